Source: an optimization exercise on an open RTL-to-GDS flow (aim: small area). Production flows keep margins and buffers that such runs may drop. At most, simulation tests tie the RTL to the original design; equivalence was not proved. Runs are listed by start time; runs that overlapped did not see each other's results, and the first one shown may already differ from the original design. Some runs may be left out. An edit can pass the tests and still lose a function that they never use. For runs 1 to 8 and 18 to 21, only the layout was checked, not whether the RTL still works.

==> flow/design.v <==
`timescale 1ns/1ps
module sw_top (
    input  logic          clk,
    input  logic          reset,
    input  logic          valid_i,
    input  logic [1:0]    data_ref_i,
    input  logic [1:0]    data_query_i,
    output logic          finish_o,
    output logic [20:0]   best_o
);
    logic [6:0]  cnt_q;      
    logic [5:0]  row_q;      
    logic [3:0]  col_q;      
    logic        bub_q;      
    logic        fin_q;
    logic        loaded, front, take, run, real_cell, row_end, done;
    assign loaded    = cnt_q[6];
    assign front     = (cnt_q[6:4] == 3'd0);
    assign take      = valid_i & ~loaded;
    assign run       = (cnt_q[6:4] != 3'd0);
    assign real_cell = run & ~bub_q;
    assign row_end   = (col_q == 4'd15);
    assign done      = loaded & (row_q == 6'd0) & (col_q == 4'd0);
    logic [31:0] qry_q;      
    logic [31:0] frt_q;      
    logic [95:0] bck_q;      
    always_ff @(posedge clk) begin
        if ((take & front) | run)
            qry_q <= {qry_q[29:0], run ? qry_q[31:30] : data_query_i};
        if ((take & front) | (real_cell & row_end & ~row_q[4] & ~row_q[5]))
            frt_q <= {frt_q[29:0], data_ref_i};
        if ((take & ~front) | (real_cell & row_end & (row_q[4] | row_q[5])))
            bck_q <= {bck_q[93:0], data_ref_i};
    end
    logic [1:0] qbase, rbase;
    assign qbase = qry_q[31:30];
    assign rbase = (row_q[4] | row_q[5]) ? bck_q[95:94] : frt_q[31:30];
    logic [3:0] ring_q [0:15];
    logic [3:0] ring_in;
    always_ff @(posedge clk) begin
        ring_q[0] <= ring_in;
        for (int k = 1; k < 16; k++) ring_q[k] <= ring_q[k-1];
    end
    logic [5:0] hl_q;        
    logic [2:0] vv_q;        
    logic       g_q;         
    logic [2:0] dd;
    logic       f;
    logic [2:0] u4, l4, m4, d4, dd_new, vv_new;
    logic       zx, f_new, g_new;
    logic [5:0] h_new;
    always_comb begin
        if (row_q == 6'd0) begin
            dd = 3'd2;
            f  = 1'b0;
        end else begin
            dd = ring_q[15][3:1];
            f  = ring_q[15][0];
        end
        u4 = dd + {2'b0, f};         
        l4 = vv_q + {2'b0, g_q};     
        zx = (hl_q + 6'd2) == {3'b0, vv_q};    
        if (rbase == qbase) begin
            m4 = 3'd6;
        end else begin
            m4 = 3'd3;
            if (u4 > m4) m4 = u4;
            if (l4 > m4) m4 = l4;
        end
        d4 = (zx && m4 == 3'd3) ? 3'd4 : m4;    
        f_new  = (u4 == d4);
        g_new  = (l4 == d4);
        dd_new = d4 - vv_q;
        vv_new = d4 - dd;
        h_new  = hl_q + {3'b0, dd_new} - 6'd2;
        ring_in = real_cell ? {dd_new, f_new} : ring_q[15];
    end
    always_ff @(posedge clk) begin
        if (row_end | ~run) begin
            hl_q <= '0;
            vv_q <= 3'd2;
            g_q  <= 1'b0;
        end else begin
            hl_q <= h_new;
            vv_q <= vv_new;
            g_q  <= g_new;
        end
    end
    logic [5:0] bs_q;
    logic [5:0] br_q;
    logic [3:0] bc_q;
    logic       upd;
    assign upd = real_cell & ({h_new, ~col_q} > {bs_q, ~bc_q});
    always_ff @(posedge clk) begin
        if (!run) begin
            bs_q <= '0;
        end else if (upd) begin
            bs_q <= h_new;
            br_q <= row_q;
            bc_q <= col_q;
        end
    end
    logic [17:0] out_q;
    logic        nz;
    assign nz = (bs_q != 6'd0);
    always_ff @(posedge clk or posedge reset) begin
        if (reset) begin
            cnt_q <= '0;
            row_q <= '0;
            col_q <= '0;
            bub_q <= 1'b0;
            fin_q <= 1'b0;
            out_q <= '0;
        end else begin
            fin_q <= done;
            if (done) begin
                cnt_q <= '0;
                out_q <= {bs_q, nz ? ({1'b0, br_q} + 7'd1) : 7'd0,
                                nz ? ({1'b0, bc_q} + 5'd1) : 5'd0};
            end else if (take) begin
                cnt_q <= cnt_q + 7'd1;
            end
            if (run & ~done) begin
                col_q <= col_q + 4'd1;
                if (row_end) begin
                    if (!bub_q) row_q <= row_q + 6'd1;
                    bub_q <= ~loaded & ((bub_q ? row_q[4] : row_q[3:0] == 4'd15));
                end
            end
        end
    end
    assign finish_o = fin_q;
    assign best_o   = {2'b00, out_q[17:12], out_q[11:5], 1'b0, out_q[4:0]};
endmodule
==> flow/run.sh <==
#!/bin/bash
# synth_recipe.tcl (not shown) runs the flow's synth.tcl, then flattens the netlist and writes it again
# the make line also repeats each setting of config.mk as NAME=value (left out here)
make -C /OpenROAD-flow-scripts/flow DESIGN_CONFIG=/design/flow/config.mk WORK_HOME=/design/flow/orfs CLKGATE_MAP_FILE= SYNTH_SCRIPT=/design/flow/synth_recipe.tcl finish
==> flow/config.mk <==
export PLATFORM = sky130hd
export DESIGN_NAME = sw_top
export DESIGN_NICKNAME = sw_top
export VERILOG_FILES = /design/flow/design.v
export SDC_FILE = /design/flow/constraint.sdc
export NUM_CORES = 4
export LEC_CHECK = 0
export CAP_MARGIN = 20
export CORE_MARGIN = 2
export CORE_UTILIZATION = 40
export SLEW_MARGIN = 20
==> flow/constraint.sdc <==
create_clock -name core_clock -period 11.0 [get_ports {clk}]
set_input_delay 2.2000 -clock core_clock [delete_from_list [all_inputs] [get_ports {clk}]]
set_output_delay 2.2000 -clock core_clock [all_outputs]
set_load 0.01 [all_outputs]
==> results.json, run 1 <==
{
  "status": "finished clean",
  "die_h_um": 162,
  "synth-edff-count": 170,
  "min_delay_worst_endpoint": "ring_q[6][0]",
  "r2r-start": "row_q[4]",
  "clk_latency_ns": 0.53,
  "rsz0062_at_grt": "false",
  "viasPerCell": 4.80,
  "final.period_utilization": 0.713,
  "setup-tns-final_ns": 0,
  "hold_viol_final": 0,
  "drive_gt1_frac": 0.0944,
  "ant_nets": 0,
  "dieArea_um2": 26200,
  "clkTransAtPathRegs_ns": 0.07,
  "worstHoldStart": "ring_q[5][0]",
  "synthCells": 633,
  "wirelength_um": 14500,
  "grt_max_degree": 97,
  "numCtsBuffers": 27,
  "hold_depth": 0,
  "grt_use_total": 0.114,
  "cts.path.max_buffers": 3,
  "ys_ff_latch": 287,
  "worstPathRequired_ns": 11.21,
  "core_um2": 24400,
  "setup_viol": 0,
  "drc": 0,
  "first_pass_iters": 4,
  "fin_crit_ns": 7.84,
  "yosys_warnings": 2,
  "netlist_area_um2": 9960,
  "maxSlewViolCount": 0,
  "gp_congestion": 0.790,
  "syn_avg_cell_area_um2": 15.7,
  "dp_cells": 975,
  "cts_tree": "built",
  "path_common_cell": "ha_1",
  "drv_cap": 0,
  "ctsResizeCount": 0,
  "regToRegSetupSlack_ns": 3.16,
  "path_max_fanout": 10,
  "rr_worst_depth": 31,
  "multi_input_area_um2": 2130,
  "fmax_ghz": 0.128,
  "hold_path_class": "flip-flop to flip-flop",
  "fillerInstances": 2121,
  "ys.flop_type": "edfxtp_1",
  "yosysUniqueCellTypes": 61,
  "design_area_um2": 11400,
  "final_cell_mix": "edfxtp_1 (170), dfxtp_1 (80), nand2_1 (42)",
  "grt_pass1_wl_um": 24500,
  "vias": 4909,
  "antenna_found_initial": 0,
  "path_class": "flip-flop to flip-flop",
  "synthToLayoutAreaGrowth_pct": 14.8,
  "grt_pass1_vias": 5012,
  "cp-end-kind": "flip-flop",
  "io_buffer_count": 25,
  "cts_sinks": 287,
  "dp_hpwl_um": 8790,
  "cts_max_level": 1,
  "cts_setup_buffers": 0,
  "wire_per_inst_um": 14.1,
  "placementRows": 57,
  "slew_headroom": 0.469,
  "floorplan.initialDensity": 0.408,
  "nets": 725,
  "synthArstFlopShare": 0.129,
  "holdWs_ns": 0.321,
  "antennaDiodeCount": 0,
  "start_kind": "flip-flop",
  "worstPathArrival_ns": 8.05,
  "final_common_cell": "edfxtp_1",
  "seq_area_um2": 7630,
  "synth-seq-area-share": 0.766,
  "fin_cells": 1023,
  "r2r_end": "bc_q[3]",
  "clock-root-buffer": "clkbuf_16",
  "max_stage_delay_ns": 0.50,
  "num_io_pins": 29,
  "tightest_slew_ns": 0.797,
  "grt_overflow": 0,
  "place_area_um2": 10600,
  "skew_ns": 0.00986,
  "die_w_um": 162,
  "holdBufCountCts": 0,
  "critical_path.slowest_cell": "dfrtp_1",
  "initialDrtViolationCount": 291
}
area by class of cell:
class	count	area share
Timing Repair Buffer	30	0.0255
Clock buffer	32	0.0645
Tap cell	324	0.0355
Inverter	36	0.0119
Clock inverter	16	0.00843
Sequential cell	287	0.668
Multi-Input combinational cell	298	0.186
layer usage:
layer	vias to the layer above	global-route usage	wire [um]
met3	34	0.0248	644
li1	2370	-	-
met5	-	0	0
met4	0	0.0370	349
met1	2408	0.157	6790
met2	97	0.181	6690
flip-flops by register name, indices dropped and copies added (netlist names):
| name | count |
|---|---|
| cnt_q | 7 |
| bck_q | 96 |
| frt_q | 32 |
| bub_q | 1 |
| ring_q | 64 |
| g_q | 1 |
| row_q | 6 |
| fin_q | 1 |
| qry_q | 32 |
| bs_q | 6 |
| vv_q | 3 |
| bc_q | 4 |
| col_q | 4 |
| hl_q | 6 |
| out_q | 18 |
| br_q | 6 |
kinds of logic after synthesis:
| group | share of synthesized area |
|---|---|
| muxes | 0.00829 |
| and+or+nand+nor | 0.0704 |
| adders and majority gates | 0.0500 |
| other | 0.000377 |
| DFF | 0.766 |
| xor gates and xnor gates | 0.0281 |
| AOI/OAI and AO/OA | 0.0540 |
| buffers and inverters | 0.0224 |
cell usage after synthesis, types with 3 or more instances:
library cell	count	share of area
dfrtp_1	37	0.093
inv_1	35	0.013
nor2b_1	4	0.0025
a21oi_1	10	0.0050
o2111ai_1	3	0.0026
buf_2	3	0.0015
nand2_1	42	0.016
nor2_1	34	0.013
xnor2_1	23	0.020
edfxtp_1	170	0.51
a31oi_1	4	0.0025
or3_1	3	0.0019
o21a_1	5	0.0038
ha_1	35	0.044
xor2_1	9	0.0079
nor3_1	5	0.0025
nand4_1	10	0.0063
o21ai_0	21	0.011
nand2b_1	4	0.0025
buf_4	4	0.0030
a21o_1	4	0.0030
o31ai_1	10	0.0075
a211oi_1	3	0.0023
fa_1	3	0.0060
mux2i_1	6	0.0060
dfxtp_1	80	0.16
clkbuf_1	4	0.0015
and2_1	9	0.0057
nand3_1	12	0.0060
worst max-delay path: cells and delay by family, from the launching register on:
| kind | cells | cell delay [ns] |
|---|---|---|
| buffers and inverters | 2 | 0.40 |
| adders and majority gates | 7 | 2.17 |
| and+or+nand+nor | 10 | 1.67 |
| xor gates and xnor gates | 3 | 0.50 |
| DFF | 1 | 0.50 |
| AOI/OAI and AO/OA | 9 | 2.27 |
metrics by stage:
step / util / worst slack [ns]
6_report: 0.469 / 3.16
5_1_grt: 0.469 / 2.54
4_1_cts: 0.468 / 3.23
3_5_place_dp: 0.434 / 3.29
3_3_place_gp: 0.434 / 3.57
2_1_floorplan: - / 2.26
how the worst max path moves through the flow:
| stage | end | startpoint | cells after the start |
|---|---|---|---|
| after floorplan | bck_q[0] | cnt_q[4] | 4 |
| after global placement | br_q[0] | row_q[4] | 33 |
| after detailed placement | br_q[4] | row_q[4] | 31 |
| after CTS | bc_q[3] | row_q[4] | 31 |
| after global routing | br_q[0] | row_q[4] | 32 |
| final | bc_q[3] | row_q[4] | 31 |
Power of run 1 is not shown: the default activity estimate is doubtful for this run.
==> inputs of run 2 (changes only) <==
--- a/flow/config.mk
+++ b/flow/config.mk
@@ -8,4 +8,7 @@
 export CAP_MARGIN = 20
 export CORE_MARGIN = 2
 export CORE_UTILIZATION = 40
+export CTS_BUF_LIST = sky130_fd_sc_hd__clkbuf_8
+export CTS_CLUSTER_DIAMETER = 60
+export CTS_CLUSTER_SIZE = 20
 export SLEW_MARGIN = 20
==> run 2 against run 1 <==
Against the previous run:
- still clean
- global-route usage down 0.15 points
- final cell count decreased by 1.7%
- fmax is 0.19% higher
- non-clock buffer count did not move
- critical endpoint is now bc_q[0]
- highest routed layer unchanged
==> results.json, run 2 <==
{
  "cts_sinks": 287,
  "setup_viol": 0,
  "hold_path_class": "flip-flop to flip-flop",
  "worstPathRequired_ns": 11.21,
  "clk_latency_ns": 0.52,
  "drv_cap": 0,
  "r2r_end": "bc_q[0]",
  "syn_avg_cell_area_um2": 15.7,
  "maxSlewViolCount": 0,
  "synthCells": 633,
  "ant_nets": 0,
  "ys_top_cells_by_count": "edfxtp_1 (170), dfxtp_1 (80), nand2_1 (42), dfrtp_1 (37)",
  "grt_overflow": 0,
  "synth-seq-area-share": 0.766,
  "yosysUniqueCellTypes": 61,
  "ys.flop_type": "edfxtp_1",
  "placementRows": 57,
  "grt_pass1_wl_um": 24100,
  "multi_input_area_um2": 2130,
  "first_pass_iters": 6,
  "synthArstFlopShare": 0.129,
  "ys_ff_latch": 287,
  "regToRegSetupSlack_ns": 3.18,
  "grt_use_total": 0.112,
  "fillerInstances": 2174,
  "fmax_ghz": 0.128,
  "synth_top_area_cell": "edfxtp_1",
  "viasPerCell": 4.83,
  "setup-tns-final_ns": 0,
  "drc": 0,
  "yosysMostFrequentCell": "edfxtp_1",
  "holdBufCountCts": 0,
  "grt.busiest_layer": "met2",
  "num_io_pins": 29,
  "drive_gt1_frac": 0.0674,
  "floorplan.initialDensity": 0.408,
  "vias": 4857,
  "path_max_fanout": 10,
  "clock-root-buffer": "clkbuf_8",
  "crit_family": "compound AO/OA/AOI/OAI gates",
  "fin_crit_ns": 7.82,
  "wire_per_inst_um": 14.2,
  "fin_cells": 1006,
  "worstHoldStart": "ring_q[5][0]",
  "use_met1": 0.157,
  "grt_pass1_vias": 4854,
  "reg.largest.list": "bck_q (96), ring_q (64)",
  "dieArea_um2": 26200,
  "netlist_area_um2": 9960,
  "slew_headroom": 0.475,
  "crit_buf_inv": 2,
  "cts.path.max_buffers": 3,
  "ctsResizeCount": 0,
  "nets": 716,
  "dp_hpwl_um": 8790,
  "min_delay_worst_endpoint": "ring_q[6][0]",
  "gp_congestion": 0.790,
  "tightest_slew_ns": 0.788,
  "path_class": "flip-flop to flip-flop",
  "synthToLayoutAreaGrowth_pct": 9.80,
  "r2r-start": "row_q[4]",
  "status": "finished clean",
  "core_um2": 24400,
  "grt_max_degree": 97,
  "hold_depth": 0,
  "initialDrtViolationCount": 346,
  "holdWs_ns": 0.333,
  "path_common_cell": "ha_1",
  "cts_max_level": 1,
  "seq_area_um2": 7630,
  "dp_cells": 975,
  "met2_usage": 0.180,
  "top_register": "bck_q",
  "final_cell_mix": "edfxtp_1 (170), dfxtp_1 (80), inv_1 (45)",
  "yosys_warnings": 2,
  "rsz0062_at_grt": "false",
  "max_stage_delay_ns": 0.51,
  "final_common_cell": "edfxtp_1",
  "yosys-top-cells-area": "edfxtp_1 (51%), dfxtp_1 (16%), dfrtp_1 (9.3%)",
  "skew_ns": 0.0123,
  "largest_reg_flops": 96,
  "cts_setup_buffers": 0,
  "critical_path.slowest_cell": "dfrtp_1",
  "cp-end-kind": "flip-flop",
  "synth-edff-count": 170,
  "rr_worst_depth": 31,
  "globalRouteMet3Util": 0.0227,
  "die_w_um": 162,
  "wirelength_um": 14200,
  "start_kind": "flip-flop",
  "numCtsBuffers": 18,
  "io_buffer_count": 25,
  "worstPathArrival_ns": 8.03,
  "hold_viol_final": 0,
  "die_h_um": 162,
  "clkTransAtPathRegs_ns": 0.12,
  "cts_tree": "built",
  "antennaDiodeCount": 0,
  "yosys.area.top_type_share": 0.513,
  "final.period_utilization": 0.711,
  "antenna_found_initial": 0
}
## run 2: how the worst max path moves through the flow
stage / from / endpoint / slack (ns) / cells after the start
final: row_q[4] / bc_q[0] / 3.18 / 31
after global routing: row_q[4] / bc_q[0] / 2.55 / 32
after CTS: row_q[4] / bc_q[3] / 3.24 / 31
after detailed placement: row_q[4] / br_q[4] / 3.29 / 31
after global placement: row_q[4] / br_q[0] / 3.57 / 33
after floorplan: cnt_q[4] / bck_q[0] / 2.26 / 4
## run 2: final cells by class
class                      count  area share
sequential                   287       0.698
multi-input combinational    298       0.195
tap                          324      0.0371
timing repair buffer          30      0.0267
clock buffer                  19      0.0239
inverter                      36      0.0125
clock inverter                12     0.00698
## run 2: logic make-up after synthesis
family,after synthesis,share of synthesized area
XOR/XNOR,32,0.0281
AO/OA/AOI/OAI,77,0.0540
AND/OR/NAND/NOR,140,0.0704
buffers and inverters,50,0.0224
multiplexers,8,0.00829
flip-flops,287,0.766
adder cells (fa/ha/maj),38,0.0500
other,1,0.000377
## run 2: stage by stage
| step | utilization | instance area [um^2] | worst slack (ns) |
|---|---|---|---|
| final | 0.448 | 10900 | 3.18 |
| after global routing | 0.448 | 10900 | 2.55 |
| after CTS | 0.448 | 10900 | 3.24 |
| after detailed placement | 0.434 | 10600 | 3.29 |
| after global placement | 0.434 | 10600 | 3.57 |
| after floorplan | - | 9970 | 2.26 |
## run 2: routing by layer
layer / vias to the layer above / part of all wire / wire length (um)
li1: 2332 / - / -
met1: 2379 / 0.48 / 6770
met2: 109 / 0.46 / 6480
met3: 37 / 0.044 / 630
met4: 0 / 0.025 / 362
met5: - / 0 / 0
Power of run 2 is not shown: the default activity estimate is doubtful for this run.
==> inputs of run 3 (changes only) <==
--- a/flow/config.mk
+++ b/flow/config.mk
@@ -7,8 +7,8 @@
 export LEC_CHECK = 0
 export CAP_MARGIN = 20
 export CORE_MARGIN = 2
-export CORE_UTILIZATION = 40
+export CORE_UTILIZATION = 65
 export CTS_BUF_LIST = sky130_fd_sc_hd__clkbuf_8
-export CTS_CLUSTER_DIAMETER = 60
-export CTS_CLUSTER_SIZE = 20
+export CTS_CLUSTER_DIAMETER = 50
+export CTS_CLUSTER_SIZE = 24
 export SLEW_MARGIN = 20
==> run 3 against run 2 <==
Against the previous run:
- critical endpoint is now br_q[0]
- hold slack worse by 0.0071 ns
- final area about the same
- first-iteration DRC count is 27% lower
- final cell count shrank 13%
- synthesized cell count is the same
- worst setup slack got worse by 0.026 ns
- fmax shrank 0.32%
- count of clock-buffer cells in the layout grew 3
- die area decreased by 38%
==> results.json, run 3 <==
{
  "status": "finished clean",
  "reg.largest.list": "bck_q (96), ring_q (64)",
  "cts_setup_buffers": 0,
  "dp_hpwl_um": 9050,
  "fin_crit_ns": 7.85,
  "cts_sinks": 287,
  "antenna_found_initial": 0,
  "setup_viol": 0,
  "ys_top_cells_by_count": "edfxtp_1 (170), dfxtp_1 (80), nand2_1 (42), dfrtp_1 (37)",
  "worstHoldStart": "ring_q[4][3]",
  "yosysMostFrequentCell": "edfxtp_1",
  "cts.path.max_buffers": 3,
  "start_kind": "flip-flop",
  "hold_viol_final": 0,
  "syn_avg_cell_area_um2": 15.7,
  "final_common_cell": "edfxtp_1",
  "synthToLayoutAreaGrowth_pct": 9.71,
  "top_register": "bck_q",
  "dieArea_um2": 16300,
  "yosysUniqueCellTypes": 61,
  "worstPathArrival_ns": 8.10,
  "tightest_slew_ns": 0.793,
  "grt_pass1_vias": 4774,
  "grt_overflow": 0,
  "final_cell_mix": "edfxtp_1 (170), dfxtp_1 (80), nand2_1 (42)",
  "startpoint": "row_q[4]",
  "num_io_pins": 29,
  "rsz0062_at_grt": "false",
  "skew_ns": 0.0207,
  "drive_gt1_frac": 0.0899,
  "synthCells": 633,
  "netlist_area_um2": 9960,
  "vias": 4843,
  "ys.flop_type": "edfxtp_1",
  "yosys-top-cells-area": "edfxtp_1 (51%), dfxtp_1 (16%), dfrtp_1 (9.3%)",
  "die_h_um": 128,
  "drc": 0,
  "final.period_utilization": 0.713,
  "clkTransAtPathRegs_ns": 0.12,
  "wirelength_um": 14300,
  "regToRegSetupSlack_ns": 3.15,
  "io_buffer_count": 25,
  "yosys_warnings": 2,
  "synth_top_area_cell": "edfxtp_1",
  "floorplan.initialDensity": 0.660,
  "nets": 720,
  "cts_max_level": 1,
  "cp-end-kind": "flip-flop",
  "gp_congestion": 0.868,
  "ys_ff_latch": 287,
  "viasPerCell": 5.52,
  "clock-root-buffer": "clkbuf_8",
  "core_um2": 15100,
  "ant_nets": 0,
  "synth-seq-area-share": 0.766,
  "grt_use_total": 0.185,
  "first_pass_iters": 5,
  "drv_cap": 0,
  "die_w_um": 128,
  "synthArstFlopShare": 0.129,
  "critical_path.slowest_cell": "dfrtp_1",
  "grt_max_degree": 97,
  "holdBufCountCts": 0,
  "max_stage_delay_ns": 0.51,
  "setup-tns-final_ns": 0,
  "initialDrtViolationCount": 251,
  "place_area_um2": 10400,
  "ctsResizeCount": 0,
  "fin_util": 0.724,
  "largest_reg_flops": 96,
  "hold_path_class": "flip-flop to flip-flop",
  "placementRows": 45,
  "holdWs_ns": 0.326,
  "r2r-start": "row_q[4]",
  "design_area_um2": 10900,
  "antennaDiodeCount": 0,
  "yosys.area.top_type_share": 0.513,
  "wire_per_inst_um": 16.3,
  "worstPathRequired_ns": 11.25,
  "numCtsBuffers": 21,
  "cts_tree": "built",
  "grt_pass1_wl_um": 23900,
  "path_max_fanout": 10,
  "maxSlewViolCount": 0,
  "path_common_cell": "ha_1",
  "slew_headroom": 0.472,
  "path_class": "flip-flop to flip-flop",
  "fmax_ghz": 0.127,
  "clk_latency_ns": 0.56,
  "synth-edff-count": 170
}
==> run 3: cell types whose count changed in the layout (fill, tap and decap cells not counted), moves of 2 or more <==
cell / delta
inv_1: -9
clkinv_8: +4
clkbuf_8: +3
inv_8: +3
clkinv_4: +2
inv_6: +2
==> run 3: routing by layer <==
layer / up-vias / track usage / wire [um]
met3: 35 / 0.0338 / 618
met1: 2346 / 0.261 / 6740
li1: 2352 / - / -
met2: 110 / 0.298 / 6560
met4: 0 / 0.0608 / 359
met5: - / 0 / 0
==> run 3: worst paths after layout <==
check / end / cells after the start
max: br_q[0] / 33
min: ring_q[5][3] / 0
max reg2reg: br_q[0] / 33
min reg2reg: ring_q[5][3] / 0
max in group asynchronous: out_q[14] / 3
min in group asynchronous: cnt_q[1] / 3
==> run 3: cell families after synthesis <==
| kind of cell | synth area share |
|---|---|
| AOI/OAI and AO/OA | 0.0540 |
| xor gates and xnor gates | 0.0281 |
| adders and majority gates | 0.0500 |
| buffers and inverters | 0.0224 |
| DFF | 0.766 |
| muxes | 0.00829 |
| other | 0.000377 |
| and+or+nand+nor | 0.0704 |
==> run 3: cell type report <==
cell class	count	area, um^2
Clock buffer	22	303
Clock inverter	16	190
Fill cell	965	4160
Inverter	36	136
Multi-Input combinational cell	298	2130
Sequential cell	287	7630
Tap cell	188	235
Timing Repair Buffer	31	299
==> run 3: per-stage QoR <==
stage,std cells,worst slack [ns]
floorplan,635,2.26
global placement,840,3.61
detailed placement,840,3.26
CTS,878,3.19
global route,878,2.54
finish,878,3.15
==> run 3: worst max-delay path: cells and delay by family (launching register included) <==
kind            cells  cell delay, ns
compound gates      8            2.11
xor+xnor            3            0.49
fa+ha+maj           8            2.27
buf+inv             4            0.53
flops               1            0.51
simple gates       10            1.62
Power of run 3 is not shown: the default activity estimate is doubtful for this run.
==> inputs of run 4 (changes only) <==
--- a/flow/config.mk
+++ b/flow/config.mk
@@ -8,7 +8,7 @@
 export CAP_MARGIN = 20
 export CORE_MARGIN = 2
 export CORE_UTILIZATION = 65
-export CTS_BUF_LIST = sky130_fd_sc_hd__clkbuf_8
-export CTS_CLUSTER_DIAMETER = 50
-export CTS_CLUSTER_SIZE = 24
+export CTS_BUF_LIST = sky130_fd_sc_hd__clkbuf_4
+export CTS_CLUSTER_DIAMETER = 40
+export CTS_CLUSTER_SIZE = 10
 export SLEW_MARGIN = 20
==> run 4 against run 3 <==
Against the previous run:
- non-clock buffer count unchanged
- wire length up 2.1%
- count of clock-buffer cells in the layout up 35
- clock skew up 0.0051 ns
- critical path depth unchanged
- final cell count up 3.3%
- hold slack about the same
==> results.json, run 4 <==
{
  "status": "finished clean",
  "gp_congestion": 0.868,
  "antenna_found_initial": 0,
  "maxSlewViolCount": 0,
  "netlist_area_um2": 9960,
  "cts_setup_buffers": 0,
  "skew_ns": 0.0258,
  "rsz0062_at_grt": "false",
  "wire_per_inst_um": 16.1,
  "placementRows": 45,
  "fillerInstances": 977,
  "cts_sinks": 287,
  "setup-tns-final_ns": 0,
  "reg.largest.list": "bck_q (96), ring_q (64)",
  "path_common_cell": "ha_1",
  "yosys-top-cells-area": "edfxtp_1 (51%), dfxtp_1 (16%), dfrtp_1 (9.3%)",
  "fin_util": 0.727,
  "antennaDiodeCount": 0,
  "ys_ff_latch": 287,
  "hold_path_class": "flip-flop to flip-flop",
  "yosys.area.top_type_share": 0.513,
  "holdBufCountCts": 0,
  "wirelength_um": 14600,
  "ys.flop_type": "edfxtp_1",
  "setup_viol": 0,
  "first_pass_iters": 5,
  "drive_gt1_frac": 0.122,
  "drv_cap": 0,
  "syn_avg_cell_area_um2": 15.7,
  "cts_max_level": 2,
  "slew_headroom": 0.460,
  "cts_tree": "built",
  "dieArea_um2": 16300,
  "max_stage_delay_ns": 0.51,
  "grt_max_degree": 97,
  "final_cell_mix": "edfxtp_1 (170), dfxtp_1 (80), clkbuf_4 (57)",
  "hold_viol_final": 0,
  "final_common_cell": "edfxtp_1",
  "largest_reg_flops": 96,
  "die_w_um": 128,
  "drc": 0,
  "yosys_warnings": 2,
  "synth-edff-count": 170,
  "start_kind": "flip-flop",
  "top_register": "bck_q",
  "fmax_ghz": 0.128,
  "viasPerCell": 5.50,
  "cp-end-kind": "flip-flop",
  "cts.path.max_buffers": 3,
  "ctsResizeCount": 0,
  "io_buffer_count": 25,
  "yosysUniqueCellTypes": 61,
  "initialDrtViolationCount": 271,
  "ys_top_cells_by_count": "edfxtp_1 (170), dfxtp_1 (80), nand2_1 (42), dfrtp_1 (37)",
  "nets": 736,
  "fin_cells": 907,
  "final.period_utilization": 0.712,
  "path_class": "flip-flop to flip-flop",
  "synthToLayoutAreaGrowth_pct": 10.1,
  "synthArstFlopShare": 0.129,
  "grt_pass1_wl_um": 24400,
  "clock-root-buffer": "clkbuf_4",
  "core_um2": 15100,
  "fin_crit_ns": 7.83,
  "grt_use_total": 0.191,
  "worstPathRequired_ns": 11.30,
  "vias": 4984,
  "synthCells": 633,
  "holdWs_ns": 0.327,
  "synth-seq-area-share": 0.766,
  "numCtsBuffers": 37,
  "grt_overflow": 0,
  "dp_hpwl_um": 9050,
  "die_h_um": 128,
  "dp_cells": 840,
  "num_io_pins": 29,
  "critical_path.slowest_cell": "dfrtp_1",
  "path_max_fanout": 10,
  "worstPathArrival_ns": 8.13,
  "grt_pass1_vias": 4959,
  "synth_top_area_cell": "edfxtp_1",
  "floorplan.initialDensity": 0.660,
  "ant_nets": 0,
  "clk_latency_ns": 0.63,
  "clkTransAtPathRegs_ns": 0.11,
  "tightest_slew_ns": 0.810,
  "yosysMostFrequentCell": "edfxtp_1"
}
## run 4: kinds of logic after synthesis
family / count (synthesis) / share of synthesized area
multiplexers: 8 / 0.00829
other: 1 / 0.000377
buffers and inverters: 50 / 0.0224
AO/OA/AOI/OAI: 77 / 0.0540
XOR/XNOR: 32 / 0.0281
flip-flops: 287 / 0.766
adder cells (fa/ha/maj): 38 / 0.0500
AND/OR/NAND/NOR: 140 / 0.0704
## run 4: path summary, 6_finish.rpt
check | start | end | slack [ns] | cells past startpoint
worst min-delay path | ring_q[8][1] | ring_q[9][1] | 0.33 | 0
max in group asynchronous | reset | col_q[2] | 8.65 | 3
worst max register to register | row_q[4] | br_q[1] | 3.17 | 33
worst max-delay path | row_q[4] | br_q[1] | 3.17 | 33
worst min register to register | ring_q[8][1] | ring_q[9][1] | 0.33 | 0
min in group asynchronous | reset | out_q[7] | 2.00 | 3
## run 4: layout make-up
class | count | area, um^2 | share of cell area
Clock buffer | 57 | 428 | 0.0390
Tap cell | 188 | 235 | 0.0215
Clock inverter | 10 | 103 | 0.00936
Inverter | 36 | 136 | 0.0124
Multi-Input combinational cell | 298 | 2130 | 0.194
Sequential cell | 287 | 7630 | 0.696
Timing Repair Buffer | 31 | 299 | 0.0273
## run 4: through the flow
step | worst slack, ns | instance area, um^2
floorplan | 2.26 | 9970
global placement | 3.61 | 10400
detailed placement | 3.26 | 10400
CTS | 3.22 | 11000
global route | 2.48 | 11000
finish | 3.17 | 11000
## run 4: worst max-delay path: cells and delay by family, from the launching register on
family	cells	cell delay, ns
adder cells (fa/ha/maj)	8	2.25
AO/OA/AOI/OAI	8	2.10
AND/OR/NAND/NOR	10	1.64
buffers and inverters	4	0.52
flip-flops	1	0.51
XOR/XNOR	3	0.49
## run 4: routing by layer
layer,global-route usage,wire (um),part of all wire
met1,0.263,6810,0.47
met2,0.302,6760,0.46
met3,0.0447,682,0.047
met4,0.0718,331,0.023
met5,0,0,0
Power of run 4 is not shown: the default activity estimate is doubtful for this run.
==> inputs of run 5 (changes only) <==
--- a/flow/design.v
+++ b/flow/design.v
@@ -12,7 +12,6 @@
     logic [5:0]  row_q;      
     logic [3:0]  col_q;      
     logic        bub_q;      
-    logic        fin_q;
     logic        loaded, front, take, run, real_cell, row_end, done;
     assign loaded    = cnt_q[6];
     assign front     = (cnt_q[6:4] == 3'd0);
@@ -42,47 +41,45 @@
         for (int k = 1; k < 16; k++) ring_q[k] <= ring_q[k-1];
     end
     logic [5:0] hl_q;        
-    logic [2:0] vv_q;        
+    logic [2:0] l_q;         
     logic       g_q;         
-    logic [2:0] dd;
+    logic [2:0] u;
     logic       f;
-    logic [2:0] u4, l4, m4, d4, dd_new, vv_new;
+    logic [2:0] m4, d4, u_new, l_new;
     logic       zx, f_new, g_new;
     logic [5:0] h_new;
     always_comb begin
         if (row_q == 6'd0) begin
-            dd = 3'd2;
-            f  = 1'b0;
+            u = 3'd2;
+            f = 1'b0;
         end else begin
-            dd = ring_q[15][3:1];
-            f  = ring_q[15][0];
+            u = ring_q[15][3:1];
+            f = ring_q[15][0];
         end
-        u4 = dd + {2'b0, f};         
-        l4 = vv_q + {2'b0, g_q};     
-        zx = (hl_q + 6'd2) == {3'b0, vv_q};    
+        zx = (hl_q + {5'd0, g_q} + 6'd2) == {3'b0, l_q};
         if (rbase == qbase) begin
             m4 = 3'd6;
         end else begin
             m4 = 3'd3;
-            if (u4 > m4) m4 = u4;
-            if (l4 > m4) m4 = l4;
+            if (u > m4) m4 = u;
+            if (l_q > m4) m4 = l_q;
         end
         d4 = (zx && m4 == 3'd3) ? 3'd4 : m4;    
-        f_new  = (u4 == d4);
-        g_new  = (l4 == d4);
-        dd_new = d4 - vv_q;
-        vv_new = d4 - dd;
-        h_new  = hl_q + {3'b0, dd_new} - 6'd2;
-        ring_in = real_cell ? {dd_new, f_new} : ring_q[15];
+        f_new = (u == d4);
+        g_new = (l_q == d4);
+        u_new = d4 - l_q + {2'b0, g_q} + {2'b0, f_new};
+        l_new = d4 - u + {2'b0, f} + {2'b0, g_new};
+        h_new = hl_q + {3'b0, d4} - {3'b0, l_q} + {5'b0, g_q} - 6'd2;
+        ring_in = real_cell ? {u_new, f_new} : ring_q[15];
     end
     always_ff @(posedge clk) begin
         if (row_end | ~run) begin
             hl_q <= '0;
-            vv_q <= 3'd2;
+            l_q  <= 3'd2;
             g_q  <= 1'b0;
         end else begin
             hl_q <= h_new;
-            vv_q <= vv_new;
+            l_q  <= l_new;
             g_q  <= g_new;
         end
     end
@@ -100,28 +97,29 @@
             bc_q <= col_q;
         end
     end
-    logic [17:0] out_q;
+    logic [5:0]  osc_q;      
+    logic [9:0]  opos_q;     
     logic        nz;
-    assign nz = (bs_q != 6'd0);
+    assign nz = (osc_q != 6'd0);
+    always_ff @(posedge clk) begin
+        if (done) opos_q <= {br_q, bc_q};
+    end
     always_ff @(posedge clk or posedge reset) begin
         if (reset) begin
             cnt_q <= '0;
             row_q <= '0;
             col_q <= '0;
             bub_q <= 1'b0;
-            fin_q <= 1'b0;
-            out_q <= '0;
+            osc_q <= '0;
         end else begin
-            fin_q <= done;
             if (done) begin
                 cnt_q <= '0;
-                out_q <= {bs_q, nz ? ({1'b0, br_q} + 7'd1) : 7'd0,
-                                nz ? ({1'b0, bc_q} + 5'd1) : 5'd0};
+                osc_q <= bs_q;
             end else if (take) begin
                 cnt_q <= cnt_q + 7'd1;
             end
-            if (run & ~done) begin
-                col_q <= col_q + 4'd1;
+            col_q <= run ? col_q + 4'd1 : 4'd0;
+            if (run) begin
                 if (row_end) begin
                     if (!bub_q) row_q <= row_q + 6'd1;
                     bub_q <= ~loaded & ((bub_q ? row_q[4] : row_q[3:0] == 4'd15));
@@ -129,6 +127,8 @@
             end
         end
     end
-    assign finish_o = fin_q;
-    assign best_o   = {2'b00, out_q[17:12], out_q[11:5], 1'b0, out_q[4:0]};
+    assign finish_o = ~run & (col_q == 4'd1);
+    assign best_o   = {2'b00, osc_q,
+                       nz ? ({1'b0, opos_q[9:4]} + 7'd1) : 7'd0, 1'b0,
+                       nz ? ({1'b0, opos_q[3:0]} + 5'd1) : 5'd0};
 endmodule
==> flow/config.mk (replaced) <==
export PLATFORM = sky130hd
export DESIGN_NAME = sw_top
export DESIGN_NICKNAME = sw_top
export VERILOG_FILES = /design/flow/design.v
export SDC_FILE = /design/flow/constraint.sdc
export NUM_CORES = 4
export LEC_CHECK = 0
export CAP_MARGIN = 20
export CORE_MARGIN = 2
export CORE_UTILIZATION = 40
export CTS_BUF_LIST = sky130_fd_sc_hd__clkbuf_8
export CTS_CLUSTER_DIAMETER = 60
export CTS_CLUSTER_SIZE = 20
export SLEW_MARGIN = 20
==> run 5 against run 4 <==
Against the previous run:
- synthesized cell count shrank 6.8%
- fmax is 18% higher
- first-iteration DRC count shrank 24%
- register-to-register slack better by 1.2 ns
- non-clock buffer count unchanged
- sequential cell count is 3 lower
- critical endpoint is now bc_q[0]
- largest cell class unchanged
==> results.json, run 5 <==
{
  "status": "finished clean",
  "netlist_area_um2": 9770,
  "yosysMostFrequentCell": "edfxtp_1",
  "synthToLayoutAreaGrowth_pct": 10.9,
  "hold_viol_final": 0,
  "yosys-top-cells-area": "edfxtp_1 (55%), dfxtp_1 (16%), dfrtp_1 (6.1%)",
  "pre_cts_ws_ns": 4.39,
  "cp-end-kind": "flip-flop",
  "cts.path.max_buffers": 3,
  "rsz0062_at_grt": "false",
  "final_cell_mix": "edfxtp_1 (180), dfxtp_1 (80), inv_1 (48)",
  "top_register": "bck_q",
  "startpoint": "row_q[4]",
  "synth-edff-count": 180,
  "cts_setup_buffers": 0,
  "ctsResizeCount": 0,
  "yosysUniqueCellTypes": 55,
  "die_w_um": 160,
  "grt_use_total": 0.109,
  "fin_crit_ns": 6.66,
  "core_um2": 24200,
  "slew_headroom": 0.374,
  "wire_per_inst_um": 14.1,
  "endpoint": "bc_q[0]",
  "hold_path_class": "flip-flop to flip-flop",
  "nets": 682,
  "ys_top_cells_by_count": "edfxtp_1 (180), dfxtp_1 (80), inv_1 (40), ha_1 (35)",
  "clock-root-buffer": "clkbuf_8",
  "viasPerCell": 4.61,
  "reg.largest.list": "bck_q (96), ring_q (64)",
  "io_buffer_count": 25,
  "floorplan.initialDensity": 0.404,
  "antennaDiodeCount": 0,
  "r2r-start": "row_q[4]",
  "placementRows": 57,
  "largest_reg_flops": 96,
  "antenna_found_initial": 0,
  "finalWorstSetupSlack_ns": 4.34,
  "setup_viol": 0,
  "cts_max_level": 1,
  "cts_tree": "built",
  "ant_nets": 0,
  "clk_latency_ns": 0.55,
  "rr_worst_depth": 25,
  "grt_pass1_vias": 4507,
  "worstPathArrival_ns": 6.92,
  "ys_ff_latch": 284,
  "r2r_end": "bc_q[0]",
  "drive_gt1_frac": 0.0882,
  "num_io_pins": 29,
  "syn_avg_cell_area_um2": 16.6,
  "clkTransAtPathRegs_ns": 0.11,
  "vias": 4469,
  "grt_max_degree": 62,
  "yosys_warnings": 2,
  "drv_cap": 0,
  "holdBufCountCts": 0,
  "tightest_slew_ns": 0.939,
  "initialDrtViolationCount": 206,
  "grt_overflow": 0,
  "grt_pass1_wl_um": 22900,
  "skew_ns": 0.0374,
  "place_area_um2": 10400,
  "path_max_fanout": 12,
  "numCtsBuffers": 20,
  "dieArea_um2": 25700,
  "final_common_cell": "edfxtp_1",
  "final.period_utilization": 0.606,
  "cts_sinks": 284,
  "wirelength_um": 13600,
  "first_pass_iters": 4,
  "drc": 0,
  "start_kind": "flip-flop",
  "setup-tns-final_ns": 0,
  "synth_top_area_cell": "edfxtp_1",
  "path_class": "flip-flop to flip-flop",
  "regToRegSetupSlack_ns": 4.34,
  "synthArstFlopShare": 0.0845,
  "maxSlewViolCount": 0,
  "ys.flop_type": "edfxtp_1",
  "gp_congestion": 0.813,
  "fmax_ghz": 0.150,
  "die_h_um": 160,
  "dp_hpwl_um": 8480,
  "synthCells": 590,
  "design_area_um2": 10800,
  "worstPathRequired_ns": 11.25,
  "synth-seq-area-share": 0.778,
  "yosys.area.top_type_share": 0.553
}
run 5: logic make-up after synthesis:
kind of cell | count (synthesis) | synth area share
buffers and inverters | 53 | 0.0233
XOR/XNOR | 33 | 0.0310
other | 1 | 0.000384
AO/OA/AOI/OAI | 48 | 0.0360
adder cells (fa/ha/maj) | 43 | 0.0612
flip-flops | 284 | 0.778
multiplexers | 8 | 0.00909
AND/OR/NAND/NOR | 120 | 0.0607
run 5: layout make-up:
class	count	area, um^2
repair buffers	31	295
well taps	324	405
clock inverters	15	104
clock buffers	21	289
fillers	2070	13300
flip-flops and latches	284	7610
multi-input cells	255	1980
inverters	40	150
run 5: layer usage:
metal | track usage | vias up | part of all wire
li1 | - | 2173 | -
met1 | 0.153 | 2177 | 0.48
met2 | 0.167 | 84 | 0.45
met4 | 0.0455 | 0 | 0.035
met5 | 0 | - | 0
met3 | 0.0222 | 35 | 0.035
run 5: how the worst min path moves through the flow:
stage | start | to | slack, ns | cells after the start
2_1_floorplan | ring_q[9][0] | ring_q[10][0] | 0.31 | 0
3_3_place_gp | ring_q[14][0] | ring_q[15][0] | 0.31 | 0
6_report | ring_q[10][3] | ring_q[11][3] | 0.31 | 0
5_1_grt | ring_q[10][3] | ring_q[11][3] | 0.34 | 0
4_1_cts | ring_q[10][3] | ring_q[11][3] | 0.32 | 0
3_5_place_dp | ring_q[10][0] | ring_q[11][0] | 0.31 | 0
run 5: critical path, stage by stage (launching register included):
cell and delay, ns:
dfrtp_1 0.54, nor4_4 0.42, nand2_2 0.14, and2_4 0.21, inv_1 0.08, nor2_1 0.04
ha_1 0.29, nand3_1 0.09, o21ai_0 0.16, or2_2 0.36, a311oi_2 0.41, nand3_1 0.15
o21ai_0 0.45, fa_1 0.27, inv_1 0.04, ha_1 0.20, fa_1 0.41, a21o_1 0.20
a21oi_1 0.18, xnor2_1 0.15, ha_1 0.32, a21oi_1 0.09, nand2_1 0.08, nand2_1 0.06
a311oi_2 0.68, buf_4 0.33
run 5: per-stage QoR:
stage / utilization / std cells / hold slack [ns]
finish: 0.448 / 970 / 0.307
global route: 0.448 / 970 / 0.339
CTS: 0.448 / 970 / 0.323
detailed placement: 0.432 / 934 / 0.312
global placement: 0.431 / 934 / 0.311
floorplan: - / 592 / 0.310
Power of run 5 is not shown: the default activity estimate is doubtful for this run.
==> inputs of run 6 (changes only) <==
--- a/flow/config.mk
+++ b/flow/config.mk
@@ -9,6 +9,6 @@
 export CORE_MARGIN = 2
 export CORE_UTILIZATION = 40
 export CTS_BUF_LIST = sky130_fd_sc_hd__clkbuf_8
-export CTS_CLUSTER_DIAMETER = 60
-export CTS_CLUSTER_SIZE = 20
+export CTS_CLUSTER_DIAMETER = 45
+export CTS_CLUSTER_SIZE = 24
 export SLEW_MARGIN = 20
==> run 6 against run 5 <==
Against the previous run:
- global-route usage barely moved
- die area did not move
- utilization rose by 1.2 points
- synthesized cell count did not move
- final cell count rose by 1.4%
- register-to-register slack barely moved
- largest cell class unchanged
==> results.json, run 6 <==
{
  "yosysUniqueCellTypes": 55,
  "placementRows": 57,
  "grt_max_degree": 62,
  "wl_met2_um": 6240,
  "hold_viol_final": 0,
  "clk_latency_ns": 0.59,
  "slew_headroom": 0.371,
  "drv_cap": 0,
  "dr_wl_met3_um": 463,
  "worstPathRequired_ns": 11.29,
  "rr_worst_depth": 25,
  "worstPathArrival_ns": 6.94,
  "start_kind": "flip-flop",
  "netlist_area_um2": 9770,
  "num_io_pins": 29,
  "maxSlewViolCount": 0,
  "drive_gt1_frac": 0.117,
  "dieArea_um2": 25700,
  "synth-seq-area-share": 0.778,
  "cts_sinks": 284,
  "rsz0062_at_grt": "false",
  "drt-met1-wl_um": 6440,
  "skew_ns": 0.0422,
  "clkTransAtPathRegs_ns": 0.10,
  "vias": 4548,
  "cts_tree": "built",
  "cts.path.max_buffers": 3,
  "dr.max_layer_used": "met4",
  "fin_crit_ns": 6.66,
  "largest_reg_flops": 96,
  "setup-tns-final_ns": 0,
  "r2r_end": "br_q[1]",
  "reg.largest.list": "bck_q (96), ring_q (64)",
  "final.period_utilization": 0.605,
  "cts_setup_buffers": 0,
  "clock-root-buffer": "clkbuf_8",
  "fmax_ghz": 0.150,
  "yosysMostFrequentCell": "edfxtp_1",
  "antenna_found_initial": 0,
  "regToRegSetupSlack_ns": 4.34,
  "yosys.area.top_type_share": 0.553,
  "r2r-start": "row_q[4]",
  "viasPerCell": 4.62,
  "first_pass_iters": 4,
  "final_common_cell": "edfxtp_1",
  "ys_ff_latch": 284,
  "floorplan.initialDensity": 0.404,
  "synth-edff-count": 180,
  "initialDrtViolationCount": 276,
  "worstHoldStart": "ring_q[10][3]",
  "synth_top_area_cell": "edfxtp_1",
  "grt_pass1_vias": 4594,
  "max_stage_delay_ns": 0.68,
  "critical_path.slowest_cell": "a311oi_2",
  "die_h_um": 160,
  "wirelength_um": 13700,
  "min_delay_worst_endpoint": "ring_q[11][3]",
  "die_w_um": 160,
  "grt_overflow": 0,
  "final_cell_mix": "edfxtp_1 (180), dfxtp_1 (80), inv_1 (42)",
  "grt_use_total": 0.109,
  "core_um2": 24200,
  "status": "finished clean",
  "gp_congestion": 0.813,
  "tightest_slew_ns": 0.943,
  "fin_cells": 984,
  "cts_max_level": 1,
  "crit_buf_inv": 3,
  "grt_pass1_wl_um": 23000,
  "synthToLayoutAreaGrowth_pct": 13.8,
  "nets": 689,
  "synthArstFlopShare": 0.0845,
  "path_common_cell": "ha_1",
  "yosys_warnings": 2,
  "ctsResizeCount": 0,
  "cp.depth": 25,
  "crit_family": "compound AO/OA/AOI/OAI gates",
  "cp-end-kind": "flip-flop",
  "yosys-top-cells-area": "edfxtp_1 (55%), dfxtp_1 (16%), dfrtp_1 (6.1%)",
  "hold_path_class": "flip-flop to flip-flop",
  "syn_avg_cell_area_um2": 16.6,
  "hold_depth": 0,
  "drc": 0,
  "synthCells": 590,
  "ys_top_cells_by_count": "edfxtp_1 (180), dfxtp_1 (80), inv_1 (40), ha_1 (35)",
  "ys.flop_type": "edfxtp_1",
  "wire_per_inst_um": 13.9,
  "io_buffer_count": 25,
  "ant_nets": 0,
  "top_register": "bck_q",
  "numCtsBuffers": 27,
  "setup_viol": 0,
  "antennaDiodeCount": 0,
  "path_class": "flip-flop to flip-flop",
  "dp_hpwl_um": 8480,
  "dp_cells": 934,
  "path_max_fanout": 12,
  "holdBufCountCts": 0
}
run 6: stage by stage:
step,setup WS [ns],util,area (um^2),hold slack (ns)
after detailed placement,4.39,0.432,10400,0.312
after CTS,4.35,0.460,11100,0.326
final,4.34,0.460,11100,0.310
after floorplan,4.98,-,9780,0.310
after global placement,4.79,0.431,10400,0.311
after global routing,3.81,0.460,11100,0.331
run 6: cells by family (layout without fill, tap and decap cells):
family,count (synthesis),count (layout),share of synthesized area
compound gates,48,48,0.0360
mux,8,8,0.00909
simple gates,120,120,0.0607
flops,284,284,0.778
fa+ha+maj,43,43,0.0612
buf+inv,53,121,0.0233
xor+xnor,33,33,0.0310
other cells,1,3,0.000384
run 6: metal layers:
layer	GRT usage	vias up
met5	0	-
met4	0.0495	0
met3	0.0212	40
met2	0.169	90
met1	0.152	2215
li1	-	2203
run 6: layout make-up:
class | instances | area [um^2]
repair buffers | 31 | 295
inverters | 40 | 150
multi-input cells | 255 | 1980
fillers | 2039 | 13100
clock buffers | 30 | 413
flip-flops and latches | 284 | 7610
well taps | 324 | 405
clock inverters | 20 | 265
run 6: how the worst max path moves through the flow:
stage,start,to,slack (ns)
2_1_floorplan,row_q[4],bc_q[0],4.98
3_3_place_gp,row_q[4],br_q[4],4.79
3_5_place_dp,row_q[4],br_q[4],4.39
4_1_cts,row_q[4],br_q[0],4.35
5_1_grt,row_q[4],br_q[1],3.81
6_report,row_q[4],br_q[1],4.34
Power of run 6 is not shown: the default activity estimate is doubtful for this run.
==> inputs of run 7 (changes only) <==
--- a/flow/design.v
+++ b/flow/design.v
@@ -9,31 +9,33 @@
     output logic [20:0]   best_o
 );
     logic [6:0]  cnt_q;      
-    logic [5:0]  row_q;      
-    logic [3:0]  col_q;      
+    logic [5:0]  rp_q;       
+    logic [3:0]  qp_q;       
     logic        bub_q;      
-    logic        loaded, front, take, run, real_cell, row_end, done;
+    logic        loaded, front, take, run, real_cell, row_end, first_row, front_row, done;
     assign loaded    = cnt_q[6];
     assign front     = (cnt_q[6:4] == 3'd0);
     assign take      = valid_i & ~loaded;
-    assign run       = (cnt_q[6:4] != 3'd0);
+    assign run       = ~front;
     assign real_cell = run & ~bub_q;
-    assign row_end   = (col_q == 4'd15);
-    assign done      = loaded & (row_q == 6'd0) & (col_q == 4'd0);
+    assign row_end   = (qp_q == 4'd0);
+    assign first_row = (rp_q == 6'd1);
+    assign front_row = ((rp_q[5:4] == 2'd0) & (rp_q[3:0] != 4'd0)) | (rp_q == 6'd16);
+    assign done      = loaded & first_row & (qp_q == 4'd1);
     logic [31:0] qry_q;      
     logic [31:0] frt_q;      
     logic [95:0] bck_q;      
     always_ff @(posedge clk) begin
         if ((take & front) | run)
             qry_q <= {qry_q[29:0], run ? qry_q[31:30] : data_query_i};
-        if ((take & front) | (real_cell & row_end & ~row_q[4] & ~row_q[5]))
+        if ((take & front) | (real_cell & row_end & front_row))
             frt_q <= {frt_q[29:0], data_ref_i};
-        if ((take & ~front) | (real_cell & row_end & (row_q[4] | row_q[5])))
+        if ((take & ~front) | (real_cell & row_end & ~front_row))
             bck_q <= {bck_q[93:0], data_ref_i};
     end
     logic [1:0] qbase, rbase;
     assign qbase = qry_q[31:30];
-    assign rbase = (row_q[4] | row_q[5]) ? bck_q[95:94] : frt_q[31:30];
+    assign rbase = front_row ? frt_q[31:30] : bck_q[95:94];
     logic [3:0] ring_q [0:15];
     logic [3:0] ring_in;
     always_ff @(posedge clk) begin
@@ -49,7 +51,7 @@
     logic       zx, f_new, g_new;
     logic [5:0] h_new;
     always_comb begin
-        if (row_q == 6'd0) begin
+        if (first_row) begin
             u = 3'd2;
             f = 1'b0;
         end else begin
@@ -87,14 +89,15 @@
     logic [5:0] br_q;
     logic [3:0] bc_q;
     logic       upd;
-    assign upd = real_cell & ({h_new, ~col_q} > {bs_q, ~bc_q});
+    assign upd = real_cell & ((h_new > bs_q) |
+                 ((h_new == bs_q) & (qp_q != 4'd0) & ((bc_q == 4'd0) | (qp_q < bc_q))));
     always_ff @(posedge clk) begin
         if (!run) begin
             bs_q <= '0;
         end else if (upd) begin
             bs_q <= h_new;
-            br_q <= row_q;
-            bc_q <= col_q;
+            br_q <= rp_q;
+            bc_q <= qp_q;
         end
     end
     logic [5:0]  osc_q;      
@@ -107,8 +110,8 @@
     always_ff @(posedge clk or posedge reset) begin
         if (reset) begin
             cnt_q <= '0;
-            row_q <= '0;
-            col_q <= '0;
+            rp_q  <= 6'd1;
+            qp_q  <= 4'd1;
             bub_q <= 1'b0;
             osc_q <= '0;
         end else begin
@@ -118,17 +121,15 @@
             end else if (take) begin
                 cnt_q <= cnt_q + 7'd1;
             end
-            col_q <= run ? col_q + 4'd1 : 4'd0;
-            if (run) begin
-                if (row_end) begin
-                    if (!bub_q) row_q <= row_q + 6'd1;
-                    bub_q <= ~loaded & ((bub_q ? row_q[4] : row_q[3:0] == 4'd15));
-                end
+            qp_q <= run ? qp_q + 4'd1 : 4'd1;
+            if (run & row_end) begin
+                if (!bub_q) rp_q <= rp_q + 6'd1;
+                bub_q <= ~loaded & (rp_q[5:1] == 5'b01000);
             end
         end
     end
-    assign finish_o = ~run & (col_q == 4'd1);
+    assign finish_o = ~run & (qp_q == 4'd2);
     assign best_o   = {2'b00, osc_q,
-                       nz ? ({1'b0, opos_q[9:4]} + 7'd1) : 7'd0, 1'b0,
-                       nz ? ({1'b0, opos_q[3:0]} + 5'd1) : 5'd0};
+                       nz & (opos_q[9:4] == 6'd0), nz ? opos_q[9:4] : 6'd0, 1'b0,
+                       nz & (opos_q[3:0] == 4'd0), nz ? opos_q[3:0] : 4'd0};
 endmodule
--- a/flow/config.mk
+++ b/flow/config.mk
@@ -9,6 +9,6 @@
 export CORE_MARGIN = 2
 export CORE_UTILIZATION = 40
 export CTS_BUF_LIST = sky130_fd_sc_hd__clkbuf_8
-export CTS_CLUSTER_DIAMETER = 45
-export CTS_CLUSTER_SIZE = 24
+export CTS_CLUSTER_DIAMETER = 60
+export CTS_CLUSTER_SIZE = 20
 export SLEW_MARGIN = 20
==> run 7 against run 6 <==
Against the previous run:
- synthesized cell count shrank 3.2%
- final cell count shrank 4.0%
- final area shrank 3.7%
- utilization shrank 0.65 points
- register-to-register slack gained 0.08 ns
- still clean on timing, DRC and antenna
- synthesized area shrank 0.82%
- die area shrank 0.80%
- hold slack gained 0.022 ns
==> results.json, run 7 <==
{
  "status": "finished clean",
  "dp_cells": 912,
  "cts_tree": "built",
  "cts.path.max_buffers": 3,
  "synth-edff-count": 180,
  "worstPathArrival_ns": 6.80,
  "grt_max_degree": 97,
  "placementRows": 56,
  "dieArea_um2": 25500,
  "final_common_cell": "edfxtp_1",
  "die_w_um": 160,
  "slew_headroom": 0.365,
  "drc": 0,
  "multi_input_area_um2": 1920,
  "top_register": "bck_q",
  "core_um2": 23600,
  "clkTransAtPathRegs_ns": 0.12,
  "ys_top_cells_by_count": "edfxtp_1 (180), dfxtp_1 (80), inv_1 (39), ha_1 (34), nand2_1 (25)",
  "ys.flop_type": "edfxtp_1",
  "num_io_pins": 29,
  "setup_viol": 0,
  "ys_ff_latch": 284,
  "holdBufCountCts": 0,
  "seq_area_um2": 7610,
  "start_kind": "flip-flop",
  "yosysUniqueCellTypes": 50,
  "cts_max_level": 1,
  "rsz0062_at_grt": "false",
  "antennaDiodeCount": 0,
  "fmax_ghz": 0.152,
  "fin_util": 0.453,
  "dp_hpwl_um": 8460,
  "fin_cells": 945,
  "path_max_fanout": 13,
  "final.period_utilization": 0.598,
  "skew_ns": 0.0334,
  "hold_viol_final": 0,
  "synth_top_area_cell": "edfxtp_1",
  "fin_crit_ns": 6.58,
  "final_cell_mix": "edfxtp_1 (180), dfxtp_1 (80), inv_1 (47)",
  "initialDrtViolationCount": 288,
  "grt_pass1_vias": 4423,
  "synthArstFlopShare": 0.0845,
  "antenna_found_initial": 0,
  "drive_gt1_frac": 0.0703,
  "worstPathRequired_ns": 11.22,
  "die_h_um": 160,
  "yosys-top-cells-area": "edfxtp_1 (56%), dfxtp_1 (17%), dfrtp_1 (5.7%)",
  "synth-seq-area-share": 0.785,
  "yosysMostFrequentCell": "edfxtp_1",
  "drv_cap": 0,
  "grt_pass1_wl_um": 22300,
  "maxSlewViolCount": 0,
  "holdWs_ns": 0.332,
  "cts_sinks": 284,
  "synthCells": 571,
  "yosys_warnings": 2,
  "path_class": "flip-flop to flip-flop",
  "gp_congestion": 0.785,
  "netlist_area_um2": 9690,
  "vias": 4364,
  "ctsResizeCount": 0,
  "first_pass_iters": 4,
  "reg.largest.list": "bck_q (96), ring_q (64)",
  "yosys.area.top_type_share": 0.558,
  "syn_avg_cell_area_um2": 17.0,
  "hold_path_class": "flip-flop to flip-flop",
  "grt_use_total": 0.107,
  "wirelength_um": 13600,
  "grt_overflow": 0,
  "viasPerCell": 4.62,
  "tightest_slew_ns": 0.947,
  "synthToLayoutAreaGrowth_pct": 10.5,
  "clock-root-buffer": "clkbuf_8",
  "largest_reg_flops": 96,
  "clk_latency_ns": 0.52,
  "nets": 663,
  "fillerInstances": 2053,
  "io_buffer_count": 25,
  "setup-tns-final_ns": 0,
  "numCtsBuffers": 19,
  "ant_nets": 0,
  "floorplan.initialDensity": 0.411,
  "wire_per_inst_um": 14.4,
  "cts_setup_buffers": 0,
  "cp-end-kind": "flip-flop"
}
run 7: changes by cell type in the layout (fill, tap and decap cells not counted), sizes merged, moves of 3 or more:
| cell | previous run | this run |
|---|---|---|
| and2 | 6 | 17 |
| mux2i | 1 | 6 |
| nand2b | 3 | 8 |
| nor2 | 32 | 22 |
| nand2 | 33 | 25 |
| clkbuf | 30 | 19 |
| xnor2 | 21 | 16 |
| nor3 | 10 | 4 |
| a21oi | 10 | 7 |
run 7: kinds of logic (layout without fill, tap and decap cells):
logic type	Yosys count	in the layout	synth area share
compound gates	39	39	0.0261
xor+xnor	29	29	0.0298
fa+ha+maj	42	42	0.0604
buf+inv	51	104	0.0209
flops	284	284	0.785
mux	15	15	0.0170
other cells	1	3	0.000387
simple gates	110	110	0.0603
run 7: area by class of cell:
class                      instances  area share
multi-input combinational        238       0.179
clock inverter                    14     0.00760
tap                              319      0.0373
timing repair buffer              29      0.0262
inverter                          42      0.0147
sequential                       284       0.711
clock buffer                      19      0.0244
run 7: worst paths after layout:
kind | from | end | slack (ns) | cells past startpoint
min reg2reg | ring_q[8][2] | ring_q[9][2] | 0.33 | 0
max reg2reg | rp_q[5] | bc_q[2] | 4.42 | 26
max | rp_q[5] | bc_q[2] | 4.42 | 26
min | ring_q[8][2] | ring_q[9][2] | 0.33 | 0
min in group asynchronous | reset | osc_q[4] | 2.07 | 2
max in group asynchronous | reset | cnt_q[4] | 8.47 | 2
run 7: per-layer routing:
metal | vias to the layer above | global-route usage | share of wire
met5 | - | 0 | 0
met4 | 0 | 0.0397 | 0.035
met3 | 34 | 0.0216 | 0.038
met2 | 74 | 0.168 | 0.45
met1 | 2161 | 0.148 | 0.48
li1 | 2095 | - | -
run 7: worst max-delay path: stages, from the launching register on:
cell	delay, ns
dfrtp_1	0.46
nor3_2	0.34
a31oi_2	0.20
nand2b_1	0.14
inv_1	0.05
ha_1	0.29
nor2b_1	0.15
o21ai_1	0.08
a32oi_1	0.40
mux2i_1	0.35
nor4_1	0.15
nand2_1	0.11
clkinv_1	0.09
o21a_1	0.20
fa_1	0.53
inv_1	0.04
ha_1	0.21
fa_1	0.41
a21o_1	0.20
a21oi_1	0.17
xnor2_1	0.18
inv_1	0.08
ha_1	0.28
and4_1	0.19
a41oi_1	0.22
o211ai_1	0.40
inv_2	0.33
run 7: metrics by stage:
stage / worst slack, ns / instance area, um^2
final: 4.42 / 10700
after global routing: 3.96 / 10700
after CTS: 4.51 / 10700
after detailed placement: 4.52 / 10400
after global placement: 4.85 / 10400
after floorplan: 5.24 / 9700
Power of run 7 is not shown: default switching activity piles up to over one toggle a cycle in this logic, so the estimate is an artifact.
==> inputs of run 8 (changes only) <==
==> flow/flow/run.sh (new file) <==
#!/bin/bash
# The standard layout (standard.sh, unchanged synthesis, floorplan,
# power grid and placement) with two knobs changed:
#  - port buffers are sky130_fd_sc_hd__buf_1 instead of the default pick
#  - clock tree synthesis inserts no dummy loads
# Each run's full output goes to standard.log here; ORFS's own per-step logs
# are under orfs/logs/.
set -euo pipefail
export BUFFER_PORTS_ARGS="-buffer_cell sky130_fd_sc_hd__buf_1"
export CTS_ARGS="-sink_clustering_enable -repair_clock_nets -sink_clustering_size 20 -sink_clustering_max_diameter 60 -buf_list sky130_fd_sc_hd__clkbuf_8 -dont_use_dummy_load"
bash standard.sh > standard.log 2>&1
==> flow/standard.sh (new file) <==
#!/bin/bash
# synth_recipe.tcl (not shown) runs the flow's synth.tcl, then flattens the netlist and writes it again
# the make line also repeats each setting of config.mk as NAME=value (left out here)
make -C /OpenROAD-flow-scripts/flow DESIGN_CONFIG=/design/flow/config.mk WORK_HOME=/design/flow/orfs CLKGATE_MAP_FILE= SYNTH_SCRIPT=/design/flow/synth_recipe.tcl "${@:-finish}"
removed: flow/run.sh
==> run 8 against run 7 <==
Against the previous run:
- still clean on timing, DRC and antenna
- synthesized area did not move
- count of clock-buffer cells in the layout fell by 1
- non-clock buffer count did not move
- global-route usage fell by 0.19 points
- sequential cell count did not move
- sequential share of layout area rose by 1.7 points
- final cell count fell by 1.6%
- critical path depth did not move
- fmax fell by 2.6%
- critical path type unchanged
- largest cell class unchanged
==> results.json, run 8 <==
{
  "status": "finished clean",
  "maxSlewViolCount": 0,
  "vias": 4302,
  "path_max_fanout": 13,
  "yosysUniqueCellTypes": 50,
  "top_register": "bck_q",
  "synth_top_area_cell": "edfxtp_1",
  "die_h_um": 160,
  "core_um2": 23600,
  "synthToLayoutAreaGrowth_pct": 7.87,
  "cts_sinks": 284,
  "grt.busiest_layer": "met2",
  "syn_avg_cell_area_um2": 17.0,
  "placementRows": 56,
  "clk_latency_ns": 0.52,
  "critical_path.slowest_cell": "dfstp_2",
  "final.period_utilization": 0.614,
  "clkTransAtPathRegs_ns": 0.10,
  "globalRouteMet3Util": 0.0231,
  "worstHoldStart": "ring_q[0][3]",
  "dp_hpwl_um": 8290,
  "yosysMostFrequentCell": "edfxtp_1",
  "fin_crit_ns": 6.76,
  "path_common_cell": "ha_1",
  "dieArea_um2": 25500,
  "ys_top_cells_by_count": "edfxtp_1 (180), dfxtp_1 (80), inv_1 (39), ha_1 (34), nand2_1 (25)",
  "gp_congestion": 0.796,
  "ys_ff_latch": 284,
  "floorplan.initialDensity": 0.411,
  "crit_family": "adder cells",
  "wirelength_um": 13100,
  "grt_pass1_vias": 4414,
  "die_w_um": 160,
  "hold_viol_final": 0,
  "rsz0062_at_grt": "false",
  "use_met1": 0.144,
  "nets": 662,
  "synthArstFlopShare": 0.0845,
  "wire_per_inst_um": 14.1,
  "fmax_ghz": 0.148,
  "antennaDiodeCount": 0,
  "synth-seq-area-share": 0.785,
  "initialDrtViolationCount": 224,
  "drv_cap": 0,
  "holdBufCountCts": 0,
  "num_io_pins": 29,
  "setup_viol": 0,
  "slew_headroom": 0.329,
  "viasPerCell": 4.63,
  "cts_tree": "built",
  "cp-end-kind": "flip-flop",
  "yosys_warnings": 2,
  "cts_setup_buffers": 0,
  "grt_max_degree": 97,
  "ant_nets": 0,
  "reg.largest.list": "bck_q (96), ring_q (64)",
  "rr_worst_depth": 26,
  "r2r_end": "br_q[5]",
  "ys.flop_type": "edfxtp_1",
  "synth-edff-count": 180,
  "cts.path.max_buffers": 3,
  "io_buffer_count": 25,
  "max_stage_delay_ns": 0.59,
  "netlist_area_um2": 9690,
  "multi_input_area_um2": 1920,
  "final_cell_mix": "edfxtp_1 (180), dfxtp_1 (80), inv_1 (38)",
  "cts_max_level": 1,
  "numCtsBuffers": 18,
  "tightest_slew_ns": 1.00,
  "seq_area_um2": 7610,
  "setup-tns-final_ns": 0,
  "grt_overflow": 0,
  "min_delay_worst_endpoint": "ring_q[1][3]",
  "start_kind": "flip-flop",
  "grt_use_total": 0.105,
  "r2r-start": "rp_q[0]",
  "yosys.area.top_type_share": 0.558,
  "ctsResizeCount": 0,
  "antenna_found_initial": 0,
  "clock-root-buffer": "clkbuf_8",
  "met2_usage": 0.166,
  "largest_reg_flops": 96,
  "path_class": "flip-flop to flip-flop",
  "grt_pass1_wl_um": 22000,
  "final_common_cell": "edfxtp_1",
  "hold_depth": 0,
  "worstPathRequired_ns": 11.16,
  "drive_gt1_frac": 0.0622,
  "drc": 0,
  "hold_path_class": "flip-flop to flip-flop",
  "skew_ns": 0.0496,
  "worstPathArrival_ns": 6.92,
  "regToRegSetupSlack_ns": 4.24,
  "crit_buf_inv": 5,
  "yosys-top-cells-area": "edfxtp_1 (56%), dfxtp_1 (17%), dfrtp_1 (5.7%)",
  "synthCells": 571,
  "fillerInstances": 2062,
  "first_pass_iters": 4
}
-- run 8: cell counts after synthesis --
Identical to the previous run, type by type.
-- run 8: final cells by class --
type | count | share of cell area
clock buffers | 18 | 0.0237
inverters | 42 | 0.0151
multi-input cells | 238 | 0.183
flip-flops and latches | 284 | 0.728
well taps | 319 | 0.0382
repair buffers | 29 | 0.0118
-- run 8: worst max path at each step --
stage	start	to	slack, ns	cells past startpoint
detailed placement	rp_q[5]	bc_q[0]	4.42	26
finish	rp_q[0]	br_q[5]	4.24	26
floorplan	rp_q[0]	bc_q[0]	5.24	27
CTS	rp_q[2]	br_q[0]	4.32	26
global placement	rp_q[5]	bc_q[0]	4.85	26
global route	rp_q[2]	br_q[0]	3.75	26
-- run 8: cell families (layout without fill, tap and decap cells) --
group                      Yosys count  in the layout  synth area share
adders and majority gates           42             42            0.0604
other                                1              3          0.000387
buffers and inverters               51             89            0.0209
DFF                                284            284             0.785
muxes                               15             15            0.0170
and+or+nand+nor                    110            110            0.0603
xor gates and xnor gates            29             29            0.0298
AOI/OAI and AO/OA                   39             39            0.0261
-- run 8: per-layer routing --
metal  up-vias  share of wire
met5         -              0
li1       2078              -
met4         0          0.030
met2        88           0.46
met1      2108           0.47
met3        28          0.042
-- run 8: through the flow --
stage | cell area [um^2] | cells | util | hold WS (ns) | worst slack [ns]
floorplan | 9700 | 573 | - | 0.310 | 5.24
global placement | 10200 | 912 | 0.432 | 0.314 | 4.85
detailed placement | 10200 | 912 | 0.432 | 0.312 | 4.42
CTS | 10400 | 930 | 0.442 | 0.290 | 4.32
global route | 10500 | 930 | 0.443 | 0.296 | 3.75
finish | 10500 | 930 | 0.443 | 0.299 | 4.24
Power of run 8 is left out for the same reason.
==> inputs of run 9 (changes only) <==
--- a/flow/design.v
+++ b/flow/design.v
@@ -47,7 +47,7 @@
     logic       g_q;         
     logic [2:0] u;
     logic       f;
-    logic [2:0] m4, d4, u_new, l_new;
+    logic [2:0] m4, d4, t, u_new, l_new;
     logic       zx, f_new, g_new;
     logic [5:0] h_new;
     always_comb begin
@@ -58,7 +58,7 @@
             u = ring_q[15][3:1];
             f = ring_q[15][0];
         end
-        zx = (hl_q + {5'd0, g_q} + 6'd2) == {3'b0, l_q};
+        zx = (hl_q[5:3] == 3'd0) & (({1'b0, hl_q[2:0]} + {3'd0, g_q} + 4'd2) == {1'b0, l_q});
         if (rbase == qbase) begin
             m4 = 3'd6;
         end else begin
@@ -69,9 +69,10 @@
         d4 = (zx && m4 == 3'd3) ? 3'd4 : m4;    
         f_new = (u == d4);
         g_new = (l_q == d4);
-        u_new = d4 - l_q + {2'b0, g_q} + {2'b0, f_new};
+        t     = d4 - l_q + {2'b0, g_q};         
+        u_new = t + {2'b0, f_new};
         l_new = d4 - u + {2'b0, f} + {2'b0, g_new};
-        h_new = hl_q + {3'b0, d4} - {3'b0, l_q} + {5'b0, g_q} - 6'd2;
+        h_new = hl_q + {3'b0, t} - 6'd2;
         ring_in = real_cell ? {u_new, f_new} : ring_q[15];
     end
     always_ff @(posedge clk) begin
@@ -100,6 +101,8 @@
             bc_q <= qp_q;
         end
     end
+    logic [6:0]  cnt_inc;
+    assign cnt_inc = cnt_q + {6'd0, take};
     logic [5:0]  osc_q;      
     logic [9:0]  opos_q;     
     logic        nz;
@@ -115,15 +118,11 @@
             bub_q <= 1'b0;
             osc_q <= '0;
         end else begin
-            if (done) begin
-                cnt_q <= '0;
-                osc_q <= bs_q;
-            end else if (take) begin
-                cnt_q <= cnt_q + 7'd1;
-            end
+            cnt_q <= {cnt_inc[6] & ~done, cnt_inc[5:0]};
+            if (done) osc_q <= bs_q;
             qp_q <= run ? qp_q + 4'd1 : 4'd1;
+            rp_q <= rp_q + {5'd0, real_cell & row_end};
             if (run & row_end) begin
-                if (!bub_q) rp_q <= rp_q + 6'd1;
                 bub_q <= ~loaded & (rp_q[5:1] == 5'b01000);
             end
         end
==> flow/flow/run.sh (replaced) <==
#!/bin/bash
# The standard layout (standard.sh: unchanged synthesis, floorplan,
# power grid and placement) with two knobs changed:
#  - port buffers are sky130_fd_sc_hd__buf_1 instead of the default pick
#  - clock tree synthesis with these options and no dummy loads
# The run's full output goes to standard.log here; ORFS's own per-step logs
# are under orfs/logs/.
set -euo pipefail
export BUFFER_PORTS_ARGS="-buffer_cell sky130_fd_sc_hd__buf_1"
export CTS_ARGS="-sink_clustering_enable -repair_clock_nets -sink_clustering_size 12 -sink_clustering_max_diameter 50 -buf_list sky130_fd_sc_hd__clkbuf_4 -dont_use_dummy_load"
bash standard.sh > standard.log 2>&1
--- a/flow/config.mk
+++ b/flow/config.mk
@@ -8,7 +8,4 @@
 export CAP_MARGIN = 20
 export CORE_MARGIN = 2
 export CORE_UTILIZATION = 40
-export CTS_BUF_LIST = sky130_fd_sc_hd__clkbuf_8
-export CTS_CLUSTER_DIAMETER = 60
-export CTS_CLUSTER_SIZE = 20
 export SLEW_MARGIN = 20
==> run 9 against run 8 <==
Against the previous run:
- final area down 1.4%
- synthesized cell count shrank 1.9%
- register-to-register slack lost 1.3 ns
- critical endpoint is now bs_q[2]
- first-iteration DRC count down 0.45%
- global-route usage is 0.45 points higher
- clock skew up 0.037 ns
- hold slack got worse by 0.0079 ns
- wire length shrank 0.30%
- final cell count is 0.22% higher
- largest cell class unchanged
- critical path depth grew 8
- still clean on timing, DRC and antenna
==> results.json, run 9 <==
{
  "status": "finished clean",
  "initialDrtViolationCount": 223,
  "netlist_area_um2": 9550,
  "final_cell_mix": "edfxtp_1 (180), dfxtp_1 (80), ha_1 (37)",
  "path_class": "flip-flop to flip-flop",
  "io_buffer_count": 25,
  "cts.path.max_buffers": 3,
  "hold_viol_final": 0,
  "drc": 0,
  "core_um2": 23500,
  "worstPathRequired_ns": 11.48,
  "num_io_pins": 29,
  "vias": 4276,
  "drive_gt1_frac": 0.0802,
  "synth-edff-count": 180,
  "grt_overflow": 0,
  "skew_ns": 0.0865,
  "wirelength_um": 13100,
  "drv_cap": 0,
  "top_register": "bck_q",
  "tightest_slew_ns": 0.925,
  "maxSlewViolCount": 0,
  "cts_sinks": 284,
  "max_stage_delay_ns": 0.63,
  "grt_use_total": 0.110,
  "worstPathArrival_ns": 8.56,
  "fmax_ghz": 0.124,
  "numCtsBuffers": 29,
  "grt_pass1_wl_um": 21800,
  "critical_path.slowest_cell": "o21a_1",
  "placementRows": 56,
  "cts_tree": "built",
  "gp_congestion": 0.787,
  "ctsResizeCount": 0,
  "setup-tns-final_ns": 0,
  "die_h_um": 159,
  "die_w_um": 159,
  "ant_nets": 0,
  "crit_buf_inv": 5,
  "clk_latency_ns": 0.68,
  "floorplan.initialDensity": 0.407,
  "cts_max_level": 1,
  "cp-end-kind": "flip-flop",
  "fin_crit_ns": 8.07,
  "hold_path_class": "flip-flop to flip-flop",
  "nets": 661,
  "largest_reg_flops": 96,
  "path_max_fanout": 16,
  "ys_ff_latch": 284,
  "yosys.area.top_type_share": 0.566,
  "grt_pass1_vias": 4457,
  "reg.largest.list": "bck_q (96), ring_q (64)",
  "yosys_warnings": 2,
  "synthArstFlopShare": 0.0845,
  "first_pass_iters": 4,
  "rsz0062_at_grt": "false",
  "yosys-top-cells-area": "edfxtp_1 (57%), dfxtp_1 (17%), dfrtp_1 (5.8%)",
  "wire_per_inst_um": 14.0,
  "synth_top_area_cell": "edfxtp_1",
  "clkTransAtPathRegs_ns": 0.12,
  "synth-seq-area-share": 0.796,
  "cts_setup_buffers": 0,
  "final_common_cell": "edfxtp_1",
  "holdBufCountCts": 0,
  "dieArea_um2": 25100,
  "ys.flop_type": "edfxtp_1",
  "synthCells": 560,
  "yosysUniqueCellTypes": 51,
  "viasPerCell": 4.59,
  "grt_max_degree": 97,
  "synthToLayoutAreaGrowth_pct": 7.90,
  "setup_viol": 0,
  "start_kind": "flip-flop",
  "ys_top_cells_by_count": "edfxtp_1 (180), dfxtp_1 (80), ha_1 (37), inv_1 (36), nand2_1 (33)",
  "syn_avg_cell_area_um2": 17.1,
  "slew_headroom": 0.383,
  "final.period_utilization": 0.734,
  "crit_family": "simple AND/OR/NAND/NOR gates",
  "path_common_cell": "ha_1",
  "yosysMostFrequentCell": "edfxtp_1",
  "dp_hpwl_um": 8020,
  "clock-root-buffer": "clkbuf_4",
  "antenna_found_initial": 1
}
run 9: cell types whose count changed after synthesis, sizes merged, moves of 3 or more:
cell	before	now
nor2	22	30
fa	8	4
o31ai	3	0
nand2b	8	4
nor2b	4	1
ha	34	37
inv	41	37
nand2	25	33
o21ai	12	8
a211oi	0	3
mux2	9	5
nand3	12	6
run 9: metrics by stage:
step | std cells | util | setup WS [ns] | hold slack [ns] | cell area, um^2
4_1_cts | 929 | 0.438 | 2.90 | 0.286 | 10300
3_3_place_gp | 900 | 0.428 | 3.43 | 0.313 | 10100
5_1_grt | 932 | 0.439 | 2.25 | 0.268 | 10300
3_5_place_dp | 900 | 0.429 | 2.99 | 0.312 | 10100
6_report | 932 | 0.439 | 2.93 | 0.291 | 10300
2_1_floorplan | 562 | - | 3.67 | 0.310 | 9560
run 9: cell type report:
cell class,instances,area [um^2]
Clock buffer,29,218
Timing Repair Buffer,28,136
Multi-Input combinational cell,233,1800
Antenna cell,2,5.00
Inverter,37,139
Sequential cell,284,7610
Fill cell,2066,13200
Tap cell,319,399
run 9: path summary, 6_finish.rpt:
kind                               start            end  slack, ns  cells past startpoint
hold reg to reg            ring_q[13][0]  ring_q[14][0]       0.29                      0
max in group asynchronous          reset        rp_q[5]       8.72                      2
hold / removal             ring_q[13][0]  ring_q[14][0]       0.29                      0
min in group asynchronous          reset          bub_q       1.68                      2
setup reg to reg                 rp_q[1]        bs_q[2]       2.93                     34
setup / recovery                 rp_q[1]        bs_q[2]       2.93                     34
run 9: worst register-to-register path, delay by kind of cell (launching register included):
kind                       cells  cell delay, ns
buffers and inverters          5            0.34
and+or+nand+nor               13            2.23
adders and majority gates      7            2.17
muxes                          1            0.40
DFF                            1            0.45
xor gates and xnor gates       3            0.57
AOI/OAI and AO/OA              5            1.76
run 9: logic make-up after synthesis:
family / Yosys count / synth area share
adder cells (fa/ha/maj): 41 / 0.0568
other: 1 / 0.000392
AO/OA/AOI/OAI: 34 / 0.0251
AND/OR/NAND/NOR: 114 / 0.0606
multiplexers: 12 / 0.0136
XOR/XNOR: 29 / 0.0280
flip-flops: 284 / 0.796
buffers and inverters: 45 / 0.0189
run 9: per-layer routing:
layer  up-vias  global-route usage  wire length (um)
met2        62               0.175              6020
li1       2076                   -                 -
met1      2106               0.147              6150
met5         -                   0                 0
met4         0              0.0386               395
met3        32              0.0267               531
Power of run 9 is left out for the same reason.
==> inputs of run 10 (changes only) <==
--- a/flow/flow/run.sh
+++ b/flow/flow/run.sh
@@ -7,5 +7,5 @@
 # are under orfs/logs/.
 set -euo pipefail
 export BUFFER_PORTS_ARGS="-buffer_cell sky130_fd_sc_hd__buf_1"
-export CTS_ARGS="-sink_clustering_enable -repair_clock_nets -sink_clustering_size 12 -sink_clustering_max_diameter 50 -buf_list sky130_fd_sc_hd__clkbuf_4 -dont_use_dummy_load"
+export CTS_ARGS="-sink_clustering_enable -repair_clock_nets -sink_clustering_size 16 -sink_clustering_max_diameter 60 -buf_list sky130_fd_sc_hd__clkbuf_4 sky130_fd_sc_hd__clkbuf_8 -dont_use_dummy_load"
 bash standard.sh > standard.log 2>&1
==> run 10 against run 9 <==
Against the previous run:
- synthesized cell count unchanged
- the flow now stops in 4_1_cts
- synthesized area stayed put
==> results.json, run 10 <==
{
  "status": "aborted with a tool error",
  "haltStage": "4_1_cts",
  "error": "[ERROR STA-0564] clock_tree_synthesis positional arguments not supported.",
  "dp_cells": 900,
  "io_buffer_count": 25,
  "die_h_um": 159,
  "yosys.area.top_type_share": 0.566,
  "placementRows": 56,
  "synth-edff-count": 180,
  "num_io_pins": 29,
  "dp_hpwl_um": 8020,
  "floorplan.initialDensity": 0.407,
  "synth_top_area_cell": "edfxtp_1",
  "ys.flop_type": "edfxtp_1",
  "pre_cts_ws_ns": 2.99,
  "netlist_area_um2": 9550,
  "syn_avg_cell_area_um2": 17.1,
  "ys_top_cells_by_count": "edfxtp_1 (180), dfxtp_1 (80), ha_1 (37), inv_1 (36), nand2_1 (33)",
  "synthArstFlopShare": 0.0845,
  "die_w_um": 159,
  "yosysMostFrequentCell": "edfxtp_1",
  "yosysUniqueCellTypes": 51,
  "ys_ff_latch": 284,
  "yosys-top-cells-area": "edfxtp_1 (57%), dfxtp_1 (17%), dfrtp_1 (5.8%)",
  "gp_congestion": 0.787,
  "synth-seq-area-share": 0.796,
  "synthCells": 560,
  "yosys_warnings": 2
}
[run 10: cell counts after synthesis]
No cell type changed its count.
[run 10: worst max path at each step]
stage / startpoint / endpoint / slack [ns] / cells past startpoint
floorplan: rp_q[1] / bs_q[1] / 3.67 / 35
detailed placement: rp_q[1] / bs_q[2] / 2.99 / 34
global placement: rp_q[1] / bs_q[1] / 3.43 / 34
[run 10: cell families after synthesis]
| family | synth area share |
|---|---|
| DFF | 0.796 |
| and+or+nand+nor | 0.0606 |
| buffers and inverters | 0.0189 |
| adders and majority gates | 0.0568 |
| AOI/OAI and AO/OA | 0.0251 |
| xor gates and xnor gates | 0.0280 |
| muxes | 0.0136 |
| other | 0.000392 |
[run 10: per-stage QoR]
| step | hold slack, ns | cell area, um^2 |
|---|---|---|
| after floorplan | 0.310 | 9560 |
| after detailed placement | 0.312 | 10100 |
| after global placement | 0.313 | 10100 |
==> inputs of run 11 (changes only) <==
--- a/flow/flow/run.sh
+++ b/flow/flow/run.sh
@@ -7,5 +7,5 @@
 # are under orfs/logs/.
 set -euo pipefail
 export BUFFER_PORTS_ARGS="-buffer_cell sky130_fd_sc_hd__buf_1"
-export CTS_ARGS="-sink_clustering_enable -repair_clock_nets -sink_clustering_size 16 -sink_clustering_max_diameter 60 -buf_list sky130_fd_sc_hd__clkbuf_4 sky130_fd_sc_hd__clkbuf_8 -dont_use_dummy_load"
+export CTS_ARGS="-sink_clustering_enable -repair_clock_nets -sink_clustering_size 20 -sink_clustering_max_diameter 60 -buf_list sky130_fd_sc_hd__clkbuf_8 -dont_use_dummy_load"
 bash standard.sh > standard.log 2>&1
--- a/flow/config.mk
+++ b/flow/config.mk
@@ -7,5 +7,5 @@
 export LEC_CHECK = 0
 export CAP_MARGIN = 20
 export CORE_MARGIN = 2
-export CORE_UTILIZATION = 40
+export CORE_UTILIZATION = 50
 export SLEW_MARGIN = 20
==> run 11 against run 10 <==
Against the previous run:
- now clean on timing, DRC and antenna
- synthesized cell count unchanged
- synthesized area unchanged
==> results.json, run 11 <==
{
  "floorplan.initialDensity": 0.511,
  "clk_latency_ns": 0.53,
  "drc": 0,
  "num_io_pins": 29,
  "reg.largest.list": "bck_q (96), ring_q (64)",
  "cp-end-kind": "flip-flop",
  "yosysMostFrequentCell": "edfxtp_1",
  "r2r-start": "rp_q[1]",
  "path_class": "flip-flop to flip-flop",
  "ctsResizeCount": 0,
  "grt_pass1_wl_um": 20900,
  "clock-root-buffer": "clkbuf_8",
  "r2r_end": "bs_q[2]",
  "path_common_cell": "ha_1",
  "io_buffer_count": 25,
  "fmax_ghz": 0.125,
  "start_kind": "flip-flop",
  "viasPerCell": 5.05,
  "slew_headroom": 0.377,
  "setup-tns-final_ns": 0,
  "wirelength_um": 12600,
  "wire_per_inst_um": 15.1,
  "die_h_um": 142,
  "worstPathArrival_ns": 8.34,
  "synth-edff-count": 180,
  "clkTransAtPathRegs_ns": 0.11,
  "yosys_warnings": 2,
  "hold_viol_final": 0,
  "first_pass_iters": 5,
  "ys_ff_latch": 284,
  "grt_overflow": 0,
  "final_cell_mix": "edfxtp_1 (180), dfxtp_1 (80), ha_1 (37)",
  "yosys-top-cells-area": "edfxtp_1 (57%), dfxtp_1 (17%), dfrtp_1 (5.8%)",
  "synthToLayoutAreaGrowth_pct": 7.24,
  "top_register": "bck_q",
  "rsz0062_at_grt": "false",
  "cts.path.max_buffers": 3,
  "drive_gt1_frac": 0.0648,
  "tightest_slew_ns": 0.934,
  "rr_worst_depth": 34,
  "holdBufCountCts": 0,
  "synthArstFlopShare": 0.0845,
  "critical_path.slowest_cell": "o21a_1",
  "placementRows": 50,
  "skew_ns": 0.0747,
  "gp_congestion": 0.809,
  "synth_top_area_cell": "edfxtp_1",
  "hold_path_class": "flip-flop to flip-flop",
  "cts_sinks": 284,
  "fin_crit_ns": 7.99,
  "grt_max_degree": 97,
  "final.period_utilization": 0.726,
  "vias": 4223,
  "largest_reg_flops": 96,
  "cts_setup_buffers": 0,
  "maxSlewViolCount": 0,
  "dieArea_um2": 20200,
  "cts_tree": "built",
  "yosys.area.top_type_share": 0.566,
  "grt_pass1_vias": 4258,
  "antenna_found_initial": 0,
  "die_w_um": 142,
  "cts_max_level": 1,
  "initialDrtViolationCount": 250,
  "grt_use_total": 0.130,
  "netlist_area_um2": 9550,
  "worstPathRequired_ns": 11.35,
  "synthCells": 560,
  "drv_cap": 0,
  "numCtsBuffers": 19,
  "final_common_cell": "edfxtp_1",
  "syn_avg_cell_area_um2": 17.1,
  "yosysUniqueCellTypes": 51,
  "endpoint": "bs_q[2]",
  "path_max_fanout": 16,
  "antennaDiodeCount": 0,
  "core_um2": 18700,
  "ant_nets": 0,
  "dp_hpwl_um": 7710,
  "fin_cells": 836,
  "synth-seq-area-share": 0.796,
  "fin_util": 0.548,
  "status": "finished clean",
  "max_stage_delay_ns": 0.65,
  "ys.flop_type": "edfxtp_1",
  "nets": 652,
  "dp_cells": 816,
  "startpoint": "rp_q[1]",
  "ys_top_cells_by_count": "edfxtp_1 (180), dfxtp_1 (80), ha_1 (37), inv_1 (36), nand2_1 (33)",
  "regToRegSetupSlack_ns": 3.01,
  "setup_viol": 0
}
## run 11: cells by family after synthesis
family / count (synthesis) / synth area share
flops: 284 / 0.796
fa+ha+maj: 41 / 0.0568
mux: 12 / 0.0136
other cells: 1 / 0.000392
buf+inv: 45 / 0.0189
compound gates: 34 / 0.0251
xor+xnor: 29 / 0.0280
simple gates: 114 / 0.0606
## run 11: how the worst min path moves through the flow
stage | cells past startpoint | end | startpoint
after floorplan | 0 | ring_q[10][0] | ring_q[9][0]
after global placement | 0 | ring_q[15][0] | ring_q[14][0]
after detailed placement | 0 | ring_q[3][2] | ring_q[2][2]
after CTS | 0 | ring_q[3][1] | ring_q[2][1]
after global routing | 0 | ring_q[15][3] | ring_q[14][3]
final | 0 | ring_q[3][1] | ring_q[2][1]
## run 11: layout make-up
cell class,count,area [um^2]
clock buffer,19,262
fill,1480,8460
sequential,284,7610
inverter,37,139
tap,234,293
timing repair buffer,29,144
multi-input combinational,233,1800
## run 11: per-layer routing
layer  vias up  GRT usage  share of wire
met5         -          0              0
met3        38     0.0276          0.034
met4         0     0.0505          0.037
met1      2081      0.182           0.48
met2        63      0.201           0.44
li1       2041          -              -
## run 11: per-stage QoR
stage          hold slack, ns  instance area [um^2]  worst slack, ns
2_1_floorplan           0.310                  9560             3.67
3_3_place_gp            0.313                  9960             3.42
3_5_place_dp            0.312                  9960             3.12
4_1_cts                 0.322                 10200             2.96
5_1_grt                 0.332                 10200             2.46
6_report                0.312                 10200             3.01
## run 11: critical path: cells and delay by family, from the launching register on
| kind | cells | cell delay, ns |
|---|---|---|
| AND/OR/NAND/NOR | 13 | 2.16 |
| flip-flops | 1 | 0.44 |
| buffers and inverters | 5 | 0.33 |
| XOR/XNOR | 3 | 0.52 |
| AO/OA/AOI/OAI | 5 | 1.78 |
| multiplexers | 1 | 0.40 |
| adder cells (fa/ha/maj) | 7 | 2.17 |
Power of run 11 is left out for the same reason.
==> inputs of run 12 (changes only) <==
--- a/flow/config.mk
+++ b/flow/config.mk
@@ -7,5 +7,5 @@
 export LEC_CHECK = 0
 export CAP_MARGIN = 20
 export CORE_MARGIN = 2
-export CORE_UTILIZATION = 50
+export CORE_UTILIZATION = 40
 export SLEW_MARGIN = 20
==> run 12 against run 11 <==
Against the previous run:
- still clean
- first-iteration DRC count increased by 38%
- wire length rose by 2.4%
- sequential share of layout area shrank 0.63 points
- critical endpoint unchanged
==> results.json, run 12 <==
{
  "status": "finished clean",
  "path_class": "flip-flop to flip-flop",
  "path_max_fanout": 16,
  "clock-root-buffer": "clkbuf_8",
  "clk_latency_ns": 0.52,
  "nets": 650,
  "dieArea_um2": 25100,
  "drive_gt1_frac": 0.0633,
  "cts_max_level": 1,
  "ys_ff_latch": 284,
  "hold_viol_final": 0,
  "pre_cts_ws_ns": 2.99,
  "top_register": "bck_q",
  "setup-tns-final_ns": 0,
  "cts_sinks": 284,
  "final_common_cell": "edfxtp_1",
  "yosys-top-cells-area": "edfxtp_1 (57%), dfxtp_1 (17%), dfrtp_1 (5.8%)",
  "rr_worst_depth": 34,
  "ys_top_cells_by_count": "edfxtp_1 (180), dfxtp_1 (80), ha_1 (37), inv_1 (36), nand2_1 (33)",
  "largest_reg_flops": 96,
  "worstPathRequired_ns": 11.40,
  "ys.flop_type": "edfxtp_1",
  "io_buffer_count": 25,
  "clkTransAtPathRegs_ns": 0.12,
  "critical_path.slowest_cell": "o21a_1",
  "ctsResizeCount": 0,
  "rsz0062_at_grt": "false",
  "grt_max_degree": 97,
  "seq_area_um2": 7610,
  "cp-end-kind": "flip-flop",
  "path_common_cell": "ha_1",
  "final.period_utilization": 0.729,
  "netlist_area_um2": 9550,
  "fmax_ghz": 0.125,
  "synth-edff-count": 180,
  "synth-seq-area-share": 0.796,
  "viasPerCell": 4.59,
  "antenna_found_initial": 0,
  "r2r_end": "bs_q[2]",
  "wirelength_um": 12900,
  "tightest_slew_ns": 0.932,
  "hold_depth": 0,
  "holdWs_ns": 0.326,
  "core_um2": 23500,
  "dp_hpwl_um": 8020,
  "fin_crit_ns": 8.02,
  "yosysMostFrequentCell": "edfxtp_1",
  "setup_viol": 0,
  "cts_tree": "built",
  "grt_pass1_wl_um": 21600,
  "holdBufCountCts": 0,
  "skew_ns": 0.0272,
  "max_stage_delay_ns": 0.63,
  "wire_per_inst_um": 14.1,
  "yosys.area.top_type_share": 0.566,
  "ant_nets": 0,
  "r2r-start": "rp_q[1]",
  "final_cell_mix": "edfxtp_1 (180), dfxtp_1 (80), ha_1 (37)",
  "drc": 0,
  "gp_congestion": 0.787,
  "numCtsBuffers": 18,
  "multi_input_area_um2": 1800,
  "initialDrtViolationCount": 344,
  "die_h_um": 159,
  "min_delay_worst_endpoint": "ring_q[6][2]",
  "syn_avg_cell_area_um2": 17.1,
  "grt_pass1_vias": 4346,
  "synthToLayoutAreaGrowth_pct": 8.16,
  "num_io_pins": 29,
  "floorplan.initialDensity": 0.407,
  "reg.largest.list": "bck_q (96), ring_q (64)",
  "worstHoldStart": "ring_q[5][2]",
  "antennaDiodeCount": 0,
  "vias": 4218,
  "cts_setup_buffers": 0,
  "yosysUniqueCellTypes": 51,
  "grt_use_total": 0.108,
  "die_w_um": 159,
  "hold_path_class": "flip-flop to flip-flop",
  "yosys_warnings": 2,
  "synth_top_area_cell": "edfxtp_1",
  "fillerInstances": 2052,
  "synthCells": 560,
  "first_pass_iters": 4,
  "finalWorstSetupSlack_ns": 2.98,
  "worstPathArrival_ns": 8.42,
  "grt_overflow": 0,
  "maxSlewViolCount": 0,
  "regToRegSetupSlack_ns": 2.98,
  "slew_headroom": 0.378,
  "cts.path.max_buffers": 3,
  "start_kind": "flip-flop",
  "placementRows": 56,
  "synthArstFlopShare": 0.0845,
  "drv_cap": 0
}
[run 12: changes by cell type in the layout (fill, tap and decap cells not counted)]
cell	previous run	this run
clkbuf_8	19	18
nand2_2	0	1
nand2_1	33	32
buf_4	3	2
[run 12: routing by layer]
| layer | track usage | vias to the layer above | wire [um] |
|---|---|---|---|
| met5 | 0 | - | 0 |
| met2 | 0.173 | 48 | 5970 |
| met3 | 0.0220 | 24 | 421 |
| li1 | - | 2038 | - |
| met1 | 0.149 | 2108 | 6190 |
| met4 | 0.0360 | 0 | 362 |
[run 12: logic make-up after synthesis]
logic type / Yosys count / share of synthesized area
buffers and inverters: 45 / 0.0189
XOR/XNOR: 29 / 0.0280
AO/OA/AOI/OAI: 34 / 0.0251
other: 1 / 0.000392
adder cells (fa/ha/maj): 41 / 0.0568
AND/OR/NAND/NOR: 114 / 0.0606
flip-flops: 284 / 0.796
multiplexers: 12 / 0.0136
[run 12: worst max-delay path by stage]
| stage | cells past startpoint | endpoint | startpoint | slack (ns) |
|---|---|---|---|---|
| detailed placement | 34 | bs_q[2] | rp_q[1] | 2.99 |
| finish | 34 | bs_q[2] | rp_q[1] | 2.98 |
| CTS | 34 | bs_q[2] | rp_q[1] | 2.93 |
| floorplan | 35 | bs_q[1] | rp_q[1] | 3.67 |
| global route | 34 | bs_q[2] | rp_q[1] | 2.33 |
| global placement | 34 | bs_q[1] | rp_q[1] | 3.43 |
[run 12: per-stage QoR]
stage,utilization,std cells,cell area [um^2]
finish,0.440,919,10300
global placement,0.428,900,10100
CTS,0.439,918,10300
detailed placement,0.429,900,10100
global route,0.440,919,10300
floorplan,-,562,9560
[run 12: cell type report]
| type | count | area share |
|---|---|---|
| Multi-Input combinational cell | 233 | 0.174 |
| Sequential cell | 284 | 0.736 |
| Tap cell | 319 | 0.0386 |
| Clock buffer | 18 | 0.0240 |
| Inverter | 37 | 0.0134 |
| Timing Repair Buffer | 28 | 0.0132 |
[run 12: critical path: cells and delay by family (launching register included)]
family,cells,cell delay [ns]
compound gates,5,1.74
xor+xnor,3,0.57
fa+ha+maj,7,2.16
buf+inv,5,0.34
flops,1,0.45
mux,1,0.40
simple gates,13,2.22
Power of run 12 is left out for the same reason.
==> inputs of run 13 (changes only) <==
--- a/flow/flow/run.sh
+++ b/flow/flow/run.sh
@@ -7,5 +7,5 @@
 # are under orfs/logs/.
 set -euo pipefail
 export BUFFER_PORTS_ARGS="-buffer_cell sky130_fd_sc_hd__buf_1"
-export CTS_ARGS="-sink_clustering_enable -repair_clock_nets -sink_clustering_size 20 -sink_clustering_max_diameter 60 -buf_list sky130_fd_sc_hd__clkbuf_8 -dont_use_dummy_load"
+export CTS_ARGS="-sink_clustering_enable -repair_clock_nets -sink_clustering_size 22 -sink_clustering_max_diameter 50 -buf_list sky130_fd_sc_hd__clkbuf_8 -dont_use_dummy_load"
 bash standard.sh > standard.log 2>&1
==> run 13 against run 12 <==
Against the previous run:
- still clean on timing, DRC and antenna
- via count barely moved
- sequential cell count did not move
- register-to-register slack got worse by 0.04 ns
- critical path depth did not move
- critical path type unchanged
==> results.json, run 13 <==
{
  "dp_hpwl_um": 8020,
  "pre_cts_ws_ns": 2.99,
  "drc": 0,
  "reg.largest.list": "bck_q (96), ring_q (64)",
  "die_h_um": 159,
  "holdBufCountCts": 0,
  "critical_path.slowest_cell": "o21a_1",
  "hold_depth": 0,
  "clk_latency_ns": 0.55,
  "grt.busiest_layer": "met2",
  "rr_worst_depth": 34,
  "yosys-top-cells-area": "edfxtp_1 (57%), dfxtp_1 (17%), dfrtp_1 (5.8%)",
  "synth_comb_area_leader": "simple AND/OR/NAND/NOR gates",
  "ctsResizeCount": 0,
  "final.period_utilization": 0.733,
  "initialDrtViolationCount": 286,
  "die_w_um": 159,
  "drive_gt1_frac": 0.0711,
  "cts_tree": "built",
  "slew_headroom": 0.375,
  "grt_overflow": 0,
  "final_cell_mix": "edfxtp_1 (180), dfxtp_1 (80), ha_1 (37)",
  "floorplan.initialDensity": 0.407,
  "netlist_area_um2": 9550,
  "synthMuxAreaShare": 0.0136,
  "synthSimpleGateAreaFrac": 0.0606,
  "maxSlewViolCount": 0,
  "status": "finished clean",
  "worstPathArrival_ns": 8.43,
  "path_class": "flip-flop to flip-flop",
  "wirelength_um": 12900,
  "io_buffer_count": 25,
  "synth-seq-area-share": 0.796,
  "gp_congestion": 0.787,
  "first_pass_iters": 4,
  "path_max_fanout": 16,
  "core_um2": 23500,
  "ant_nets": 0,
  "drv_cap": 0,
  "fmax_ghz": 0.124,
  "rsz0062_at_grt": "false",
  "r2r_end": "bs_q[2]",
  "use_met1": 0.147,
  "fillerInstances": 2047,
  "synth-edff-count": 180,
  "top_register": "bck_q",
  "vias": 4216,
  "num_io_pins": 29,
  "grt_max_degree": 97,
  "nets": 655,
  "met2_usage": 0.173,
  "max_stage_delay_ns": 0.63,
  "globalRouteMet3Util": 0.0259,
  "placementRows": 56,
  "dieArea_um2": 25100,
  "setup-tns-final_ns": 0,
  "regToRegSetupSlack_ns": 2.94,
  "yosysMostFrequentCell": "edfxtp_1",
  "cp-end-kind": "flip-flop",
  "antennaDiodeCount": 0,
  "synth_compound_area_frac": 0.0251,
  "fin_crit_ns": 8.06,
  "clkTransAtPathRegs_ns": 0.12,
  "synthXorXnorAreaFrac": 0.0280,
  "cts_max_level": 1,
  "yosys_warnings": 2,
  "largest_reg_flops": 96,
  "synthAdderAreaFrac": 0.0568,
  "syn_avg_cell_area_um2": 17.1,
  "yosysUniqueCellTypes": 51,
  "antenna_found_initial": 0,
  "finalWorstSetupSlack_ns": 2.94,
  "cts.path.max_buffers": 3,
  "ys.flop_type": "edfxtp_1",
  "synthCells": 560,
  "viasPerCell": 4.56,
  "cts_setup_buffers": 0,
  "start_kind": "flip-flop",
  "synthToLayoutAreaGrowth_pct": 8.88,
  "r2r-start": "rp_q[1]",
  "grt_pass1_vias": 4388,
  "hold_viol_final": 0,
  "synth_top_area_cell": "edfxtp_1",
  "tightest_slew_ns": 0.937,
  "hold_path_class": "flip-flop to flip-flop",
  "clock-root-buffer": "clkbuf_8",
  "endpoint": "bs_q[2]",
  "cts_sinks": 284,
  "grt_pass1_wl_um": 21700,
  "setup_viol": 0,
  "ys_ff_latch": 284,
  "final_common_cell": "edfxtp_1",
  "startpoint": "rp_q[1]",
  "skew_ns": 0.0654,
  "path_common_cell": "ha_1",
  "numCtsBuffers": 23,
  "ys_top_cells_by_count": "edfxtp_1 (180), dfxtp_1 (80), ha_1 (37), inv_1 (36), nand2_1 (33)",
  "wire_per_inst_um": 13.9,
  "yosys.area.top_type_share": 0.566,
  "synthArstFlopShare": 0.0845,
  "worstPathRequired_ns": 11.37,
  "grt_use_total": 0.109
}
[run 13: through the flow]
stage / utilization / instances / hold WS, ns / area (um^2)
final: 0.443 / 924 / 0.293 / 10400
after global routing: 0.443 / 924 / 0.309 / 10400
after CTS: 0.442 / 923 / 0.309 / 10400
after detailed placement: 0.429 / 900 / 0.312 / 10100
after global placement: 0.428 / 900 / 0.313 / 10100
after floorplan: - / 562 / 0.310 / 9560
[run 13: worst min-delay path by stage]
| stage | start | slack, ns | end |
|---|---|---|---|
| 2_1_floorplan | ring_q[9][0] | 0.31 | ring_q[10][0] |
| 3_3_place_gp | ring_q[13][0] | 0.31 | ring_q[14][0] |
| 3_5_place_dp | ring_q[7][3] | 0.31 | ring_q[8][3] |
| 4_1_cts | ring_q[4][3] | 0.31 | ring_q[5][3] |
| 5_1_grt | ring_q[8][3] | 0.31 | ring_q[9][3] |
| 6_report | ring_q[4][3] | 0.29 | ring_q[5][3] |
[run 13: area by class of cell]
| cell class | count | area [um^2] | share of cell area |
|---|---|---|---|
| flip-flops and latches | 284 | 7610 | 0.732 |
| repair buffers | 28 | 136 | 0.0131 |
| inverters | 37 | 139 | 0.0134 |
| multi-input cells | 233 | 1800 | 0.173 |
| clock buffers | 23 | 317 | 0.0304 |
| well taps | 319 | 399 | 0.0384 |
[run 13: worst max-delay path: cells and delay by family, from the launching register on]
family          cells  cell delay, ns
simple gates       13            2.22
mux                 1            0.40
compound gates      5            1.75
xor+xnor            3            0.57
flops               1            0.44
buf+inv             5            0.34
fa+ha+maj           7            2.17
[run 13: cells by family (layout without fill, tap and decap cells)]
logic type / count (synthesis) / in the layout
buffers and inverters: 45 / 88
DFF: 284 / 284
xor gates and xnor gates: 29 / 29
adders and majority gates: 41 / 41
muxes: 12 / 12
other: 1 / 3
and+or+nand+nor: 114 / 114
AOI/OAI and AO/OA: 34 / 34
[run 13: layer usage]
metal / wire [um] / vias to the layer above / part of all wire
met5: 0 / - / 0
met4: 348 / 0 / 0.027
met3: 489 / 27 / 0.038
met2: 5930 / 48 / 0.46
met1: 6120 / 2091 / 0.47
li1: - / 2050 / -
Power of run 13 is left out for the same reason.
==> inputs of run 14 (changes only) <==
--- a/flow/flow/run.sh
+++ b/flow/flow/run.sh
@@ -7,5 +7,5 @@
 # are under orfs/logs/.
 set -euo pipefail
 export BUFFER_PORTS_ARGS="-buffer_cell sky130_fd_sc_hd__buf_1"
-export CTS_ARGS="-sink_clustering_enable -repair_clock_nets -sink_clustering_size 22 -sink_clustering_max_diameter 50 -buf_list sky130_fd_sc_hd__clkbuf_8 -dont_use_dummy_load"
+export CTS_ARGS="-sink_clustering_enable -repair_clock_nets -sink_clustering_size 10 -sink_clustering_max_diameter 40 -buf_list sky130_fd_sc_hd__clkbuf_4 -dont_use_dummy_load"
 bash standard.sh > standard.log 2>&1
==> run 14 against run 13 <==
Against the previous run:
- highest routed layer unchanged
- via count up 2.4%
- worst setup slack improved by 0.075 ns
- die area is the same
- first-iteration DRC count shrank 1.0%
- sequential share of layout area is 0.24 points higher
- synthesized area did not move
- sequential cell count stayed put
- utilization is 0.14 points lower
- synthesized cell count unchanged
- final area fell by 0.32%
==> results.json, run 14 <==
{
  "fin_crit_ns": 7.98,
  "cts_max_level": 2,
  "drv_cap": 0,
  "ctsResizeCount": 0,
  "wirelength_um": 13100,
  "placementRows": 56,
  "status": "finished clean",
  "critical_path.slowest_cell": "o21a_1",
  "largest_reg_flops": 96,
  "drive_gt1_frac": 0.0921,
  "grt_max_degree": 97,
  "die_h_um": 159,
  "floorplan.initialDensity": 0.407,
  "gp_congestion": 0.787,
  "grt_overflow": 0,
  "final_common_cell": "edfxtp_1",
  "cts_tree": "built",
  "core_um2": 23500,
  "path_common_cell": "ha_1",
  "final.period_utilization": 0.726,
  "ys_ff_latch": 284,
  "drc": 0,
  "finalWorstSetupSlack_ns": 3.02,
  "dieArea_um2": 25100,
  "holdBufCountCts": 0,
  "path_class": "flip-flop to flip-flop",
  "synth_top_area_cell": "edfxtp_1",
  "synth-edff-count": 180,
  "io_buffer_count": 25,
  "numCtsBuffers": 37,
  "synthCells": 560,
  "syn_avg_cell_area_um2": 17.1,
  "hold_path_class": "flip-flop to flip-flop",
  "yosys_warnings": 2,
  "multi_input_area_um2": 1800,
  "grt_pass1_wl_um": 21900,
  "grt_pass1_vias": 4519,
  "tightest_slew_ns": 0.934,
  "ys_top_cells_by_count": "edfxtp_1 (180), dfxtp_1 (80), ha_1 (37), inv_1 (36), nand2_1 (33)",
  "synthToLayoutAreaGrowth_pct": 8.53,
  "slew_headroom": 0.377,
  "synth-seq-area-share": 0.796,
  "dp_hpwl_um": 8020,
  "first_pass_iters": 4,
  "yosys.area.top_type_share": 0.566,
  "cts_sinks": 284,
  "cts.path.max_buffers": 3,
  "yosys-top-cells-area": "edfxtp_1 (57%), dfxtp_1 (17%), dfrtp_1 (5.8%)",
  "holdWs_ns": 0.315,
  "setup_viol": 0,
  "netlist_area_um2": 9550,
  "num_io_pins": 29,
  "yosysUniqueCellTypes": 51,
  "start_kind": "flip-flop",
  "initialDrtViolationCount": 283,
  "top_register": "bck_q",
  "antenna_found_initial": 1,
  "wire_per_inst_um": 13.9,
  "synthArstFlopShare": 0.0845,
  "maxSlewViolCount": 0,
  "pre_cts_ws_ns": 2.99,
  "hold_viol_final": 0,
  "vias": 4317,
  "worstPathRequired_ns": 11.45,
  "reg.largest.list": "bck_q (96), ring_q (64)",
  "setup-tns-final_ns": 0,
  "rsz0062_at_grt": "false",
  "fmax_ghz": 0.125,
  "clkTransAtPathRegs_ns": 0.10,
  "ys.flop_type": "edfxtp_1",
  "skew_ns": 0.0814,
  "seq_area_um2": 7610,
  "die_w_um": 159,
  "max_stage_delay_ns": 0.63,
  "viasPerCell": 4.59,
  "path_max_fanout": 16,
  "clock-root-buffer": "clkbuf_4",
  "yosysMostFrequentCell": "edfxtp_1",
  "cts_setup_buffers": 0,
  "worstPathArrival_ns": 8.44,
  "grt_use_total": 0.111,
  "final_cell_mix": "edfxtp_1 (180), dfxtp_1 (80), ha_1 (37), clkbuf_4 (37), inv_1 (36)",
  "nets": 669,
  "clk_latency_ns": 0.61,
  "ant_nets": 0,
  "cp-end-kind": "flip-flop",
  "fillerInstances": 2060
}
run 14: area by class of cell:
cell class,count,share of cell area
Antenna cell,2,0.000483
Clock buffer,37,0.0268
Inverter,37,0.0134
Multi-Input combinational cell,233,0.174
Sequential cell,284,0.734
Tap cell,319,0.0385
Timing Repair Buffer,28,0.0132
run 14: cell families after synthesis:
| group | Yosys count | share of synthesized area |
|---|---|---|
| buffers and inverters | 45 | 0.0189 |
| DFF | 284 | 0.796 |
| AOI/OAI and AO/OA | 34 | 0.0251 |
| xor gates and xnor gates | 29 | 0.0280 |
| and+or+nand+nor | 114 | 0.0606 |
| adders and majority gates | 41 | 0.0568 |
| muxes | 12 | 0.0136 |
| other | 1 | 0.000392 |
run 14: worst max-delay path, delay by kind of cell (launching register included):
| family | cells | cell delay, ns |
|---|---|---|
| adder cells (fa/ha/maj) | 7 | 2.16 |
| XOR/XNOR | 3 | 0.57 |
| buffers and inverters | 5 | 0.34 |
| flip-flops | 1 | 0.44 |
| AO/OA/AOI/OAI | 5 | 1.74 |
| multiplexers | 1 | 0.40 |
| AND/OR/NAND/NOR | 13 | 2.22 |
run 14: metrics by stage:
step           instance area, um^2  utilization  std cells
2_1_floorplan                 9560            -        562
3_5_place_dp                 10100        0.429        900
6_report                     10400        0.442        940
5_1_grt                      10400        0.442        940
3_3_place_gp                 10100        0.428        900
4_1_cts                      10300        0.440        937
run 14: routing by layer:
layer,vias to the layer above,track usage,share of wire
li1,2086,-,-
met1,2134,0.146,0.47
met2,67,0.174,0.46
met3,30,0.0291,0.043
met4,0,0.0480,0.025
met5,-,0,0
run 14: worst paths after layout:
path                                  to  slack (ns)     startpoint  depth (start not counted)
hold / removal             ring_q[15][2]        0.31  ring_q[14][2]                          0
max in group asynchronous        qp_q[2]        8.61          reset                          2
min in group asynchronous        rp_q[2]        1.80          reset                          2
setup / recovery                 bs_q[2]        3.02        rp_q[1]                         34
setup reg to reg                 bs_q[2]        3.02        rp_q[1]                         34
hold reg to reg            ring_q[15][2]        0.31  ring_q[14][2]                          0
Power of run 14 is left out for the same reason.
==> inputs of run 15 (changes only) <==
--- a/flow/flow/run.sh
+++ b/flow/flow/run.sh
@@ -7,5 +7,5 @@
 # are under orfs/logs/.
 set -euo pipefail
 export BUFFER_PORTS_ARGS="-buffer_cell sky130_fd_sc_hd__buf_1"
-export CTS_ARGS="-sink_clustering_enable -repair_clock_nets -sink_clustering_size 10 -sink_clustering_max_diameter 40 -buf_list sky130_fd_sc_hd__clkbuf_4 -dont_use_dummy_load"
+export CTS_ARGS="-sink_clustering_enable -repair_clock_nets -sink_clustering_size 20 -sink_clustering_max_diameter 60 -buf_list sky130_fd_sc_hd__clkbuf_8 -dont_use_dummy_load"
 bash standard.sh > standard.log 2>&1
--- a/flow/config.mk
+++ b/flow/config.mk
@@ -8,4 +8,5 @@
 export CAP_MARGIN = 20
 export CORE_MARGIN = 2
 export CORE_UTILIZATION = 40
+export PLACE_DENSITY = 0.75
 export SLEW_MARGIN = 20
==> run 15 against run 14 <==
Against the previous run:
- synthesized area is the same
- clock skew decreased by 0.031 ns
- critical path depth did not move
- critical endpoint unchanged
- worst setup slack gained 0.043 ns
- non-clock buffer count increased by 1
- first-iteration DRC count grew 7.1%
- largest cell class unchanged
- final cell count decreased by 2.1%
- hold slack got worse by 0.0056 ns
- sequential cell count stayed put
- still clean on timing, DRC and antenna
==> results.json, run 15 <==
{
  "status": "finished clean",
  "floorplan.initialDensity": 0.407,
  "holdBufCountCts": 0,
  "final_cell_mix": "edfxtp_1 (180), dfxtp_1 (80), ha_1 (37)",
  "clock-root-buffer": "clkbuf_8",
  "fmax_ghz": 0.126,
  "core_um2": 23500,
  "grt_use_total": 0.102,
  "start_kind": "flip-flop",
  "slew_headroom": 0.381,
  "rsz0062_at_grt": "false",
  "ctsResizeCount": 0,
  "startpoint": "rp_q[1]",
  "clkTransAtPathRegs_ns": 0.11,
  "cts_tree": "built",
  "num_io_pins": 29,
  "max_stage_delay_ns": 0.63,
  "largest_reg_flops": 96,
  "worstPathRequired_ns": 11.37,
  "wirelength_um": 12400,
  "die_w_um": 159,
  "maxSlewViolCount": 0,
  "dieArea_um2": 25100,
  "vias": 4165,
  "wire_per_inst_um": 13.5,
  "r2r_end": "bs_q[2]",
  "antennaDiodeCount": 0,
  "reg.largest.list": "bck_q (96), ring_q (64)",
  "path_class": "flip-flop to flip-flop",
  "dp_hpwl_um": 7790,
  "ys_top_cells_by_count": "edfxtp_1 (180), dfxtp_1 (80), ha_1 (37), inv_1 (36), nand2_1 (33)",
  "top_register": "bck_q",
  "r2r-start": "rp_q[1]",
  "hold_path_class": "flip-flop to flip-flop",
  "regToRegSetupSlack_ns": 3.06,
  "endpoint": "bs_q[2]",
  "placementRows": 56,
  "antenna_found_initial": 0,
  "cts.path.max_buffers": 3,
  "initialDrtViolationCount": 303,
  "hold_viol_final": 0,
  "drc": 0,
  "cts_max_level": 1,
  "drive_gt1_frac": 0.0632,
  "yosys.area.top_type_share": 0.566,
  "tightest_slew_ns": 0.927,
  "synth-edff-count": 180,
  "worstHoldStart": "ring_q[7][1]",
  "synth_top_area_cell": "edfxtp_1",
  "path_common_cell": "ha_1",
  "cts_setup_buffers": 0,
  "gp_congestion": 0.810,
  "yosys_warnings": 2,
  "skew_ns": 0.0506,
  "grt_pass1_wl_um": 20100,
  "first_pass_iters": 4,
  "ys.flop_type": "edfxtp_1",
  "synth-seq-area-share": 0.796,
  "yosysUniqueCellTypes": 51,
  "grt_overflow": 0,
  "grt_max_degree": 97,
  "cp-end-kind": "flip-flop",
  "yosysMostFrequentCell": "edfxtp_1",
  "final.period_utilization": 0.722,
  "synthToLayoutAreaGrowth_pct": 8.04,
  "rr_worst_depth": 34,
  "critical_path.slowest_cell": "o21a_1",
  "drv_cap": 0,
  "io_buffer_count": 25,
  "viasPerCell": 4.53,
  "synthCells": 560,
  "final_common_cell": "edfxtp_1",
  "fin_crit_ns": 7.94,
  "cts_sinks": 284,
  "yosys-top-cells-area": "edfxtp_1 (57%), dfxtp_1 (17%), dfrtp_1 (5.8%)",
  "path_max_fanout": 16,
  "syn_avg_cell_area_um2": 17.1,
  "numCtsBuffers": 18,
  "synthArstFlopShare": 0.0845,
  "netlist_area_um2": 9550,
  "grt_pass1_vias": 4035,
  "nets": 651,
  "die_h_um": 159,
  "ys_ff_latch": 284,
  "clk_latency_ns": 0.52,
  "setup_viol": 0,
  "ant_nets": 0,
  "setup-tns-final_ns": 0,
  "worstPathArrival_ns": 8.31
}
[run 15: cell count changes in the layout (fill, tap and decap cells not counted), sizes merged]
cell / before / now
diode: 2 / 0
buf: 28 / 29
clkbuf: 37 / 18
[run 15: metal layers]
| metal | wire length, um | up-vias | part of all wire | GRT usage |
|---|---|---|---|---|
| li1 | - | 2037 | - | - |
| met1 | 6260 | 2025 | 0.50 | 0.142 |
| met2 | 5370 | 74 | 0.43 | 0.158 |
| met3 | 389 | 29 | 0.031 | 0.0201 |
| met4 | 402 | 0 | 0.032 | 0.0395 |
| met5 | 0 | - | 0 | 0 |
[run 15: layout make-up]
type	count	area (um^2)
tap	319	399
clock buffer	18	248
timing repair buffer	29	128
sequential	284	7610
multi-input combinational	233	1800
fill	2034	13200
inverter	37	139
[run 15: critical path, delay by kind of cell, from the launching register on]
| family | cells | cell delay, ns |
|---|---|---|
| AOI/OAI and AO/OA | 5 | 1.78 |
| xor gates and xnor gates | 3 | 0.54 |
| adders and majority gates | 7 | 2.13 |
| buffers and inverters | 5 | 0.32 |
| DFF | 1 | 0.43 |
| muxes | 1 | 0.41 |
| and+or+nand+nor | 13 | 2.19 |
[run 15: kinds of logic after synthesis]
logic type | after synthesis | synth area share
and+or+nand+nor | 114 | 0.0606
muxes | 12 | 0.0136
buffers and inverters | 45 | 0.0189
AOI/OAI and AO/OA | 34 | 0.0251
DFF | 284 | 0.796
adders and majority gates | 41 | 0.0568
other | 1 | 0.000392
xor gates and xnor gates | 29 | 0.0280
[run 15: how the worst min path moves through the flow]
stage	cells after the start	slack [ns]	to
6_report	0	0.31	ring_q[8][1]
5_1_grt	0	0.32	ring_q[8][1]
4_1_cts	0	0.31	ring_q[8][1]
3_5_place_dp	0	0.31	ring_q[4][3]
3_3_place_gp	0	0.31	ring_q[13][0]
2_1_floorplan	0	0.31	ring_q[10][0]
[run 15: metrics by stage]
stage	cell area, um^2	cells	hold slack [ns]	setup slack [ns]	utilization
after floorplan	9560	562	0.310	3.67	-
after global placement	10100	902	0.310	3.41	0.429
after detailed placement	10100	902	0.312	3.13	0.429
after CTS	10300	920	0.305	3.09	0.440
after global routing	10300	920	0.318	2.49	0.440
final	10300	920	0.309	3.06	0.440
Power of run 15 is left out for the same reason.
==> inputs of run 16 (changes only) <==
--- a/flow/config.mk
+++ b/flow/config.mk
@@ -7,6 +7,6 @@
 export LEC_CHECK = 0
 export CAP_MARGIN = 20
 export CORE_MARGIN = 2
-export CORE_UTILIZATION = 40
-export PLACE_DENSITY = 0.75
+export CORE_UTILIZATION = 35
+export PLACE_DENSITY = 0.5
 export SLEW_MARGIN = 20
==> run 16 against run 15 <==
Against the previous run:
- final cell count rose by 2.6%
- wire length up 5.9%
- critical endpoint is now bs_q[1]
- die area rose by 14%
- final area up 0.53%
- utilization down 5.4 points
- sequential share of layout area decreased by 0.39 points
==> results.json, run 16 <==
{
  "yosys.area.top_type_share": 0.566,
  "dp_hpwl_um": 8140,
  "final.period_utilization": 0.729,
  "netlist_area_um2": 9550,
  "drc": 0,
  "cts_tree": "built",
  "cts_max_level": 1,
  "core_um2": 26900,
  "crit_family": "simple AND/OR/NAND/NOR gates",
  "place_area_um2": 10100,
  "setup_viol": 0,
  "syn_avg_cell_area_um2": 17.1,
  "holdBufCountCts": 0,
  "io_buffer_count": 25,
  "synth-edff-count": 180,
  "fillerInstances": 2499,
  "final_cell_mix": "edfxtp_1 (180), dfxtp_1 (80), ha_1 (37)",
  "ctsResizeCount": 0,
  "ys_top_cells_by_count": "edfxtp_1 (180), dfxtp_1 (80), ha_1 (37), inv_1 (36), nand2_1 (33)",
  "clock-root-buffer": "clkbuf_8",
  "critical_path.slowest_cell": "o21a_1",
  "drive_gt1_frac": 0.0663,
  "holdWs_ns": 0.321,
  "yosysMostFrequentCell": "edfxtp_1",
  "wire_per_inst_um": 13.9,
  "synthArstFlopShare": 0.0845,
  "cts_sinks": 284,
  "clkTransAtPathRegs_ns": 0.11,
  "clk_latency_ns": 0.53,
  "top_register": "bck_q",
  "antennaDiodeCount": 0,
  "num_io_pins": 29,
  "grt_pass1_vias": 4371,
  "grt_max_degree": 97,
  "reg.largest.list": "bck_q (96), ring_q (64)",
  "ys_ff_latch": 284,
  "hold_viol_final": 0,
  "maxSlewViolCount": 0,
  "synthCells": 560,
  "viasPerCell": 4.45,
  "cts_setup_buffers": 0,
  "yosys_warnings": 2,
  "nets": 653,
  "synth_top_area_cell": "edfxtp_1",
  "ant_nets": 0,
  "worstPathRequired_ns": 11.35,
  "die_w_um": 169,
  "cp-end-kind": "flip-flop",
  "placementRows": 60,
  "rsz0062_at_grt": "false",
  "tightest_slew_ns": 0.883,
  "start_kind": "flip-flop",
  "hold_path_class": "flip-flop to flip-flop",
  "dieArea_um2": 28600,
  "die_h_um": 169,
  "multi_input_area_um2": 1800,
  "grt_use_total": 0.0954,
  "skew_ns": 0.0695,
  "path_common_cell": "ha_1",
  "drv_cap": 0,
  "seq_area_um2": 7610,
  "worstPathArrival_ns": 8.37,
  "slew_headroom": 0.407,
  "yosysUniqueCellTypes": 51,
  "final_common_cell": "edfxtp_1",
  "vias": 4201,
  "status": "finished clean",
  "max_stage_delay_ns": 0.66,
  "largest_reg_flops": 96,
  "fin_util": 0.386,
  "crit_buf_inv": 5,
  "design_area_um2": 10400,
  "synthToLayoutAreaGrowth_pct": 8.62,
  "wirelength_um": 13200,
  "yosys-top-cells-area": "edfxtp_1 (57%), dfxtp_1 (17%), dfrtp_1 (5.8%)",
  "fin_crit_ns": 8.02,
  "first_pass_iters": 4,
  "grt_overflow": 0,
  "antenna_found_initial": 0,
  "cts.path.max_buffers": 3,
  "synth-seq-area-share": 0.796,
  "initialDrtViolationCount": 325,
  "floorplan.initialDensity": 0.355,
  "path_max_fanout": 16,
  "path_class": "flip-flop to flip-flop",
  "setup-tns-final_ns": 0,
  "fmax_ghz": 0.125,
  "ys.flop_type": "edfxtp_1",
  "gp_congestion": 0.736,
  "numCtsBuffers": 20,
  "grt_pass1_wl_um": 22300
}
[run 16: cells by family after synthesis]
logic type,count (synthesis),synth area share
AOI/OAI and AO/OA,34,0.0251
muxes,12,0.0136
and+or+nand+nor,114,0.0606
buffers and inverters,45,0.0189
adders and majority gates,41,0.0568
other,1,0.000392
xor gates and xnor gates,29,0.0280
DFF,284,0.796
[run 16: layer usage]
layer  part of all wire  GRT usage  vias to the layer above
met3              0.033     0.0217                       23
met4              0.023     0.0253                        0
met2               0.45      0.151                       47
li1                   -          -                     2042
met1               0.49      0.134                     2089
met5                  0          0                        -
[run 16: worst reg2reg max path: cells and delay by family, from the launching register on]
| kind | cells | cell delay, ns |
|---|---|---|
| XOR/XNOR | 3 | 0.56 |
| AND/OR/NAND/NOR | 13 | 2.23 |
| buffers and inverters | 5 | 0.35 |
| AO/OA/AOI/OAI | 5 | 1.77 |
| multiplexers | 1 | 0.41 |
| flip-flops | 1 | 0.44 |
| adder cells (fa/ha/maj) | 7 | 2.15 |
[run 16: worst paths after layout]
path / from / end / slack (ns) / cells after the start
max in group asynchronous: reset / qp_q[1] / 8.80 / 2
max: rp_q[1] / bs_q[1] / 2.98 / 34
min: ring_q[14][3] / ring_q[15][3] / 0.32 / 0
max reg2reg: rp_q[1] / bs_q[1] / 2.98 / 34
min reg2reg: ring_q[14][3] / ring_q[15][3] / 0.32 / 0
min in group asynchronous: reset / cnt_q[1] / 1.71 / 2
[run 16: stage by stage]
step / setup slack [ns] / cells
detailed placement: 3.07 / 924
CTS: 2.99 / 944
global placement: 3.39 / 924
global route: 2.46 / 944
finish: 2.98 / 944
floorplan: 3.67 / 562
[run 16: final cells by class]
cell class,count,area share
sequential,284,0.733
multi-input combinational,233,0.173
tap,341,0.0411
clock buffer,20,0.0265
inverter,37,0.0134
timing repair buffer,29,0.0123
Power of run 16 is left out for the same reason.
==> inputs of run 17 (changes only) <==
--- a/flow/design.v
+++ b/flow/design.v
@@ -43,46 +43,54 @@
         for (int k = 1; k < 16; k++) ring_q[k] <= ring_q[k-1];
     end
     logic [5:0] hl_q;        
-    logic [2:0] l_q;         
+    logic [2:0] vv_q;        
     logic       g_q;         
-    logic [2:0] u;
+    logic [2:0] dd;
     logic       f;
-    logic [2:0] m4, d4, t, u_new, l_new;
-    logic       zx, f_new, g_new;
+    logic [2:0] u, l, d4, dd_new, vv_new;
+    logic       zx, f_new, g_new, uh, lh, ul;
     logic [5:0] h_new;
     always_comb begin
         if (first_row) begin
-            u = 3'd2;
-            f = 1'b0;
+            dd = 3'd2;
+            f  = 1'b0;
         end else begin
-            u = ring_q[15][3:1];
-            f = ring_q[15][0];
+            dd = ring_q[15][3:1];
+            f  = ring_q[15][0];
         end
-        zx = (hl_q[5:3] == 3'd0) & (({1'b0, hl_q[2:0]} + {3'd0, g_q} + 4'd2) == {1'b0, l_q});
+        u = dd + {2'b0, f};
+        l = vv_q + {2'b0, g_q};
+        zx = (hl_q[5:3] == 3'd0) & (vv_q[2] | vv_q[1]) &
+             (hl_q[2:0] == {vv_q[2] & vv_q[1], ~vv_q[1], vv_q[0]});
+        uh = u[2];                       
+        lh = l[2];                       
+        ul = (u >= l);
         if (rbase == qbase) begin
-            m4 = 3'd6;
+            d4    = 3'd6;
+            f_new = (u == 3'd6);
+            g_new = (l == 3'd6);
+        end else if (uh | lh) begin
+            d4    = ul ? u : l;
+            f_new = ul;
+            g_new = (l >= u);
         end else begin
-            m4 = 3'd3;
-            if (u > m4) m4 = u;
-            if (l_q > m4) m4 = l_q;
+            d4    = zx ? 3'd4 : 3'd3;   
+            f_new = ~zx & (u == 3'd3);
+            g_new = ~zx & (l == 3'd3);
         end
-        d4 = (zx && m4 == 3'd3) ? 3'd4 : m4;    
-        f_new = (u == d4);
-        g_new = (l_q == d4);
-        t     = d4 - l_q + {2'b0, g_q};         
-        u_new = t + {2'b0, f_new};
-        l_new = d4 - u + {2'b0, f} + {2'b0, g_new};
-        h_new = hl_q + {3'b0, t} - 6'd2;
-        ring_in = real_cell ? {u_new, f_new} : ring_q[15];
+        dd_new = d4 - vv_q;
+        vv_new = d4 - dd;
+        h_new  = hl_q + {3'b0, dd_new} - 6'd2;
+        ring_in = real_cell ? {dd_new, f_new} : ring_q[15];
     end
     always_ff @(posedge clk) begin
         if (row_end | ~run) begin
             hl_q <= '0;
-            l_q  <= 3'd2;
+            vv_q <= 3'd2;
             g_q  <= 1'b0;
         end else begin
             hl_q <= h_new;
-            l_q  <= l_new;
+            vv_q <= vv_new;
             g_q  <= g_new;
         end
     end
--- a/flow/config.mk
+++ b/flow/config.mk
@@ -7,6 +7,5 @@
 export LEC_CHECK = 0
 export CAP_MARGIN = 20
 export CORE_MARGIN = 2
-export CORE_UTILIZATION = 35
-export PLACE_DENSITY = 0.5
+export CORE_UTILIZATION = 40
 export SLEW_MARGIN = 20
==> run 17 against run 16 <==
Against the previous run:
- still clean
- synthesized area fell by 0.93%
- clock skew is 0.045 ns lower
- final area decreased by 1.3%
- hold slack gained 0.0083 ns
- sequential share of layout area increased by 0.99 points
- non-clock buffer count fell by 1
- final cell count shrank 2.6%
- critical endpoint is now bc_q[3]
- highest routed layer unchanged
==> results.json, run 17 <==
{
  "status": "finished clean",
  "setup_viol": 0,
  "finalWorstSetupSlack_ns": 3.30,
  "max_stage_delay_ns": 0.80,
  "fin_crit_ns": 7.70,
  "maxSlewViolCount": 0,
  "critical_path.slowest_cell": "a31oi_1",
  "fmax_ghz": 0.130,
  "synth-seq-area-share": 0.804,
  "die_w_um": 158,
  "reg.largest.list": "bck_q (96), ring_q (64)",
  "top_register": "bck_q",
  "path_max_fanout": 12,
  "core_um2": 23300,
  "grt_use_total": 0.106,
  "holdBufCountCts": 0,
  "ctsResizeCount": 0,
  "dp_hpwl_um": 7780,
  "io_buffer_count": 25,
  "viasPerCell": 4.57,
  "placementRows": 56,
  "nets": 646,
  "clkTransAtPathRegs_ns": 0.11,
  "worstPathArrival_ns": 7.88,
  "drv_cap": 0,
  "yosys-top-cells-area": "edfxtp_1 (57%), dfxtp_1 (17%), dfrtp_1 (5.8%)",
  "cts_max_level": 1,
  "ant_nets": 0,
  "largest_reg_flops": 96,
  "fillerInstances": 2064,
  "drive_gt1_frac": 0.0600,
  "path_class": "flip-flop to flip-flop",
  "cp-end-kind": "flip-flop",
  "syn_avg_cell_area_um2": 16.9,
  "gp_congestion": 0.761,
  "numCtsBuffers": 18,
  "final_cell_mix": "edfxtp_1 (180), dfxtp_1 (80), inv_1 (35)",
  "ys_ff_latch": 284,
  "floorplan.initialDensity": 0.406,
  "synthArstFlopShare": 0.0845,
  "first_pass_iters": 4,
  "fin_util": 0.439,
  "wirelength_um": 12600,
  "grt_max_degree": 97,
  "antennaDiodeCount": 0,
  "start_kind": "flip-flop",
  "antenna_found_initial": 0,
  "hold_viol_final": 0,
  "yosys.area.top_type_share": 0.571,
  "synth_top_area_cell": "edfxtp_1",
  "clk_latency_ns": 0.52,
  "grt_overflow": 0,
  "vias": 4198,
  "synthToLayoutAreaGrowth_pct": 8.18,
  "cts_tree": "built",
  "yosysMostFrequentCell": "edfxtp_1",
  "worstPathRequired_ns": 11.19,
  "grt_pass1_vias": 4188,
  "clock-root-buffer": "clkbuf_8",
  "synth-edff-count": 180,
  "initialDrtViolationCount": 330,
  "rsz0062_at_grt": "false",
  "final_common_cell": "edfxtp_1",
  "ys_top_cells_by_count": "edfxtp_1 (180), dfxtp_1 (80), inv_1 (35), ha_1 (34), nor2_1 (30)",
  "ys.flop_type": "edfxtp_1",
  "wire_per_inst_um": 13.8,
  "tightest_slew_ns": 1.02,
  "num_io_pins": 29,
  "pre_cts_ws_ns": 3.39,
  "die_h_um": 158,
  "yosys_warnings": 2,
  "cts_setup_buffers": 0,
  "dieArea_um2": 24900,
  "final.period_utilization": 0.700,
  "path_common_cell": "ha_1",
  "yosysUniqueCellTypes": 53,
  "slew_headroom": 0.315,
  "cts.path.max_buffers": 3,
  "holdWs_ns": 0.329,
  "hold_path_class": "flip-flop to flip-flop",
  "synthCells": 560,
  "drc": 0,
  "grt_pass1_wl_um": 21100,
  "cts_sinks": 284,
  "netlist_area_um2": 9470,
  "setup-tns-final_ns": 0,
  "skew_ns": 0.0247
}
## run 17: changes by cell type in the layout (fill, tap and decap cells not counted), sizes merged, moves of 3 or more
cell and change:
ha -3, xor2 -4, nand2 -7, nand3 +8, a21oi +7, mux2 -5, o21ai +6
## run 17: worst max-delay path: cells and delay by family (launching register included)
family,cells,cell delay [ns]
flops,1,0.45
xor+xnor,4,0.77
simple gates,8,1.70
fa+ha+maj,8,2.40
buf+inv,2,0.35
compound gates,7,1.66
## run 17: routing by layer
metal,up-vias,share of wire,global-route usage
met3,30,0.035,0.0211
li1,2060,-,-
met5,-,0,0
met1,2055,0.49,0.149
met4,0,0.033,0.0398
met2,53,0.45,0.164
## run 17: area by class of cell
cell class	count	area (um^2)	area share
sequential	284	7610	0.743
multi-input combinational	232	1700	0.166
tap	319	399	0.0390
clock buffer	18	248	0.0242
inverter	38	143	0.0139
timing repair buffer	28	136	0.0133
## run 17: final timing paths
kind / depth (start not counted) / slack (ns) / endpoint / startpoint
worst min register to register: 0 / 0.33 / ring_q[6][3] / ring_q[5][3]
worst max register to register: 29 / 3.30 / bc_q[3] / rp_q[5]
worst max-delay path: 29 / 3.30 / bc_q[3] / rp_q[5]
min in group asynchronous: 2 / 1.85 / qp_q[2] / reset
max in group asynchronous: 2 / 8.55 / osc_q[3] / reset
worst min-delay path: 0 / 0.33 / ring_q[6][3] / ring_q[5][3]
## run 17: logic make-up after synthesis
| family | after synthesis | synth area share |
|---|---|---|
| muxes | 6 | 0.00635 |
| DFF | 284 | 0.804 |
| xor gates and xnor gates | 24 | 0.0230 |
| buffers and inverters | 46 | 0.0197 |
| other | 1 | 0.000396 |
| and+or+nand+nor | 111 | 0.0582 |
| adders and majority gates | 37 | 0.0513 |
| AOI/OAI and AO/OA | 51 | 0.0371 |
## run 17: through the flow
stage	cells	area [um^2]
5_1_grt	919	10200
2_1_floorplan	562	9470
4_1_cts	918	10200
6_report	919	10200
3_5_place_dp	900	9960
3_3_place_gp	900	9960
Power of run 17 is left out for the same reason.
==> inputs of run 18 (changes only) <==
--- a/flow/design.v
+++ b/flow/design.v
@@ -12,7 +12,7 @@
     logic [5:0]  rp_q;       
     logic [3:0]  qp_q;       
     logic        bub_q;      
-    logic        loaded, front, take, run, real_cell, row_end, first_row, front_row, done;
+    logic        loaded, front, take, run, real_cell, row_end, first_row, front_row, first_cell, done;
     assign loaded    = cnt_q[6];
     assign front     = (cnt_q[6:4] == 3'd0);
     assign take      = valid_i & ~loaded;
@@ -21,7 +21,8 @@
     assign row_end   = (qp_q == 4'd0);
     assign first_row = (rp_q == 6'd1);
     assign front_row = ((rp_q[5:4] == 2'd0) & (rp_q[3:0] != 4'd0)) | (rp_q == 6'd16);
-    assign done      = loaded & first_row & (qp_q == 4'd1);
+    assign first_cell = first_row & (qp_q == 4'd1);
+    assign done      = loaded & first_cell;
     logic [31:0] qry_q;      
     logic [31:0] frt_q;      
     logic [95:0] bck_q;      
@@ -98,12 +99,10 @@
     logic [5:0] br_q;
     logic [3:0] bc_q;
     logic       upd;
-    assign upd = real_cell & ((h_new > bs_q) |
+    assign upd = real_cell & (first_cell | (h_new > bs_q) |
                  ((h_new == bs_q) & (qp_q != 4'd0) & ((bc_q == 4'd0) | (qp_q < bc_q))));
     always_ff @(posedge clk) begin
-        if (!run) begin
-            bs_q <= '0;
-        end else if (upd) begin
+        if (upd) begin
             bs_q <= h_new;
             br_q <= rp_q;
             bc_q <= qp_q;
==> run 18 against run 17 <==
Against the previous run:
- sequential share of layout area up 0.66 points
- still clean
- hold slack worse by 0.018 ns
- clock skew up 0.042 ns
- final cell count down 2.3%
- die area down 0.13%
- sequential cell count unchanged
- via count down 2.1%
- synthesized area down 0.13%
- critical path depth up 1
- register-to-register slack better by 0.25 ns
- largest cell class unchanged
- fmax up 3.3%
==> results.json, run 18 <==
{
  "status": "finished clean",
  "grt_overflow": 0,
  "holdWs_ns": 0.311,
  "finalWorstSetupSlack_ns": 3.55,
  "wirelength_um": 12600,
  "ant_nets": 0,
  "cp-end-kind": "flip-flop",
  "path_class": "flip-flop to flip-flop",
  "crit_family": "adder cells",
  "ctsResizeCount": 0,
  "synthArstFlopShare": 0.0845,
  "antennaDiodeCount": 0,
  "skew_ns": 0.0662,
  "vias": 4111,
  "max_stage_delay_ns": 0.60,
  "slew_headroom": 0.461,
  "tightest_slew_ns": 0.808,
  "core_um2": 23300,
  "ys.flop_type": "edfxtp_1",
  "regToRegSetupSlack_ns": 3.55,
  "drv_cap": 0,
  "yosys.area.top_type_share": 0.591,
  "start_kind": "flip-flop",
  "viasPerCell": 4.58,
  "synthToLayoutAreaGrowth_pct": 8.22,
  "synth-edff-count": 186,
  "dp_hpwl_um": 7750,
  "worstPathArrival_ns": 7.62,
  "fmax_ghz": 0.134,
  "path_max_fanout": 11,
  "drive_gt1_frac": 0.0708,
  "r2r_end": "bs_q[0]",
  "clk_latency_ns": 0.53,
  "pre_cts_ws_ns": 3.71,
  "final_common_cell": "edfxtp_1",
  "clock-root-buffer": "clkbuf_8",
  "ys_top_cells_by_count": "edfxtp_1 (186), dfxtp_1 (74), ha_1 (34), inv_1 (25), dfrtp_1 (22)",
  "cts_sinks": 284,
  "yosys_warnings": 2,
  "cts_max_level": 1,
  "netlist_area_um2": 9450,
  "floorplan.initialDensity": 0.405,
  "grt_pass1_wl_um": 21000,
  "drc": 0,
  "maxSlewViolCount": 0,
  "nets": 625,
  "grt_max_degree": 97,
  "top_register": "bck_q",
  "reg.largest.list": "bck_q (96), ring_q (64)",
  "die_h_um": 158,
  "largest_reg_flops": 96,
  "crit_buf_inv": 2,
  "wire_per_inst_um": 14.1,
  "syn_avg_cell_area_um2": 17.7,
  "path_common_cell": "ha_1",
  "yosysUniqueCellTypes": 51,
  "cts_setup_buffers": 0,
  "hold_path_class": "flip-flop to flip-flop",
  "antenna_found_initial": 0,
  "final.period_utilization": 0.677,
  "cts_tree": "built",
  "die_w_um": 158,
  "setup-tns-final_ns": 0,
  "io_buffer_count": 25,
  "r2r-start": "rp_q[5]",
  "initialDrtViolationCount": 351,
  "grt_use_total": 0.106,
  "hold_depth": 0,
  "fin_crit_ns": 7.45,
  "dieArea_um2": 24900,
  "rsz0062_at_grt": "false",
  "synth_top_area_cell": "edfxtp_1",
  "grt_pass1_vias": 4055,
  "rr_worst_depth": 30,
  "yosys-top-cells-area": "edfxtp_1 (59%), dfxtp_1 (16%), dfrtp_1 (5.8%)",
  "cts.path.max_buffers": 3,
  "synthCells": 534,
  "yosysMostFrequentCell": "edfxtp_1",
  "holdBufCountCts": 0,
  "first_pass_iters": 4,
  "worstPathRequired_ns": 11.16,
  "hold_viol_final": 0,
  "critical_path.slowest_cell": "or4_4",
  "worstHoldStart": "ring_q[5][2]",
  "placementRows": 56,
  "numCtsBuffers": 19,
  "num_io_pins": 29,
  "final_cell_mix": "edfxtp_1 (186), dfxtp_1 (74), ha_1 (34)",
  "ys_ff_latch": 284,
  "min_delay_worst_endpoint": "ring_q[6][2]",
  "clkTransAtPathRegs_ns": 0.12,
  "setup_viol": 0,
  "gp_congestion": 0.798,
  "synth-seq-area-share": 0.811
}
-- run 18: cell types whose count changed after synthesis, moves of 9 or more --
cell / delta
inv_1: -10
nor2_1: -18
o21ai_1: -9
o21ai_0: +13
-- run 18: cell families (layout without fill, tap and decap cells) --
group | after synthesis | count (layout) | share of synthesized area
and+or+nand+nor | 104 | 104 | 0.0606
buffers and inverters | 32 | 75 | 0.0150
DFF | 284 | 284 | 0.811
xor gates and xnor gates | 23 | 23 | 0.0221
adders and majority gates | 37 | 37 | 0.0514
other | 1 | 3 | 0.000397
AOI/OAI and AO/OA | 46 | 46 | 0.0312
muxes | 7 | 7 | 0.00794
-- run 18: worst max path at each step --
| stage | slack [ns] | cells past startpoint | from | endpoint |
|---|---|---|---|---|
| after floorplan | 4.17 | 29 | rp_q[2] | bc_q[0] |
| after global placement | 4.05 | 30 | rp_q[2] | bc_q[0] |
| after detailed placement | 3.71 | 30 | rp_q[2] | bc_q[1] |
| after CTS | 3.61 | 30 | rp_q[5] | bs_q[0] |
| after global routing | 2.96 | 30 | rp_q[2] | bs_q[0] |
| final | 3.55 | 30 | rp_q[5] | bs_q[0] |
-- run 18: layout make-up --
type / instances / area (um^2)
Clock buffer: 19 / 262
Fill cell: 2057 / 13100
Inverter: 25 / 93.8
Multi-Input combinational cell: 220 / 1660
Sequential cell: 284 / 7670
Tap cell: 319 / 399
Timing Repair Buffer: 31 / 150
-- run 18: layer usage --
layer | GRT usage | wire length, um | part of all wire
met3 | 0.0233 | 464 | 0.037
met4 | 0.0325 | 296 | 0.023
met1 | 0.152 | 6060 | 0.48
met5 | 0 | 0 | 0
met2 | 0.161 | 5810 | 0.46
-- run 18: stage by stage --
step,utilization,area (um^2),std cells
floorplan,-,9460,536
global placement,0.426,9950,878
detailed placement,0.426,9950,878
CTS,0.438,10200,897
global route,0.438,10200,898
finish,0.438,10200,898
Power of run 18 is not shown: the default activity estimate is doubtful for this run.
==> inputs of run 19 (changes only) <==
--- a/flow/config.mk
+++ b/flow/config.mk
@@ -8,4 +8,5 @@
 export CAP_MARGIN = 20
 export CORE_MARGIN = 2
 export CORE_UTILIZATION = 40
+export GPL_TIMING_DRIVEN = 0
 export SLEW_MARGIN = 20
==> run 19 against run 18 <==
Against the previous run:
- synthesized cell count did not move
- die area is the same
- utilization grew 0.23 points
- non-clock buffer count grew 3
- hold slack got worse by 0.017 ns
- sequential share of layout area shrank 0.38 points
- highest routed layer unchanged
==> results.json, run 19 <==
{
  "nets": 629,
  "yosys-top-cells-area": "edfxtp_1 (59%), dfxtp_1 (16%), dfrtp_1 (5.8%)",
  "cts.path.max_buffers": 3,
  "min_delay_worst_endpoint": "ring_q[11][3]",
  "fmax_ghz": 0.132,
  "worstPathRequired_ns": 11.13,
  "drt-met1-wl_um": 6100,
  "maxSlewViolCount": 0,
  "grt_overflow": 0,
  "start_kind": "flip-flop",
  "ys_ff_latch": 284,
  "ys.flop_type": "edfxtp_1",
  "yosysUniqueCellTypes": 51,
  "fin_crit_ns": 7.58,
  "dr.max_layer_used": "met4",
  "regToRegSetupSlack_ns": 3.42,
  "numCtsBuffers": 20,
  "r2r_end": "br_q[1]",
  "path_max_fanout": 16,
  "num_io_pins": 29,
  "synth-edff-count": 186,
  "initialDrtViolationCount": 222,
  "cp-end-kind": "flip-flop",
  "top_register": "bck_q",
  "die_h_um": 158,
  "r2r-start": "rp_q[2]",
  "wire_per_inst_um": 14.0,
  "wirelength_um": 12600,
  "grt_max_degree": 36,
  "io_buffer_count": 25,
  "yosysMostFrequentCell": "edfxtp_1",
  "dieArea_um2": 24900,
  "skew_ns": 0.0434,
  "hold_depth": 0,
  "hold_path_class": "flip-flop to flip-flop",
  "setup-tns-final_ns": 0,
  "final_cell_mix": "edfxtp_1 (186), dfxtp_1 (74), ha_1 (34)",
  "tightest_slew_ns": 0.931,
  "clkTransAtPathRegs_ns": 0.11,
  "cts_setup_buffers": 0,
  "first_pass_iters": 5,
  "synth-seq-area-share": 0.811,
  "vias": 4104,
  "antenna_found_initial": 0,
  "die_w_um": 158,
  "drive_gt1_frac": 0.0772,
  "holdBufCountCts": 0,
  "fin_util": 0.441,
  "core_um2": 23300,
  "dp_hpwl_um": 8080,
  "critical_path.slowest_cell": "a21oi_2",
  "netlist_area_um2": 9450,
  "grt_pass1_vias": 4195,
  "path_class": "flip-flop to flip-flop",
  "clk_latency_ns": 0.52,
  "rr_worst_depth": 29,
  "antennaDiodeCount": 0,
  "gp_congestion": 0.785,
  "finalWorstSetupSlack_ns": 3.42,
  "pre_cts_ws_ns": 3.42,
  "worstPathArrival_ns": 7.72,
  "final_common_cell": "edfxtp_1",
  "syn_avg_cell_area_um2": 17.7,
  "dr_wl_met3_um": 455,
  "placementRows": 56,
  "cts_max_level": 1,
  "rsz0062_at_grt": "false",
  "viasPerCell": 4.55,
  "setup_viol": 0,
  "status": "finished clean",
  "wl_met2_um": 5820,
  "floorplan.initialDensity": 0.405,
  "slew_headroom": 0.379,
  "reg.largest.list": "bck_q (96), ring_q (64)",
  "fin_cells": 902,
  "synthToLayoutAreaGrowth_pct": 8.78,
  "grt_pass1_wl_um": 21300,
  "largest_reg_flops": 96,
  "yosys.area.top_type_share": 0.591,
  "cts_sinks": 284,
  "ant_nets": 0,
  "worstHoldStart": "ring_q[10][3]",
  "final.period_utilization": 0.689,
  "hold_viol_final": 0,
  "clock-root-buffer": "clkbuf_8",
  "drv_cap": 0,
  "synthCells": 534,
  "cts_tree": "built",
  "max_stage_delay_ns": 0.71,
  "fillerInstances": 2030,
  "ctsResizeCount": 0,
  "drc": 0,
  "ys_top_cells_by_count": "edfxtp_1 (186), dfxtp_1 (74), ha_1 (34), inv_1 (25), dfrtp_1 (22)",
  "yosys_warnings": 2,
  "synth_top_area_cell": "edfxtp_1",
  "dp_cells": 882,
  "synthArstFlopShare": 0.0845,
  "path_common_cell": "ha_1",
  "grt_use_total": 0.107
}
==> run 19: cell types whose count changed in the layout (fill, tap and decap cells not counted), sizes merged <==
| cell | previous run | this run |
|---|---|---|
| buf | 31 | 30 |
| clkbuf | 19 | 24 |
==> run 19: per-layer routing <==
metal / GRT usage / vias to the layer above
met1: 0.146 / 2025
met3: 0.0241 / 22
met4: 0.0294 / 0
met2: 0.172 / 52
met5: 0 / -
li1: - / 2005
==> run 19: worst max-delay path: cells and delay by family (launching register included) <==
family	cells	cell delay, ns
AO/OA/AOI/OAI	8	1.83
AND/OR/NAND/NOR	8	1.59
XOR/XNOR	4	0.95
adder cells (fa/ha/maj)	8	2.29
buffers and inverters	1	0.06
flip-flops	1	0.47
==> run 19: cell type report <==
| type | instances | area [um^2] | area share |
|---|---|---|---|
| Multi-Input combinational cell | 220 | 1660 | 0.162 |
| Tap cell | 319 | 399 | 0.0388 |
| Timing Repair Buffer | 27 | 134 | 0.0130 |
| Clock buffer | 20 | 275 | 0.0268 |
| Buffer | 7 | 47.5 | 0.00462 |
| Inverter | 25 | 93.8 | 0.00913 |
| Sequential cell | 284 | 7670 | 0.746 |
==> run 19: worst max path at each step <==
| stage | start | end | slack, ns | depth (start not counted) |
|---|---|---|---|---|
| 4_1_cts | rp_q[2] | br_q[1] | 3.39 | 29 |
| 3_5_place_dp | rp_q[2] | br_q[2] | 3.42 | 29 |
| 5_1_grt | rp_q[2] | br_q[1] | 2.70 | 29 |
| 6_report | rp_q[2] | br_q[1] | 3.42 | 29 |
| 3_3_place_gp | rp_q[2] | br_q[1] | 3.16 | 29 |
| 2_1_floorplan | rp_q[2] | bc_q[0] | 4.17 | 29 |
==> run 19: per-stage QoR <==
| stage | area [um^2] | hold WS [ns] |
|---|---|---|
| floorplan | 9460 | 0.310 |
| global placement | 9950 | 0.310 |
| detailed placement | 10000 | 0.312 |
| CTS | 10300 | 0.294 |
| global route | 10300 | 0.298 |
| finish | 10300 | 0.295 |
==> run 19: logic make-up (layout without fill, tap and decap cells) <==
family / after synthesis / count (layout) / synth area share
muxes: 7 / 7 / 0.00794
other: 1 / 3 / 0.000397
AOI/OAI and AO/OA: 46 / 46 / 0.0312
buffers and inverters: 32 / 79 / 0.0150
DFF: 284 / 284 / 0.811
xor gates and xnor gates: 23 / 23 / 0.0221
and+or+nand+nor: 104 / 104 / 0.0606
adders and majority gates: 37 / 37 / 0.0514
Power of run 19 is not shown: the default activity estimate is doubtful for this run.
==> inputs of run 20 (changes only) <==
--- a/flow/config.mk
+++ b/flow/config.mk
@@ -5,8 +5,8 @@
 export SDC_FILE = /design/flow/constraint.sdc
 export NUM_CORES = 4
 export LEC_CHECK = 0
-export CAP_MARGIN = 20
+export CAP_MARGIN = 5
 export CORE_MARGIN = 2
 export CORE_UTILIZATION = 40
 export GPL_TIMING_DRIVEN = 0
-export SLEW_MARGIN = 20
+export SLEW_MARGIN = 5
==> run 20 against run 19 <==
Against the previous run:
- still clean
- count of clock-buffer cells in the layout down 1
- hold slack gained 0.0066 ns
- utilization shrank 0.11 points
- sequential share of layout area is 0.19 points higher
- fmax shrank 1.3%
- final area down 0.26%
- worst setup slack got worse by 0.096 ns
- non-clock buffer count shrank 1
- register-to-register slack worse by 0.096 ns
- sequential cell count did not move
- critical path type unchanged
- critical endpoint is now bc_q[1]
==> results.json, run 20 <==
{
  "ant_nets": 0,
  "ys_ff_latch": 284,
  "grt_pass1_wl_um": 21100,
  "yosysUniqueCellTypes": 51,
  "syn_avg_cell_area_um2": 17.7,
  "num_io_pins": 29,
  "nets": 627,
  "ctsResizeCount": 0,
  "yosys.area.top_type_share": 0.591,
  "antennaDiodeCount": 0,
  "max_stage_delay_ns": 0.68,
  "yosysMostFrequentCell": "edfxtp_1",
  "fin_crit_ns": 7.68,
  "synthArstFlopShare": 0.0845,
  "path_max_fanout": 16,
  "grt_use_total": 0.106,
  "final_common_cell": "edfxtp_1",
  "path_class": "flip-flop to flip-flop",
  "wire_per_inst_um": 14.2,
  "drc": 0,
  "hold_path_class": "flip-flop to flip-flop",
  "cts_tree": "built",
  "ys.flop_type": "edfxtp_1",
  "grt_pass1_vias": 4150,
  "grt_overflow": 0,
  "top_register": "bck_q",
  "clkTransAtPathRegs_ns": 0.11,
  "cts_max_level": 1,
  "yosys-top-cells-area": "edfxtp_1 (59%), dfxtp_1 (16%), dfrtp_1 (5.8%)",
  "first_pass_iters": 4,
  "critical_path.slowest_cell": "a21oi_2",
  "fin_util": 0.440,
  "maxSlewViolCount": 0,
  "skew_ns": 0.0499,
  "synth-seq-area-share": 0.811,
  "worstPathRequired_ns": 11.13,
  "worstPathArrival_ns": 7.81,
  "placementRows": 56,
  "dp_hpwl_um": 7950,
  "die_h_um": 158,
  "die_w_um": 158,
  "slew_headroom": 0.385,
  "cts_sinks": 284,
  "dieArea_um2": 24900,
  "final.period_utilization": 0.698,
  "setup_viol": 0,
  "start_kind": "flip-flop",
  "synthCells": 534,
  "io_buffer_count": 25,
  "setup-tns-final_ns": 0,
  "antenna_found_initial": 0,
  "tightest_slew_ns": 0.922,
  "drive_gt1_frac": 0.0740,
  "floorplan.initialDensity": 0.405,
  "initialDrtViolationCount": 292,
  "cp-end-kind": "flip-flop",
  "gp_congestion": 0.785,
  "cts.path.max_buffers": 3,
  "drv_cap": 0,
  "largest_reg_flops": 96,
  "synth-edff-count": 186,
  "clock-root-buffer": "clkbuf_8",
  "wirelength_um": 12800,
  "core_um2": 23300,
  "status": "finished clean",
  "cts_setup_buffers": 0,
  "netlist_area_um2": 9450,
  "holdBufCountCts": 0,
  "yosys_warnings": 2,
  "fmax_ghz": 0.130,
  "grt_max_degree": 67,
  "synth_top_area_cell": "edfxtp_1",
  "final_cell_mix": "edfxtp_1 (186), dfxtp_1 (74), ha_1 (34)",
  "rsz0062_at_grt": "false",
  "synthToLayoutAreaGrowth_pct": 8.50,
  "path_common_cell": "ha_1",
  "numCtsBuffers": 19,
  "hold_viol_final": 0,
  "vias": 4165,
  "ys_top_cells_by_count": "edfxtp_1 (186), dfxtp_1 (74), ha_1 (34), inv_1 (25), dfrtp_1 (22)",
  "reg.largest.list": "bck_q (96), ring_q (64)",
  "clk_latency_ns": 0.53,
  "viasPerCell": 4.63
}
run 20: cell counts after synthesis:
No cell type changed its count.
run 20: critical path: cells and delay by family, from the launching register on:
kind | cells | cell delay (ns)
adders and majority gates | 8 | 2.30
AOI/OAI and AO/OA | 8 | 1.84
and+or+nand+nor | 8 | 1.66
xor gates and xnor gates | 4 | 0.95
DFF | 1 | 0.48
buffers and inverters | 1 | 0.06
run 20: final timing paths:
path                               from            to  slack, ns  cells after the start
min in group asynchronous         reset       rp_q[1]       1.83                      2
max                             rp_q[2]       bc_q[1]       3.32                     29
max in group asynchronous         reset      osc_q[1]       8.58                      2
min reg2reg                ring_q[1][2]  ring_q[2][2]       0.30                      0
max reg2reg                     rp_q[2]       bc_q[1]       3.32                     29
min                        ring_q[1][2]  ring_q[2][2]       0.30                      0
run 20: layer usage:
metal	up-vias	global-route usage	share of wire	wire (um)
li1	1998	-	-	-
met1	2071	0.148	0.48	6090
met2	65	0.166	0.46	5840
met3	31	0.0222	0.037	467
met4	0	0.0377	0.030	385
met5	-	0	0	0
run 20: area by class of cell:
class,instances,area (um^2)
fill,2030,13100
sequential,284,7670
multi-input combinational,220,1660
tap,319,399
clock buffer,19,262
timing repair buffer,26,121
inverter,25,93.8
buffer,7,47.5
run 20: cells by family after synthesis:
| family | share of synthesized area |
|---|---|
| DFF | 0.811 |
| and+or+nand+nor | 0.0606 |
| AOI/OAI and AO/OA | 0.0312 |
| adders and majority gates | 0.0514 |
| buffers and inverters | 0.0150 |
| xor gates and xnor gates | 0.0221 |
| muxes | 0.00794 |
| other | 0.000397 |
run 20: through the flow:
step	cells	hold WS, ns	worst slack (ns)	area [um^2]
6_report	900	0.301	3.32	10300
5_1_grt	900	0.306	2.82	10300
4_1_cts	900	0.299	3.32	10300
3_5_place_dp	881	0.312	3.37	9990
3_3_place_gp	880	0.310	3.16	9950
2_1_floorplan	536	0.310	4.17	9460
Power of run 20 is not shown: the default activity estimate is doubtful for this run.
==> inputs of run 21 (changes only) <==
--- a/flow/design.v
+++ b/flow/design.v
@@ -49,7 +49,7 @@
     logic [2:0] dd;
     logic       f;
     logic [2:0] u, l, d4, dd_new, vv_new;
-    logic       zx, f_new, g_new, uh, lh, ul;
+    logic       zx, f_new, g_new, uh, lh, ul, lu;
     logic [5:0] h_new;
     always_comb begin
         if (first_row) begin
@@ -65,7 +65,12 @@
              (hl_q[2:0] == {vv_q[2] & vv_q[1], ~vv_q[1], vv_q[0]});
         uh = u[2];                       
         lh = l[2];                       
-        ul = (u >= l);
+        ul = 1'b1;
+        lu = 1'b1;
+        for (int k = 0; k < 3; k++) begin
+            ul = (u[k] & ~l[k]) | ((u[k] | ~l[k]) & ul);
+            lu = (l[k] & ~u[k]) | ((l[k] | ~u[k]) & lu);
+        end
         if (rbase == qbase) begin
             d4    = 3'd6;
             f_new = (u == 3'd6);
@@ -73,7 +78,7 @@
         end else if (uh | lh) begin
             d4    = ul ? u : l;
             f_new = ul;
-            g_new = (l >= u);
+            g_new = lu;
         end else begin
             d4    = zx ? 3'd4 : 3'd3;   
             f_new = ~zx & (u == 3'd3);
@@ -99,8 +104,16 @@
     logic [5:0] br_q;
     logic [3:0] bc_q;
     logic       upd;
-    assign upd = real_cell & (first_cell | (h_new > bs_q) |
-                 ((h_new == bs_q) & (qp_q != 4'd0) & ((bc_q == 4'd0) | (qp_q < bc_q))));
+    logic       tie;         
+    logic       c_col, c_sc;
+    always_comb begin
+        c_col = 1'b0;
+        for (int k = 0; k < 4; k++) c_col = (bc_q[k] & ~qp_q[k]) | ((bc_q[k] | ~qp_q[k]) & c_col);
+        tie = (qp_q != 4'd0) & ((bc_q == 4'd0) | c_col);
+        c_sc = tie;
+        for (int k = 0; k < 6; k++) c_sc = (h_new[k] & ~bs_q[k]) | ((h_new[k] | ~bs_q[k]) & c_sc);
+    end
+    assign upd = real_cell & (first_cell | c_sc);
     always_ff @(posedge clk) begin
         if (upd) begin
             bs_q <= h_new;
==> flow/config.mk (replaced) <==
export PLATFORM = sky130hd
export DESIGN_NAME = sw_top
export DESIGN_NICKNAME = sw_top
export VERILOG_FILES = /design/flow/design.v
export SDC_FILE = /design/flow/constraint.sdc
export NUM_CORES = 4
export LEC_CHECK = 0
export CAP_MARGIN = 20
export CORE_MARGIN = 2
export CORE_UTILIZATION = 40
export SLEW_MARGIN = 20
==> run 21 against run 20 <==
Against the previous run:
- still clean on timing, DRC and antenna
- fmax is 11% higher
- sequential cell count stayed put
- hold slack worse by 0.0022 ns
- first-iteration DRC count is 15% lower
- non-clock buffer count is 3 lower
- critical path depth is 6 lower
- synthesized cell count is 1.5% higher
- die area is 1.0% lower
- global-route usage is 0.15 points lower
- worst setup slack better by 0.73 ns
- sequential share of layout area is 0.93 points higher
- wire length is 0.34% higher
==> results.json, run 21 <==
{
  "ys_top_cells_by_count": "edfxtp_1 (186), dfxtp_1 (74), nand2_1 (31), inv_1 (27), nor2_1 (26)",
  "worstHoldStart": "ring_q[8][3]",
  "path_max_fanout": 12,
  "cts.path.max_buffers": 3,
  "io_buffer_count": 25,
  "nets": 619,
  "cp-end-kind": "flip-flop",
  "synthToLayoutAreaGrowth_pct": 8.29,
  "cts_tree": "built",
  "grt_pass1_wl_um": 20700,
  "start_kind": "flip-flop",
  "hold_depth": 0,
  "grt_max_degree": 97,
  "first_pass_iters": 4,
  "reg.largest.list": "bck_q (96), ring_q (64)",
  "yosys-top-cells-area": "edfxtp_1 (60%), dfxtp_1 (16%), dfrtp_1 (5.9%)",
  "rr_worst_depth": 23,
  "netlist_area_um2": 9350,
  "ys_ff_latch": 284,
  "largest_reg_flops": 96,
  "status": "finished clean",
  "gp_congestion": 0.741,
  "yosys_warnings": 2,
  "cts_setup_buffers": 0,
  "holdBufCountCts": 0,
  "fin_crit_ns": 6.95,
  "die_w_um": 157,
  "setup_viol": 0,
  "ant_nets": 0,
  "drc": 0,
  "tightest_slew_ns": 0.894,
  "dieArea_um2": 24600,
  "grt_use_total": 0.105,
  "path_class": "flip-flop to flip-flop",
  "r2r-start": "rp_q[1]",
  "clkTransAtPathRegs_ns": 0.11,
  "worstPathRequired_ns": 11.18,
  "r2r_end": "bs_q[1]",
  "wirelength_um": 12800,
  "yosysMostFrequentCell": "edfxtp_1",
  "synth-seq-area-share": 0.820,
  "grt_overflow": 0,
  "final_cell_mix": "edfxtp_1 (186), dfxtp_1 (74), nand2_1 (31)",
  "grt_pass1_vias": 4081,
  "floorplan.initialDensity": 0.411,
  "syn_avg_cell_area_um2": 17.3,
  "vias": 4170,
  "final_common_cell": "edfxtp_1",
  "initialDrtViolationCount": 249,
  "final.period_utilization": 0.632,
  "drv_cap": 0,
  "skew_ns": 0.0405,
  "numCtsBuffers": 19,
  "synth-edff-count": 186,
  "die_h_um": 157,
  "viasPerCell": 4.65,
  "yosys.area.top_type_share": 0.597,
  "rsz0062_at_grt": "false",
  "yosysUniqueCellTypes": 51,
  "hold_path_class": "flip-flop to flip-flop",
  "core_um2": 22800,
  "placementRows": 55,
  "wire_per_inst_um": 14.3,
  "worstPathArrival_ns": 7.13,
  "antennaDiodeCount": 0,
  "drive_gt1_frac": 0.0634,
  "cts_max_level": 1,
  "dp_hpwl_um": 7740,
  "slew_headroom": 0.387,
  "clk_latency_ns": 0.52,
  "synthCells": 542,
  "top_register": "bck_q",
  "hold_viol_final": 0,
  "ctsResizeCount": 0,
  "maxSlewViolCount": 0,
  "setup-tns-final_ns": 0,
  "antenna_found_initial": 0,
  "regToRegSetupSlack_ns": 4.05,
  "clock-root-buffer": "clkbuf_8",
  "ys.flop_type": "edfxtp_1",
  "synth_top_area_cell": "edfxtp_1",
  "synthArstFlopShare": 0.0845,
  "min_delay_worst_endpoint": "ring_q[9][3]",
  "fmax_ghz": 0.144,
  "num_io_pins": 29,
  "cts_sinks": 284
}
## run 21: cell types whose count changed after synthesis, moves of 6 or more
cell | before | now
nand2_1 | 20 | 31
nor2_1 | 12 | 26
ha_1 | 34 | 23
a21o_1 | 6 | 0
o21ai_0 | 16 | 7
and2_1 | 17 | 10
## run 21: worst max-delay path, cell delays in order (launching register included)
cell and delay [ns]:
dfrtp_1 0.46, or4_2 0.72, nor2_1 0.34, nor2b_1 0.12, ha_1 0.23, ha_1 0.19, xnor2_1 0.44, o21a_1 0.26
a221o_1 0.16, nand2_1 0.08, ha_1 0.22, fa_1 0.38, xor2_1 0.16, xnor2_1 0.23, ha_1 0.31, fa_1 0.47
xor2_1 0.22, a21oi_1 0.17, nand3_1 0.09, o31ai_1 0.21, nor3_1 0.08, maj3_1 0.35, a21oi_1 0.44, buf_4 0.30
## run 21: cell families after synthesis
kind of cell	share of synthesized area
flip-flops	0.820
AND/OR/NAND/NOR	0.0696
AO/OA/AOI/OAI	0.0247
buffers and inverters	0.0158
adder cells (fa/ha/maj)	0.0415
XOR/XNOR	0.0225
multiplexers	0.00562
other	0.000401
## run 21: final cells by class
| type | instances | area [um^2] |
|---|---|---|
| Multi-Input combinational cell | 224 | 1570 |
| Clock buffer | 19 | 262 |
| Timing Repair Buffer | 30 | 135 |
| Fill cell | 1979 | 12600 |
| Tap cell | 313 | 392 |
| Sequential cell | 284 | 7670 |
| Inverter | 27 | 101 |
## run 21: how the worst max path moves through the flow
stage / slack [ns] / from / end / depth (start not counted)
detailed placement: 4.15 / rp_q[1] / br_q[2] / 23
CTS: 4.10 / rp_q[1] / bs_q[1] / 23
global placement: 4.51 / rp_q[1] / br_q[1] / 23
global route: 3.65 / rp_q[1] / bs_q[1] / 23
finish: 4.05 / rp_q[1] / bs_q[1] / 23
floorplan: 4.03 / valid_i / bck_q[0] / 3
## run 21: through the flow
| step | cell area [um^2] | instances | hold WS, ns | setup WS, ns | util |
|---|---|---|---|---|---|
| 2_1_floorplan | 9360 | 544 | 0.310 | 4.03 | - |
| 5_1_grt | 10100 | 897 | 0.305 | 3.65 | 0.445 |
| 3_5_place_dp | 9860 | 878 | 0.312 | 4.15 | 0.433 |
| 4_1_cts | 10100 | 897 | 0.308 | 4.10 | 0.445 |
| 3_3_place_gp | 9860 | 878 | 0.311 | 4.51 | 0.433 |
| 6_report | 10100 | 897 | 0.299 | 4.05 | 0.445 |
## run 21: routing by layer
layer	track usage	share of wire
met4	0.0345	0.028
met5	0	0
met3	0.0226	0.039
met2	0.161	0.44
met1	0.149	0.49
Power of run 21 is not shown: the default activity estimate is doubtful for this run.
==> inputs of run 22 (changes only) <==
--- a/flow/design.v
+++ b/flow/design.v
@@ -51,14 +51,10 @@
     logic [2:0] u, l, d4, dd_new, vv_new;
     logic       zx, f_new, g_new, uh, lh, ul, lu;
     logic [5:0] h_new;
+    logic [3:0] dm;
     always_comb begin
-        if (first_row) begin
-            dd = 3'd2;
-            f  = 1'b0;
-        end else begin
-            dd = ring_q[15][3:1];
-            f  = ring_q[15][0];
-        end
+        dd = ring_q[15][3:1];
+        f  = ring_q[15][0];
         u = dd + {2'b0, f};
         l = vv_q + {2'b0, g_q};
         zx = (hl_q[5:3] == 3'd0) & (vv_q[2] | vv_q[1]) &
@@ -86,8 +82,9 @@
         end
         dd_new = d4 - vv_q;
         vv_new = d4 - dd;
-        h_new  = hl_q + {3'b0, dd_new} - 6'd2;
-        ring_in = real_cell ? {dd_new, f_new} : ring_q[15];
+        dm     = {1'b0, dd_new} - 4'd2;
+        h_new  = hl_q + {{2{dm[3]}}, dm};
+        ring_in = real_cell ? {dd_new, f_new} : (run ? ring_q[15] : 4'b0100);
     end
     always_ff @(posedge clk) begin
         if (row_end | ~run) begin
==> run 22 against run 21 <==
Against the previous run:
- first-iteration DRC count is 4.0% lower
- via count is 3.0% lower
- die area fell by 1.2%
- synthesized cell count shrank 4.2%
- critical path depth decreased by 3
- largest cell class unchanged
- critical path type unchanged
- count of clock-buffer cells in the layout grew 1
- critical endpoint is now bs_q[0]
- sequential share of layout area rose by 0.77 points
==> results.json, run 22 <==
{
  "wirelength_um": 12200,
  "largest_reg_flops": 96,
  "dieArea_um2": 24300,
  "viasPerCell": 4.77,
  "yosysUniqueCellTypes": 50,
  "cts_max_level": 1,
  "ant_nets": 0,
  "ys.flop_type": "edfxtp_1",
  "path_class": "flip-flop to flip-flop",
  "clock-root-buffer": "clkbuf_8",
  "setup_viol": 0,
  "grt_pass1_vias": 3987,
  "ctsResizeCount": 0,
  "final.period_utilization": 0.557,
  "hold_viol_final": 0,
  "hold_path_class": "flip-flop to flip-flop",
  "antenna_found_initial": 0,
  "wire_per_inst_um": 14.4,
  "fillerInstances": 1955,
  "yosys-top-cells-area": "edfxtp_1 (60%), dfxtp_1 (16%), dfrtp_1 (6.0%)",
  "num_io_pins": 29,
  "worstPathRequired_ns": 11.14,
  "drive_gt1_frac": 0.0675,
  "cts_setup_buffers": 0,
  "setup-tns-final_ns": 0,
  "maxSlewViolCount": 0,
  "rsz0062_at_grt": "false",
  "io_buffer_count": 25,
  "grt_overflow": 0,
  "drc": 0,
  "cts_sinks": 284,
  "antennaDiodeCount": 0,
  "syn_avg_cell_area_um2": 17.8,
  "worstPathArrival_ns": 6.27,
  "top_register": "bck_q",
  "holdBufCountCts": 0,
  "fin_util": 0.443,
  "skew_ns": 0.0380,
  "core_um2": 22600,
  "status": "finished clean",
  "clkTransAtPathRegs_ns": 0.11,
  "yosysMostFrequentCell": "edfxtp_1",
  "synthCells": 519,
  "synthToLayoutAreaGrowth_pct": 8.53,
  "synth_top_area_cell": "edfxtp_1",
  "start_kind": "flip-flop",
  "grt_max_degree": 97,
  "die_w_um": 156,
  "holdWs_ns": 0.300,
  "yosys_warnings": 2,
  "synth-seq-area-share": 0.830,
  "cp-end-kind": "flip-flop",
  "path_max_fanout": 16,
  "yosys.area.top_type_share": 0.605,
  "fmax_ghz": 0.163,
  "ys_top_cells_by_count": "edfxtp_1 (186), dfxtp_1 (74), nand2_1 (26), inv_1 (24), nor2_1 (23)",
  "first_pass_iters": 4,
  "nets": 596,
  "synth-edff-count": 186,
  "floorplan.initialDensity": 0.408,
  "grt_use_total": 0.103,
  "final_cell_mix": "edfxtp_1 (186), dfxtp_1 (74), nand2_1 (25), buf_1 (25)",
  "cts_tree": "built",
  "ys_ff_latch": 284,
  "placementRows": 55,
  "die_h_um": 156,
  "final_common_cell": "edfxtp_1",
  "numCtsBuffers": 20,
  "netlist_area_um2": 9240,
  "cts.path.max_buffers": 3,
  "clk_latency_ns": 0.52,
  "vias": 4044,
  "synthArstFlopShare": 0.0845,
  "tightest_slew_ns": 0.884,
  "initialDrtViolationCount": 239,
  "grt_pass1_wl_um": 20300,
  "reg.largest.list": "bck_q (96), ring_q (64)",
  "slew_headroom": 0.407,
  "dp_hpwl_um": 7340,
  "gp_congestion": 0.768,
  "fin_crit_ns": 6.13,
  "drv_cap": 0
}
run 22: changes by cell type after synthesis, sizes merged, moves of 3 or more:
cell    previous run  this run
inv               27        24
o22ai              0         3
nor2b             10         4
nand2             31        26
nor2              26        23
nand2b             9         2
and2              10        13
nand3             15         8
a22o               0         3
run 22: layout make-up:
class                      instances  area (um^2)  share of cell area
sequential                       284         7670               0.765
multi-input combinational        207         1500               0.149
tap                              285          357              0.0356
clock buffer                      20          275              0.0275
timing repair buffer              28          136              0.0136
inverter                          24         90.1             0.00898
run 22: critical path: stages, from the launching register on:
cell	delay [ns]
dfrtp_1	0.44
nor4_2	0.30
mux2i_1	0.63
mux2i_1	0.19
xnor2_1	0.34
or2_1	0.24
o21ai_0	0.16
ha_1	0.24
fa_1	0.37
xor2_1	0.16
xnor2_1	0.19
ha_1	0.26
inv_1	0.08
ha_1	0.24
a21oi_1	0.20
a21oi_1	0.11
o21a_1	0.18
nor2_1	0.11
xnor2_1	0.17
o221a_2	0.33
a311oi_4	0.78
run 22: path summary, 6_finish.rpt:
kind / cells after the start / slack, ns / from / end
min in group asynchronous: 2 / 1.72 / reset / rp_q[5]
max: 20 / 4.87 / rp_q[1] / bs_q[0]
max in group asynchronous: 2 / 8.86 / reset / cnt_q[0]
max reg2reg: 20 / 4.87 / rp_q[1] / bs_q[0]
min: 0 / 0.30 / ring_q[2][1] / ring_q[3][1]
min reg2reg: 0 / 0.30 / ring_q[2][1] / ring_q[3][1]
run 22: per-layer routing:
layer  track usage  vias to the layer above  wire (um)
met1         0.150                     2018       6160
met3        0.0225                       27        411
met5             0                        -          0
li1              -                     1942          -
met2         0.154                       57       5310
met4        0.0332                        0        355
run 22: kinds of logic after synthesis:
| family | Yosys count | share of synthesized area |
|---|---|---|
| simple gates | 104 | 0.0569 |
| compound gates | 41 | 0.0288 |
| mux | 8 | 0.00921 |
| flops | 284 | 0.830 |
| xor+xnor | 24 | 0.0228 |
| fa+ha+maj | 27 | 0.0382 |
| buf+inv | 30 | 0.0135 |
| other cells | 1 | 0.000406 |
run 22: metrics by stage:
step	worst slack [ns]	area [um^2]	cells
after floorplan	5.06	9250	521
after global placement	4.91	9710	827
after detailed placement	4.90	9720	827
after CTS	4.87	10000	847
after global routing	4.39	10000	848
final	4.87	10000	848
Power of run 22 is not shown: default switching activity piles up to over one toggle a cycle in this logic, so the estimate is an artifact.
==> inputs of run 23 (changes only) <==
--- a/flow/flow/run.sh
+++ b/flow/flow/run.sh
@@ -7,5 +7,5 @@
 # are under orfs/logs/.
 set -euo pipefail
 export BUFFER_PORTS_ARGS="-buffer_cell sky130_fd_sc_hd__buf_1"
-export CTS_ARGS="-sink_clustering_enable -repair_clock_nets -sink_clustering_size 20 -sink_clustering_max_diameter 60 -buf_list sky130_fd_sc_hd__clkbuf_8 -dont_use_dummy_load"
+export CTS_ARGS="-sink_clustering_enable -repair_clock_nets -sink_clustering_size 12 -sink_clustering_max_diameter 50 -buf_list sky130_fd_sc_hd__clkbuf_4 -dont_use_dummy_load"
 bash standard.sh > standard.log 2>&1
==> run 23 against run 22 <==
Against the previous run:
- final cell count rose by 1.1%
- via count rose by 1.7%
- utilization fell by 0.25 points
- highest routed layer unchanged
- fmax fell by 0.48%
- sequential share of layout area rose by 0.44 points
==> results.json, run 23 <==
{
  "slew_headroom": 0.400,
  "reg.largest.list": "bck_q (96), ring_q (64)",
  "die_h_um": 156,
  "floorplan.initialDensity": 0.408,
  "final.period_utilization": 0.560,
  "numCtsBuffers": 29,
  "final_common_cell": "edfxtp_1",
  "synthToLayoutAreaGrowth_pct": 7.91,
  "yosys_warnings": 2,
  "gp_congestion": 0.768,
  "clk_latency_ns": 0.65,
  "drc": 0,
  "tightest_slew_ns": 0.894,
  "start_kind": "flip-flop",
  "grt_overflow": 0,
  "grt_max_degree": 97,
  "cp-end-kind": "flip-flop",
  "hold_path_class": "flip-flop to flip-flop",
  "io_buffer_count": 25,
  "antennaDiodeCount": 0,
  "hold_viol_final": 0,
  "worstPathArrival_ns": 6.39,
  "max_stage_delay_ns": 0.76,
  "cts_max_level": 1,
  "yosys-top-cells-area": "edfxtp_1 (60%), dfxtp_1 (16%), dfrtp_1 (6.0%)",
  "viasPerCell": 4.80,
  "initialDrtViolationCount": 267,
  "clock-root-buffer": "clkbuf_4",
  "synthArstFlopShare": 0.0845,
  "critical_path.slowest_cell": "a311oi_4",
  "nets": 605,
  "yosys.area.top_type_share": 0.605,
  "core_um2": 22600,
  "worstPathRequired_ns": 11.23,
  "finalWorstSetupSlack_ns": 4.84,
  "cts.path.max_buffers": 3,
  "largest_reg_flops": 96,
  "grt_pass1_wl_um": 20600,
  "cts_setup_buffers": 0,
  "cts_sinks": 284,
  "fin_cells": 857,
  "synthCells": 519,
  "path_class": "flip-flop to flip-flop",
  "dp_cells": 827,
  "fmax_ghz": 0.162,
  "dp_hpwl_um": 7340,
  "vias": 4114,
  "die_w_um": 156,
  "fin_util": 0.440,
  "ant_nets": 0,
  "crit_family": "compound AO/OA/AOI/OAI gates",
  "wirelength_um": 12400,
  "num_io_pins": 29,
  "placementRows": 55,
  "wire_per_inst_um": 14.5,
  "drive_gt1_frac": 0.0822,
  "top_register": "bck_q",
  "syn_avg_cell_area_um2": 17.8,
  "setup_viol": 0,
  "cts_tree": "built",
  "drv_cap": 0,
  "ys_top_cells_by_count": "edfxtp_1 (186), dfxtp_1 (74), nand2_1 (26), inv_1 (24), nor2_1 (23)",
  "rsz0062_at_grt": "false",
  "synth-edff-count": 186,
  "status": "finished clean",
  "final_cell_mix": "edfxtp_1 (186), dfxtp_1 (74), clkbuf_4 (29)",
  "fin_crit_ns": 6.16,
  "yosysUniqueCellTypes": 50,
  "grt_use_total": 0.104,
  "holdBufCountCts": 0,
  "dieArea_um2": 24300,
  "grt_pass1_vias": 4073,
  "ys_ff_latch": 284,
  "antenna_found_initial": 0,
  "skew_ns": 0.0811,
  "setup-tns-final_ns": 0,
  "synth_top_area_cell": "edfxtp_1",
  "crit_chain": "nor4_2 -> mux2i_1 -> mux2i_1 -> xnor2_1 -> or2_1 -> o21ai_0 -> ha_1 -> fa_1 -> xor2_1 -> xnor2_1 -> ha_1 -> inv_1 -> ha_1 -> a21oi_1 -> a21oi_1 -> o21a_1 -> nor2_1 -> xnor2_1 -> o221a_2 -> a311oi_4",
  "path_max_fanout": 16,
  "synth-seq-area-share": 0.830,
  "pre_cts_ws_ns": 4.90,
  "maxSlewViolCount": 0,
  "first_pass_iters": 4,
  "ys.flop_type": "edfxtp_1",
  "clkTransAtPathRegs_ns": 0.12,
  "netlist_area_um2": 9240,
  "crit_buf_inv": 1,
  "ctsResizeCount": 0,
  "yosysMostFrequentCell": "edfxtp_1"
}
## run 23: cell counts after synthesis
Identical to the previous run, type by type.
## run 23: logic make-up (layout without fill, tap and decap cells)
group                    after synthesis  in the layout  synth area share
other                                  1              3          0.000406
adder cells (fa/ha/maj)               27             27            0.0382
XOR/XNOR                              24             24            0.0228
multiplexers                           8              8           0.00921
buffers and inverters                 30             81            0.0135
AO/OA/AOI/OAI                         41             41            0.0288
flip-flops                           284            284             0.830
AND/OR/NAND/NOR                      104            104            0.0569
## run 23: layout make-up
| class | count | area, um^2 |
|---|---|---|
| inverter | 24 | 90.1 |
| sequential | 284 | 7670 |
| clock buffer | 29 | 218 |
| fill | 1989 | 12700 |
| timing repair buffer | 28 | 136 |
| tap | 285 | 357 |
| multi-input combinational | 207 | 1500 |
## run 23: per-layer routing
metal / GRT usage / wire, um / vias to the layer above
met1: 0.154 / 6290 / 2051
met3: 0.0253 / 480 / 32
met4: 0.0328 / 340 / 0
li1: - / - / 1971
met5: 0 / 0 / -
met2: 0.154 / 5320 / 60
## run 23: final timing paths
kind                                    from      endpoint  slack, ns  cells past startpoint
worst max-delay path                 rp_q[1]       bc_q[1]       4.84                     20
worst min-delay path            ring_q[2][1]  ring_q[3][1]       0.31                      0
worst max register to register       rp_q[1]       bc_q[1]       4.84                     20
worst min register to register  ring_q[2][1]  ring_q[3][1]       0.31                      0
max in group asynchronous              reset         bub_q       8.94                      2
min in group asynchronous              reset      cnt_q[4]       1.59                      2
## run 23: metrics by stage
stage          hold slack, ns  area [um^2]
3_5_place_dp            0.312         9720
6_report                0.314         9970
2_1_floorplan           0.310         9250
3_3_place_gp            0.311         9710
4_1_cts                 0.312         9940
5_1_grt                 0.312         9970
Power of run 23 is left out for the same reason.
==> inputs of run 24 (changes only) <==
--- a/flow/flow/run.sh
+++ b/flow/flow/run.sh
@@ -7,5 +7,5 @@
 # are under orfs/logs/.
 set -euo pipefail
 export BUFFER_PORTS_ARGS="-buffer_cell sky130_fd_sc_hd__buf_1"
-export CTS_ARGS="-sink_clustering_enable -repair_clock_nets -sink_clustering_size 12 -sink_clustering_max_diameter 50 -buf_list sky130_fd_sc_hd__clkbuf_4 -dont_use_dummy_load"
+export CTS_ARGS="-sink_clustering_enable -repair_clock_nets -sink_clustering_size 16 -sink_clustering_max_diameter 50 -buf_list {sky130_fd_sc_hd__clkbuf_4 sky130_fd_sc_hd__clkbuf_8} -dont_use_dummy_load"
 bash standard.sh > standard.log 2>&1
==> run 24 against run 23 <==
Against the previous run:
- still clean
- synthesized cell count unchanged
- hold slack got worse by 0.0035 ns
- global-route usage decreased by 0.091 points
- non-clock buffer count unchanged
- count of clock-buffer cells in the layout decreased by 5
- critical path type unchanged
- critical endpoint unchanged
==> results.json, run 24 <==
{
  "grt_use_total": 0.103,
  "r2r-start": "rp_q[1]",
  "fmax_ghz": 0.163,
  "numCtsBuffers": 24,
  "maxSlewViolCount": 0,
  "fin_crit_ns": 6.13,
  "wire_per_inst_um": 14.5,
  "synthToLayoutAreaGrowth_pct": 9.13,
  "synth-seq-area-share": 0.830,
  "ctsResizeCount": 0,
  "worstPathArrival_ns": 6.24,
  "setup-tns-final_ns": 0,
  "regToRegSetupSlack_ns": 4.87,
  "skew_ns": 0.0741,
  "clk_latency_ns": 0.54,
  "floorplan.initialDensity": 0.408,
  "yosysUniqueCellTypes": 50,
  "grt_overflow": 0,
  "ys.flop_type": "edfxtp_1",
  "ys_top_cells_by_count": "edfxtp_1 (186), dfxtp_1 (74), nand2_1 (26), inv_1 (24), nor2_1 (23)",
  "status": "finished clean",
  "setup_viol": 0,
  "critical_path.slowest_cell": "a311oi_4",
  "netlist_area_um2": 9240,
  "r2r_end": "bc_q[1]",
  "syn_avg_cell_area_um2": 17.8,
  "path_class": "flip-flop to flip-flop",
  "final_common_cell": "edfxtp_1",
  "rr_worst_depth": 20,
  "yosys-top-cells-area": "edfxtp_1 (60%), dfxtp_1 (16%), dfrtp_1 (6.0%)",
  "start_kind": "flip-flop",
  "nets": 600,
  "top_register": "bck_q",
  "clkTransAtPathRegs_ns": 0.09,
  "synth_top_area_cell": "edfxtp_1",
  "drc": 0,
  "die_w_um": 156,
  "ant_nets": 0,
  "drive_gt1_frac": 0.0741,
  "hold_path_class": "flip-flop to flip-flop",
  "fin_cells": 852,
  "core_um2": 22600,
  "wirelength_um": 12400,
  "cts_max_level": 1,
  "drv_cap": 0,
  "initialDrtViolationCount": 204,
  "clock-root-buffer": "clkbuf_8",
  "num_io_pins": 29,
  "final.period_utilization": 0.557,
  "min_delay_worst_endpoint": "ring_q[8][3]",
  "worstHoldStart": "ring_q[7][3]",
  "rsz0062_at_grt": "false",
  "hold_viol_final": 0,
  "worstPathRequired_ns": 11.11,
  "cts_sinks": 284,
  "yosysMostFrequentCell": "edfxtp_1",
  "synthArstFlopShare": 0.0845,
  "synth-edff-count": 186,
  "yosys_warnings": 2,
  "synthCells": 519,
  "max_stage_delay_ns": 0.77,
  "gp_congestion": 0.768,
  "placementRows": 55,
  "cp-end-kind": "flip-flop",
  "yosys.area.top_type_share": 0.605,
  "grt_pass1_wl_um": 20400,
  "cts_setup_buffers": 0,
  "hold_depth": 0,
  "first_pass_iters": 4,
  "grt_max_degree": 97,
  "holdBufCountCts": 0,
  "path_max_fanout": 16,
  "die_h_um": 156,
  "grt_pass1_vias": 4018,
  "dieArea_um2": 24300,
  "cts.path.max_buffers": 3,
  "antenna_found_initial": 0,
  "final_cell_mix": "edfxtp_1 (186), dfxtp_1 (74), nand2_1 (25), buf_1 (25), clkbuf_8 (24)",
  "dp_hpwl_um": 7340,
  "vias": 4064,
  "cts_tree": "built",
  "largest_reg_flops": 96,
  "antennaDiodeCount": 0,
  "crit_chain": "nor4_2 -> mux2i_1 -> mux2i_1 -> xnor2_1 -> or2_1 -> o21ai_0 -> ha_1 -> fa_1 -> xor2_1 -> xnor2_1 -> ha_1 -> inv_1 -> ha_1 -> a21oi_1 -> a21oi_1 -> o21a_1 -> nor2_1 -> xnor2_1 -> o221a_2 -> a311oi_4",
  "tightest_slew_ns": 0.892,
  "reg.largest.list": "bck_q (96), ring_q (64)",
  "dp_cells": 827,
  "slew_headroom": 0.402,
  "ys_ff_latch": 284,
  "viasPerCell": 4.77,
  "io_buffer_count": 25
}
==> run 24: cell counts after synthesis <==
Identical to the previous run, type by type.
==> run 24: layout make-up <==
| class | count | area (um^2) |
|---|---|---|
| Multi-Input combinational cell | 207 | 1500 |
| Sequential cell | 284 | 7670 |
| Fill cell | 1961 | 12600 |
| Inverter | 24 | 90.1 |
| Tap cell | 285 | 357 |
| Timing Repair Buffer | 28 | 136 |
| Clock buffer | 24 | 330 |
==> run 24: how the worst max path moves through the flow <==
stage,from,end,slack [ns],depth (start not counted)
2_1_floorplan,rp_q[1],bc_q[0],5.06,20
3_5_place_dp,rp_q[1],br_q[1],4.90,20
6_report,rp_q[1],bc_q[1],4.87,20
5_1_grt,rp_q[1],bs_q[0],4.38,20
3_3_place_gp,rp_q[1],br_q[5],4.91,20
4_1_cts,rp_q[1],bc_q[1],4.87,20
==> run 24: worst max-delay path, delay by kind of cell, from the launching register on <==
family | cells | cell delay (ns)
AOI/OAI and AO/OA | 6 | 1.75
xor gates and xnor gates | 4 | 0.86
adders and majority gates | 4 | 1.11
buffers and inverters | 1 | 0.08
DFF | 1 | 0.43
muxes | 2 | 0.82
and+or+nand+nor | 3 | 0.65
==> run 24: per-layer routing <==
layer	global-route usage	up-vias	wire length, um
li1	-	1951	-
met3	0.0253	34	537
met5	0	-	0
met4	0.0367	0	409
met1	0.149	2017	6100
met2	0.154	62	5300
==> run 24: stage by stage <==
stage | util | instance area (um^2) | hold WS (ns) | setup WS, ns
final | 0.445 | 10100 | 0.310 | 4.87
after global routing | 0.445 | 10100 | 0.311 | 4.38
after CTS | 0.444 | 10100 | 0.309 | 4.87
after detailed placement | 0.430 | 9720 | 0.312 | 4.90
after global placement | 0.429 | 9710 | 0.311 | 4.91
after floorplan | - | 9250 | 0.310 | 5.06
==> run 24: cell families (layout without fill, tap and decap cells) <==
kind of cell | Yosys count | in the layout | synth area share
compound gates | 41 | 41 | 0.0288
mux | 8 | 8 | 0.00921
buf+inv | 30 | 76 | 0.0135
fa+ha+maj | 27 | 27 | 0.0382
simple gates | 104 | 104 | 0.0569
other cells | 1 | 3 | 0.000406
flops | 284 | 284 | 0.830
xor+xnor | 24 | 24 | 0.0228
Power of run 24 is left out for the same reason.
==> inputs of run 25 (changes only) <==
--- a/flow/flow/run.sh
+++ b/flow/flow/run.sh
@@ -7,5 +7,5 @@
 # are under orfs/logs/.
 set -euo pipefail
 export BUFFER_PORTS_ARGS="-buffer_cell sky130_fd_sc_hd__buf_1"
-export CTS_ARGS="-sink_clustering_enable -repair_clock_nets -sink_clustering_size 16 -sink_clustering_max_diameter 50 -buf_list {sky130_fd_sc_hd__clkbuf_4 sky130_fd_sc_hd__clkbuf_8} -dont_use_dummy_load"
+export CTS_ARGS="-sink_clustering_enable -repair_clock_nets -sink_clustering_size 12 -sink_clustering_max_diameter 50 -buf_list sky130_fd_sc_hd__clkbuf_4 -dont_use_dummy_load"
 bash standard.sh > standard.log 2>&1
--- a/flow/config.mk
+++ b/flow/config.mk
@@ -7,5 +7,5 @@
 export LEC_CHECK = 0
 export CAP_MARGIN = 20
 export CORE_MARGIN = 2
-export CORE_UTILIZATION = 40
+export CORE_UTILIZATION = 45
 export SLEW_MARGIN = 20
==> run 25 against run 24 <==
Against the previous run:
- still clean
- synthesized area stayed put
- worst setup slack better by 0.092 ns
- die area is 11% lower
- utilization is 4.8 points higher
- count of clock-buffer cells in the layout is 5 higher
- final area is 1.3% lower
- global-route usage is 1.1 points higher
- sequential share of layout area is 0.99 points higher
- critical endpoint is now bs_q[0]
==> results.json, run 25 <==
{
  "drive_gt1_frac": 0.0822,
  "reg.largest.list": "bck_q (96), ring_q (64)",
  "start_kind": "flip-flop",
  "fillerInstances": 1742,
  "yosysMostFrequentCell": "edfxtp_1",
  "drv_cap": 0,
  "synth_compound_area_frac": 0.0288,
  "clock-root-buffer": "clkbuf_4",
  "r2r-start": "rp_q[1]",
  "io_buffer_count": 25,
  "ys_top_cells_by_count": "edfxtp_1 (186), dfxtp_1 (74), nand2_1 (26), inv_1 (24), nor2_1 (23)",
  "final_cell_mix": "edfxtp_1 (186), dfxtp_1 (74), clkbuf_4 (29)",
  "ant_nets": 0,
  "placementRows": 52,
  "hold_viol_final": 0,
  "dieArea_um2": 21700,
  "wire_per_inst_um": 14.4,
  "hold_path_class": "flip-flop to flip-flop",
  "yosysUniqueCellTypes": 50,
  "gp_congestion": 0.797,
  "cts_max_level": 1,
  "yosys-top-cells-area": "edfxtp_1 (60%), dfxtp_1 (16%), dfrtp_1 (6.0%)",
  "synthCells": 519,
  "drc": 0,
  "rr_worst_depth": 20,
  "antenna_found_initial": 1,
  "min_delay_worst_endpoint": "ring_q[8][0]",
  "regToRegSetupSlack_ns": 4.97,
  "final_common_cell": "edfxtp_1",
  "fin_crit_ns": 6.03,
  "maxSlewViolCount": 0,
  "core_um2": 20200,
  "grt_overflow": 0,
  "vias": 4114,
  "initialDrtViolationCount": 251,
  "grt_use_total": 0.115,
  "synthSimpleGateAreaFrac": 0.0569,
  "fmax_ghz": 0.166,
  "synthArstFlopShare": 0.0845,
  "num_io_pins": 29,
  "final.period_utilization": 0.549,
  "r2r_end": "bs_q[0]",
  "nets": 605,
  "seq_area_um2": 7670,
  "yosys.area.top_type_share": 0.605,
  "netlist_area_um2": 9240,
  "yosys_warnings": 2,
  "synth-seq-area-share": 0.830,
  "synth_comb_area_leader": "simple AND/OR/NAND/NOR gates",
  "cts.path.max_buffers": 3,
  "cts_sinks": 284,
  "setup_viol": 0,
  "hold_depth": 0,
  "floorplan.initialDensity": 0.458,
  "synthToLayoutAreaGrowth_pct": 7.73,
  "synthXorXnorAreaFrac": 0.0228,
  "dp_hpwl_um": 7230,
  "tightest_slew_ns": 0.968,
  "multi_input_area_um2": 1500,
  "crit_chain": "nor4_2 -> mux2i_1 -> mux2i_1 -> xnor2_1 -> or2_1 -> o21ai_0 -> ha_1 -> fa_1 -> xor2_1 -> xnor2_1 -> ha_1 -> inv_1 -> ha_1 -> a21oi_1 -> a21oi_1 -> o21a_1 -> nor2_1 -> xnor2_1 -> o221a_2 -> a311oi_4",
  "ys.flop_type": "edfxtp_1",
  "cts_tree": "built",
  "max_stage_delay_ns": 0.77,
  "numCtsBuffers": 29,
  "worstPathArrival_ns": 6.34,
  "status": "finished clean",
  "grt_pass1_wl_um": 20100,
  "syn_avg_cell_area_um2": 17.8,
  "synthMuxAreaShare": 0.00921,
  "holdBufCountCts": 0,
  "synth_top_area_cell": "edfxtp_1",
  "clk_latency_ns": 0.68,
  "crit_family": "compound AO/OA/AOI/OAI gates",
  "ys_ff_latch": 284,
  "slew_headroom": 0.354,
  "skew_ns": 0.0936,
  "startpoint": "rp_q[1]",
  "path_max_fanout": 16,
  "cts_setup_buffers": 0,
  "wirelength_um": 12100,
  "die_h_um": 147,
  "cp-end-kind": "flip-flop",
  "first_pass_iters": 4,
  "rsz0062_at_grt": "false",
  "ctsResizeCount": 0,
  "top_register": "bck_q",
  "grt_max_degree": 97,
  "path_class": "flip-flop to flip-flop",
  "worstPathRequired_ns": 11.30,
  "critical_path.slowest_cell": "a311oi_4",
  "clkTransAtPathRegs_ns": 0.11,
  "setup-tns-final_ns": 0,
  "synth-edff-count": 186,
  "synthAdderAreaFrac": 0.0382,
  "die_w_um": 147,
  "grt_pass1_vias": 4001,
  "largest_reg_flops": 96,
  "viasPerCell": 4.88,
  "worstHoldStart": "ring_q[7][0]",
  "crit_buf_inv": 1
}
## run 25: worst register-to-register path: stages, from the launching register on
cell	delay [ns]
dfrtp_1	0.44
nor4_2	0.33
mux2i_1	0.63
mux2i_1	0.20
xnor2_1	0.34
or2_1	0.23
o21ai_0	0.15
ha_1	0.24
fa_1	0.37
xor2_1	0.16
xnor2_1	0.20
ha_1	0.26
inv_1	0.08
ha_1	0.25
a21oi_1	0.16
a21oi_1	0.09
o21a_1	0.17
nor2_1	0.11
xnor2_1	0.16
o221a_2	0.33
a311oi_4	0.77
## run 25: routing by layer
metal | vias to the layer above | share of wire | wire length (um) | GRT usage
met5 | - | 0 | 0 | 0
met4 | 0 | 0.030 | 363 | 0.0447
met3 | 32 | 0.046 | 560 | 0.0264
met2 | 80 | 0.43 | 5250 | 0.171
met1 | 2028 | 0.49 | 5970 | 0.166
li1 | 1974 | - | - | -
## run 25: logic make-up (layout without fill, tap and decap cells)
kind of cell               Yosys count  after routing
AOI/OAI and AO/OA                   41             41
xor gates and xnor gates            24             24
adders and majority gates           27             27
buffers and inverters               30             81
DFF                                284            284
muxes                                8              8
other                                1              4
and+or+nand+nor                    104            104
## run 25: worst max path at each step
stage / slack (ns) / depth (start not counted) / end
after floorplan: 5.06 / 20 / bc_q[0]
after global placement: 4.89 / 20 / br_q[5]
after detailed placement: 4.93 / 20 / br_q[1]
after CTS: 4.91 / 20 / bs_q[0]
after global routing: 4.47 / 20 / bs_q[0]
final: 4.97 / 20 / bs_q[0]
## run 25: stage by stage
step	utilization	hold slack, ns	instances	setup slack [ns]	instance area, um^2
after floorplan	-	0.310	521	5.06	9250
after global placement	0.481	0.311	812	4.89	9690
after detailed placement	0.481	0.312	812	4.93	9710
after CTS	0.492	0.325	841	4.91	9920
after global routing	0.493	0.326	843	4.47	9950
final	0.493	0.323	843	4.97	9950
## run 25: cell type report
class,count,share of cell area
Sequential cell,284,0.771
Tap cell,270,0.0339
Inverter,24,0.00905
Clock buffer,29,0.0219
Timing Repair Buffer,28,0.0137
Multi-Input combinational cell,207,0.151
Antenna cell,1,0.000251
Power of run 25 is not shown: the default activity estimate is doubtful for this run.
==> inputs of run 26 (changes only) <==
--- a/flow/flow/run.sh
+++ b/flow/flow/run.sh
@@ -7,5 +7,5 @@
 # are under orfs/logs/.
 set -euo pipefail
 export BUFFER_PORTS_ARGS="-buffer_cell sky130_fd_sc_hd__buf_1"
-export CTS_ARGS="-sink_clustering_enable -repair_clock_nets -sink_clustering_size 12 -sink_clustering_max_diameter 50 -buf_list sky130_fd_sc_hd__clkbuf_4 -dont_use_dummy_load"
+export CTS_ARGS="-sink_clustering_enable -repair_clock_nets -sink_clustering_size 11 -sink_clustering_max_diameter 45 -buf_list sky130_fd_sc_hd__clkbuf_4 -dont_use_dummy_load"
 bash standard.sh > standard.log 2>&1
--- a/flow/config.mk
+++ b/flow/config.mk
@@ -7,5 +7,5 @@
 export LEC_CHECK = 0
 export CAP_MARGIN = 20
 export CORE_MARGIN = 2
-export CORE_UTILIZATION = 45
+export CORE_UTILIZATION = 40
 export SLEW_MARGIN = 20
==> run 26 against run 25 <==
Against the previous run:
- utilization shrank 5.1 points
- critical path depth is the same
- worst setup slack lost 0.083 ns
- synthesized area is the same
- fmax shrank 1.4%
- final area grew 0.54%
- first-iteration DRC count shrank 24%
- via count grew 0.75%
- global-route usage shrank 0.82 points
- hold slack lost 0.0072 ns
- sequential share of layout area shrank 0.41 points
- largest cell class unchanged
==> results.json, run 26 <==
{
  "status": "finished clean",
  "clock-root-buffer": "clkbuf_4",
  "synthSimpleGateAreaFrac": 0.0569,
  "ys.flop_type": "edfxtp_1",
  "cts_setup_buffers": 0,
  "path_max_fanout": 16,
  "synthAdderAreaFrac": 0.0382,
  "grt_max_degree": 97,
  "clk_latency_ns": 0.61,
  "skew_ns": 0.0633,
  "largest_reg_flops": 96,
  "fillerInstances": 1980,
  "yosysMostFrequentCell": "edfxtp_1",
  "setup-tns-final_ns": 0,
  "tightest_slew_ns": 0.891,
  "top_register": "bck_q",
  "synth-edff-count": 186,
  "path_class": "flip-flop to flip-flop",
  "final_cell_mix": "edfxtp_1 (186), dfxtp_1 (74), clkbuf_4 (34)",
  "reg.largest.list": "bck_q (96), ring_q (64)",
  "holdBufCountCts": 0,
  "nets": 610,
  "final.period_utilization": 0.556,
  "critical_path.slowest_cell": "a311oi_4",
  "antennaDiodeCount": 0,
  "first_pass_iters": 4,
  "cts_max_level": 2,
  "yosys.area.top_type_share": 0.605,
  "start_kind": "flip-flop",
  "yosysUniqueCellTypes": 50,
  "fmax_ghz": 0.163,
  "grt_pass1_wl_um": 20800,
  "crit_family": "compound AO/OA/AOI/OAI gates",
  "wire_per_inst_um": 14.5,
  "ctsResizeCount": 0,
  "synth_compound_area_frac": 0.0288,
  "hold_depth": 0,
  "drt-met1-wl_um": 6250,
  "gp_congestion": 0.768,
  "regToRegSetupSlack_ns": 4.88,
  "synth_top_area_cell": "edfxtp_1",
  "wirelength_um": 12500,
  "worstPathArrival_ns": 6.30,
  "cp-end-kind": "flip-flop",
  "vias": 4145,
  "slew_headroom": 0.402,
  "synthMuxAreaShare": 0.00921,
  "rr_worst_depth": 20,
  "cts.path.max_buffers": 3,
  "io_buffer_count": 25,
  "min_delay_worst_endpoint": "ring_q[8][3]",
  "hold_path_class": "flip-flop to flip-flop",
  "ys_top_cells_by_count": "edfxtp_1 (186), dfxtp_1 (74), nand2_1 (26), inv_1 (24), nor2_1 (23)",
  "worstPathRequired_ns": 11.18,
  "dr_wl_met3_um": 481,
  "synth_comb_area_leader": "simple AND/OR/NAND/NOR gates",
  "grt_use_total": 0.107,
  "crit_buf_inv": 1,
  "setup_viol": 0,
  "cts_sinks": 284,
  "cts_tree": "built",
  "ys_ff_latch": 284,
  "rsz0062_at_grt": "false",
  "placementRows": 55,
  "clkTransAtPathRegs_ns": 0.11,
  "r2r-start": "rp_q[1]",
  "synthCells": 519,
  "drc": 0,
  "wl_met2_um": 5390,
  "fin_crit_ns": 6.12,
  "worstHoldStart": "ring_q[7][3]",
  "ant_nets": 0,
  "dieArea_um2": 24300,
  "syn_avg_cell_area_um2": 17.8,
  "maxSlewViolCount": 0,
  "drv_cap": 0,
  "synthToLayoutAreaGrowth_pct": 8.32,
  "num_io_pins": 29,
  "viasPerCell": 4.81,
  "core_um2": 22600,
  "hold_viol_final": 0,
  "drive_gt1_frac": 0.0901,
  "antenna_found_initial": 0,
  "synth-seq-area-share": 0.830,
  "max_stage_delay_ns": 0.77,
  "synthArstFlopShare": 0.0845,
  "holdWs_ns": 0.316,
  "dr.max_layer_used": "met4",
  "floorplan.initialDensity": 0.408,
  "numCtsBuffers": 34,
  "initialDrtViolationCount": 190,
  "netlist_area_um2": 9240,
  "dp_hpwl_um": 7340,
  "yosys_warnings": 2,
  "grt_overflow": 0,
  "synthXorXnorAreaFrac": 0.0228,
  "yosys-top-cells-area": "edfxtp_1 (60%), dfxtp_1 (16%), dfrtp_1 (6.0%)",
  "final_common_cell": "edfxtp_1",
  "die_w_um": 156,
  "crit_chain": "nor4_2 -> mux2i_1 -> mux2i_1 -> xnor2_1 -> or2_1 -> o21ai_0 -> ha_1 -> fa_1 -> xor2_1 -> xnor2_1 -> ha_1 -> inv_1 -> ha_1 -> a21oi_1 -> a21oi_1 -> o21a_1 -> nor2_1 -> xnor2_1 -> o221a_2 -> a311oi_4",
  "die_h_um": 156,
  "r2r_end": "bs_q[0]",
  "grt_pass1_vias": 4132
}
## run 26: worst max path at each step
stage / startpoint / to / slack (ns) / cells past startpoint
4_1_cts: rp_q[1] / bs_q[0] / 4.87 / 20
6_report: rp_q[1] / bs_q[0] / 4.88 / 20
2_1_floorplan: rp_q[1] / bc_q[0] / 5.06 / 20
5_1_grt: rp_q[1] / bs_q[0] / 4.39 / 20
3_5_place_dp: rp_q[1] / br_q[1] / 4.90 / 20
3_3_place_gp: rp_q[1] / br_q[5] / 4.91 / 20
## run 26: cell families (layout without fill, tap and decap cells)
group	after synthesis	in the layout
flops	284	284
simple gates	104	104
compound gates	41	41
buf+inv	30	86
fa+ha+maj	27	27
xor+xnor	24	24
mux	8	8
other cells	1	3
## run 26: area by class of cell
type	count	area, um^2	area share
repair buffers	28	136	0.0136
flip-flops and latches	284	7670	0.766
inverters	24	90.1	0.00900
clock buffers	34	255	0.0255
multi-input cells	207	1500	0.150
well taps	285	357	0.0356
## run 26: stage by stage
stage	util	area, um^2	std cells	setup WS, ns
after floorplan	-	9250	521	5.06
after global placement	0.429	9710	827	4.91
after detailed placement	0.430	9720	827	4.90
after CTS	0.441	9980	861	4.87
after global routing	0.442	10000	862	4.39
final	0.442	10000	862	4.88
## run 26: layer usage
metal | up-vias | global-route usage
met1 | 2053 | 0.153
met2 | 71 | 0.153
met4 | 0 | 0.0476
met5 | - | 0
met3 | 37 | 0.0275
li1 | 1984 | -
Power of run 26 is left out: the tool's default activity adds up to more than one toggle a clock period on the data nets, which glitch-free logic cannot reach.
==> inputs of run 27 (changes only) <==
--- a/flow/config.mk
+++ b/flow/config.mk
@@ -7,5 +7,5 @@
 export LEC_CHECK = 0
 export CAP_MARGIN = 20
 export CORE_MARGIN = 2
-export CORE_UTILIZATION = 40
+export CORE_UTILIZATION = 55
 export SLEW_MARGIN = 20
==> run 27 against run 26 <==
Against the previous run:
- still clean on timing, DRC and antenna
- non-clock buffer count unchanged
- register-to-register slack improved by 0.07 ns
- synthesized area is the same
- clock skew is 0.014 ns higher
- count of clock-buffer cells in the layout shrank 3
- worst setup slack better by 0.069 ns
- synthesized cell count stayed put
- sequential cell count unchanged
- final cell count is 7.8% lower
==> results.json, run 27 <==
{
  "core_um2": 16500,
  "placementRows": 47,
  "yosysMostFrequentCell": "edfxtp_1",
  "drive_gt1_frac": 0.0854,
  "nets": 607,
  "final.period_utilization": 0.550,
  "skew_ns": 0.0772,
  "yosysUniqueCellTypes": 50,
  "drc": 0,
  "wire_per_inst_um": 15.1,
  "holdBufCountCts": 0,
  "tightest_slew_ns": 0.950,
  "hold_path_class": "flip-flop to flip-flop",
  "maxSlewViolCount": 0,
  "crit_chain": "nor4_2 -> mux2i_1 -> mux2i_1 -> xnor2_1 -> or2_1 -> o21ai_0 -> ha_1 -> fa_1 -> xor2_1 -> xnor2_1 -> ha_1 -> inv_1 -> ha_1 -> a21oi_1 -> a21oi_1 -> o21a_1 -> nor2_1 -> xnor2_1 -> o221a_2 -> a311oi_4",
  "fmax_ghz": 0.165,
  "ctsResizeCount": 0,
  "setup-tns-final_ns": 0,
  "synth-edff-count": 186,
  "initialDrtViolationCount": 209,
  "max_stage_delay_ns": 0.77,
  "gp_congestion": 0.794,
  "critical_path.slowest_cell": "a311oi_4",
  "syn_avg_cell_area_um2": 17.8,
  "grt_max_degree": 97,
  "dieArea_um2": 17900,
  "ant_nets": 0,
  "crit_family": "compound AO/OA/AOI/OAI gates",
  "status": "finished clean",
  "grt_pass1_vias": 3929,
  "rsz0062_at_grt": "false",
  "final_cell_mix": "edfxtp_1 (186), dfxtp_1 (74), clkbuf_4 (31)",
  "antenna_found_initial": 1,
  "final_common_cell": "edfxtp_1",
  "yosys.area.top_type_share": 0.605,
  "vias": 4031,
  "die_w_um": 134,
  "reg.largest.list": "bck_q (96), ring_q (64)",
  "grt_overflow": 0,
  "floorplan.initialDensity": 0.559,
  "cts_sinks": 284,
  "fin_util": 0.599,
  "yosys-top-cells-area": "edfxtp_1 (60%), dfxtp_1 (16%), dfrtp_1 (6.0%)",
  "slew_headroom": 0.366,
  "worstPathArrival_ns": 6.27,
  "cp-end-kind": "flip-flop",
  "die_h_um": 134,
  "clock-root-buffer": "clkbuf_4",
  "crit_buf_inv": 1,
  "dp_hpwl_um": 7180,
  "regToRegSetupSlack_ns": 4.95,
  "first_pass_iters": 4,
  "io_buffer_count": 25,
  "yosys_warnings": 2,
  "numCtsBuffers": 31,
  "grt_use_total": 0.141,
  "worstPathRequired_ns": 11.22,
  "clk_latency_ns": 0.67,
  "num_io_pins": 29,
  "fin_crit_ns": 6.05,
  "synth_top_area_cell": "edfxtp_1",
  "wirelength_um": 12000,
  "viasPerCell": 5.07,
  "cts_setup_buffers": 0,
  "grt_pass1_wl_um": 19900,
  "largest_reg_flops": 96,
  "synthCells": 519,
  "cts_max_level": 1,
  "synth-seq-area-share": 0.830,
  "ys_ff_latch": 284,
  "path_max_fanout": 16,
  "setup_viol": 0,
  "hold_viol_final": 0,
  "ys_top_cells_by_count": "edfxtp_1 (186), dfxtp_1 (74), nand2_1 (26), inv_1 (24), nor2_1 (23)",
  "ys.flop_type": "edfxtp_1",
  "drv_cap": 0,
  "synthToLayoutAreaGrowth_pct": 7.22,
  "path_class": "flip-flop to flip-flop",
  "top_register": "bck_q",
  "cts_tree": "built",
  "netlist_area_um2": 9240,
  "start_kind": "flip-flop",
  "holdWs_ns": 0.286,
  "cts.path.max_buffers": 3,
  "finalWorstSetupSlack_ns": 4.95,
  "pre_cts_ws_ns": 4.92,
  "synthArstFlopShare": 0.0845,
  "clkTransAtPathRegs_ns": 0.10
}
## run 27: final timing paths
path	start	endpoint	cells after the start
setup / recovery	rp_q[1]	bs_q[5]	20
setup reg to reg	rp_q[1]	bs_q[5]	20
min in group asynchronous	reset	cnt_q[3]	2
hold / removal	ring_q[0][0]	ring_q[1][0]	0
hold reg to reg	ring_q[0][0]	ring_q[1][0]	0
max in group asynchronous	reset	bub_q	2
## run 27: per-stage QoR
stage / cell area, um^2 / cells
3_3_place_gp: 9630 / 762
4_1_cts: 9880 / 793
3_5_place_dp: 9640 / 762
5_1_grt: 9910 / 795
2_1_floorplan: 9250 / 521
6_report: 9910 / 795
## run 27: cells by family after synthesis
| logic type | synth area share |
|---|---|
| XOR/XNOR | 0.0228 |
| AO/OA/AOI/OAI | 0.0288 |
| adder cells (fa/ha/maj) | 0.0382 |
| other | 0.000406 |
| multiplexers | 0.00921 |
| AND/OR/NAND/NOR | 0.0569 |
| buffers and inverters | 0.0135 |
| flip-flops | 0.830 |
## run 27: worst reg2reg max path, stage by stage, from the launching register on
cell	delay [ns]
dfrtp_1	0.44
nor4_2	0.29
mux2i_1	0.63
mux2i_1	0.20
xnor2_1	0.33
or2_1	0.23
o21ai_0	0.15
ha_1	0.23
fa_1	0.37
xor2_1	0.16
xnor2_1	0.14
ha_1	0.29
inv_1	0.05
ha_1	0.30
a21oi_1	0.19
a21oi_1	0.10
o21a_1	0.17
nor2_1	0.11
xnor2_1	0.16
o221a_2	0.33
a311oi_4	0.77
## run 27: final cells by class
type | count | area (um^2)
Antenna cell | 1 | 2.50
Clock buffer | 31 | 233
Fill cell | 1229 | 6620
Inverter | 24 | 90.1
Multi-Input combinational cell | 207 | 1500
Sequential cell | 284 | 7670
Tap cell | 220 | 275
Timing Repair Buffer | 28 | 136
## run 27: layer usage
metal	part of all wire	track usage	vias up
li1	-	-	1980
met1	0.49	0.206	1947
met2	0.44	0.211	76
met3	0.041	0.0335	28
met4	0.029	0.0508	0
met5	0	0	-
Power of run 27 is not shown: the default activity estimate is doubtful for this run.
==> inputs of run 28 (changes only) <==
--- a/flow/config.mk
+++ b/flow/config.mk
@@ -7,5 +7,5 @@
 export LEC_CHECK = 0
 export CAP_MARGIN = 20
 export CORE_MARGIN = 2
-export CORE_UTILIZATION = 55
+export CORE_UTILIZATION = 30
 export SLEW_MARGIN = 20
==> run 28 against run 27 <==
Against the previous run:
- still clean
- clock skew grew 0.031 ns
- via count grew 1.6%
- fmax increased by 7.4%
- synthesized area unchanged
- sequential share of layout area decreased by 1.6 points
- non-clock buffer count rose by 2
- hold slack better by 0.0095 ns
- critical path type unchanged
==> results.json, run 28 <==
{
  "status": "finished clean",
  "r2r_end": "bc_q[2]",
  "grt_overflow": 0,
  "holdBufCountCts": 0,
  "clk_latency_ns": 0.67,
  "drive_gt1_frac": 0.0868,
  "crit_buf_inv": 2,
  "cts_sinks": 284,
  "dp_hpwl_um": 7540,
  "grt_pass1_vias": 3960,
  "worstPathRequired_ns": 11.35,
  "worstPathArrival_ns": 5.98,
  "max_stage_delay_ns": 0.60,
  "cts.path.max_buffers": 3,
  "initialDrtViolationCount": 180,
  "fin_crit_ns": 5.63,
  "yosysUniqueCellTypes": 50,
  "drv_cap": 0,
  "top_register": "bck_q",
  "dieArea_um2": 32200,
  "die_w_um": 179,
  "path_class": "flip-flop to flip-flop",
  "grt_use_total": 0.0766,
  "numCtsBuffers": 31,
  "grt_max_degree": 97,
  "clock-root-buffer": "clkbuf_4",
  "first_pass_iters": 4,
  "fin_cells": 973,
  "synthArstFlopShare": 0.0845,
  "place_area_um2": 9870,
  "slew_headroom": 0.358,
  "critical_path.slowest_cell": "mux2i_1",
  "synthAdderAreaFrac": 0.0382,
  "endpoint": "bc_q[2]",
  "skew_ns": 0.108,
  "hold_viol_final": 0,
  "core_um2": 30400,
  "tightest_slew_ns": 0.962,
  "vias": 4097,
  "hold_path_class": "flip-flop to flip-flop",
  "final.period_utilization": 0.512,
  "synth-seq-area-share": 0.830,
  "synthMuxAreaShare": 0.00921,
  "die_h_um": 179,
  "cts_tree": "built",
  "startpoint": "rp_q[1]",
  "wire_per_inst_um": 12.7,
  "rsz0062_at_grt": "false",
  "placementRows": 64,
  "synth_comb_area_leader": "simple AND/OR/NAND/NOR gates",
  "synthToLayoutAreaGrowth_pct": 9.44,
  "dp_cells": 941,
  "final_common_cell": "edfxtp_1",
  "nets": 609,
  "ys_top_cells_by_count": "edfxtp_1 (186), dfxtp_1 (74), nand2_1 (26), inv_1 (24), nor2_1 (23)",
  "ant_nets": 0,
  "synth-edff-count": 186,
  "cp.depth": 21,
  "setup-tns-final_ns": 0,
  "design_area_um2": 10100,
  "r2r-start": "rp_q[1]",
  "syn_avg_cell_area_um2": 17.8,
  "num_io_pins": 29,
  "setup_viol": 0,
  "rr_worst_depth": 21,
  "pre_cts_ws_ns": 5.36,
  "largest_reg_flops": 96,
  "synthXorXnorAreaFrac": 0.0228,
  "start_kind": "flip-flop",
  "yosys-top-cells-area": "edfxtp_1 (60%), dfxtp_1 (16%), dfrtp_1 (6.0%)",
  "regToRegSetupSlack_ns": 5.37,
  "crit_chain": "nor4_2 -> mux2i_1 -> mux2i_1 -> xnor2_1 -> or2_1 -> o21ai_0 -> ha_1 -> fa_1 -> xor2_1 -> xnor2_1 -> ha_1 -> inv_1 -> ha_1 -> a21oi_1 -> a21oi_1 -> o21a_1 -> nor2_1 -> xnor2_1 -> o221a_2 -> a311oi_2 -> buf_4",
  "synth_compound_area_frac": 0.0288,
  "maxSlewViolCount": 0,
  "yosysMostFrequentCell": "edfxtp_1",
  "synthSimpleGateAreaFrac": 0.0569,
  "drc": 0,
  "cp-end-kind": "flip-flop",
  "yosys.area.top_type_share": 0.605,
  "path_max_fanout": 16,
  "crit_family": "adder cells",
  "antenna_found_initial": 1,
  "reg.largest.list": "bck_q (96), ring_q (64)",
  "wirelength_um": 12400,
  "ys.flop_type": "edfxtp_1",
  "floorplan.initialDensity": 0.304,
  "final_cell_mix": "edfxtp_1 (186), dfxtp_1 (74), clkbuf_4 (31)",
  "yosys_warnings": 2,
  "netlist_area_um2": 9240,
  "synth_top_area_cell": "edfxtp_1",
  "ctsResizeCount": 0,
  "cts_setup_buffers": 0,
  "cts_max_level": 1,
  "clkTransAtPathRegs_ns": 0.11,
  "gp_congestion": 0.812,
  "viasPerCell": 4.21,
  "synthCells": 519,
  "finalWorstSetupSlack_ns": 5.37,
  "ys_ff_latch": 284,
  "io_buffer_count": 25,
  "grt_pass1_wl_um": 20300,
  "fmax_ghz": 0.178
}
## run 28: changes by cell type in the layout (fill, tap and decap cells not counted)
cell      before  now
nand2_1       25   26
nand2_2        1    0
buf_16         1    0
a311oi_4       1    0
buf_4          2    4
buf_6          0    1
a311oi_2       0    1
## run 28: worst register-to-register path, delay by kind of cell (launching register included)
kind / cells / cell delay, ns
AO/OA/AOI/OAI: 6 / 1.11
buffers and inverters: 2 / 0.36
adder cells (fa/ha/maj): 4 / 1.13
AND/OR/NAND/NOR: 3 / 0.63
flip-flops: 1 / 0.43
multiplexers: 2 / 0.79
XOR/XNOR: 4 / 0.87
## run 28: cells by family (layout without fill, tap and decap cells)
kind of cell,count (synthesis),after routing
muxes,8,8
adders and majority gates,27,27
other,1,4
and+or+nand+nor,104,104
xor gates and xnor gates,24,24
AOI/OAI and AO/OA,41,41
buffers and inverters,30,85
DFF,284,284
## run 28: how the worst min path moves through the flow
stage,from,end,slack [ns],cells past startpoint
floorplan,ring_q[9][0],ring_q[10][0],0.31,0
global placement,ring_q[11][3],ring_q[12][3],0.31,0
detailed placement,ring_q[10][2],ring_q[11][2],0.31,0
CTS,ring_q[11][2],ring_q[12][2],0.30,0
global route,ring_q[11][2],ring_q[12][2],0.31,0
finish,ring_q[11][2],ring_q[12][2],0.30,0
## run 28: cell type report
| cell class | instances | area, um^2 |
|---|---|---|
| clock buffers | 31 | 233 |
| flip-flops and latches | 284 | 7670 |
| fillers | 2949 | 20300 |
| diodes | 1 | 2.50 |
| well taps | 396 | 495 |
| inverters | 24 | 90.1 |
| repair buffers | 30 | 135 |
| multi-input cells | 207 | 1490 |
## run 28: routing by layer
| metal | GRT usage | vias to the layer above | wire length [um] |
|---|---|---|---|
| li1 | - | 1984 | - |
| met1 | 0.109 | 1997 | 6050 |
| met2 | 0.111 | 92 | 5340 |
| met3 | 0.0213 | 24 | 727 |
| met4 | 0.0293 | 0 | 286 |
| met5 | 0 | - | 0 |
## run 28: metrics by stage
step,hold WS [ns],util
2_1_floorplan,0.310,-
3_3_place_gp,0.311,0.324
3_5_place_dp,0.312,0.324
4_1_cts,0.296,0.332
5_1_grt,0.305,0.332
6_report,0.296,0.332
Power of run 28 is not shown: the default activity estimate is doubtful for this run.
==> inputs of run 29 (changes only) <==
--- a/flow/config.mk
+++ b/flow/config.mk
@@ -7,5 +7,6 @@
 export LEC_CHECK = 0
 export CAP_MARGIN = 20
 export CORE_MARGIN = 2
-export CORE_UTILIZATION = 30
+export CORE_UTILIZATION = 40
+export PLACE_DENSITY = 0.7
 export SLEW_MARGIN = 20
==> run 29 against run 28 <==
Against the previous run:
- still clean
- critical path depth fell by 1
- global-route usage rose by 3.0 points
- final area fell by 1.3%
- sequential share of layout area rose by 1.0 points
- non-clock buffer count fell by 2
- critical path type unchanged
- critical endpoint is now bs_q[2]
- largest cell class unchanged
==> results.json, run 29 <==
{
  "status": "finished clean",
  "hold_depth": 0,
  "path_class": "flip-flop to flip-flop",
  "ctsResizeCount": 0,
  "clk_latency_ns": 0.66,
  "tightest_slew_ns": 0.887,
  "placementRows": 55,
  "worstPathArrival_ns": 6.38,
  "vias": 4164,
  "start_kind": "flip-flop",
  "maxSlewViolCount": 0,
  "min_delay_worst_endpoint": "ring_q[8][2]",
  "yosysMostFrequentCell": "edfxtp_1",
  "cp-end-kind": "flip-flop",
  "fin_cells": 860,
  "path_common_cell": "ha_1",
  "yosys-top-cells-area": "edfxtp_1 (60%), dfxtp_1 (16%), dfrtp_1 (6.0%)",
  "drv_cap": 0,
  "synth_top_area_cell": "edfxtp_1",
  "synthCells": 519,
  "viasPerCell": 4.84,
  "rsz0062_at_grt": "false",
  "r2r-start": "rp_q[2]",
  "syn_avg_cell_area_um2": 17.8,
  "worstHoldStart": "ring_q[7][2]",
  "synthToLayoutAreaGrowth_pct": 8.02,
  "fin_crit_ns": 6.10,
  "crit_family": "compound AO/OA/AOI/OAI gates",
  "floorplan.initialDensity": 0.408,
  "num_io_pins": 29,
  "dieArea_um2": 24300,
  "synth-edff-count": 186,
  "slew_headroom": 0.405,
  "initialDrtViolationCount": 306,
  "crit_chain": "nor4_2 -> mux2i_1 -> mux2i_1 -> xnor2_1 -> or2_1 -> o21ai_0 -> ha_1 -> fa_1 -> xor2_1 -> xnor2_1 -> ha_1 -> inv_1 -> ha_1 -> xor2_1 -> o22ai_1 -> nor3_1 -> a22oi_1 -> a21oi_1 -> o221a_2 -> a311oi_4",
  "grt_max_degree": 97,
  "yosys_warnings": 2,
  "worstPathRequired_ns": 11.28,
  "antenna_found_initial": 1,
  "drc": 0,
  "r2r_end": "bs_q[2]",
  "path_max_fanout": 16,
  "die_w_um": 156,
  "yosysUniqueCellTypes": 50,
  "grt_pass1_wl_um": 20800,
  "dp_cells": 827,
  "clkTransAtPathRegs_ns": 0.11,
  "fillerInstances": 1956,
  "regToRegSetupSlack_ns": 4.90,
  "largest_reg_flops": 96,
  "synthArstFlopShare": 0.0845,
  "wire_per_inst_um": 14.4,
  "ant_nets": 0,
  "synth-seq-area-share": 0.830,
  "final_cell_mix": "edfxtp_1 (186), dfxtp_1 (74), clkbuf_4 (31)",
  "final_common_cell": "edfxtp_1",
  "cts_setup_buffers": 0,
  "first_pass_iters": 5,
  "crit_buf_inv": 1,
  "cts_tree": "built",
  "setup_viol": 0,
  "gp_congestion": 0.877,
  "holdWs_ns": 0.294,
  "setup-tns-final_ns": 0,
  "cts_max_level": 1,
  "holdBufCountCts": 0,
  "die_h_um": 156,
  "numCtsBuffers": 31,
  "wirelength_um": 12400,
  "dp_hpwl_um": 7590,
  "netlist_area_um2": 9240,
  "grt_use_total": 0.106,
  "ys.flop_type": "edfxtp_1",
  "core_um2": 22600,
  "cts.path.max_buffers": 3,
  "reg.largest.list": "bck_q (96), ring_q (64)",
  "io_buffer_count": 25,
  "skew_ns": 0.0499,
  "hold_viol_final": 0,
  "grt_pass1_vias": 4139,
  "rr_worst_depth": 20,
  "max_stage_delay_ns": 0.76,
  "ys_ff_latch": 284,
  "top_register": "bck_q",
  "hold_path_class": "flip-flop to flip-flop",
  "ys_top_cells_by_count": "edfxtp_1 (186), dfxtp_1 (74), nand2_1 (26), inv_1 (24), nor2_1 (23)",
  "final.period_utilization": 0.555,
  "critical_path.slowest_cell": "a311oi_4",
  "nets": 607,
  "fmax_ghz": 0.164,
  "drive_gt1_frac": 0.0854,
  "clock-root-buffer": "clkbuf_4",
  "grt_overflow": 0,
  "yosys.area.top_type_share": 0.605,
  "cts_sinks": 284
}
[run 29: how the worst max path moves through the flow]
stage	from	end	slack [ns]	depth (start not counted)
global placement	rp_q[1]	bc_q[1]	5.02	20
CTS	rp_q[2]	bs_q[2]	4.66	20
floorplan	rp_q[1]	bc_q[0]	5.06	20
finish	rp_q[2]	bs_q[2]	4.90	20
detailed placement	rp_q[1]	bc_q[0]	4.73	20
global route	rp_q[2]	bs_q[0]	4.46	20
[run 29: layer usage]
metal	global-route usage	part of all wire	up-vias
li1	-	-	1984
met1	0.145	0.46	2044
met2	0.168	0.46	114
met3	0.0269	0.056	22
met4	0.0332	0.023	0
met5	0	0	-
[run 29: final cells by class]
class                      count  area [um^2]  area share
clock buffer                  31          233      0.0233
sequential                   284         7670       0.769
timing repair buffer          28          129      0.0129
inverter                      24         90.1     0.00903
tap                          285          357      0.0357
antenna                        1         2.50    0.000251
multi-input combinational    207         1500       0.150
[run 29: worst reg2reg max path: cells and delay by family (launching register included)]
family	cells	cell delay, ns
adders and majority gates	4	1.16
DFF	1	0.45
xor gates and xnor gates	4	0.97
and+or+nand+nor	3	0.60
muxes	2	0.78
AOI/OAI and AO/OA	6	1.67
buffers and inverters	1	0.08
[run 29: per-stage QoR]
| stage | setup slack (ns) | area (um^2) | utilization |
|---|---|---|---|
| after CTS | 4.66 | 9940 | 0.439 |
| final | 4.90 | 9980 | 0.441 |
| after floorplan | 5.06 | 9250 | - |
| after detailed placement | 4.73 | 9710 | 0.429 |
| after global routing | 4.46 | 9980 | 0.441 |
| after global placement | 5.02 | 9710 | 0.429 |
[run 29: logic make-up (layout without fill, tap and decap cells)]
logic type                 count (synthesis)  after routing  share of synthesized area
AOI/OAI and AO/OA                         41             41                     0.0288
xor gates and xnor gates                  24             24                     0.0228
adders and majority gates                 27             27                     0.0382
buffers and inverters                     30             83                     0.0135
DFF                                      284            284                      0.830
muxes                                      8              8                    0.00921
other                                      1              4                   0.000406
and+or+nand+nor                          104            104                     0.0569
Power of run 29 is not shown: default switching activity piles up to over one toggle a cycle in this logic, so the estimate is an artifact.
==> inputs of run 30 (changes only) <==
--- a/flow/config.mk
+++ b/flow/config.mk
@@ -8,5 +8,5 @@
 export CAP_MARGIN = 20
 export CORE_MARGIN = 2
 export CORE_UTILIZATION = 40
-export PLACE_DENSITY = 0.7
+export PLACE_DENSITY = 0.8
 export SLEW_MARGIN = 20
==> run 30 against run 29 <==
Against the previous run:
- still clean on timing, DRC and antenna
- synthesized area stayed put
- synthesized cell count stayed put
- global-route usage is 0.51 points lower
- die area stayed put
- utilization hardly changed
- critical endpoint is now bs_q[4]
==> results.json, run 30 <==
{
  "ant_nets": 0,
  "fillerInstances": 1921,
  "rsz0062_at_grt": "false",
  "ys_ff_latch": 284,
  "regToRegSetupSlack_ns": 5.30,
  "yosys-top-cells-area": "edfxtp_1 (60%), dfxtp_1 (16%), dfrtp_1 (6.0%)",
  "yosysUniqueCellTypes": 50,
  "cp-end-kind": "flip-flop",
  "ys_top_cells_by_count": "edfxtp_1 (186), dfxtp_1 (74), nand2_1 (26), inv_1 (24), nor2_1 (23)",
  "cts_tree": "built",
  "setup-tns-final_ns": 0,
  "cts_sinks": 284,
  "numCtsBuffers": 30,
  "skew_ns": 0.0614,
  "antenna_found_initial": 1,
  "final_cell_mix": "edfxtp_1 (186), dfxtp_1 (74), clkbuf_4 (30)",
  "ctsResizeCount": 0,
  "yosys.area.top_type_share": 0.605,
  "io_buffer_count": 25,
  "nets": 608,
  "synthArstFlopShare": 0.0845,
  "die_w_um": 156,
  "finalWorstSetupSlack_ns": 5.30,
  "hold_viol_final": 0,
  "holdBufCountCts": 0,
  "pre_cts_ws_ns": 5.35,
  "crit_chain": "nor4_2 -> mux2i_1 -> mux2i_1 -> xnor2_1 -> or2_1 -> o21ai_0 -> ha_1 -> fa_1 -> xor2_1 -> xnor2_1 -> ha_1 -> inv_1 -> ha_1 -> xor2_1 -> o22ai_1 -> nor3_1 -> a22oi_1 -> a21oi_1 -> o221a_2 -> a311oi_2 -> buf_4",
  "endpoint": "bs_q[4]",
  "drv_cap": 0,
  "cts_setup_buffers": 0,
  "clk_latency_ns": 0.65,
  "dp_hpwl_um": 7490,
  "reg.largest.list": "bck_q (96), ring_q (64)",
  "tightest_slew_ns": 0.926,
  "top_register": "bck_q",
  "fin_crit_ns": 5.70,
  "clkTransAtPathRegs_ns": 0.11,
  "seq_area_um2": 7670,
  "final_common_cell": "edfxtp_1",
  "r2r-start": "rp_q[1]",
  "wirelength_um": 12100,
  "num_io_pins": 29,
  "path_common_cell": "ha_1",
  "status": "finished clean",
  "yosys_warnings": 2,
  "worstHoldStart": "ring_q[2][0]",
  "grt_use_total": 0.101,
  "synthCells": 519,
  "grt_pass1_vias": 4062,
  "cp.depth": 21,
  "worstPathArrival_ns": 5.99,
  "die_h_um": 156,
  "syn_avg_cell_area_um2": 17.8,
  "place_area_um2": 9730,
  "grt_overflow": 0,
  "slew_headroom": 0.382,
  "initialDrtViolationCount": 244,
  "final.period_utilization": 0.518,
  "clock-root-buffer": "clkbuf_4",
  "ys.flop_type": "edfxtp_1",
  "grt_max_degree": 97,
  "netlist_area_um2": 9240,
  "yosysMostFrequentCell": "edfxtp_1",
  "core_um2": 22600,
  "worstPathRequired_ns": 11.29,
  "rr_worst_depth": 21,
  "path_max_fanout": 16,
  "design_area_um2": 9970,
  "multi_input_area_um2": 1490,
  "max_stage_delay_ns": 0.64,
  "maxSlewViolCount": 0,
  "hold_depth": 0,
  "vias": 4049,
  "synth-edff-count": 186,
  "start_kind": "flip-flop",
  "floorplan.initialDensity": 0.408,
  "grt_pass1_wl_um": 19700,
  "cts_max_level": 1,
  "r2r_end": "bs_q[4]",
  "hold_path_class": "flip-flop to flip-flop",
  "drive_gt1_frac": 0.0852,
  "wire_per_inst_um": 14.1,
  "fmax_ghz": 0.176,
  "first_pass_iters": 4,
  "synthToLayoutAreaGrowth_pct": 7.95,
  "synth-seq-area-share": 0.830,
  "cts.path.max_buffers": 3,
  "synth_top_area_cell": "edfxtp_1",
  "critical_path.slowest_cell": "mux2i_1",
  "viasPerCell": 4.70,
  "setup_viol": 0,
  "placementRows": 55,
  "crit_buf_inv": 2,
  "crit_family": "adder cells",
  "dieArea_um2": 24300,
  "largest_reg_flops": 96,
  "drc": 0,
  "gp_congestion": 0.865,
  "startpoint": "rp_q[1]",
  "path_class": "flip-flop to flip-flop"
}
## run 30: cell counts after synthesis
No cell type changed its count.
## run 30: worst min path at each step
stage / to / slack, ns
after floorplan: ring_q[10][0] / 0.31
after global placement: ring_q[15][1] / 0.31
after detailed placement: ring_q[2][0] / 0.31
after CTS: ring_q[11][2] / 0.32
after global routing: ring_q[11][2] / 0.32
final: ring_q[3][0] / 0.32
## run 30: cell families (layout without fill, tap and decap cells)
kind of cell | after synthesis | count (layout) | share of synthesized area
adder cells (fa/ha/maj) | 27 | 27 | 0.0382
XOR/XNOR | 24 | 24 | 0.0228
AND/OR/NAND/NOR | 104 | 104 | 0.0569
AO/OA/AOI/OAI | 41 | 41 | 0.0288
flip-flops | 284 | 284 | 0.830
buffers and inverters | 30 | 84 | 0.0135
multiplexers | 8 | 8 | 0.00921
other | 1 | 4 | 0.000406
## run 30: final cells by class
cell class	instances	share of cell area
Sequential cell	284	0.769
Multi-Input combinational cell	207	0.149
Tap cell	285	0.0358
Clock buffer	30	0.0226
Timing Repair Buffer	30	0.0144
Inverter	24	0.00903
Antenna cell	1	0.000251
## run 30: worst register-to-register path, delay by kind of cell (launching register included)
| kind | cells | cell delay (ns) |
|---|---|---|
| adder cells (fa/ha/maj) | 4 | 1.14 |
| AND/OR/NAND/NOR | 3 | 0.61 |
| multiplexers | 2 | 0.95 |
| XOR/XNOR | 4 | 0.83 |
| buffers and inverters | 2 | 0.35 |
| flip-flops | 1 | 0.44 |
| AO/OA/AOI/OAI | 6 | 1.08 |
## run 30: metal layers
metal / vias to the layer above / GRT usage / wire (um)
li1: 1978 / - / -
met3: 27 / 0.0244 / 521
met5: - / 0 / 0
met1: 1959 / 0.141 / 6000
met4: 0 / 0.0384 / 323
met2: 85 / 0.154 / 5290
## run 30: through the flow
stage	cells	hold WS (ns)	util
floorplan	521	0.310	-
CTS	859	0.325	0.440
global placement	829	0.311	0.430
finish	861	0.315	0.441
detailed placement	829	0.312	0.430
global route	861	0.324	0.441
Power of run 30 is not shown: the default activity estimate is doubtful for this run.
==> inputs of run 31 (changes only) <==
==> flow/config.mk (replaced) <==
export PLATFORM = sky130hd
export DESIGN_NAME = sw_top
export DESIGN_NICKNAME = sw_top
export VERILOG_FILES = /design/flow/design.v
export SDC_FILE = /design/flow/constraint.sdc
export NUM_CORES = 4
export LEC_CHECK = 0
export CAP_MARGIN = 10
export CORE_MARGIN = 2
export CORE_UTILIZATION = 50
export PLACE_DENSITY = 0.7
export SLEW_MARGIN = 10
==> run 31 against run 30 <==
Against the previous run:
- final area is 0.92% lower
- clock skew shrank 0.014 ns
- via count grew 2.5%
- die area shrank 20%
- wire length is 2.5% higher
- critical path depth fell by 1
==> results.json, run 31 <==
{
  "grt_overflow": 0,
  "cts_sinks": 284,
  "pre_cts_ws_ns": 4.68,
  "cp-end-kind": "flip-flop",
  "grt_max_degree": 97,
  "drc": 0,
  "fmax_ghz": 0.165,
  "top_register": "bck_q",
  "fillerInstances": 1425,
  "first_pass_iters": 4,
  "tightest_slew_ns": 1.13,
  "synthMuxAreaShare": 0.00921,
  "ys.flop_type": "edfxtp_1",
  "clkTransAtPathRegs_ns": 0.11,
  "initialDrtViolationCount": 235,
  "placementRows": 49,
  "setup-tns-final_ns": 0,
  "clock-root-buffer": "clkbuf_4",
  "numCtsBuffers": 30,
  "setup_viol": 0,
  "start_kind": "flip-flop",
  "grt_use_total": 0.129,
  "skew_ns": 0.0472,
  "synth_compound_area_frac": 0.0288,
  "cts_tree": "built",
  "grt_pass1_vias": 4175,
  "rsz0062_at_grt": "false",
  "ys_ff_latch": 284,
  "syn_avg_cell_area_um2": 17.8,
  "clk_latency_ns": 0.65,
  "worstPathArrival_ns": 6.36,
  "synthCells": 519,
  "die_h_um": 140,
  "hold_viol_final": 0,
  "yosysUniqueCellTypes": 50,
  "path_class": "flip-flop to flip-flop",
  "fin_crit_ns": 6.07,
  "synthAdderAreaFrac": 0.0382,
  "floorplan.initialDensity": 0.513,
  "yosys.area.top_type_share": 0.605,
  "hold_path_class": "flip-flop to flip-flop",
  "cts.path.max_buffers": 3,
  "reg.largest.list": "bck_q (96), ring_q (64)",
  "dieArea_um2": 19600,
  "synth-edff-count": 186,
  "grt_pass1_wl_um": 20500,
  "wirelength_um": 12400,
  "fin_util": 0.548,
  "num_io_pins": 29,
  "worstPathRequired_ns": 11.29,
  "status": "finished clean",
  "nets": 605,
  "synth-seq-area-share": 0.830,
  "fin_cells": 802,
  "viasPerCell": 5.17,
  "drive_gt1_frac": 0.0822,
  "holdBufCountCts": 0,
  "synth_top_area_cell": "edfxtp_1",
  "wire_per_inst_um": 15.5,
  "core_um2": 18000,
  "io_buffer_count": 25,
  "cts_max_level": 1,
  "final_cell_mix": "edfxtp_1 (186), dfxtp_1 (74), clkbuf_4 (30)",
  "synth_comb_area_leader": "simple AND/OR/NAND/NOR gates",
  "netlist_area_um2": 9240,
  "vias": 4150,
  "synthSimpleGateAreaFrac": 0.0569,
  "largest_reg_flops": 96,
  "ys_top_cells_by_count": "edfxtp_1 (186), dfxtp_1 (74), nand2_1 (26), inv_1 (24), nor2_1 (23)",
  "cts_setup_buffers": 0,
  "die_w_um": 140,
  "synthToLayoutAreaGrowth_pct": 6.96,
  "synthXorXnorAreaFrac": 0.0228,
  "seq_area_um2": 7670,
  "synthArstFlopShare": 0.0845,
  "yosys_warnings": 2,
  "ctsResizeCount": 0,
  "dp_cells": 771,
  "ant_nets": 0,
  "slew_headroom": 0.248,
  "path_max_fanout": 16,
  "antenna_found_initial": 1,
  "dp_hpwl_um": 7580,
  "multi_input_area_um2": 1500,
  "final.period_utilization": 0.552,
  "maxSlewViolCount": 0,
  "yosysMostFrequentCell": "edfxtp_1",
  "yosys-top-cells-area": "edfxtp_1 (60%), dfxtp_1 (16%), dfrtp_1 (6.0%)",
  "final_common_cell": "edfxtp_1",
  "gp_congestion": 0.847,
  "finalWorstSetupSlack_ns": 4.93,
  "drv_cap": 0
}
## run 31: path summary, 6_finish.rpt
| check | slack (ns) | endpoint | start | cells after the start |
|---|---|---|---|---|
| max | 4.93 | br_q[5] | rp_q[1] | 20 |
| min | 0.31 | ring_q[3][3] | ring_q[2][3] | 0 |
| max reg2reg | 4.93 | br_q[5] | rp_q[1] | 20 |
| min reg2reg | 0.31 | ring_q[3][3] | ring_q[2][3] | 0 |
| max in group asynchronous | 8.63 | cnt_q[0] | reset | 2 |
| min in group asynchronous | 1.75 | bub_q | reset | 2 |
## run 31: cells by family after synthesis
kind of cell	after synthesis
AOI/OAI and AO/OA	41
xor gates and xnor gates	24
adders and majority gates	27
buffers and inverters	30
DFF	284
muxes	8
other	1
and+or+nand+nor	104
## run 31: layout make-up
type | instances | area share
sequential | 284 | 0.776
timing repair buffer | 27 | 0.0110
multi-input combinational | 207 | 0.152
tap | 229 | 0.0290
clock buffer | 30 | 0.0228
antenna | 1 | 0.000253
inverter | 24 | 0.00912
## run 31: layer usage
layer	wire [um]	vias up	GRT usage	part of all wire
li1	-	1981	-	-
met1	5980	2052	0.182	0.48
met2	5600	87	0.200	0.45
met3	551	30	0.0311	0.044
met4	314	0	0.0411	0.025
met5	0	-	0	0
## run 31: critical path: stages (launching register included)
cell and delay (ns):
dfrtp_1 0.44, nor4_2 0.29, mux2i_1 0.63, mux2i_1 0.19, xnor2_1 0.33, or2_1 0.23, o21ai_0 0.16, ha_1 0.24
fa_1 0.37, xor2_1 0.16, xnor2_1 0.20, ha_1 0.26, inv_1 0.08, ha_1 0.25, a21oi_1 0.20, a21oi_1 0.11
o21a_1 0.17, nor2_1 0.12, xnor2_1 0.18, o221a_2 0.34, a311oi_4 0.76
## run 31: per-stage QoR
stage / hold WS, ns / area (um^2)
after floorplan: 0.310 / 9250
after global placement: 0.311 / 9640
after detailed placement: 0.312 / 9640
after CTS: 0.315 / 9870
after global routing: 0.317 / 9880
final: 0.310 / 9880
Power of run 31 is left out: the tool's default activity adds up to more than one toggle a clock period on the data nets, which glitch-free logic cannot reach.
==> inputs of run 32 (changes only) <==
==> flow/config.mk (replaced) <==
export PLATFORM = sky130hd
export DESIGN_NAME = sw_top
export DESIGN_NICKNAME = sw_top
export VERILOG_FILES = /design/flow/design.v
export SDC_FILE = /design/flow/constraint.sdc
export NUM_CORES = 4
export LEC_CHECK = 0
export CAP_MARGIN = 5
export CORE_MARGIN = 2
export CORE_UTILIZATION = 40
export PLACE_DENSITY = 0.7
export SLEW_MARGIN = 5
==> run 32 against run 31 <==
Against the previous run:
- hold slack got worse by 0.014 ns
- wire length decreased by 1.6%
- final area increased by 0.67%
- utilization decreased by 11 points
- clock skew increased by 0.0048 ns
- global-route usage decreased by 2.3 points
- final cell count increased by 7.1%
- count of clock-buffer cells in the layout increased by 1
- die area increased by 24%
- first-iteration DRC count increased by 44%
- highest routed layer unchanged
==> results.json, run 32 <==
{
  "hold_viol_final": 0,
  "wire_per_inst_um": 14.3,
  "cp-end-kind": "flip-flop",
  "ys_ff_latch": 284,
  "rsz0062_at_grt": "false",
  "grt_overflow": 0,
  "place_area_um2": 9710,
  "numCtsBuffers": 31,
  "yosys_warnings": 2,
  "fmax_ghz": 0.157,
  "yosys.area.top_type_share": 0.605,
  "hold_path_class": "flip-flop to flip-flop",
  "final.period_utilization": 0.578,
  "synth-seq-area-share": 0.830,
  "num_io_pins": 29,
  "synthCells": 519,
  "synth_top_area_cell": "edfxtp_1",
  "syn_avg_cell_area_um2": 17.8,
  "top_register": "bck_q",
  "clk_latency_ns": 0.65,
  "setup-tns-final_ns": 0,
  "io_buffer_count": 25,
  "yosysMostFrequentCell": "edfxtp_1",
  "dp_hpwl_um": 7590,
  "drv_cap": 0,
  "design_area_um2": 9950,
  "reg.largest.list": "bck_q (96), ring_q (64)",
  "final_cell_mix": "edfxtp_1 (186), dfxtp_1 (74), clkbuf_4 (31)",
  "clkTransAtPathRegs_ns": 0.11,
  "cts_setup_buffers": 0,
  "synthArstFlopShare": 0.0845,
  "yosysUniqueCellTypes": 50,
  "worstPathArrival_ns": 6.61,
  "path_max_fanout": 16,
  "ys.flop_type": "edfxtp_1",
  "synthMuxAreaShare": 0.00921,
  "synth_comb_area_leader": "simple AND/OR/NAND/NOR gates",
  "first_pass_iters": 4,
  "ctsResizeCount": 0,
  "floorplan.initialDensity": 0.408,
  "slew_headroom": 0.158,
  "ys_top_cells_by_count": "edfxtp_1 (186), dfxtp_1 (74), nand2_1 (26), inv_1 (24), nor2_1 (23)",
  "setup_viol": 0,
  "worstPathRequired_ns": 11.25,
  "largest_reg_flops": 96,
  "nets": 606,
  "die_w_um": 156,
  "die_h_um": 156,
  "cts_tree": "built",
  "gp_congestion": 0.877,
  "final_common_cell": "edfxtp_1",
  "synth_compound_area_frac": 0.0288,
  "grt_max_degree": 97,
  "synthXorXnorAreaFrac": 0.0228,
  "fin_crit_ns": 6.36,
  "maxSlewViolCount": 0,
  "cts_sinks": 284,
  "skew_ns": 0.0520,
  "clock-root-buffer": "clkbuf_4",
  "cts_max_level": 1,
  "core_um2": 22600,
  "start_kind": "flip-flop",
  "holdBufCountCts": 0,
  "initialDrtViolationCount": 338,
  "yosys-top-cells-area": "edfxtp_1 (60%), dfxtp_1 (16%), dfrtp_1 (6.0%)",
  "synthAdderAreaFrac": 0.0382,
  "drc": 0,
  "wirelength_um": 12200,
  "holdWs_ns": 0.296,
  "cts.path.max_buffers": 3,
  "grt_pass1_wl_um": 20800,
  "path_class": "flip-flop to flip-flop",
  "placementRows": 55,
  "status": "finished clean",
  "tightest_slew_ns": 1.26,
  "viasPerCell": 4.83,
  "vias": 4151,
  "antenna_found_initial": 1,
  "ant_nets": 0,
  "drive_gt1_frac": 0.0838,
  "grt_pass1_vias": 4139,
  "netlist_area_um2": 9240,
  "dieArea_um2": 24300,
  "synthSimpleGateAreaFrac": 0.0569,
  "grt_use_total": 0.106,
  "synthToLayoutAreaGrowth_pct": 7.68,
  "synth-edff-count": 186
}
==> run 32: cell counts after synthesis <==
No cell type changed its count.
==> run 32: cell type report <==
| cell class | count | area [um^2] |
|---|---|---|
| fillers | 1964 | 12700 |
| flip-flops and latches | 284 | 7670 |
| multi-input cells | 207 | 1490 |
| well taps | 285 | 357 |
| clock buffers | 31 | 233 |
| repair buffers | 27 | 109 |
| inverters | 24 | 90.1 |
| diodes | 1 | 2.50 |
==> run 32: routing by layer <==
layer,wire length (um),track usage
met3,650,0.0269
met5,0,0
met2,5650,0.168
met4,280,0.0332
met1,5660,0.145
==> run 32: final timing paths <==
kind                               from  cells after the start            to  slack (ns)
min                        ring_q[7][2]                      0  ring_q[8][2]        0.30
min in group asynchronous         reset                      2      cnt_q[4]        1.71
max reg2reg                     rp_q[2]                     20       bs_q[2]        4.64
max                             rp_q[2]                     20       bs_q[2]        4.64
max in group asynchronous         reset                      2      cnt_q[1]        8.66
min reg2reg                ring_q[7][2]                      0  ring_q[8][2]        0.30
==> run 32: per-stage QoR <==
| step | instances | utilization | worst slack, ns |
|---|---|---|---|
| 3_5_place_dp | 827 | 0.429 | 4.73 |
| 3_3_place_gp | 827 | 0.429 | 5.02 |
| 5_1_grt | 859 | 0.439 | 4.17 |
| 2_1_floorplan | 521 | - | 5.06 |
| 6_report | 859 | 0.439 | 4.64 |
| 4_1_cts | 858 | 0.439 | 4.66 |
==> run 32: worst max-delay path, stage by stage, from the launching register on <==
cell      delay, ns
dfrtp_1        0.46
nor4_2         0.26
mux2i_1        0.60
mux2i_1        0.18
xnor2_1        0.36
or2_1          0.24
o21ai_0        0.15
ha_1           0.24
fa_1           0.39
xor2_1         0.16
xnor2_1        0.22
ha_1           0.27
inv_1          0.08
ha_1           0.26
xor2_1         0.22
o22ai_1        0.21
nor3_1         0.09
a22oi_1        0.15
a21oi_1        0.11
o221a_2        0.25
a311oi_2       1.04
==> run 32: kinds of logic after synthesis <==
group                      count (synthesis)
AOI/OAI and AO/OA                         41
adders and majority gates                 27
buffers and inverters                     30
other                                      1
DFF                                      284
muxes                                      8
xor gates and xnor gates                  24
and+or+nand+nor                          104
Power of run 32 is left out for the same reason.
==> inputs of run 33 (changes only) <==
--- a/flow/config.mk
+++ b/flow/config.mk
@@ -5,8 +5,8 @@
 export SDC_FILE = /design/flow/constraint.sdc
 export NUM_CORES = 4
 export LEC_CHECK = 0
-export CAP_MARGIN = 5
+export CAP_MARGIN = 10
 export CORE_MARGIN = 2
 export CORE_UTILIZATION = 40
 export PLACE_DENSITY = 0.7
-export SLEW_MARGIN = 5
+export SLEW_MARGIN = 10
==> run 33 against run 32 <==
Against the previous run:
- first-iteration DRC count rose by 7.1%
- utilization barely moved
- sequential share of layout area fell by 0.087 points
==> results.json, run 33 <==
{
  "dieArea_um2": 24300,
  "tightest_slew_ns": 1.13,
  "cts_setup_buffers": 0,
  "gp_congestion": 0.877,
  "dp_hpwl_um": 7590,
  "numCtsBuffers": 31,
  "hold_viol_final": 0,
  "cts.path.max_buffers": 3,
  "synthXorXnorAreaFrac": 0.0228,
  "core_um2": 22600,
  "setup-tns-final_ns": 0,
  "wirelength_um": 12400,
  "seq_area_um2": 7670,
  "initialDrtViolationCount": 362,
  "final.period_utilization": 0.555,
  "worstPathRequired_ns": 11.28,
  "ys_top_cells_by_count": "edfxtp_1 (186), dfxtp_1 (74), nand2_1 (26), inv_1 (24), nor2_1 (23)",
  "clock-root-buffer": "clkbuf_4",
  "holdBufCountCts": 0,
  "drv_cap": 0,
  "final_cell_mix": "edfxtp_1 (186), dfxtp_1 (74), clkbuf_4 (31)",
  "synth_compound_area_frac": 0.0288,
  "placementRows": 55,
  "fin_crit_ns": 6.11,
  "syn_avg_cell_area_um2": 17.8,
  "floorplan.initialDensity": 0.408,
  "grt_use_total": 0.106,
  "path_max_fanout": 16,
  "synthArstFlopShare": 0.0845,
  "yosys_warnings": 2,
  "num_io_pins": 29,
  "netlist_area_um2": 9240,
  "design_area_um2": 9960,
  "path_class": "flip-flop to flip-flop",
  "grt_pass1_wl_um": 20800,
  "status": "finished clean",
  "yosysMostFrequentCell": "edfxtp_1",
  "hold_path_class": "flip-flop to flip-flop",
  "synthAdderAreaFrac": 0.0382,
  "synthMuxAreaShare": 0.00921,
  "cts_max_level": 1,
  "synth-seq-area-share": 0.830,
  "synthSimpleGateAreaFrac": 0.0569,
  "vias": 4193,
  "ctsResizeCount": 0,
  "first_pass_iters": 5,
  "slew_headroom": 0.245,
  "grt_overflow": 0,
  "rsz0062_at_grt": "false",
  "largest_reg_flops": 96,
  "skew_ns": 0.0534,
  "multi_input_area_um2": 1500,
  "cp-end-kind": "flip-flop",
  "place_area_um2": 9710,
  "grt_pass1_vias": 4139,
  "yosysUniqueCellTypes": 50,
  "grt_max_degree": 97,
  "start_kind": "flip-flop",
  "die_h_um": 156,
  "top_register": "bck_q",
  "maxSlewViolCount": 0,
  "reg.largest.list": "bck_q (96), ring_q (64)",
  "io_buffer_count": 25,
  "viasPerCell": 4.88,
  "wire_per_inst_um": 14.4,
  "worstPathArrival_ns": 6.38,
  "synth_comb_area_leader": "simple AND/OR/NAND/NOR gates",
  "synthToLayoutAreaGrowth_pct": 7.80,
  "fmax_ghz": 0.164,
  "antenna_found_initial": 1,
  "setup_viol": 0,
  "synth_top_area_cell": "edfxtp_1",
  "yosys-top-cells-area": "edfxtp_1 (60%), dfxtp_1 (16%), dfrtp_1 (6.0%)",
  "synthCells": 519,
  "fin_cells": 859,
  "fillerInstances": 1958,
  "cts_tree": "built",
  "clk_latency_ns": 0.66,
  "ys_ff_latch": 284,
  "final_common_cell": "edfxtp_1",
  "drc": 0,
  "pre_cts_ws_ns": 4.73,
  "dp_cells": 827,
  "yosys.area.top_type_share": 0.605,
  "die_w_um": 156,
  "nets": 606,
  "drive_gt1_frac": 0.0838,
  "synth-edff-count": 186,
  "cts_sinks": 284,
  "ys.flop_type": "edfxtp_1",
  "clkTransAtPathRegs_ns": 0.11,
  "ant_nets": 0,
  "finalWorstSetupSlack_ns": 4.89
}
==> run 33: cells by family (layout without fill, tap and decap cells) <==
kind of cell | Yosys count | in the layout
XOR/XNOR | 24 | 24
adder cells (fa/ha/maj) | 27 | 27
multiplexers | 8 | 8
AND/OR/NAND/NOR | 104 | 104
flip-flops | 284 | 284
buffers and inverters | 30 | 82
AO/OA/AOI/OAI | 41 | 41
other | 1 | 4
==> run 33: area by class of cell <==
type,instances,share of cell area
Tap cell,285,0.0358
Multi-Input combinational cell,207,0.151
Sequential cell,284,0.770
Timing Repair Buffer,27,0.0109
Clock buffer,31,0.0234
Inverter,24,0.00905
Antenna cell,1,0.000251
==> run 33: worst max-delay path, cell delays in order (launching register included) <==
cell,delay [ns]
dfrtp_1,0.46
nor4_2,0.26
mux2i_1,0.60
mux2i_1,0.18
xnor2_1,0.36
or2_1,0.24
o21ai_0,0.15
ha_1,0.24
fa_1,0.39
xor2_1,0.17
xnor2_1,0.22
ha_1,0.27
inv_1,0.08
ha_1,0.26
xor2_1,0.22
o22ai_1,0.23
nor3_1,0.10
a22oi_1,0.16
a21oi_1,0.11
o221a_2,0.26
a311oi_4,0.76
==> run 33: per-stage QoR <==
stage,utilization,hold slack (ns)
after floorplan,-,0.310
after global placement,0.429,0.312
after detailed placement,0.429,0.312
after CTS,0.439,0.317
after global routing,0.440,0.302
final,0.440,0.294
==> run 33: path summary, 6_finish.rpt <==
kind	startpoint	endpoint	slack, ns	depth (start not counted)
max	rp_q[2]	bs_q[2]	4.89	20
max reg2reg	rp_q[2]	bs_q[2]	4.89	20
min reg2reg	ring_q[7][2]	ring_q[8][2]	0.29	0
min in group asynchronous	reset	cnt_q[4]	1.70	2
min	ring_q[7][2]	ring_q[8][2]	0.29	0
max in group asynchronous	reset	cnt_q[1]	8.66	2
==> run 33: per-layer routing <==
layer	part of all wire	global-route usage	vias up
li1	-	-	1983
met1	0.46	0.145	2065
met2	0.46	0.168	119
met3	0.057	0.0269	26
met4	0.024	0.0332	0
met5	0	0	-
Power of run 33 is left out for the same reason.
==> inputs of run 34 (changes only) <==
--- a/flow/flow/run.sh
+++ b/flow/flow/run.sh
@@ -7,5 +7,5 @@
 # are under orfs/logs/.
 set -euo pipefail
 export BUFFER_PORTS_ARGS="-buffer_cell sky130_fd_sc_hd__buf_1"
-export CTS_ARGS="-sink_clustering_enable -repair_clock_nets -sink_clustering_size 11 -sink_clustering_max_diameter 45 -buf_list sky130_fd_sc_hd__clkbuf_4 -dont_use_dummy_load"
+export CTS_ARGS="-sink_clustering_enable -repair_clock_nets -sink_clustering_size 11 -sink_clustering_max_diameter 45 -buf_list sky130_fd_sc_hd__clkbuf_4 -balance_levels -dont_use_dummy_load"
 bash standard.sh > standard.log 2>&1
==> run 34 against run 33 <==
Against the previous run:
- worst setup slack did not move
- register-to-register slack barely moved
- clock skew did not move
- global-route usage did not move
- final area did not move
- fmax did not move
- sequential cell count did not move
- count of clock-buffer cells in the layout did not move
- die area did not move
- first-iteration DRC count did not move
- utilization did not move
==> results.json, run 34 <==
{
  "place_area_um2": 9710,
  "numCtsBuffers": 31,
  "synth_comb_area_leader": "simple AND/OR/NAND/NOR gates",
  "yosys_warnings": 2,
  "gp_congestion": 0.877,
  "fin_crit_ns": 6.11,
  "synth_compound_area_frac": 0.0288,
  "path_max_fanout": 16,
  "crit_buf_inv": 1,
  "min_delay_worst_endpoint": "ring_q[8][2]",
  "grt_pass1_wl_um": 20800,
  "grt_pass1_vias": 4139,
  "path_common_cell": "ha_1",
  "yosys-top-cells-area": "edfxtp_1 (60%), dfxtp_1 (16%), dfrtp_1 (6.0%)",
  "grt_use_total": 0.106,
  "antenna_found_initial": 1,
  "r2r_end": "bs_q[2]",
  "finalWorstSetupSlack_ns": 4.89,
  "yosys.area.top_type_share": 0.605,
  "cts_tree": "built",
  "skew_ns": 0.0534,
  "path_class": "flip-flop to flip-flop",
  "pre_cts_ws_ns": 4.73,
  "synthToLayoutAreaGrowth_pct": 7.80,
  "holdBufCountCts": 0,
  "vias": 4193,
  "synthAdderAreaFrac": 0.0382,
  "clkTransAtPathRegs_ns": 0.11,
  "core_um2": 22600,
  "worstHoldStart": "ring_q[7][2]",
  "cts_sinks": 284,
  "setup-tns-final_ns": 0,
  "ant_nets": 0,
  "drv_cap": 0,
  "synth-seq-area-share": 0.830,
  "reg.largest.list": "bck_q (96), ring_q (64)",
  "hold_path_class": "flip-flop to flip-flop",
  "synthCells": 519,
  "hold_viol_final": 0,
  "first_pass_iters": 5,
  "wirelength_um": 12400,
  "setup_viol": 0,
  "placementRows": 55,
  "worstPathArrival_ns": 6.38,
  "die_h_um": 156,
  "synthArstFlopShare": 0.0845,
  "cts_max_level": 1,
  "rsz0062_at_grt": "false",
  "initialDrtViolationCount": 362,
  "regToRegSetupSlack_ns": 4.89,
  "top_register": "bck_q",
  "final_cell_mix": "edfxtp_1 (186), dfxtp_1 (74), clkbuf_4 (31)",
  "cp-end-kind": "flip-flop",
  "ys_top_cells_by_count": "edfxtp_1 (186), dfxtp_1 (74), nand2_1 (26), inv_1 (24), nor2_1 (23)",
  "maxSlewViolCount": 0,
  "synth-edff-count": 186,
  "synthXorXnorAreaFrac": 0.0228,
  "ctsResizeCount": 0,
  "largest_reg_flops": 96,
  "clk_latency_ns": 0.66,
  "ys.flop_type": "edfxtp_1",
  "fmax_ghz": 0.164,
  "dieArea_um2": 24300,
  "cts.path.max_buffers": 3,
  "nets": 606,
  "grt_overflow": 0,
  "drc": 0,
  "drive_gt1_frac": 0.0838,
  "synth_top_area_cell": "edfxtp_1",
  "die_w_um": 156,
  "syn_avg_cell_area_um2": 17.8,
  "dp_hpwl_um": 7590,
  "wire_per_inst_um": 14.4,
  "max_stage_delay_ns": 0.76,
  "yosysMostFrequentCell": "edfxtp_1",
  "num_io_pins": 29,
  "ys_ff_latch": 284,
  "synthSimpleGateAreaFrac": 0.0569,
  "slew_headroom": 0.245,
  "design_area_um2": 9960,
  "rr_worst_depth": 20,
  "cts_setup_buffers": 0,
  "start_kind": "flip-flop",
  "grt_max_degree": 97,
  "viasPerCell": 4.88,
  "status": "finished clean",
  "hold_depth": 0,
  "critical_path.slowest_cell": "a311oi_4",
  "clock-root-buffer": "clkbuf_4",
  "io_buffer_count": 25,
  "crit_chain": "nor4_2 -> mux2i_1 -> mux2i_1 -> xnor2_1 -> or2_1 -> o21ai_0 -> ha_1 -> fa_1 -> xor2_1 -> xnor2_1 -> ha_1 -> inv_1 -> ha_1 -> xor2_1 -> o22ai_1 -> nor3_1 -> a22oi_1 -> a21oi_1 -> o221a_2 -> a311oi_4",
  "floorplan.initialDensity": 0.408,
  "fillerInstances": 1958,
  "tightest_slew_ns": 1.13,
  "crit_family": "compound AO/OA/AOI/OAI gates",
  "synthMuxAreaShare": 0.00921,
  "netlist_area_um2": 9240,
  "yosysUniqueCellTypes": 50,
  "final_common_cell": "edfxtp_1",
  "final.period_utilization": 0.555,
  "worstPathRequired_ns": 11.28,
  "r2r-start": "rp_q[2]"
}
==> run 34: cell counts in the layout (fill, tap and decap cells not counted) <==
No cell type changed its count.
==> run 34: layer usage <==
metal,vias up,GRT usage,part of all wire
li1,1983,-,-
met3,26,0.0269,0.057
met2,119,0.168,0.46
met4,0,0.0332,0.024
met1,2065,0.145,0.46
met5,-,0,0
==> run 34: how the worst max path moves through the flow <==
| stage | start | cells past startpoint | end |
|---|---|---|---|
| after floorplan | rp_q[1] | 20 | bc_q[0] |
| after global placement | rp_q[1] | 20 | bc_q[1] |
| after detailed placement | rp_q[1] | 20 | bc_q[0] |
| after CTS | rp_q[2] | 20 | bs_q[2] |
| after global routing | rp_q[2] | 20 | bs_q[0] |
| final | rp_q[2] | 20 | bs_q[2] |
==> run 34: cell families after synthesis <==
group	after synthesis
flip-flops	284
adder cells (fa/ha/maj)	27
multiplexers	8
other	1
buffers and inverters	30
XOR/XNOR	24
AO/OA/AOI/OAI	41
AND/OR/NAND/NOR	104
==> run 34: layout make-up <==
class	count	area, um^2	share of cell area
diodes	1	2.50	0.000251
clock buffers	31	233	0.0234
inverters	24	90.1	0.00905
multi-input cells	207	1500	0.151
flip-flops and latches	284	7670	0.770
well taps	285	357	0.0358
repair buffers	27	109	0.0109
==> run 34: through the flow <==
step	std cells	utilization	hold WS, ns
5_1_grt	859	0.440	0.302
2_1_floorplan	521	-	0.310
6_report	859	0.440	0.294
3_5_place_dp	827	0.429	0.312
4_1_cts	858	0.439	0.317
3_3_place_gp	827	0.429	0.312
Power of run 34 is left out for the same reason.
==> inputs of run 35 (changes only) <==
--- a/flow/flow/run.sh
+++ b/flow/flow/run.sh
@@ -7,5 +7,5 @@
 # are under orfs/logs/.
 set -euo pipefail
 export BUFFER_PORTS_ARGS="-buffer_cell sky130_fd_sc_hd__buf_1"
-export CTS_ARGS="-sink_clustering_enable -repair_clock_nets -sink_clustering_size 11 -sink_clustering_max_diameter 45 -buf_list sky130_fd_sc_hd__clkbuf_4 -balance_levels -dont_use_dummy_load"
+export CTS_ARGS="-sink_clustering_enable -repair_clock_nets -sink_clustering_size 12 -sink_clustering_max_diameter 40 -buf_list sky130_fd_sc_hd__clkbuf_4 -dont_use_dummy_load"
 bash standard.sh > standard.log 2>&1
==> run 35 against run 34 <==
Against the previous run:
- first-iteration DRC count shrank 1.4%
- still clean
- final area unchanged
- synthesized area unchanged
- sequential share of layout area unchanged
- final cell count unchanged
- critical endpoint is now bs_q[4]
- die area unchanged
- non-clock buffer count is the same
- critical path depth unchanged
==> results.json, run 35 <==
{
  "fin_util": 0.440,
  "dp_hpwl_um": 7590,
  "yosys-top-cells-area": "edfxtp_1 (60%), dfxtp_1 (16%), dfrtp_1 (6.0%)",
  "final_cell_mix": "edfxtp_1 (186), dfxtp_1 (74), clkbuf_4 (31)",
  "largest_reg_flops": 96,
  "rsz0062_at_grt": "false",
  "nets": 606,
  "path_class": "flip-flop to flip-flop",
  "cts.path.max_buffers": 3,
  "synth-seq-area-share": 0.830,
  "worstPathRequired_ns": 11.27,
  "grt_overflow": 0,
  "r2r_end": "bs_q[4]",
  "dp_cells": 827,
  "core_um2": 22600,
  "gp_congestion": 0.877,
  "final_common_cell": "edfxtp_1",
  "slew_headroom": 0.242,
  "io_buffer_count": 25,
  "synthAdderAreaFrac": 0.0382,
  "clock-root-buffer": "clkbuf_4",
  "initialDrtViolationCount": 357,
  "rr_worst_depth": 20,
  "syn_avg_cell_area_um2": 17.8,
  "cts_tree": "built",
  "top_register": "bck_q",
  "synthMuxAreaShare": 0.00921,
  "netlist_area_um2": 9240,
  "synthToLayoutAreaGrowth_pct": 7.80,
  "grt_use_total": 0.106,
  "worstHoldStart": "ring_q[7][1]",
  "holdWs_ns": 0.312,
  "synthCells": 519,
  "setup-tns-final_ns": 0,
  "synth-edff-count": 186,
  "ys_top_cells_by_count": "edfxtp_1 (186), dfxtp_1 (74), nand2_1 (26), inv_1 (24), nor2_1 (23)",
  "yosysUniqueCellTypes": 50,
  "synth_comb_area_leader": "simple AND/OR/NAND/NOR gates",
  "hold_depth": 0,
  "fillerInstances": 1957,
  "reg.largest.list": "bck_q (96), ring_q (64)",
  "synth_top_area_cell": "edfxtp_1",
  "path_max_fanout": 16,
  "cts_max_level": 1,
  "ys_ff_latch": 284,
  "maxSlewViolCount": 0,
  "start_kind": "flip-flop",
  "clkTransAtPathRegs_ns": 0.12,
  "vias": 4186,
  "die_h_um": 156,
  "num_io_pins": 29,
  "worstPathArrival_ns": 6.40,
  "first_pass_iters": 5,
  "die_w_um": 156,
  "ctsResizeCount": 0,
  "yosys.area.top_type_share": 0.605,
  "dieArea_um2": 24300,
  "r2r-start": "rp_q[2]",
  "hold_path_class": "flip-flop to flip-flop",
  "cts_sinks": 284,
  "hold_viol_final": 0,
  "synthArstFlopShare": 0.0845,
  "ant_nets": 0,
  "cts_setup_buffers": 0,
  "skew_ns": 0.0473,
  "wirelength_um": 12500,
  "grt_max_degree": 97,
  "yosysMostFrequentCell": "edfxtp_1",
  "floorplan.initialDensity": 0.408,
  "antenna_found_initial": 1,
  "grt_pass1_vias": 4176,
  "ys.flop_type": "edfxtp_1",
  "min_delay_worst_endpoint": "ring_q[8][1]",
  "numCtsBuffers": 31,
  "holdBufCountCts": 0,
  "setup_viol": 0,
  "fin_crit_ns": 6.13,
  "clk_latency_ns": 0.67,
  "grt_pass1_wl_um": 21000,
  "fin_cells": 859,
  "final.period_utilization": 0.557,
  "synthSimpleGateAreaFrac": 0.0569,
  "viasPerCell": 4.87,
  "regToRegSetupSlack_ns": 4.87,
  "cp-end-kind": "flip-flop",
  "tightest_slew_ns": 1.14,
  "fmax_ghz": 0.163,
  "synthXorXnorAreaFrac": 0.0228,
  "drv_cap": 0,
  "synth_compound_area_frac": 0.0288,
  "drive_gt1_frac": 0.0838,
  "status": "finished clean",
  "yosys_warnings": 2,
  "wire_per_inst_um": 14.5,
  "drc": 0,
  "placementRows": 55
}
-- run 35: cell counts in the layout (fill, tap and decap cells not counted) --
No cell type changed its count.
-- run 35: layer usage --
metal,global-route usage,vias up,wire [um]
li1,-,1982,-
met1,0.144,2065,5770
met2,0.167,108,5640
met3,0.0275,31,649
met4,0.0371,0,394
met5,0,-,0
-- run 35: cells by family (layout without fill, tap and decap cells) --
group | count (synthesis) | in the layout
AOI/OAI and AO/OA | 41 | 41
xor gates and xnor gates | 24 | 24
adders and majority gates | 27 | 27
buffers and inverters | 30 | 82
DFF | 284 | 284
muxes | 8 | 8
other | 1 | 4
and+or+nand+nor | 104 | 104
-- run 35: final cells by class --
class	count	area, um^2	share of cell area
sequential	284	7670	0.770
multi-input combinational	207	1500	0.151
tap	285	357	0.0358
clock buffer	31	233	0.0234
timing repair buffer	27	109	0.0109
inverter	24	90.1	0.00905
antenna	1	2.50	0.000251
-- run 35: critical path, stage by stage, from the launching register on --
cell,delay (ns)
dfrtp_1,0.46
nor4_2,0.27
mux2i_1,0.60
mux2i_1,0.18
xnor2_1,0.37
or2_1,0.24
o21ai_0,0.15
ha_1,0.24
fa_1,0.39
xor2_1,0.17
xnor2_1,0.22
ha_1,0.27
inv_1,0.08
ha_1,0.25
a21oi_1,0.19
a21oi_1,0.11
o21a_1,0.17
nor2_1,0.11
xnor2_1,0.17
o221a_2,0.34
a311oi_4,0.76
-- run 35: stage by stage --
| stage | area, um^2 | setup slack, ns |
|---|---|---|
| 2_1_floorplan | 9250 | 5.06 |
| 3_3_place_gp | 9710 | 5.02 |
| 3_5_place_dp | 9710 | 4.73 |
| 4_1_cts | 9940 | 4.64 |
| 5_1_grt | 9960 | 4.42 |
| 6_report | 9960 | 4.87 |
-- run 35: worst max-delay path by stage --
stage / startpoint / to / slack [ns] / cells past startpoint
floorplan: rp_q[1] / bc_q[0] / 5.06 / 20
global placement: rp_q[1] / bc_q[1] / 5.02 / 20
detailed placement: rp_q[1] / bc_q[0] / 4.73 / 20
CTS: rp_q[2] / br_q[2] / 4.64 / 20
global route: rp_q[2] / br_q[2] / 4.42 / 20
finish: rp_q[2] / bs_q[4] / 4.87 / 20
Power of run 35 is left out for the same reason.
==> inputs of run 36 (changes only) <==
--- a/flow/flow/run.sh
+++ b/flow/flow/run.sh
@@ -7,5 +7,5 @@
 # are under orfs/logs/.
 set -euo pipefail
 export BUFFER_PORTS_ARGS="-buffer_cell sky130_fd_sc_hd__buf_1"
-export CTS_ARGS="-sink_clustering_enable -repair_clock_nets -sink_clustering_size 12 -sink_clustering_max_diameter 40 -buf_list sky130_fd_sc_hd__clkbuf_4 -dont_use_dummy_load"
+export CTS_ARGS="-sink_clustering_enable -repair_clock_nets -sink_clustering_size 11 -sink_clustering_max_diameter 45 -buf_list sky130_fd_sc_hd__clkbuf_4 -dont_use_dummy_load"
 bash standard.sh > standard.log 2>&1
--- a/flow/config.mk
+++ b/flow/config.mk
@@ -8,5 +8,6 @@
 export CAP_MARGIN = 10
 export CORE_MARGIN = 2
 export CORE_UTILIZATION = 40
+export GPL_ROUTABILITY_DRIVEN = 0
 export PLACE_DENSITY = 0.7
 export SLEW_MARGIN = 10
==> run 36 against run 35 <==
Against the previous run:
- non-clock buffer count unchanged
- utilization stayed put
- worst setup slack improved by 0.025 ns
- register-to-register slack gained 0.03 ns
- global-route usage about the same
- count of clock-buffer cells in the layout unchanged
- die area unchanged
- sequential share of layout area did not move
- final area is the same
==> results.json, run 36 <==
{
  "tightest_slew_ns": 1.13,
  "synth-seq-area-share": 0.830,
  "fin_cells": 859,
  "drv_cap": 0,
  "dp_hpwl_um": 7590,
  "slew_headroom": 0.245,
  "yosys.area.top_type_share": 0.605,
  "synthToLayoutAreaGrowth_pct": 7.80,
  "drt-met1-wl_um": 5680,
  "final_cell_mix": "edfxtp_1 (186), dfxtp_1 (74), clkbuf_4 (31)",
  "drc": 0,
  "holdBufCountCts": 0,
  "path_common_cell": "ha_1",
  "wire_per_inst_um": 14.4,
  "io_buffer_count": 25,
  "yosysMostFrequentCell": "edfxtp_1",
  "dieArea_um2": 24300,
  "wirelength_um": 12400,
  "ant_nets": 0,
  "clkTransAtPathRegs_ns": 0.11,
  "ys_ff_latch": 284,
  "clock-root-buffer": "clkbuf_4",
  "worstPathRequired_ns": 11.28,
  "cts_sinks": 284,
  "synthArstFlopShare": 0.0845,
  "crit_chain": "nor4_2 -> mux2i_1 -> mux2i_1 -> xnor2_1 -> or2_1 -> o21ai_0 -> ha_1 -> fa_1 -> xor2_1 -> xnor2_1 -> ha_1 -> inv_1 -> ha_1 -> xor2_1 -> o22ai_1 -> nor3_1 -> a22oi_1 -> a21oi_1 -> o221a_2 -> a311oi_4",
  "critical_path.slowest_cell": "a311oi_4",
  "regToRegSetupSlack_ns": 4.89,
  "vias": 4193,
  "cts_tree": "built",
  "ys.flop_type": "edfxtp_1",
  "clk_latency_ns": 0.66,
  "hold_path_class": "flip-flop to flip-flop",
  "die_h_um": 156,
  "initialDrtViolationCount": 362,
  "core_um2": 22600,
  "final_common_cell": "edfxtp_1",
  "maxSlewViolCount": 0,
  "worstPathArrival_ns": 6.38,
  "grt_use_total": 0.106,
  "netlist_area_um2": 9240,
  "placementRows": 55,
  "dr_wl_met3_um": 700,
  "path_class": "flip-flop to flip-flop",
  "grt_max_degree": 97,
  "setup-tns-final_ns": 0,
  "synthCells": 519,
  "cts_max_level": 1,
  "rsz0062_at_grt": "false",
  "dp_cells": 827,
  "yosys-top-cells-area": "edfxtp_1 (60%), dfxtp_1 (16%), dfrtp_1 (6.0%)",
  "top_register": "bck_q",
  "fmax_ghz": 0.164,
  "skew_ns": 0.0534,
  "reg.largest.list": "bck_q (96), ring_q (64)",
  "num_io_pins": 29,
  "numCtsBuffers": 31,
  "cp-end-kind": "flip-flop",
  "dr.max_layer_used": "met4",
  "hold_viol_final": 0,
  "crit_buf_inv": 1,
  "fin_crit_ns": 6.11,
  "fillerInstances": 1958,
  "final.period_utilization": 0.555,
  "yosys_warnings": 2,
  "status": "finished clean",
  "path_max_fanout": 16,
  "antenna_found_initial": 1,
  "ctsResizeCount": 0,
  "largest_reg_flops": 96,
  "wl_met2_um": 5680,
  "synth-edff-count": 186,
  "grt_pass1_vias": 4139,
  "grt_pass1_wl_um": 20800,
  "crit_family": "compound AO/OA/AOI/OAI gates",
  "die_w_um": 156,
  "floorplan.initialDensity": 0.408,
  "first_pass_iters": 5,
  "ys_top_cells_by_count": "edfxtp_1 (186), dfxtp_1 (74), nand2_1 (26), inv_1 (24), nor2_1 (23)",
  "syn_avg_cell_area_um2": 17.8,
  "setup_viol": 0,
  "synth_top_area_cell": "edfxtp_1",
  "grt_overflow": 0,
  "drive_gt1_frac": 0.0838,
  "cts.path.max_buffers": 3,
  "max_stage_delay_ns": 0.76,
  "nets": 606,
  "start_kind": "flip-flop",
  "yosysUniqueCellTypes": 50,
  "viasPerCell": 4.88,
  "cts_setup_buffers": 0
}
-- run 36: cell counts after synthesis --
No cell type changed its count.
-- run 36: cell families (layout without fill, tap and decap cells) --
logic type / count (synthesis) / after routing / synth area share
compound gates: 41 / 41 / 0.0288
xor+xnor: 24 / 24 / 0.0228
mux: 8 / 8 / 0.00921
other cells: 1 / 4 / 0.000406
flops: 284 / 284 / 0.830
buf+inv: 30 / 82 / 0.0135
simple gates: 104 / 104 / 0.0569
fa+ha+maj: 27 / 27 / 0.0382
-- run 36: path summary, 6_finish.rpt --
kind / cells past startpoint / startpoint / end
max: 20 / rp_q[2] / bs_q[2]
min: 0 / ring_q[7][2] / ring_q[8][2]
min in group asynchronous: 2 / reset / cnt_q[4]
max in group asynchronous: 2 / reset / cnt_q[1]
max reg2reg: 20 / rp_q[2] / bs_q[2]
min reg2reg: 0 / ring_q[7][2] / ring_q[8][2]
-- run 36: per-stage QoR --
step	utilization	area (um^2)	setup WS, ns	hold slack (ns)
after floorplan	-	9250	5.06	0.310
after global placement	0.429	9710	5.02	0.312
after detailed placement	0.429	9710	4.73	0.312
after CTS	0.439	9940	4.66	0.317
after global routing	0.440	9960	4.46	0.302
final	0.440	9960	4.89	0.294
-- run 36: layout make-up --
class,count,area [um^2],area share
antenna,1,2.50,0.000251
clock buffer,31,233,0.0234
inverter,24,90.1,0.00905
multi-input combinational,207,1500,0.151
sequential,284,7670,0.770
tap,285,357,0.0358
timing repair buffer,27,109,0.0109
-- run 36: routing by layer --
layer,track usage,up-vias
met5,0,-
met4,0.0332,0
met3,0.0269,26
met2,0.168,119
met1,0.145,2065
li1,-,1983
Power of run 36 is left out for the same reason.

## separate check: timing with driven ports
No port has a modelled driver above. Below, the same layouts with a new extraction and two added sets of constraints. Step 1, drivers: a clkbuf_16 drives clk and a buf_2 each remaining input, both assumed. Step 2 also shifts input and output timing later by t, the mid clock arrival at the registers, as if the neighbouring blocks saw the same clock. a / b / c = ideal ports / drivers / drivers and shift; a / b = the first two.
| run | t, ns | setup WS [ns] | worst hold slack (ns) | worst register clock-pin slew, ns | worst slew at a driven data input, ns |
|---|---|---|---|---|---|
| run 1 | 0.568 | 3.162 / 3.162 / 3.162 | 0.321 / 0.321 / 0.321 | 0.07 / 0.07 | 0.04 |
| run 2 | 0.552 | 3.177 / 3.177 / 3.177 | 0.333 / 0.333 / 0.333 | 0.12 / 0.12 | 0.04 |
| run 3 | 0.583 | 3.152 / 3.152 / 3.152 | 0.326 / 0.326 / 0.326 | 0.12 / 0.12 | 0.03 |
| run 4 | 0.647 | 3.167 / 3.167 / 3.167 | 0.327 / 0.327 / 0.327 | 0.11 / 0.11 | 0.03 |
| run 5 | 0.572 | 4.336 / 4.336 / 4.336 | 0.307 / 0.307 / 0.307 | 0.12 / 0.12 | 0.03 |
| run 6 | 0.605 | 4.343 / 4.343 / 4.343 | 0.310 / 0.310 / 0.310 | 0.12 / 0.12 | 0.03 |
| run 7 | 0.544 | 4.419 / 4.419 / 4.419 | 0.332 / 0.332 / 0.332 | 0.12 / 0.12 | 0.04 |
| run 8 | 0.531 | 4.241 / 4.241 / 4.241 | 0.299 / 0.299 / 0.299 | 0.11 / 0.11 | 0.03 |
| run 9 | 0.673 | 2.927 / 2.927 / 2.927 | 0.291 / 0.291 / 0.291 | 0.12 / 0.12 | 0.03 |
| run 11 | 0.531 | 3.010 / 3.010 / 3.010 | 0.312 / 0.312 / 0.312 | 0.11 / 0.11 | 0.03 |
| run 12 | 0.539 | 2.981 / 2.981 / 2.981 | 0.326 / 0.326 / 0.326 | 0.12 / 0.12 | 0.03 |
| run 13 | 0.555 | 2.942 / 2.942 / 2.942 | 0.293 / 0.293 / 0.293 | 0.12 / 0.12 | 0.03 |
| run 14 | 0.605 | 3.017 / 3.017 / 3.017 | 0.315 / 0.315 / 0.315 | 0.10 / 0.10 | 0.03 |
| run 15 | 0.530 | 3.061 / 3.061 / 3.061 | 0.309 / 0.309 / 0.309 | 0.12 / 0.12 | 0.03 |
| run 16 | 0.535 | 2.979 / 2.979 / 2.979 | 0.321 / 0.321 / 0.321 | 0.11 / 0.11 | 0.04 |
| run 17 | 0.539 | 3.303 / 3.303 / 3.303 | 0.329 / 0.329 / 0.329 | 0.12 / 0.12 | 0.03 |
| run 18 | 0.531 | 3.550 / 3.550 / 3.550 | 0.311 / 0.311 / 0.311 | 0.12 / 0.12 | 0.03 |
| run 19 | 0.541 | 3.418 / 3.418 / 3.418 | 0.295 / 0.295 / 0.295 | 0.12 / 0.12 | 0.03 |
| run 20 | 0.550 | 3.322 / 3.322 / 3.322 | 0.301 / 0.301 / 0.301 | 0.11 / 0.11 | 0.03 |
| run 21 | 0.534 | 4.051 / 4.051 / 4.051 | 0.299 / 0.299 / 0.299 | 0.11 / 0.11 | 0.04 |
| run 22 | 0.539 | 4.872 / 4.872 / 4.872 | 0.300 / 0.300 / 0.300 | 0.11 / 0.11 | 0.04 |
| run 23 | 0.642 | 4.842 / 4.842 / 4.842 | 0.314 / 0.314 / 0.314 | 0.12 / 0.12 | 0.04 |
| run 24 | 0.543 | 4.873 / 4.873 / 4.873 | 0.310 / 0.310 / 0.310 | 0.09 / 0.09 | 0.04 |
| run 25 | 0.661 | 4.966 / 4.966 / 4.966 | 0.323 / 0.323 / 0.323 | 0.12 / 0.12 | 0.04 |
| run 26 | 0.615 | 4.882 / 4.882 / 4.882 | 0.316 / 0.316 / 0.316 | 0.11 / 0.11 | 0.04 |
| run 27 | 0.661 | 4.951 / 4.951 / 4.951 | 0.286 / 0.286 / 0.286 | 0.11 / 0.11 | 0.03 |
| run 28 | 0.662 | 5.370 / 5.370 / 5.370 | 0.296 / 0.296 / 0.296 | 0.12 / 0.12 | 0.04 |
| run 29 | 0.675 | 4.897 / 4.897 / 4.897 | 0.294 / 0.294 / 0.294 | 0.11 / 0.11 | 0.03 |
| run 30 | 0.654 | 5.302 / 5.302 / 5.302 | 0.315 / 0.315 / 0.315 | 0.11 / 0.11 | 0.04 |
| run 31 | 0.664 | 4.926 / 4.926 / 4.926 | 0.310 / 0.310 / 0.310 | 0.12 / 0.12 | 0.03 |
| run 32 | 0.664 | 4.639 / 4.639 / 4.639 | 0.296 / 0.296 / 0.296 | 0.11 / 0.11 | 0.03 |
| run 33 | 0.671 | 4.893 / 4.893 / 4.893 | 0.294 / 0.294 / 0.294 | 0.11 / 0.11 | 0.03 |
| run 34 | 0.671 | 4.893 / 4.893 / 4.893 | 0.294 / 0.294 / 0.294 | 0.11 / 0.11 | 0.03 |
| run 35 | 0.684 | 4.868 / 4.868 / 4.868 | 0.312 / 0.312 / 0.312 | 0.12 / 0.12 | 0.03 |
| run 36 | 0.671 | 4.893 / 4.893 / 4.893 | 0.294 / 0.294 / 0.294 | 0.11 / 0.11 | 0.03 |
After both steps every run listed still meets setup and hold.
